Context: an optimization exercise on an open-source flow, tuned for small area. The choices shown serve that exercise and are no tape-out recipe.
The RTL was checked by simulation tests, not by an equivalence proof against the original design.
Order is by start time. A run may have started before the one above it ended, and the first run may already hold edits.
Not every run is shown, and edits may drop behaviour that the tests do not exercise.

$ cat design/flow/run.sh
#!/bin/bash
# synth_recipe.tcl (not shown) runs the flow's synth.tcl, then flattens the netlist and writes it again
# the make line also repeats each setting of config.mk as NAME=value (left out here)
make -C /OpenROAD-flow-scripts/flow DESIGN_CONFIG=/design/flow/config.mk WORK_HOME=/design/flow/orfs CLKGATE_MAP_FILE= SYNTH_SCRIPT=/design/flow/synth_recipe.tcl finish
$ cat design/flow/constraint.sdc
create_clock -name core_clock -period 5.0 [get_ports {CLK}]
set_input_delay 1.0000 -clock core_clock [delete_from_list [all_inputs] [get_ports {CLK}]]
set_output_delay 1.0000 -clock core_clock [all_outputs]
set_load 0.01 [all_outputs]
$ cat design/flow/design.v
`default_nettype none
package frameGenPkg;
  localparam int BYTE_W   = 8;
  localparam int STAMP_W  = 24;   
  localparam int FRAMES_W = 8;    
  localparam int PCNT_W   = 13;   
  localparam int TS_W     = 6;    
  localparam int FIFO_AF_LEVEL = 240;   
  localparam logic [39:0] HIT_RECORD = {
    2'b00,      
    5'd4,       
    7'd28,      
    13'h1555,   
    13'h00E0    
  };
endpackage
`default_nettype wire
`timescale 1ns/1ps
`default_nettype none
import frameGenPkg::*;
module burstTimer (
  input  wire                 CLK,
  input  wire                 RST,
  input  wire                 nimIn,
  input  wire                 regTrigger,
  output logic                nimOut,
  output logic                startPulse,
  output logic [STAMP_W-1:0]  eventNumber,
  output logic [TS_W-1:0]     stamp
);
  logic              armed;
  logic [PCNT_W-1:0] periodCnt;
  logic [PCNT_W-1:0] periodInc;
  logic              tsValid;
  assign armed     = nimIn | regTrigger;
  assign periodInc = periodCnt + 1'b1;
  always_ff @(posedge CLK) begin
    if (RST) nimOut <= 1'b0;
    else     nimOut <= armed;
  end
  always_ff @(posedge CLK) begin
    if (RST || !armed || periodCnt[PCNT_W-1]) periodCnt <= '0;
    else                                      periodCnt <= periodInc;
  end
  always_ff @(posedge CLK) begin
    if (RST || !armed)                     eventNumber <= '0;
    else if (periodInc[PCNT_W-1] && !periodCnt[PCNT_W-1]) eventNumber <= eventNumber + 1'b1;
  end
  assign startPulse = armed && periodCnt[PCNT_W-1];
  always_ff @(posedge CLK) begin
    if (RST || !armed)   tsValid <= 1'b0;
    else if (startPulse) tsValid <= 1'b1;
  end
  assign stamp = tsValid ? periodInc[PCNT_W-1:7] : '0;
endmodule
`default_nettype wire
`timescale 1ns/1ps
`default_nettype none
import frameGenPkg::*;
module frameBuilder (
  input  wire                 CLK,
  input  wire                 RST,
  input  wire                 startPulse,
  input  wire  [FRAMES_W-1:0] frameCount,
  input  wire                 almostFull,
  output logic                wrEn,         
  output logic                burstStart,   
  output logic                frameStart,   
  output logic                footerStart,  
  output logic                frameEnd,     
  output logic                lastFrame
);
  logic                busy;
  logic [3:0]          grp;       
  logic [3:0]          idx;       
  logic [FRAMES_W-1:0] framesLeft;
  logic                stepEn;
  assign stepEn      = !almostFull;
  assign lastFrame   = (framesLeft == FRAMES_W'(1));
  assign wrEn        = busy && stepEn;
  assign burstStart  = !busy && stepEn && startPulse && (frameCount != '0);
  assign frameStart  = wrEn && grp == 4'd0 && idx == 4'd0;
  assign footerStart = wrEn && grp == 4'd9 && idx == 4'd0;
  assign frameEnd    = wrEn && grp == 4'd9 && idx == 4'd9;
  always_ff @(posedge CLK) begin
    if (RST) begin
      busy <= 1'b0;
      grp  <= '0;
      idx  <= '0;
    end else if (burstStart) begin
      busy       <= 1'b1;
    end else if (wrEn) begin
      if (idx == 4'd9) begin
        idx <= '0;
        if (grp == 4'd9) begin
          grp <= '0;
          if (lastFrame) busy <= 1'b0;
        end else begin
          grp <= grp + 1'b1;
        end
      end else begin
        idx <= idx + 1'b1;
      end
    end
  end
  always_ff @(posedge CLK) begin
    if (burstStart)    framesLeft <= frameCount;
    else if (frameEnd) framesLeft <= framesLeft - 1'b1;
  end
endmodule
`default_nettype wire
`timescale 1ns/1ps
`default_nettype none
import frameGenPkg::*;
module txByteFifo (
  input  wire                CLK,
  input  wire                RST,
  input  wire                wrEn,
  input  wire                burstStart,
  input  wire                frameStart,
  input  wire                footerStart,
  input  wire  [STAMP_W-1:0] eventNumber,
  input  wire                lastFrame,
  input  wire  [TS_W-1:0]    stamp,
  input  wire                txFull,
  output logic               almostFull,
  output logic               txWr,
  output logic [BYTE_W-1:0]  txData
);
  logic [STAMP_W-1:0] evMem   [4];
  logic               lastMem [4];
  logic [TS_W-1:0]    tsMem   [4];
  logic [1:0] evWr, frWr, evRd, frRd;
  logic [3:0] grp, idx;
  logic [7:0] count;
  logic       doRd;
  assign doRd       = !txFull && (count != '0);
  assign almostFull = (count[7:4] == 4'hF);
  always_ff @(posedge CLK) begin
    if (burstStart)  evMem[evWr]   <= eventNumber;
    if (frameStart)  lastMem[frWr] <= lastFrame;
    if (footerStart) tsMem[frWr]   <= stamp;
  end
  always_ff @(posedge CLK) begin
    if (RST) begin
      evWr  <= 2'd0;
      frWr  <= '0;
      count <= '0;
    end else begin
      if (burstStart) evWr <= evWr + 1'b1;
      if (footerStart) frWr <= frWr + 1'b1;
      case ({wrEn, doRd})
        2'b10:   count <= count + 1'b1;
        2'b01:   count <= count - 1'b1;
        default: count <= count;
      endcase
    end
  end
  logic               curLast;
  logic [STAMP_W-1:0] curEv;
  logic [TS_W-1:0]    curTs;
  logic [BYTE_W-1:0]  rdByte;
  logic [2:0]         recIdx;
  assign curLast = lastMem[frRd];
  assign curEv   = evMem[evRd];
  assign curTs   = tsMem[frRd];
  assign recIdx  = (idx >= 4'd5) ? 3'(idx - 4'd5) : idx[2:0];
  always_comb begin
    rdByte = '0;
    if (grp == 4'd0 || grp == 4'd9) begin
      case (idx)
        4'd0: rdByte = (grp == 4'd9) ? 8'hEA : 8'hAA;
        4'd1: rdByte = 8'h80;
        4'd3: rdByte = {((grp == 4'd9) ? curTs : 6'd0), 1'b0, curEv[23]};
        4'd4: rdByte = curEv[22:15];
        4'd5: rdByte = curEv[14:7];
        4'd6: rdByte = {curEv[6:0], curLast};
        4'd9: rdByte = 8'h10;
        default: rdByte = 8'h00;
      endcase
    end else begin
      rdByte = frameGenPkg::HIT_RECORD[(3'd4 - recIdx)*8 +: 8];
    end
  end
  always_ff @(posedge CLK) begin
    if (RST) begin
      evRd <= '0;
      frRd <= '0;
      grp  <= '0;
      idx  <= '0;
    end else if (doRd) begin
      if (idx == 4'd9) begin
        idx <= '0;
        if (grp == 4'd9) begin
          grp  <= '0;
          frRd <= frRd + 1'b1;
          if (curLast) evRd <= evRd + 1'b1;
        end else begin
          grp <= grp + 1'b1;
        end
      end else begin
        idx <= idx + 1'b1;
      end
    end
  end
  always_ff @(posedge CLK) begin
    if (RST) txWr <= 1'b0;
    else     txWr <= doRd;
  end
  always_ff @(posedge CLK) begin
    if (doRd) txData <= rdByte;
  end
endmodule
`default_nettype wire
`timescale 1ns/1ps
`default_nettype none
import frameGenPkg::*;
module frameSource (
  input  wire                 CLK,
  input  wire                 RST,
  input  wire                 nimIn,
  input  wire                 regTrigger,
  input  wire  [FRAMES_W-1:0] frameCount,
  input  wire                 txFull,
  output wire                 nimOut,
  output wire                 txWr,
  output wire  [BYTE_W-1:0]   txData
);
  wire               startPulse;
  wire [STAMP_W-1:0] eventNumber;
  wire [TS_W-1:0]    stamp;
  wire wrEn, burstStart, frameStart, footerStart, frameEnd, lastFrame;
  wire almostFull;
  burstTimer i_burstTimer (
    .CLK         (CLK),
    .RST         (RST),
    .nimIn       (nimIn),
    .regTrigger  (regTrigger),
    .nimOut      (nimOut),
    .startPulse  (startPulse),
    .eventNumber (eventNumber),
    .stamp       (stamp)
  );
  frameBuilder i_frameBuilder (
    .CLK         (CLK),
    .RST         (RST),
    .startPulse  (startPulse),
    .frameCount  (frameCount),
    .almostFull  (almostFull),
    .wrEn        (wrEn),
    .burstStart  (burstStart),
    .frameStart  (frameStart),
    .footerStart (footerStart),
    .frameEnd    (frameEnd),
    .lastFrame   (lastFrame)
  );
  txByteFifo i_txByteFifo (
    .CLK         (CLK),
    .RST         (RST),
    .wrEn        (wrEn),
    .burstStart  (burstStart),
    .frameStart  (frameStart),
    .footerStart (footerStart),
    .eventNumber (eventNumber),
    .lastFrame   (lastFrame),
    .stamp       (stamp),
    .txFull      (txFull),
    .almostFull  (almostFull),
    .txWr        (txWr),
    .txData      (txData)
  );
endmodule
`default_nettype wire
$ cat design/flow/config.mk
export PLATFORM = sky130hd
export DESIGN_NAME = frameSource
export DESIGN_NICKNAME = frameSource
export VERILOG_FILES = /design/flow/design.v
export SDC_FILE = /design/flow/constraint.sdc
export NUM_CORES = 4
export LEC_CHECK = 0
export CAP_MARGIN = 20
export CORE_MARGIN = 2
export CORE_UTILIZATION = 40
export SLEW_MARGIN = 20
==> results of run 1 <==
cell usage after synthesis, drive strengths merged, types with 6 or more instances:
master,count
nor2b,17
nand4,25
buf,18
nor2,101
and4,6
or3,8
o21ai,18
ha,26
edfxtp,140
nand3,27
clkbuf,12
nor3b,6
xnor2,26
and3,8
mux2,15
mux2i,12
a21oi,31
mux4,22
inv,31
dfxtp,77
and2,8
nor4,8
xor2,29
nor3,18
nand2,32
metrics by stage:
step | instances | setup WS (ns) | instance area, µm² | util (%)
4_1_cts | 1142 | 1.82 | 11200 | 46.3
6_report | 1142 | 1.82 | 11200 | 46.3
2_1_floorplan | 774 | 1.76 | 9760 | -
3_5_place_dp | 1101 | 1.29 | 10300 | 42.8
5_1_grt | 1142 | 1.59 | 11200 | 46.3
3_3_place_gp | 1101 | 1.28 | 10300 | 42.8
worst register-to-register path, stage by stage (launching register included):
cell      delay (ns)
dfxtp_1         0.46
inv_1           0.14
ha_1            0.37
nand2b_1        0.23
a21oi_2         0.24
xnor2_1         0.21
inv_1           0.10
ha_1            0.25
nor3_2          0.34
a211oi_1        0.13
a31o_1          0.20
o32ai_1         0.24
cell type report:
type / instances / area [µm²]
clock buffer: 29 / 618
sequential: 217 / 5750
multi-input combinational: 496 / 3750
fill: 2212 / 13000
tap: 324 / 405
timing repair buffer: 33 / 303
clock inverter: 12 / 216
inverter: 31 / 116
final timing paths:
kind,start,to,slack [ns],depth (start not counted)
max,txFull,i_txByteFifo.count[7],1.82,10
min,i_burstTimer.periodCnt[12],i_burstTimer.tsValid,0.47,2
min reg2reg,i_burstTimer.periodCnt[12],i_burstTimer.tsValid,0.47,2
max reg2reg,i_txByteFifo.idx[1],i_txByteFifo.txData[7],1.90,11
kinds of logic after synthesis:
logic type	Yosys count
xor gates and xnor gates	55
DFF	217
muxes	49
buffers and inverters	61
and+or+nand+nor	277
adders and majority gates	27
AOI/OAI and AO/OA	88
metal layers:
layer	routed length (µm)	global-route usage, %
met2	8450	23.8
met1	8640	20.2
met3	739	1.69
met5	0	0
met4	252	3.24
registers in the layout, indices dropped and copies added, names as in the netlist, named ones only:
signal	count
i_txByteFifo.idx	4
i_burstTimer.nimOut	1
i_txByteFifo.frRd	2
i_txByteFifo.evRd	2
i_txByteFifo.lastMem	4
i_frameBuilder.framesLeft	8
i_frameBuilder.idx	4
i_txByteFifo.frWr	2
i_txByteFifo.txWr	1
i_txByteFifo.evMem	96
i_burstTimer.tsValid	1
i_txByteFifo.count	8
i_txByteFifo.evWr	2
i_burstTimer.eventNumber	24
i_txByteFifo.grp	4
i_txByteFifo.tsMem	24
i_txByteFifo.txData	8
i_frameBuilder.busy	1
i_frameBuilder.grp	4
i_burstTimer.periodCnt	13
==> parameters.txt, run 1 <==
Parameter                              Value

Worst setup path
  Type of the worst setup path    in -> reg
  Maximum single-stage delay on the critical path    0.47 ns
  Bufs and invs on worst path    2
  Crit path launch type    primary input
  Required time of the worst setup path    5.38 ns
  Kind of cell adding the most delay to the critical path    compound AO/OA/AOI/OAI gates
  CP max-delay cell    clkdlybuf4s50_1
  Critical Path Sink Type    register
  Arrival time of data at the critical path endpoint    3.56 ns
  Worst path cell trace    clkdlybuf4s50_1, a21oi_2, buf_4, ha_1, ha_1, a211oi_1, o211ai_1, a211oi_1, a31oi_1, mux2_1
  Maximum net fanout on the critical path    18

Global routing
  Number of global-route vias before repair    5728
  Wire length of the first global-routing pass    29.8 mm
  Total Routing Usage GR    14.3%
  Initial antenna violation count    0
  Pin count of the biggest net entering global routing    40
  Aggregate global routing overflow    0

Cells and area
  Post-layout net count    842
  Most common library cell in the layout ignoring fill and taps    edfxtp_1
  Most frequent cells in the layout    140 x edfxtp_1, 97 x nor2_1, 77 x dfxtp_1
  Share of final-layout standard cells stronger than drive strength 1    14.5%
  Number of antenna diodes    0
  Signed area change from the synthesized netlist to the final layout    14.3%

Logic synthesis
  Proportion of register bits with asynchronous set or reset after synthesis    0%
  Cell Area, Synth    9760 µm²
  Synthesized-area fraction occupied by ao, oa, aoi and oai cells    5.83%
  Seq/Total Area, Yosys    58.9%
  Number of warnings printed during yosys synthesis    3
  Ranking of synthesized cells by area    edfxtp_1 43%, dfxtp_1 16%, mux4_2 5.1%
  Cell accounting for the most synthesized area    edfxtp_1
  Share of Yosys cell area claimed by the top area cell type    43.1%
  Synthesized-area fraction occupied by and/or/nand/nor cells    15.9%
  Number of enable flip-flop cells after synthesis    140
  Combinational family with the most area after synthesis    simple AND/OR/NAND/NOR gates
  Syn Inst Count    774
  Area share of xor/xnor cells in the synthesized design    4.94%
  Post-synthesis mux area share    8.04%
  Post-synthesis share of cell area spent on full adders, half adders and majority gates    3.54%
  Number of synthesized register bits    217
  Primary flip-flop cell chosen by synthesis mapping    edfxtp_1
  Avg Synthesized Cell Area    12.6 µm²
  Post-Syn Nets    814
  Number of different library cells in the post-synthesis netlist    73

Clocking
  Total of cells resized after clock tree synthesis    0
  Inserted Clock Buffers    23
  Post-cts hold buffer count    0
  Clk buf depth    3
  Post CTS Setup Buffer Count    0
  Clock tree sinks    217
  Clock insertion delay at the later pin of the skew report    0.50 ns
  Root Driver    clkbuf_16
  Post-CTS clock slew at the launch and capture registers of the worst setup and hold paths    0.06 ns
  Deepest level of the CTS H-tree    1
  TritonCTS clock tree    built

STA
  Maximum achievable frequency    314 MHz
  Fraction of the cycle the final worst path needs    63.6%
  Setup repair after global routing missed its margin    false
  Worst Max-Slew Pin Slew    0.797 ns
  Endpoints failing hold    0
  Worst clock skew on the final layout    0.0131 ns
  Final critical delay including setup and external delays    3.18 ns
  Relative slew slack    46.7%
  Worst hold-check slack    0.473 ns
  Number of failing setup endpoints in the final timing report    0
  Final sum of negative setup slack    0 ns
  Final slew viol count    0

Floorplan
  Area of the core    24100 µm²
  Die height    160 µm
  Top-level I/O count    23
  Cell row count    57
  Die span in x    160 µm
  Initial cell density of the core    40.5%
  Die area    25700 µm²

Placement
  Placer's final routability congestion estimate    0.770
  HPWL after detailed placement    11.9 mm
  Count of buffers inserted at the top-level ports    22

Detailed routing
  Vias    5842
  Final ANT Viol Nets    0
  Number of violations reported at the end of detailed-routing iteration 0    499
  Detailed-route vias per instance    5.12
  DRC violations left    0
  Detail-routed net length per standard cell    15.8 µm
  Detailed-routing iteration count for the pre-antenna-repair pass    4
  Aggregate routed wire length    18.1 mm

Min path
  Hold Crit Class    reg -> reg

Run status
  Result of the run  no timing/DRC/antenna violations

Run
  Number of maximum-capacitance violations    0
Power of run 1 is not shown: the default activity estimate is doubtful for this run.
==> run 2: changes to the inputs <==
--- a/design/flow/design.v
+++ b/design/flow/design.v
@@ -139,5 +139,10 @@
   always_ff @(posedge CLK) begin
-    if (burstStart)  evMem[evWr]   <= eventNumber;
-    if (frameStart)  lastMem[frWr] <= lastFrame;
-    if (footerStart) tsMem[frWr]   <= stamp;
+    if (burstStart)  evMem[evWr] <= eventNumber;
+    if (footerStart) tsMem[frWr] <= stamp;
+  end
+  always_ff @(posedge CLK) begin
+    for (int i = 0; i < 4; i++) begin
+      if (RST && i == 3)                      lastMem[i] <= 1'b1;
+      else if (frameStart && frWr == 2'(i))   lastMem[i] <= lastFrame;
+    end
   end
@@ -145,3 +150,3 @@
     if (RST) begin
-      evWr  <= 2'd0;
+      evWr  <= '0;
       frWr  <= '0;
@@ -161,3 +166,2 @@
   logic [TS_W-1:0]    curTs;
-  logic [BYTE_W-1:0]  rdByte;
   logic [2:0]         recIdx;
@@ -168,16 +172,16 @@
   always_comb begin
-    rdByte = '0;
+    txData = '0;
     if (grp == 4'd0 || grp == 4'd9) begin
       case (idx)
-        4'd0: rdByte = (grp == 4'd9) ? 8'hEA : 8'hAA;
-        4'd1: rdByte = 8'h80;
-        4'd3: rdByte = {((grp == 4'd9) ? curTs : 6'd0), 1'b0, curEv[23]};
-        4'd4: rdByte = curEv[22:15];
-        4'd5: rdByte = curEv[14:7];
-        4'd6: rdByte = {curEv[6:0], curLast};
-        4'd9: rdByte = 8'h10;
-        default: rdByte = 8'h00;
+        4'd0: txData = (grp == 4'd9) ? 8'hEA : 8'hAA;
+        4'd1: txData = 8'h80;
+        4'd3: txData = {((grp == 4'd9) ? curTs : 6'd0), 1'b0, curEv[23]};
+        4'd4: txData = curEv[22:15];
+        4'd5: txData = curEv[14:7];
+        4'd6: txData = {curEv[6:0], curLast};
+        4'd9: txData = 8'h10;
+        default: txData = 8'h00;
       endcase
     end else begin
-      rdByte = frameGenPkg::HIT_RECORD[(3'd4 - recIdx)*8 +: 8];
+      txData = frameGenPkg::HIT_RECORD[(3'd4 - recIdx)*8 +: 8];
     end
@@ -186,6 +190,6 @@
     if (RST) begin
-      evRd <= '0;
-      frRd <= '0;
-      grp  <= '0;
-      idx  <= '0;
+      evRd <= 2'd3;
+      frRd <= 2'd3;
+      grp  <= 4'd9;
+      idx  <= 4'd9;
     end else if (doRd) begin
@@ -208,5 +212,2 @@
     else     txWr <= doRd;
-  end
-  always_ff @(posedge CLK) begin
-    if (doRd) txData <= rdByte;
   end
==> run 2 against run 1 <==
  * Count of clock-buffer cells in the layout increased by 5
  * Routed wire length increased by 0.24%
  * Core utilization increased by 0.68 points
  * Non-clock buffer count increased by 5
  * Register-to-register slack got worse by 0.33 ns
  * Cell area decreased by 4.1%
  * Setup slack got worse by 1.5 ns
  * Maximum frequency decreased by 33%
  * Critical path depth increased by 2
  * Via count decreased by 0.89%
  * Worst hold slack got worse by 0.0033 ns
==> parameters.txt, run 2 <==
Parameter                              Value

STA
  Final critical delay including setup and external delays    4.73 ns (+1.55 ns)
  Setup repair after global routing missed its margin    false
  Final slew viol count    0 (unchanged)
  Final sum of negative setup slack    0 ns (unchanged)
  Number of failing setup endpoints in the final timing report    0 (unchanged)
  Maximum achievable frequency    212 MHz (-33%)
  Worst clock skew on the final layout    0.0128 ns (-0.000286 ns)
  Worst Max-Slew Pin Slew    0.831 ns (+0.0337 ns)
  Relative slew slack    44.2% (-2.6 points)
  Fraction of the cycle the final worst path needs    94.6% (+31 points)
  Endpoints failing hold    0 (unchanged)
  Worst hold-check slack    0.470 ns (-0.00327 ns)

Cells and area
  Most frequent cells in the layout    131 x edfxtp_1, 78 x dfxtp_1, 77 x nor2_1
  Most common library cell in the layout ignoring fill and taps    edfxtp_1
  Biggest regs    i_txByteFifo.evMem x96, i_burstTimer.eventNumber x24, i_txByteFifo.tsMem x24
  Core occupancy in the finished layout    46.9% (+0.68 points)
  Signed area change from the synthesized netlist to the final layout    14.6%
  Max FFs per register    96 (unchanged)
  Share of final-layout standard cells stronger than drive strength 1    11.7% (-2.8 points)
  Number of antenna diodes    0 (unchanged)
  Final cell count without fillers    1123 (-1.7%)
  Largest register by flop count    i_txByteFifo.evMem
  Post-layout net count    837 (-0.59%)

Clocking
  Root Driver    clkbuf_16
  Clock insertion delay at the later pin of the skew report    0.50 ns (about the same)
  Clk buf depth    3 (unchanged)
  Inserted Clock Buffers    23 (unchanged)
  Clock tree sinks    209 (-3.7%)
  Deepest level of the CTS H-tree    1 (unchanged)
  Post-CTS clock slew at the launch and capture registers of the worst setup and hold paths    0.06 ns (about the same)
  TritonCTS clock tree    built

Worst setup path
  Worst path cell trace    inv_1, ha_1, nand2b_1, a21oi_2, xnor2_1, inv_1, ha_1, nor3b_2, or3_1, o211ai_1, o311ai_0, clkdlybuf4s50_1
  Crit path launch type    register
  Critical Path Sink Type    output pin
  Arrival time of data at the critical path endpoint    3.73 ns (+0.17 ns)
  Required time of the worst setup path    4.00 ns (-1.38 ns)
  Type of the worst setup path    reg -> out
  Maximum single-stage delay on the critical path    0.59 ns (+0.12 ns)
  Maximum net fanout on the critical path    9 (-9)
  CP max-delay cell    clkdlybuf4s50_1

Logic synthesis
  Cell accounting for the most synthesized area    edfxtp_1
  Ranking of synthesized cells by area    edfxtp_1 42%, dfxtp_1 17%, mux4_2 6.3%
  Cell Area, Synth    9330 µm² (-4.4%)
  Primary flip-flop cell chosen by synthesis mapping    edfxtp_1
  Seq/Total Area, Yosys    58.9% (about the same)
  Area share of xor/xnor cells in the synthesized design    4.60% (-0.34 points)
  Most frequently used cell type in the post-synthesis netlist    edfxtp_1
  Post-Syn Nets    805 (-1.1%)
  Synthesized-area fraction occupied by and/or/nand/nor cells    14.0% (-1.9 points)
  Number of enable flip-flop cells after synthesis    131 (-6.4%)
  Post-synthesis share of cell area spent on full adders, half adders and majority gates    4.24% (+0.70 points)
  Avg Synthesized Cell Area    12.3 µm² (-2.8%)
  Number of warnings printed during yosys synthesis    4 (+1)
  Syn Inst Count    761 (-1.7%)
  Number of different library cells in the post-synthesis netlist    63 (-14%)
  Number of synthesized register bits    209 (-3.7%)
  List of most frequent post-synthesis cells    131 x edfxtp_1, 81 x nor2_1, 78 x dfxtp_1
  Proportion of register bits with asynchronous set or reset after synthesis    0% (unchanged)
  Share of Yosys cell area claimed by the top area cell type    42.2% (-0.91 points)
  Synthesized-area fraction occupied by ao, oa, aoi and oai cells    7.23% (+1.4 points)
  Combinational family with the most area after synthesis    simple AND/OR/NAND/NOR gates
  Post-synthesis mux area share    7.99% (-0.045 points)

Detailed routing
  Vias    5790 (-0.89%)
  Final ANT Viol Nets    0 (unchanged)
  Detail-routed net length per standard cell    16.1 µm (+1.9%)
  Number of violations reported at the end of detailed-routing iteration 0    373 (-25%)
  Aggregate routed wire length    18.1 mm (+0.24%)
  Detailed-routing iteration count for the pre-antenna-repair pass    4 (unchanged)
  Detailed-route vias per instance    5.16 (+0.79%)
  DRC violations left    0 (unchanged)

Floorplan
  Die height    157 µm (-2.2%)
  Initial cell density of the core    41.0% (+0.47 points)
  Area of the core    22800 µm² (-5.5%)
  Cell row count    55 (-3.5%)
  Top-level I/O count    23 (unchanged)
  Die area    24600 µm² (-4.3%)
  Die span in x    157 µm (-2.2%)

Placement
  Placer's final routability congestion estimate    0.823 (+6.9%)
  Number of instances in the placed design    1081 (-1.8%)
  Count of buffers inserted at the top-level ports    22 (unchanged)
  HPWL after detailed placement    12.1 mm (+1.5%)

Min path
  Hold Crit Class    reg -> reg

Global routing
  Number of global-route vias before repair    5782 (+0.94%)
  Aggregate global routing overflow    0 (unchanged)
  Total Routing Usage GR    15.4% (+1.1 points)
  Initial antenna violation count    0 (unchanged)
  Wire length of the first global-routing pass    30.0 mm (+0.83%)
  Pin count of the biggest net entering global routing    34 (-15%)

Run status
  Result of the run  no timing/DRC/antenna violations

Run
  Number of maximum-capacitance violations    0 (unchanged)
-- run 2: layout make-up --
type / count / area (µm²)
tap: 313 / 392
timing repair buffer: 38 / 340
multi-input combinational: 480 / 3580
clock inverter: 8 / 91.3
fill: 2026 / 12100
inverter: 41 / 154
clock buffer: 34 / 637
sequential: 209 / 5500
-- run 2: path summary, 6_finish.rpt --
kind                                                  from                     to  slack (ns)  cells past startpoint
worst max-delay path                   i_txByteFifo.idx[1]              txData[6]        0.27                     12
worst max register to register       i_txByteFifo.count[4]  i_txByteFifo.count[7]        1.57                     10
worst min register to register  i_burstTimer.periodCnt[12]   i_burstTimer.tsValid        0.47                      2
worst min-delay path            i_burstTimer.periodCnt[12]   i_burstTimer.tsValid        0.47                      2
-- run 2: layer usage --
metal | global-route usage [%] | vias up | wire, µm
met5 | 0 | - | 0
met4 | 3.54 | 0 | 302
met3 | 2.55 | 25 | 769
met2 | 25.1 | 87 | 8280
met1 | 21.7 | 2809 | 8770
li1 | - | 2869 | -
-- run 2: cells by family (layout without fill, tap and decap cells) --
kind of cell	count (synthesis)	after routing
adder cells (fa/ha/maj)	31	31
flip-flops	209	209
buffers and inverters	72	121
XOR/XNOR	49	49
AO/OA/AOI/OAI	104	104
AND/OR/NAND/NOR	254	254
multiplexers	42	42
-- run 2: worst max-delay path: cells and delay by family, from the launching register on --
family          cells  cell delay [ns]
compound gates      3             0.65
xor+xnor            1             0.22
fa+ha+maj           2             0.55
buf+inv             3             0.77
flops               1             0.33
simple gates        3             0.71
-- run 2: stage by stage --
stage,instance area [µm²],worst slack (ns)
after floorplan,9330,1.01
after global placement,9960,0.641
after detailed placement,9960,0.501
after CTS,10700,0.143
after global routing,10700,0.0442
final,10700,0.272
-- run 2: timing repair --
action | 4_1_cts | 5_1_grt
resized for setup | 1 | 1
setup buffers | 0 | 0
gates cloned | 0 | 0
setup endpoints to repair | 1 | 1
hold buffers | 0 | 0
Power of run 2 is not shown: the default activity estimate is doubtful for this run.
==> run 3: changes to the inputs <==
--- a/design/flow/config.mk
+++ b/design/flow/config.mk
@@ -9,3 +9,3 @@
 export CORE_MARGIN = 2
-export CORE_UTILIZATION = 40
+export CORE_UTILIZATION = 70
 export SLEW_MARGIN = 20
==> run 3 against run 2 <==
  * Largest cell class unchanged
  * Count of clock-buffer cells in the layout down 2
  * Still clean on timing, DRC and antenna
  * Cell area down 2.8%
  * Via count up 6.0%
  * Highest routed layer unchanged
==> parameters.txt, run 3 <==
Parameter                              Value

Global routing
  Aggregate global routing overflow    0 (unchanged)
  Number of global-route vias before repair    6086 (+5.3%)
  Initial antenna violation count    0 (unchanged)
  Wire length of the first global-routing pass    31.7 mm (+5.4%)
  Total Routing Usage GR    28.5% (+13 points)
  Pin count of the biggest net entering global routing    35 (+2.9%)

Logic synthesis
  Number of synthesized register bits    209 (unchanged)
  Cell Area, Synth    9330 µm² (unchanged)
  Syn Inst Count    761 (unchanged)
  Primary flip-flop cell chosen by synthesis mapping    edfxtp_1
  Most frequently used cell type in the post-synthesis netlist    edfxtp_1
  Number of enable flip-flop cells after synthesis    131 (unchanged)
  Post-Syn Nets    805 (unchanged)
  List of most frequent post-synthesis cells    131 x edfxtp_1, 81 x nor2_1, 78 x dfxtp_1
  Cell accounting for the most synthesized area    edfxtp_1
  Seq/Total Area, Yosys    58.9% (unchanged)
  Share of Yosys cell area claimed by the top area cell type    42.2% (unchanged)
  Ranking of synthesized cells by area    edfxtp_1 42%, dfxtp_1 17%, mux4_2 6.3%
  Proportion of register bits with asynchronous set or reset after synthesis    0% (unchanged)
  Number of warnings printed during yosys synthesis    4 (unchanged)
  Avg Synthesized Cell Area    12.3 µm² (unchanged)
  Number of different library cells in the post-synthesis netlist    63 (unchanged)

Worst setup path
  Worst path cell trace    inv_1, ha_1, nand2b_1, a21oi_2, xnor2_2, inv_1, ha_1, nor3b_4, or3_1, o211ai_1, o311ai_0, clkdlybuf4s50_1
  Required time of the worst setup path    4.00 ns (about the same)
  Arrival time of data at the critical path endpoint    3.79 ns (+0.06 ns)
  Maximum net fanout on the critical path    9 (unchanged)
  Maximum single-stage delay on the critical path    0.60 ns (about the same)
  Kind of cell adding the most delay to the critical path    buffers and inverters
  Critical Path Sink Type    output pin
  CP max-delay cell    clkdlybuf4s50_1
  Type of the worst setup path    reg -> out
  Crit path launch type    register
  Bufs and invs on worst path    3 (unchanged)

STA
  Setup repair after global routing missed its margin    false
  Number of failing setup endpoints in the final timing report    0 (unchanged)
  Final sum of negative setup slack    0 ns (unchanged)
  Endpoints failing hold    0 (unchanged)
  Final critical delay including setup and external delays    4.79 ns (+0.0661 ns)
  Fraction of the cycle the final worst path needs    95.9% (+1.3 points)
  Worst Max-Slew Pin Slew    0.994 ns (+0.163 ns)
  Maximum achievable frequency    209 MHz (-1.4%)
  Final slew viol count    0 (unchanged)
  Relative slew slack    33.6% (-11 points)
  Worst clock skew on the final layout    0.00997 ns (-0.00282 ns)

Cells and area
  Final cell count without fillers    978 (-13%)
  Most frequent cells in the layout    131 x edfxtp_1, 77 x nor2_1, 77 x dfxtp_1
  Share of final-layout standard cells stronger than drive strength 1    11.2% (-0.51 points)
  Post-layout net count    832 (-0.60%)
  Most common library cell in the layout ignoring fill and taps    edfxtp_1
  Signed area change from the synthesized netlist to the final layout    11.4%
  Max FFs per register    96 (unchanged)
  Fillcell total    796 (-61%)
  Biggest regs    i_txByteFifo.evMem x96, i_burstTimer.eventNumber x24, i_txByteFifo.tsMem x24
  Number of antenna diodes    0 (unchanged)
  Largest register by flop count    i_txByteFifo.evMem

Clocking
  Clk buf depth    3 (unchanged)
  Total of cells resized after clock tree synthesis    2 (+1)
  TritonCTS clock tree    built
  Root Driver    clkbuf_16
  Clock tree sinks    209 (unchanged)
  Post-cts hold buffer count    0 (unchanged)
  Deepest level of the CTS H-tree    1 (unchanged)
  Inserted Clock Buffers    21 (-8.7%)
  Post CTS Setup Buffer Count    0 (unchanged)
  Clock insertion delay at the later pin of the skew report    0.48 ns (-0.02 ns)
  Post-CTS clock slew at the launch and capture registers of the worst setup and hold paths    0.06 ns (about the same)

Min path
  Hold Crit Class    reg -> reg

Floorplan
  Top-level I/O count    23 (unchanged)
  Die area    14300 µm² (-42%)
  Area of the core    13100 µm² (-42%)
  Die span in x    119 µm (-24%)
  Cell row count    42 (-24%)
  Die height    119 µm (-24%)
  Initial cell density of the core    71.0% (+30 points)

Detailed routing
  Final ANT Viol Nets    0 (unchanged)
  Aggregate routed wire length    19.8 mm (+9.1%)
  Detailed-route vias per instance    6.28 (+22%)
  DRC violations left    0 (unchanged)
  Vias    6138 (+6.0%)
  Number of violations reported at the end of detailed-routing iteration 0    653 (+75%)
  Detailed-routing iteration count for the pre-antenna-repair pass    5 (+1)
  Detail-routed net length per standard cell    20.2 µm (+25%)

Placement
  Placer's final routability congestion estimate    0.837 (+1.7%)
  Number of instances in the placed design    941 (-13%)
  HPWL after detailed placement    13.2 mm (+9.7%)
  Count of buffers inserted at the top-level ports    22 (unchanged)

Run
  Number of maximum-capacitance violations    0 (unchanged)

Run status
  Result of the run  no timing/DRC/antenna violations
run 3: kinds of logic after synthesis:
family | Yosys count | share of synthesized area [%]
DFF | 209 | 58.9
buffers and inverters | 72 | 3.00
adders and majority gates | 31 | 4.24
muxes | 42 | 7.99
AOI/OAI and AO/OA | 104 | 7.23
and+or+nand+nor | 254 | 14.0
xor gates and xnor gates | 49 | 4.60
run 3: path summary, 6_finish.rpt:
check / slack (ns) / cells after the start / from / to
max: 0.21 / 12 / i_txByteFifo.idx[0] / txData[6]
min: 0.48 / 1 / i_burstTimer.periodCnt[0] / i_burstTimer.periodCnt[0]
max reg2reg: 1.43 / 10 / i_txByteFifo.count[7] / i_txByteFifo.count[7]
min reg2reg: 0.48 / 1 / i_burstTimer.periodCnt[0] / i_burstTimer.periodCnt[0]
run 3: layout make-up:
type | count | area [µm²] | share of cell area (%)
flip-flops and latches | 209 | 5500 | 52.9
multi-input cells | 480 | 3590 | 34.6
clock inverters | 5 | 23.8 | 0.229
inverters | 41 | 154 | 1.48
repair buffers | 35 | 318 | 3.06
clock buffers | 32 | 587 | 5.65
well taps | 176 | 220 | 2.12
run 3: stage by stage:
step / area [µm²] / hold WS [ns] / setup WS (ns) / util (%)
floorplan: 9330 / 0.434 / 1.01 / -
global placement: 9760 / 0.442 / 0.491 / 74.3
detailed placement: 9760 / 0.459 / 0.269 / 74.3
CTS: 10400 / 0.478 / 0.0236 / 79.0
global route: 10400 / 0.499 / 0.0312 / 79.1
finish: 10400 / 0.475 / 0.206 / 79.1
run 3: per-layer routing:
metal / GRT usage, % / share of wire (%) / wire [µm] / vias up
met2: 48.8 / 50 / 9900 / 227
met5: 0 / 0 / 0 / -
met3: 3.54 / 6.3 / 1250 / 37
li1: - / - / - / 2868
met1: 39.2 / 42 / 8210 / 3006
met4: 7.13 / 2.1 / 413 / 0
Power of run 3 is not shown: the default activity estimate is doubtful for this run.
==> run 4: changes to the inputs <==
--- a/design/flow/config.mk
+++ b/design/flow/config.mk
@@ -10,2 +10,3 @@
 export CORE_UTILIZATION = 70
+export CTS_BUF_LIST = sky130_fd_sc_hd__clkbuf_4
 export SLEW_MARGIN = 20
==> run 4 against run 3 <==
  * Worst hold slack got worse by 0.0091 ns
  * Count of clock-buffer cells in the layout grew 38
  * Synthesized cell count did not move
  * Register-to-register slack better by 0.03 ns
  * Routed wire length fell by 1.1%
  * Maximum frequency down 0.14%
  * Sequential share of layout area is 0.12 points lower
  * Sequential cell count stayed put
  * Synthesized area unchanged
  * Critical endpoint is now txData[7]
  * Largest cell class unchanged
==> parameters.txt, run 4 <==
Parameter                              Value

STA
  Relative slew slack    34.8% (+1.2 points)
  Number of failing setup endpoints in the final timing report    0 (unchanged)
  Fraction of the cycle the final worst path needs    96.0% (+0.13 points)
  Worst Max-Slew Pin Slew    0.975 ns (-0.0182 ns)
  Final sum of negative setup slack    0 ns (unchanged)
  Endpoints failing hold    0 (unchanged)
  Final critical delay including setup and external delays    4.80 ns (+0.00668 ns)
  Worst clock skew on the final layout    0.0270 ns (+0.0171 ns)
  Setup repair after global routing missed its margin    false
  Maximum achievable frequency    208 MHz (-0.14%)
  Final slew viol count    0 (unchanged)

Cells and area
  Max FFs per register    96 (unchanged)
  Most frequent cells in the layout    131 x edfxtp_1, 77 x nor2_1, 77 x dfxtp_1
  Most common library cell in the layout ignoring fill and taps    edfxtp_1
  Largest register by flop count    i_txByteFifo.evMem
  Share of final-layout standard cells stronger than drive strength 1    15.8% (+4.6 points)
  Signed area change from the synthesized netlist to the final layout    11.6%
  Fillcell total    820 (+3.0%)
  Biggest regs    i_txByteFifo.evMem x96, i_burstTimer.eventNumber x24, i_txByteFifo.tsMem x24
  Post-layout net count    862 (+3.6%)

Logic synthesis
  Number of warnings printed during yosys synthesis    4 (unchanged)
  Syn Inst Count    761 (unchanged)
  Seq/Total Area, Yosys    58.9% (unchanged)
  Avg Synthesized Cell Area    12.3 µm² (unchanged)
  List of most frequent post-synthesis cells    131 x edfxtp_1, 81 x nor2_1, 78 x dfxtp_1
  Cell accounting for the most synthesized area    edfxtp_1
  Most frequently used cell type in the post-synthesis netlist    edfxtp_1
  Ranking of synthesized cells by area    edfxtp_1 42%, dfxtp_1 17%, mux4_2 6.3%
  Post-Syn Nets    805 (unchanged)
  Number of synthesized register bits    209 (unchanged)
  Primary flip-flop cell chosen by synthesis mapping    edfxtp_1
  Number of different library cells in the post-synthesis netlist    63 (unchanged)
  Cell Area, Synth    9330 µm² (unchanged)
  Share of Yosys cell area claimed by the top area cell type    42.2% (unchanged)
  Number of enable flip-flop cells after synthesis    131 (unchanged)
  Proportion of register bits with asynchronous set or reset after synthesis    0% (unchanged)

Min path
  Cells on Worst Hold Path    2 (+1)
  Start point of the worst min-delay path    i_burstTimer.periodCnt[12]
  Hold Crit Class    reg -> reg
  Worst hold endpoint    i_burstTimer.tsValid

Worst setup path
  Required time of the worst setup path    4.00 ns (about the same)
  CP max-delay cell    clkdlybuf4s50_1
  Arrival time of data at the critical path endpoint    3.80 ns (about the same)
  Setup slack of the worst register-to-register path    1.46 ns (+0.03 ns)
  Crit path launch type    register
  Critical Path Sink Type    output pin
  FF-to-FF Start    i_txByteFifo.count[7]
  Maximum net fanout on the critical path    9 (unchanged)
  Kind of cell adding the most delay to the critical path    buffers and inverters
  Worst flop-to-flop path endpoint    i_txByteFifo.count[7]
  R2R depth    10 (unchanged)
  Worst path cell trace    inv_1, ha_1, nand2b_1, a21oi_2, xnor2_2, inv_1, ha_1, nor3b_4, nand2_1, a31o_2, o22ai_1, clkdlybuf4s50_1
  Bufs and invs on worst path    3 (unchanged)
  Maximum single-stage delay on the critical path    0.58 ns (-0.02 ns)
  Type of the worst setup path    reg -> out

Floorplan
  Cell row count    42 (unchanged)
  Initial cell density of the core    71.0% (unchanged)
  Die height    119 µm (unchanged)
  Area of the core    13100 µm² (unchanged)
  Die area    14300 µm² (unchanged)
  Die span in x    119 µm (unchanged)
  Top-level I/O count    23 (unchanged)

Global routing
  Total Routing Usage GR    28.6% (+0.13 points)
  Number of global-route vias before repair    6358 (+4.5%)
  Aggregate global routing overflow    0 (unchanged)
  Pin count of the biggest net entering global routing    35 (unchanged)
  Initial antenna violation count    1 (+1)
  Wire length of the first global-routing pass    31.6 mm (-0.35%)

Detailed routing
  Detail-routed net length per standard cell    18.8 µm (-6.9%)
  Detailed-routing iteration count for the pre-antenna-repair pass    5 (unchanged)
  Number of violations reported at the end of detailed-routing iteration 0    546 (-16%)
  Aggregate routed wire length    19.6 mm (-1.1%)
  DRC violations left    0 (unchanged)
  Final ANT Viol Nets    0 (unchanged)
  Vias    6351 (+3.5%)
  Detailed-route vias per instance    6.12 (-2.5%)

Clocking
  Root Driver    clkbuf_4
  Deepest level of the CTS H-tree    2 (+1)
  Total of cells resized after clock tree synthesis    5 (+3)
  Post CTS Setup Buffer Count    0 (unchanged)
  Post-CTS clock slew at the launch and capture registers of the worst setup and hold paths    0.06 ns (about the same)
  Clock insertion delay at the later pin of the skew report    0.66 ns (+0.18 ns)
  Clk buf depth    3 (unchanged)
  Clock tree sinks    209 (unchanged)
  Inserted Clock Buffers    51 (+140%)
  Post-cts hold buffer count    0 (unchanged)
  TritonCTS clock tree    built

Placement
  Placer's final routability congestion estimate    0.837 (unchanged)
  HPWL after detailed placement    13.2 mm (unchanged)
  Count of buffers inserted at the top-level ports    22 (unchanged)

Run status
  Result of the run  no timing/DRC/antenna violations

Run
  Number of maximum-capacitance violations    0 (unchanged)
==> run 4: changes by cell type in the layout (fill, tap and decap cells not counted), sizes merged <==
cell	change
diode	+1
clkinv	+20
clkinvlp	+1
dlygate4sd2	+1
clkbuf	+38
clkdlybuf4s50	-1
==> run 4: per-stage QoR <==
stage	util [%]	hold slack [ns]	instance area, µm²	setup WS (ns)	cells
2_1_floorplan	-	0.434	9330	1.01	761
3_3_place_gp	74.3	0.442	9760	0.491	941
3_5_place_dp	74.3	0.459	9760	0.269	941
4_1_cts	79.2	0.468	10400	0.143	1037
5_1_grt	79.3	0.490	10400	0.0158	1038
6_report	79.3	0.466	10400	0.199	1038
==> run 4: worst max path at each step <==
stage | from | endpoint | slack (ns) | cells after the start
floorplan | i_txByteFifo.idx[1] | txData[6] | 1.01 | 12
global placement | i_txByteFifo.idx[1] | txData[6] | 0.49 | 12
detailed placement | i_txByteFifo.idx[1] | txData[6] | 0.27 | 12
CTS | i_txByteFifo.idx[1] | txData[7] | 0.14 | 12
global route | i_txByteFifo.idx[0] | txData[7] | 0.02 | 12
finish | i_txByteFifo.idx[0] | txData[7] | 0.20 | 12
==> run 4: layer usage <==
layer	track usage (%)	part of all wire (%)	up-vias
met5	0	0	-
met4	11.0	2.3	0
met3	5.08	6.4	43
met2	48.4	50	225
met1	37.1	41	3111
li1	-	-	2972
==> run 4: logic make-up after synthesis <==
family	synth area share (%)
and+or+nand+nor	14.0
DFF	58.9
adders and majority gates	4.24
AOI/OAI and AO/OA	7.23
xor gates and xnor gates	4.60
muxes	7.99
buffers and inverters	3.00
==> run 4: tightest hold or removal path: cells and delay by family, from the launching register on <==
family / cells / cell delay (ns)
flip-flops: 1 / 0.31
AND/OR/NAND/NOR: 2 / 0.12
==> run 4: final cells by class <==
cell class              count  area, µm²  share of cell area [%]
flip-flops and latches    209       5500                    52.8
clock inverters            26        108                    1.03
repair buffers             35        317                    3.04
well taps                 176        220                    2.11
multi-input cells         480       3590                    34.5
diodes                      1       2.50                  0.0240
clock buffers              70        526                    5.05
inverters                  41        154                    1.48
Power of run 4 is not shown: the default activity estimate is doubtful for this run.
==> run 5: changes to the inputs <==
--- a/design/flow/design.v
+++ b/design/flow/design.v
@@ -44,5 +44,12 @@
   end
-  always_ff @(posedge CLK) begin
-    if (RST || !armed)                     eventNumber <= '0;
-    else if (periodInc[PCNT_W-1] && !periodCnt[PCNT_W-1]) eventNumber <= eventNumber + 1'b1;
+  logic evShift;
+  logic evCarry;
+  assign evShift = !periodCnt[PCNT_W-1] && (&periodCnt[11:5]) && (periodCnt[4] || periodCnt[3]);
+  always_ff @(posedge CLK) begin
+    if (RST || !armed)  eventNumber <= '0;
+    else if (evShift)   eventNumber <= {eventNumber[0] ^ evCarry, eventNumber[STAMP_W-1:1]};
+  end
+  always_ff @(posedge CLK) begin
+    if (evShift) evCarry <= evCarry & eventNumber[0];
+    else         evCarry <= 1'b1;
   end
--- a/design/flow/config.mk
+++ b/design/flow/config.mk
@@ -10,3 +10,2 @@
 export CORE_UTILIZATION = 70
-export CTS_BUF_LIST = sky130_fd_sc_hd__clkbuf_4
 export SLEW_MARGIN = 20
==> run 5 against run 4 <==
  * Still clean
  * Routed wire length fell by 2.6%
  * First-iteration DRC count rose by 19%
  * Count of clock-buffer cells in the layout fell by 43
  * Die area fell by 0.96%
  * Core utilization rose by 1.8 points
  * Synthesized cell count fell by 1.7%
  * Synthesized area fell by 0.99%
  * Non-clock buffer count rose by 2
  * Sequential share of layout area rose by 0.46 points
  * Critical endpoint is now txData[3]
  * Largest cell class unchanged
==> parameters.txt, run 5 <==
Parameter                              Value

Logic synthesis
  Seq/Total Area, Yosys    59.7% (+0.81 points)
  Proportion of register bits with asynchronous set or reset after synthesis    0% (unchanged)
  Syn Inst Count    748 (-1.7%)
  Most frequently used cell type in the post-synthesis netlist    edfxtp_1
  Number of different library cells in the post-synthesis netlist    66 (+4.8%)
  Ranking of synthesized cells by area    edfxtp_1 43%, dfxtp_1 17%, mux4_2 5.9%
  Post-Syn Nets    791 (-1.7%)
  Share of Yosys cell area claimed by the top area cell type    42.6% (+0.42 points)
  Number of synthesized register bits    210 (+0.48%)
  List of most frequent post-synthesis cells    131 x edfxtp_1, 79 x dfxtp_1, 68 x nand2_1
  Avg Synthesized Cell Area    12.3 µm² (+0.73%)
  Cell Area, Synth    9240 µm² (-0.99%)
  Primary flip-flop cell chosen by synthesis mapping    edfxtp_1
  Number of warnings printed during yosys synthesis    4 (unchanged)
  Cell accounting for the most synthesized area    edfxtp_1
  Number of enable flip-flop cells after synthesis    131 (unchanged)

Min path
  Cells on Worst Hold Path    1 (-1)
  Start point of the worst min-delay path    i_burstTimer.periodCnt[0]
  Hold Crit Class    reg -> reg
  Worst hold endpoint    i_burstTimer.periodCnt[0]

STA
  Fraction of the cycle the final worst path needs    93.6% (-2.5 points)
  Maximum achievable frequency    214 MHz (+2.6%)
  Final critical delay including setup and external delays    4.68 ns (-0.123 ns)
  Setup repair after global routing missed its margin    false
  Endpoints failing hold    0 (unchanged)
  Final slew viol count    0 (unchanged)
  Worst Max-Slew Pin Slew    0.862 ns (-0.113 ns)
  Worst clock skew on the final layout    0.0199 ns (-0.00716 ns)
  Number of failing setup endpoints in the final timing report    0 (unchanged)
  Final sum of negative setup slack    0 ns (unchanged)
  Relative slew slack    42.4% (+7.6 points)

Global routing
  Total Routing Usage GR    28.0% (-0.59 points)
  Initial antenna violation count    0 (-1)
  Pin count of the biggest net entering global routing    50 (+43%)
  Wire length of the first global-routing pass    31.4 mm (-0.63%)
  Number of global-route vias before repair    6147 (-3.3%)
  Aggregate global routing overflow    0 (unchanged)

Worst setup path
  Worst path cell trace    inv_1, ha_1, nor3b_1, nor3b_1, or2_2, ha_1, xnor2_1, a21oi_1, o31ai_1, clkdlybuf4s50_1
  Type of the worst setup path    reg -> out
  Worst flop-to-flop path endpoint    i_txByteFifo.count[7]
  Maximum net fanout on the critical path    10 (+1)
  Maximum single-stage delay on the critical path    0.57 ns (about the same)
  Critical Path Sink Type    output pin
  Arrival time of data at the critical path endpoint    3.68 ns (-0.12 ns)
  Required time of the worst setup path    4.00 ns (about the same)
  Crit path launch type    register
  CP max-delay cell    clkdlybuf4s50_1
  R2R depth    10 (unchanged)
  Setup slack of the worst register-to-register path    1.69 ns (+0.23 ns)
  FF-to-FF Start    i_txByteFifo.count[3]

Cells and area
  Max FFs per register    96 (unchanged)
  Share of final-layout standard cells stronger than drive strength 1    10.8% (-5.0 points)
  Largest register by flop count    i_txByteFifo.evMem
  Biggest regs    i_txByteFifo.evMem x96, i_burstTimer.eventNumber x24, i_txByteFifo.tsMem x24
  Number of antenna diodes    0 (-1)
  Most frequent cells in the layout    131 x edfxtp_1, 79 x dfxtp_1, 68 x nand2_1
  Post-layout net count    818 (-5.1%)
  Signed area change from the synthesized netlist to the final layout    12.2%
  Most common library cell in the layout ignoring fill and taps    edfxtp_1

Floorplan
  Die height    119 µm (-0.48%)
  Initial cell density of the core    72.3% (+1.3 points)
  Top-level I/O count    23 (unchanged)
  Die span in x    119 µm (-0.48%)
  Cell row count    41 (-2.4%)
  Area of the core    12800 µm² (-2.8%)
  Die area    14100 µm² (-0.96%)

Detailed routing
  Detailed-route vias per instance    6.34 (+3.6%)
  DRC violations left    0 (unchanged)
  Vias    6095 (-4.0%)
  Aggregate routed wire length    19.0 mm (-2.6%)
  Detail-routed net length per standard cell    19.8 µm (+5.1%)
  Number of violations reported at the end of detailed-routing iteration 0    649 (+19%)
  Detailed-routing iteration count for the pre-antenna-repair pass    8 (+3)
  Final ANT Viol Nets    0 (unchanged)

Placement
  HPWL after detailed placement    12.1 mm (-8.6%)
  Placer's final routability congestion estimate    0.925 (+10%)
  Count of buffers inserted at the top-level ports    22 (unchanged)

Clocking
  Post CTS Setup Buffer Count    0 (unchanged)
  Deepest level of the CTS H-tree    1 (-1)
  Inserted Clock Buffers    21 (-59%)
  Total of cells resized after clock tree synthesis    0 (-5)
  Post-CTS clock slew at the launch and capture registers of the worst setup and hold paths    0.06 ns (about the same)
  Clock tree sinks    210 (+0.48%)
  Root Driver    clkbuf_16
  Post-cts hold buffer count    0 (unchanged)
  Clk buf depth    3 (unchanged)
  TritonCTS clock tree    built
  Clock insertion delay at the later pin of the skew report    0.50 ns (-0.16 ns)

Run status
  Result of the run  no timing/DRC/antenna violations

Run
  Number of maximum-capacitance violations    0 (unchanged)
-- run 5: cell types whose count changed in the layout (fill, tap and decap cells not counted), moves of 23 or more --
| cell | delta |
|---|---|
| clkbuf_4 | -70 |
| nand2_1 | +29 |
| o21ai_0 | +29 |
| nor2_1 | -26 |
| nand3_1 | +23 |
-- run 5: cell families (layout without fill, tap and decap cells) --
family          count (synthesis)  count (layout)  synth area share, %
simple gates                  250             250                 13.7
buf+inv                        61             103                 2.86
flops                         210             210                 59.7
compound gates                124             124                 8.82
fa+ha+maj                      30              30                 4.14
xor+xnor                       30              30                 2.84
mux                            43              43                 7.91
-- run 5: final cells by class --
type / count / area [µm²]
clock buffers: 27 / 558
clock inverters: 11 / 163
fillers: 707 / 2410
well taps: 172 / 215
multi-input cells: 477 / 3470
inverters: 28 / 105
flip-flops and latches: 210 / 5520
repair buffers: 37 / 333
-- run 5: worst max-delay path by stage --
stage / startpoint / to / slack (ns)
CTS: i_txByteFifo.idx[1] / txData[6] / 0.36
floorplan: i_txByteFifo.idx[1] / txData[6] / 1.57
global placement: i_txByteFifo.idx[1] / txData[6] / 1.04
detailed placement: i_txByteFifo.idx[1] / txData[6] / 0.93
global route: i_txByteFifo.idx[1] / txData[3] / 0.16
finish: i_txByteFifo.idx[1] / txData[3] / 0.32
-- run 5: worst max-delay path, delay by kind of cell, from the launching register on --
family                     cells  cell delay (ns)
AOI/OAI and AO/OA              2             0.30
xor gates and xnor gates       1             0.25
adders and majority gates      2             0.66
buffers and inverters          2             0.68
DFF                            1             0.44
and+or+nand+nor                3             0.86
-- run 5: stage by stage --
stage | instances | setup slack, ns | hold WS (ns) | utilization (%) | cell area (µm²)
5_1_grt | 962 | 0.157 | 0.493 | 81.1 | 10400
4_1_cts | 962 | 0.363 | 0.475 | 81.1 | 10400
2_1_floorplan | 748 | 1.57 | 0.430 | - | 9240
6_report | 962 | 0.322 | 0.470 | 81.1 | 10400
3_3_place_gp | 924 | 1.04 | 0.447 | 75.5 | 9640
3_5_place_dp | 924 | 0.929 | 0.459 | 75.5 | 9640
-- run 5: layer usage --
metal | up-vias | part of all wire [%] | wire length [µm] | GRT usage, %
li1 | 2850 | - | - | -
met1 | 2967 | 41 | 7790 | 37.9
met2 | 235 | 50 | 9500 | 47.1
met3 | 43 | 6.9 | 1310 | 5.17
met4 | 0 | 2.4 | 453 | 7.74
met5 | - | 0 | 0 | 0
Power of run 5 is not shown: the default activity estimate is doubtful for this run.
==> run 6: changes to the inputs <==
==> design/flow/flow/run.sh (new file) <==
#!/bin/bash
# Standard synthesis and layout; only the clock tree options (no dummy
# loads, bigger clusters) and the port buffer cell differ from the standard flow's flow.
set -euo pipefail
bash standard.sh synth > synth.log 2>&1
export CTS_ARGS="-sink_clustering_enable -repair_clock_nets -dont_use_dummy_load ${CTS_OPTS:--buf_list sky130_fd_sc_hd__clkbuf_8 -sink_clustering_size 20 -sink_clustering_max_diameter 60}"
export BUFFER_PORTS_ARGS="-buffer_cell sky130_fd_sc_hd__buf_1"
bash standard.sh > layout.log 2>&1
==> design/flow/standard.sh (new file) <==
#!/bin/bash
# synth_recipe.tcl (not shown) runs the flow's synth.tcl, then flattens the netlist and writes it again
# the make line also repeats each setting of config.mk as NAME=value (left out here)
make -C /OpenROAD-flow-scripts/flow DESIGN_CONFIG=/design/flow/config.mk WORK_HOME=/design/flow/orfs CLKGATE_MAP_FILE= SYNTH_SCRIPT=/design/flow/synth_recipe.tcl "${@:-finish}"
removed: design/flow/run.sh
==> run 6 against run 5 <==
  * Still clean on timing, DRC and antenna
  * Via count fell by 4.5%
  * Non-clock buffer count fell by 1
  * Critical path depth fell by 1
  * Cell count fell by 2.5%
  * Clock skew rose by 0.034 ns
  * Count of clock-buffer cells in the layout fell by 12
  * Worst hold slack improved by 0.011 ns
  * Cell area fell by 6.4%
  * Highest routed layer unchanged
==> parameters.txt, run 6 <==
Parameter                              Value

Logic synthesis
  Post-Syn Nets    791 (unchanged)
  Proportion of register bits with asynchronous set or reset after synthesis    0% (unchanged)
  Number of different library cells in the post-synthesis netlist    66 (unchanged)
  Number of warnings printed during yosys synthesis    4 (unchanged)
  Share of Yosys cell area claimed by the top area cell type    42.6% (unchanged)
  Avg Synthesized Cell Area    12.3 µm² (unchanged)
  Seq/Total Area, Yosys    59.7% (unchanged)
  Number of enable flip-flop cells after synthesis    131 (unchanged)
  Number of synthesized register bits    210 (unchanged)
  Ranking of synthesized cells by area    edfxtp_1 43%, dfxtp_1 17%, mux4_2 5.9%
  List of most frequent post-synthesis cells    131 x edfxtp_1, 79 x dfxtp_1, 68 x nand2_1
  Cell accounting for the most synthesized area    edfxtp_1
  Cell Area, Synth    9240 µm² (unchanged)
  Most frequently used cell type in the post-synthesis netlist    edfxtp_1
  Primary flip-flop cell chosen by synthesis mapping    edfxtp_1
  Syn Inst Count    748 (unchanged)

Floorplan
  Cell row count    41 (unchanged)
  Die area    14100 µm² (unchanged)
  Die span in x    119 µm (unchanged)
  Die height    119 µm (unchanged)
  Area of the core    12800 µm² (unchanged)
  Top-level I/O count    23 (unchanged)
  Initial cell density of the core    72.3% (unchanged)

Clocking
  Post CTS Setup Buffer Count    0 (unchanged)
  Post-CTS clock slew at the launch and capture registers of the worst setup and hold paths    0.11 ns (+0.05 ns)
  Clk buf depth    3 (unchanged)
  Total of cells resized after clock tree synthesis    0 (unchanged)
  Clock insertion delay at the later pin of the skew report    0.50 ns (about the same)
  Inserted Clock Buffers    15 (-29%)
  Post-cts hold buffer count    0 (unchanged)
  Root Driver    clkbuf_8
  Clock tree sinks    210 (unchanged)
  Deepest level of the CTS H-tree    1 (unchanged)
  TritonCTS clock tree    built

Global routing
  Total Routing Usage GR    25.5% (-2.5 points)
  Number of global-route vias before repair    5618 (-8.6%)
  Wire length of the first global-routing pass    28.7 mm (-8.6%)
  Aggregate global routing overflow    0 (unchanged)
  Pin count of the biggest net entering global routing    51 (+2.0%)
  Initial antenna violation count    0 (unchanged)

Cells and area
  Footprint of the flip-flops and latches    5520 µm² (unchanged)
  Biggest regs    i_txByteFifo.evMem x96, i_burstTimer.eventNumber x24, i_txByteFifo.tsMem x24
  Fillcell total    811 (+15%)
  Signed area change from the synthesized netlist to the final layout    5.03%
  Max FFs per register    96 (unchanged)
  Share of final-layout standard cells stronger than drive strength 1    8.88% (-1.9 points)
  Most common library cell in the layout ignoring fill and taps    edfxtp_1
  Multi-input combinational cell area    3470 µm² (unchanged)
  Largest register by flop count    i_txByteFifo.evMem
  Post-layout net count    811 (-0.86%)
  Most frequent cells in the layout    131 x edfxtp_1, 79 x dfxtp_1, 68 x nand2_1
  Number of antenna diodes    0 (unchanged)

Worst setup path
  Arrival time of data at the critical path endpoint    3.24 ns (-0.44 ns)
  Crit path launch type    register
  Maximum net fanout on the critical path    10 (unchanged)
  Required time of the worst setup path    4.00 ns (about the same)
  Critical Path Sink Type    output pin
  Type of the worst setup path    reg -> out

STA
  Final sum of negative setup slack    0 ns (unchanged)
  Fraction of the cycle the final worst path needs    84.9% (-8.7 points)
  Endpoints failing hold    0 (unchanged)
  Worst Max-Slew Pin Slew    1.07 ns (+0.212 ns)
  Maximum achievable frequency    236 MHz (+10%)
  Final slew viol count    0 (unchanged)
  Worst clock skew on the final layout    0.0535 ns (+0.0336 ns)
  Final critical delay including setup and external delays    4.24 ns (-0.434 ns)
  Number of failing setup endpoints in the final timing report    0 (unchanged)
  Setup repair after global routing missed its margin    false
  Relative slew slack    28.2% (-14 points)

Detailed routing
  Detailed-routing iteration count for the pre-antenna-repair pass    5 (-3)
  Final ANT Viol Nets    0 (unchanged)
  Detailed-route vias per instance    6.20 (-2.1%)
  Vias    5818 (-4.5%)
  Detail-routed net length per standard cell    18.5 µm (-6.4%)
  Number of violations reported at the end of detailed-routing iteration 0    681 (+4.9%)
  DRC violations left    0 (unchanged)
  Aggregate routed wire length    17.4 mm (-8.7%)

Placement
  Placer's final routability congestion estimate    0.858 (-7.3%)
  Count of buffers inserted at the top-level ports    22 (unchanged)
  HPWL after detailed placement    11.8 mm (-2.1%)

Run status
  Result of the run  no timing/DRC/antenna violations

Run
  Number of maximum-capacitance violations    0 (unchanged)

Min path
  Hold Crit Class    reg -> reg
run 6: cell counts after synthesis:
No cell type changed its count.
run 6: metrics by stage:
stage	instance area, µm²	utilization [%]	hold WS [ns]	setup WS (ns)	instances
floorplan	9240	-	0.430	1.57	748
global placement	9500	74.3	0.446	1.43	923
detailed placement	9500	74.3	0.464	1.30	923
CTS	9700	76.0	0.490	0.787	938
global route	9700	76.0	0.512	0.509	938
finish	9700	76.0	0.481	0.756	938
run 6: area by class of cell:
cell class | instances | share of cell area [%]
Tap cell | 172 | 2.22
Inverter | 28 | 1.08
Sequential cell | 210 | 56.8
Multi-Input combinational cell | 477 | 35.8
Clock buffer | 15 | 2.13
Timing Repair Buffer | 36 | 1.93
run 6: cell families (layout without fill, tap and decap cells):
kind of cell    count (synthesis)  count (layout)  share of synthesized area (%)
fa+ha+maj                      30              30                           4.14
compound gates                124             124                           8.82
simple gates                  250             250                           13.7
mux                            43              43                           7.91
flops                         210             210                           59.7
xor+xnor                       30              30                           2.84
buf+inv                        61              79                           2.86
run 6: path summary, 6_finish.rpt:
| check | startpoint | endpoint | slack [ns] | depth (start not counted) |
|---|---|---|---|---|
| max | i_txByteFifo.idx[1] | txData[6] | 0.76 | 9 |
| min | i_burstTimer.periodCnt[0] | i_burstTimer.periodCnt[0] | 0.48 | 1 |
| max reg2reg | i_txByteFifo.count[4] | i_txByteFifo.count[7] | 1.74 | 10 |
| min reg2reg | i_burstTimer.periodCnt[0] | i_burstTimer.periodCnt[0] | 0.48 | 1 |
run 6: critical path, stage by stage, from the launching register on:
cell and delay (ns):
dfxtp_1 0.42, inv_1 0.11, ha_1 0.30, nor3b_1 0.37, nor3b_1 0.14, or2_2 0.30, ha_1 0.36, or3_1 0.41
o2111ai_1 0.19, buf_1 0.18
run 6: metal layers:
layer	track usage, %	vias to the layer above	wire [µm]
li1	-	2803	-
met3	3.83	21	1050
met2	42.3	179	8450
met4	4.91	0	290
met5	0	-	0
met1	36.6	2815	7600
Power of run 6 is not shown: the default activity estimate is doubtful for this run.
==> run 7: changes to the inputs <==
--- a/design/flow/design.v
+++ b/design/flow/design.v
@@ -80,13 +80,13 @@
   logic                busy;
-  logic [3:0]          grp;       
-  logic [3:0]          idx;       
   logic [FRAMES_W-1:0] framesLeft;
-  logic                stepEn;
-  assign stepEn      = !almostFull;
-  assign lastFrame   = (framesLeft == FRAMES_W'(1));
-  assign wrEn        = busy && stepEn;
-  assign burstStart  = !busy && stepEn && startPulse && (frameCount != '0);
-  assign frameStart  = wrEn && grp == 4'd0 && idx == 4'd0;
-  assign footerStart = wrEn && grp == 4'd9 && idx == 4'd0;
-  assign frameEnd    = wrEn && grp == 4'd9 && idx == 4'd9;
+  assign lastFrame  = (framesLeft == FRAMES_W'(1));
+  assign wrEn       = busy && !almostFull;   
+  assign burstStart = !busy && !almostFull && startPulse && (frameCount != '0);
+  logic [6:0] wpos;
+  localparam logic [6:0] WP_FIRST  = 7'd0;
+  localparam logic [6:0] WP_FOOTER = 7'd4;
+  localparam logic [6:0] WP_LAST   = 7'd75;
+  assign frameStart  = wrEn && wpos == WP_FIRST;
+  assign footerStart = wrEn && wpos == WP_FOOTER;
+  assign frameEnd    = wrEn && wpos == WP_LAST;
   always_ff @(posedge CLK) begin
@@ -94,17 +94,11 @@
       busy <= 1'b0;
-      grp  <= '0;
-      idx  <= '0;
+      wpos <= WP_FIRST;
     end else if (burstStart) begin
-      busy       <= 1'b1;
+      busy <= 1'b1;
     end else if (wrEn) begin
-      if (idx == 4'd9) begin
-        idx <= '0;
-        if (grp == 4'd9) begin
-          grp <= '0;
-          if (lastFrame) busy <= 1'b0;
-        end else begin
-          grp <= grp + 1'b1;
-        end
+      if (wpos == WP_LAST) begin
+        wpos <= WP_FIRST;
+        if (lastFrame) busy <= 1'b0;
       end else begin
-        idx <= idx + 1'b1;
+        wpos <= {wpos[5:0], ~(wpos[6] ^ wpos[5])};
       end
@@ -140,3 +134,2 @@
   logic [1:0] evWr, frWr, evRd, frRd;
-  logic [3:0] grp, idx;
   logic [7:0] count;
@@ -144,3 +137,3 @@
   assign doRd       = !txFull && (count != '0);
-  assign almostFull = (count[7:4] == 4'hF);
+  assign almostFull = (count[7:4] == 4'hF);   
   always_ff @(posedge CLK) begin
@@ -151,4 +144,4 @@
     for (int i = 0; i < 4; i++) begin
-      if (RST && i == 3)                      lastMem[i] <= 1'b1;
-      else if (frameStart && frWr == 2'(i))   lastMem[i] <= lastFrame;
+      if (RST && i == 3)                    lastMem[i] <= 1'b1;
+      else if (frameStart && frWr == 2'(i)) lastMem[i] <= lastFrame;
     end
@@ -161,3 +154,3 @@
     end else begin
-      if (burstStart) evWr <= evWr + 1'b1;
+      if (burstStart)  evWr <= evWr + 1'b1;
       if (footerStart) frWr <= frWr + 1'b1;
@@ -173,3 +166,2 @@
   logic [TS_W-1:0]    curTs;
-  logic [2:0]         recIdx;
   assign curLast = lastMem[frRd];
@@ -177,19 +169,109 @@
   assign curTs   = tsMem[frRd];
-  assign recIdx  = (idx >= 4'd5) ? 3'(idx - 4'd5) : idx[2:0];
+  logic [7:0] rpos;
+  localparam logic [7:0] RP_FIRST = 8'd0;
+  localparam logic [7:0] RP_LAST  = 8'd153;
   always_comb begin
-    txData = '0;
-    if (grp == 4'd0 || grp == 4'd9) begin
-      case (idx)
-        4'd0: txData = (grp == 4'd9) ? 8'hEA : 8'hAA;
-        4'd1: txData = 8'h80;
-        4'd3: txData = {((grp == 4'd9) ? curTs : 6'd0), 1'b0, curEv[23]};
-        4'd4: txData = curEv[22:15];
-        4'd5: txData = curEv[14:7];
-        4'd6: txData = {curEv[6:0], curLast};
-        4'd9: txData = 8'h10;
-        default: txData = 8'h00;
-      endcase
-    end else begin
-      txData = frameGenPkg::HIT_RECORD[(3'd4 - recIdx)*8 +: 8];
-    end
+    case (rpos)
+      8'd0: txData = 8'hAA;
+      8'd1: txData = 8'h80;
+      8'd2: txData = 8'h00;
+      8'd3: txData = {7'd0, curEv[23]};
+      8'd4: txData = curEv[22:15];
+      8'd5: txData = curEv[14:7];
+      8'd6: txData = {curEv[6:0], curLast};
+      8'd7: txData = 8'h00;
+      8'd8: txData = 8'h00;
+      8'd9: txData = 8'h10;
+      8'd16: txData = 8'h08;
+      8'd17: txData = 8'h72;
+      8'd18: txData = 8'hAA;
+      8'd19: txData = 8'hA0;
+      8'd20: txData = 8'hE0;
+      8'd21: txData = 8'h08;
+      8'd22: txData = 8'h72;
+      8'd23: txData = 8'hAA;
+      8'd24: txData = 8'hA0;
+      8'd25: txData = 8'hE0;
+      8'd32: txData = 8'h08;
+      8'd33: txData = 8'h72;
+      8'd34: txData = 8'hAA;
+      8'd35: txData = 8'hA0;
+      8'd36: txData = 8'hE0;
+      8'd37: txData = 8'h08;
+      8'd38: txData = 8'h72;
+      8'd39: txData = 8'hAA;
+      8'd40: txData = 8'hA0;
+      8'd41: txData = 8'hE0;
+      8'd48: txData = 8'h08;
+      8'd49: txData = 8'h72;
+      8'd50: txData = 8'hAA;
+      8'd51: txData = 8'hA0;
+      8'd52: txData = 8'hE0;
+      8'd53: txData = 8'h08;
+      8'd54: txData = 8'h72;
+      8'd55: txData = 8'hAA;
+      8'd56: txData = 8'hA0;
+      8'd57: txData = 8'hE0;
+      8'd64: txData = 8'h08;
+      8'd65: txData = 8'h72;
+      8'd66: txData = 8'hAA;
+      8'd67: txData = 8'hA0;
+      8'd68: txData = 8'hE0;
+      8'd69: txData = 8'h08;
+      8'd70: txData = 8'h72;
+      8'd71: txData = 8'hAA;
+      8'd72: txData = 8'hA0;
+      8'd73: txData = 8'hE0;
+      8'd80: txData = 8'h08;
+      8'd81: txData = 8'h72;
+      8'd82: txData = 8'hAA;
+      8'd83: txData = 8'hA0;
+      8'd84: txData = 8'hE0;
+      8'd85: txData = 8'h08;
+      8'd86: txData = 8'h72;
+      8'd87: txData = 8'hAA;
+      8'd88: txData = 8'hA0;
+      8'd89: txData = 8'hE0;
+      8'd96: txData = 8'h08;
+      8'd97: txData = 8'h72;
+      8'd98: txData = 8'hAA;
+      8'd99: txData = 8'hA0;
+      8'd100: txData = 8'hE0;
+      8'd101: txData = 8'h08;
+      8'd102: txData = 8'h72;
+      8'd103: txData = 8'hAA;
+      8'd104: txData = 8'hA0;
+      8'd105: txData = 8'hE0;
+      8'd112: txData = 8'h08;
+      8'd113: txData = 8'h72;
+      8'd114: txData = 8'hAA;
+      8'd115: txData = 8'hA0;
+      8'd116: txData = 8'hE0;
+      8'd117: txData = 8'h08;
+      8'd118: txData = 8'h72;
+      8'd119: txData = 8'hAA;
+      8'd120: txData = 8'hA0;
+      8'd121: txData = 8'hE0;
+      8'd128: txData = 8'h08;
+      8'd129: txData = 8'h72;
+      8'd130: txData = 8'hAA;
+      8'd131: txData = 8'hA0;
+      8'd132: txData = 8'hE0;
+      8'd133: txData = 8'h08;
+      8'd134: txData = 8'h72;
+      8'd135: txData = 8'hAA;
+      8'd136: txData = 8'hA0;
+      8'd137: txData = 8'hE0;
+      8'd144: txData = 8'hEA;
+      8'd145: txData = 8'h80;
+      8'd146: txData = 8'h00;
+      8'd147: txData = {curTs, 1'b0, curEv[23]};
+      8'd148: txData = curEv[22:15];
+      8'd149: txData = curEv[14:7];
+      8'd150: txData = {curEv[6:0], curLast};
+      8'd151: txData = 8'h00;
+      8'd152: txData = 8'h00;
+      8'd153: txData = 8'h10;
+      default: txData = 8'h00;
+    endcase
   end
@@ -199,16 +281,10 @@
       frRd <= 2'd3;
-      grp  <= 4'd9;
-      idx  <= 4'd9;
+      rpos <= RP_LAST;
     end else if (doRd) begin
-      if (idx == 4'd9) begin
-        idx <= '0;
-        if (grp == 4'd9) begin
-          grp  <= '0;
-          frRd <= frRd + 1'b1;
-          if (curLast) evRd <= evRd + 1'b1;
-        end else begin
-          grp <= grp + 1'b1;
-        end
+      if (rpos == RP_LAST) begin
+        rpos <= RP_FIRST;
+        frRd <= frRd + 1'b1;
+        if (curLast) evRd <= evRd + 1'b1;
       end else begin
-        idx <= idx + 1'b1;
+        rpos <= (rpos[3:0] == 4'd9) ? {rpos[7:4] + 1'b1, 4'd0} : {rpos[7:4], rpos[3:0] + 1'b1};
       end
==> design/flow/flow/run.sh (replaced) <==
#!/bin/bash
# Standard synthesis and layout (standard.sh); only the clock tree
# options (no dummy loads, bigger sink clusters), the port buffer cell and
# the knobs in opts.sh differ from the standard flow's own flow.
set -euo pipefail
source flow/opts.sh
bash standard.sh synth > synth.log 2>&1
export CTS_ARGS="-sink_clustering_enable -repair_clock_nets -dont_use_dummy_load $CTS_OPTS"
export BUFFER_PORTS_ARGS="-buffer_cell sky130_fd_sc_hd__buf_1"
bash standard.sh > layout.log 2>&1
==> design/flow/flow/opts.sh (new file) <==
CTS_OPTS="-buf_list sky130_fd_sc_hd__clkbuf_8 -sink_clustering_size 20 -sink_clustering_max_diameter 60"
==> run 7 against run 6 <==
  * Global-route usage is 0.56 points lower
  * Synthesized cell count is 4.4% lower
  * Clock skew is 0.020 ns lower
  * Maximum frequency is 4.3% higher
  * Cell area is 2.5% lower
  * Synthesized area is 2.4% lower
  * Sequential cell count is 1 lower
  * Cell count is 4.1% lower
  * Core utilization is 0.98 points lower
  * Critical path type unchanged
  * Count of clock-buffer cells in the layout stayed put
  * Worst hold slack better by 0.018 ns
  * Still clean on timing, DRC and antenna
  * Critical path depth is 1 lower
==> parameters.txt, run 7 <==
Parameter                              Value

Worst setup path
  R2R depth    9 (-1)
  Arrival time of data at the critical path endpoint    3.07 ns (-0.17 ns)
  Maximum net fanout on the critical path    5 (-5)
  Critical Path Sink Type    output pin
  Type of the worst setup path    reg -> out
  Setup slack of the worst register-to-register path    1.79 ns (+0.05 ns)
  Crit path launch type    register
  Required time of the worst setup path    4.00 ns (about the same)

Detailed routing
  Detail-routed net length per standard cell    18.7 µm (+0.90%)
  DRC violations left    0 (unchanged)
  Detailed-route vias per instance    6.20 (about the same)
  Detailed-routing iteration count for the pre-antenna-repair pass    5 (unchanged)
  Vias    5578 (-4.1%)
  Final ANT Viol Nets    0 (unchanged)
  Aggregate routed wire length    16.8 mm (-3.2%)
  Number of violations reported at the end of detailed-routing iteration 0    534 (-22%)

Logic synthesis
  Syn Inst Count    715 (-4.4%)
  Number of enable flip-flop cells after synthesis    131 (unchanged)
  Number of different library cells in the post-synthesis netlist    58 (-12%)
  Seq/Total Area, Yosys    60.9% (+1.2 points)
  Cell accounting for the most synthesized area    edfxtp_1
  Primary flip-flop cell chosen by synthesis mapping    edfxtp_1
  Most frequently used cell type in the post-synthesis netlist    edfxtp_1
  List of most frequent post-synthesis cells    131 x edfxtp_1, 78 x dfxtp_1, 62 x nand2_1
  Cell Area, Synth    9020 µm² (-2.4%)
  Post-Syn Nets    757 (-4.3%)
  Ranking of synthesized cells by area    edfxtp_1 44%, dfxtp_1 17%, mux4_2 7.5%
  Proportion of register bits with asynchronous set or reset after synthesis    0% (unchanged)
  Share of Yosys cell area claimed by the top area cell type    43.6% (+1.0 points)
  Number of synthesized register bits    209 (-0.48%)
  Avg Synthesized Cell Area    12.6 µm² (+2.1%)
  Number of warnings printed during yosys synthesis    4 (unchanged)

STA
  Final sum of negative setup slack    0 ns (unchanged)
  Final critical delay including setup and external delays    4.07 ns (-0.176 ns)
  Worst clock skew on the final layout    0.0334 ns (-0.0201 ns)
  Maximum achievable frequency    246 MHz (+4.3%)
  Relative slew slack    26.7% (-1.5 points)
  Worst Max-Slew Pin Slew    1.10 ns (+0.0226 ns)
  Setup repair after global routing missed its margin    false
  Fraction of the cycle the final worst path needs    81.4% (-3.5 points)
  Final critical-path setup slack    0.932 ns (+0.176 ns)
  Endpoints failing hold    0 (unchanged)
  Number of failing setup endpoints in the final timing report    0 (unchanged)
  Final slew viol count    0 (unchanged)

Cells and area
  Max FFs per register    96 (unchanged)
  Most frequent cells in the layout    131 x edfxtp_1, 78 x dfxtp_1, 62 x nand2_1
  Biggest regs    i_txByteFifo.evMem x96, i_burstTimer.eventNumber x24, i_txByteFifo.tsMem x24
  Signed area change from the synthesized netlist to the final layout    4.90%
  Share of final-layout standard cells stronger than drive strength 1    8.79% (-0.086 points)
  Final cell count without fillers    900 (-4.1%)
  Final non-filler cell area    9460 µm² (-2.5%)
  Fillcell total    871 (+7.4%)
  Footprint of the flip-flops and latches    5500 µm² (-0.36%)
  Multi-input combinational cell area    3300 µm² (-4.9%)
  Post-layout net count    772 (-4.8%)
  Most common library cell in the layout ignoring fill and taps    edfxtp_1
  Number of antenna diodes    0 (unchanged)
  Largest register by flop count    i_txByteFifo.evMem

Floorplan
  Cell row count    41 (unchanged)
  Die area    13800 µm² (-2.3%)
  Top-level I/O count    23 (unchanged)
  Initial cell density of the core    71.5% (-0.84 points)
  Die span in x    118 µm (-1.1%)
  Area of the core    12600 µm² (-1.2%)
  Die height    118 µm (-1.1%)

Run status
  Result of the run  no timing/DRC/antenna violations

Clocking
  TritonCTS clock tree    built
  Root Driver    clkbuf_8
  Post CTS Setup Buffer Count    0 (unchanged)
  Clock insertion delay at the later pin of the skew report    0.49 ns (about the same)
  Deepest level of the CTS H-tree    1 (unchanged)
  Clk buf depth    3 (unchanged)
  Post-CTS clock slew at the launch and capture registers of the worst setup and hold paths    0.11 ns (about the same)
  Total of cells resized after clock tree synthesis    0 (unchanged)
  Inserted Clock Buffers    15 (unchanged)
  Post-cts hold buffer count    0 (unchanged)
  Clock tree sinks    209 (-0.48%)

Min path
  Hold Crit Class    reg -> reg
  Cells on Worst Hold Path    2 (+1)

Placement
  HPWL after detailed placement    11.3 mm (-4.2%)
  Number of instances in the placed design    885 (-4.1%)
  Cell area reported after detailed placement    9260 µm² (-2.5%)
  Placer's final routability congestion estimate    0.915 (+6.6%)
  Count of buffers inserted at the top-level ports    22 (unchanged)
  Worst slack after detailed placement    1.46 ns (+0.159 ns)

Run
  Number of maximum-capacitance violations    0 (unchanged)

Global routing
  Total Routing Usage GR    24.9% (-0.56 points)
  Aggregate global routing overflow    0 (unchanged)
  Pin count of the biggest net entering global routing    51 (unchanged)
  Initial antenna violation count    0 (unchanged)
  Wire length of the first global-routing pass    27.7 mm (-3.3%)
  Number of global-route vias before repair    5597 (-0.37%)
==> run 7: changes by cell type in the layout (fill, tap and decap cells not counted), sizes merged, moves of 5 or more <==
| cell | change |
|---|---|
| and2 | +7 |
| inv | -5 |
| mux2i | -7 |
| mux4 | +6 |
| nand2 | -6 |
| nand3 | +6 |
| nor3b | -7 |
==> run 7: area by class of cell <==
class / count / share of cell area, %
flip-flops and latches: 209 / 58.1
well taps: 172 / 2.27
repair buffers: 32 / 1.67
clock buffers: 15 / 2.18
inverters: 23 / 0.912
multi-input cells: 449 / 34.9
==> run 7: kinds of logic (layout without fill, tap and decap cells) <==
| family | after synthesis | in the layout | synth area share [%] |
|---|---|---|---|
| and+or+nand+nor | 236 | 236 | 12.6 |
| DFF | 209 | 209 | 60.9 |
| AOI/OAI and AO/OA | 109 | 109 | 7.57 |
| buffers and inverters | 57 | 70 | 2.62 |
| muxes | 46 | 46 | 9.32 |
| adders and majority gates | 29 | 29 | 4.11 |
| xor gates and xnor gates | 29 | 29 | 2.82 |
==> run 7: worst paths after layout <==
kind                                             start                endpoint
worst max-delay path              i_txByteFifo.rpos[4]               txData[5]
worst min-delay path            i_frameBuilder.wpos[4]  i_frameBuilder.wpos[5]
worst max register to register   i_txByteFifo.count[4]   i_txByteFifo.count[7]
worst min register to register  i_frameBuilder.wpos[4]  i_frameBuilder.wpos[5]
==> run 7: metal layers <==
metal / share of wire [%] / track usage (%) / vias to the layer above
met3: 6.2 / 3.20 / 28
met4: 1.6 / 4.74 / 0
li1: - / - / 2654
met1: 43 / 35.2 / 2701
met5: 0 / 0 / -
met2: 49 / 42.7 / 195
==> run 7: per-stage QoR <==
| stage | utilization (%) | hold WS (ns) |
|---|---|---|
| 3_3_place_gp | 73.3 | 0.445 |
| 4_1_cts | 75.0 | 0.496 |
| 3_5_place_dp | 73.3 | 0.480 |
| 5_1_grt | 75.0 | 0.512 |
| 6_report | 75.0 | 0.499 |
| 2_1_floorplan | - | 0.430 |
==> run 7: worst max-delay path, cell delays in order (launching register included) <==
cell       delay, ns
dfxtp_1         0.40
inv_1           0.12
ha_1            0.23
a2111oi_0       0.59
o21ai_0         0.24
a21oi_1         0.19
o32ai_1         0.10
or4_1           0.56
buf_1           0.15
Power of run 7 is not shown: the default activity estimate is doubtful for this run.
==> run 8: changes to the inputs <==
==> design/flow/flow/opts.sh (replaced) <==
CTS_OPTS="-buf_list sky130_fd_sc_hd__clkbuf_16 -sink_clustering_size 30 -sink_clustering_max_diameter 80"
--- a/design/flow/config.mk
+++ b/design/flow/config.mk
@@ -7,5 +7,5 @@
 export LEC_CHECK = 0
-export CAP_MARGIN = 20
+export CAP_MARGIN = 0
 export CORE_MARGIN = 2
 export CORE_UTILIZATION = 70
-export SLEW_MARGIN = 20
+export SLEW_MARGIN = 0
==> run 8 against run 7 <==
  * Setup slack improved by 0.077 ns
  * Register-to-register slack barely moved
  * Synthesized cell count did not move
  * Sequential cell count did not move
  * Sequential share of layout area fell by 0.42 points
  * Cell area rose by 0.73%
  * Maximum frequency rose by 1.9%
  * Global-route usage rose by 0.32 points
  * Still clean
==> parameters.txt, run 8 <==
Parameter                              Value

STA
  Worst hold-check slack    0.496 ns (-0.00307 ns)
  Final sum of negative setup slack    0 ns (unchanged)
  Setup repair after global routing missed its margin    false
  Relative slew slack    22.3% (-4.5 points)
  Fraction of the cycle the final worst path needs    79.8% (-1.5 points)
  Worst Max-Slew Pin Slew    1.15 ns (+0.0573 ns)
  Worst clock skew on the final layout    0.0380 ns (+0.00457 ns)
  Endpoints failing hold    0 (unchanged)
  Final critical delay including setup and external delays    3.99 ns (-0.0774 ns)
  Number of failing setup endpoints in the final timing report    0 (unchanged)
  Maximum achievable frequency    251 MHz (+1.9%)
  Final slew viol count    0 (unchanged)

Detailed routing
  Detailed-route vias per instance    6.24 (+0.63%)
  Number of violations reported at the end of detailed-routing iteration 0    557 (+4.3%)
  Detail-routed net length per standard cell    18.9 µm (+0.89%)
  Aggregate routed wire length    16.9 mm (+0.44%)
  Detailed-routing iteration count for the pre-antenna-repair pass    5 (unchanged)
  DRC violations left    0 (unchanged)
  Vias    5588 (+0.18%)
  Final ANT Viol Nets    0 (unchanged)

Global routing
  Wire length of the first global-routing pass    27.9 mm (+0.80%)
  Number of global-route vias before repair    5537 (-1.1%)
  Initial antenna violation count    0 (unchanged)
  Total Routing Usage GR    25.3% (+0.32 points)
  Aggregate global routing overflow    0 (unchanged)
  Pin count of the biggest net entering global routing    51 (unchanged)

Clocking
  Inserted Clock Buffers    11 (-4)
  Total of cells resized after clock tree synthesis    0 (unchanged)
  Clock tree sinks    209 (unchanged)
  Clk buf depth    3 (unchanged)
  Post CTS Setup Buffer Count    0 (unchanged)
  Root Driver    clkbuf_16
  Post-CTS clock slew at the launch and capture registers of the worst setup and hold paths    0.09 ns (-0.02 ns)
  TritonCTS clock tree    built
  Clock insertion delay at the later pin of the skew report    0.46 ns (-0.03 ns)
  Deepest level of the CTS H-tree    1 (unchanged)
  Post-cts hold buffer count    0 (unchanged)

Logic synthesis
  Share of Yosys cell area claimed by the top area cell type    43.6% (unchanged)
  Avg Synthesized Cell Area    12.6 µm² (unchanged)
  Cell accounting for the most synthesized area    edfxtp_1
  Number of warnings printed during yosys synthesis    4 (unchanged)
  Proportion of register bits with asynchronous set or reset after synthesis    0% (unchanged)
  Post-Syn Nets    757 (unchanged)
  Primary flip-flop cell chosen by synthesis mapping    edfxtp_1
  Seq/Total Area, Yosys    60.9% (unchanged)
  List of most frequent post-synthesis cells    131 x edfxtp_1, 78 x dfxtp_1, 62 x nand2_1
  Cell Area, Synth    9020 µm² (unchanged)
  Syn Inst Count    715 (unchanged)
  Ranking of synthesized cells by area    edfxtp_1 44%, dfxtp_1 17%, mux4_2 7.5%
  Number of enable flip-flop cells after synthesis    131 (unchanged)
  Number of different library cells in the post-synthesis netlist    58 (unchanged)
  Number of synthesized register bits    209 (unchanged)
  Most frequently used cell type in the post-synthesis netlist    edfxtp_1

Min path
  Hold Crit Class    reg -> reg
  Cells on Worst Hold Path    1 (-1)

Cells and area
  Biggest regs    i_txByteFifo.evMem x96, i_burstTimer.eventNumber x24, i_txByteFifo.tsMem x24
  Most common library cell in the layout ignoring fill and taps    edfxtp_1
  Most frequent cells in the layout    131 x edfxtp_1, 78 x dfxtp_1, 62 x nand2_1
  Max FFs per register    96 (unchanged)
  Fillcell total    853 (-2.1%)
  Number of antenna diodes    0 (unchanged)
  Signed area change from the synthesized netlist to the final layout    5.66%
  Post-layout net count    768 (-0.52%)
  Largest register by flop count    i_txByteFifo.evMem
  Final non-filler cell area    9530 µm² (+0.73%)
  Share of final-layout standard cells stronger than drive strength 1    8.29% (-0.50 points)

Run
  Number of maximum-capacitance violations    0 (unchanged)

Worst setup path
  Crit path launch type    register
  R2R depth    9 (unchanged)
  Type of the worst setup path    reg -> out
  Critical Path Sink Type    output pin
  CP max-delay cell    a2111oi_0
  Required time of the worst setup path    4.00 ns (about the same)
  Worst path cell trace    inv_1, ha_1, a2111oi_0, o21ai_0, a21oi_1, o32ai_1, or4_1, buf_1
  Arrival time of data at the critical path endpoint    2.99 ns (-0.08 ns)
  Maximum single-stage delay on the critical path    0.56 ns (-0.03 ns)
  Maximum net fanout on the critical path    5 (unchanged)
  Setup slack of the worst register-to-register path    1.78 ns (about the same)

Floorplan
  Initial cell density of the core    71.5% (unchanged)
  Top-level I/O count    23 (unchanged)
  Die height    118 µm (unchanged)
  Die area    13800 µm² (unchanged)
  Area of the core    12600 µm² (unchanged)
  Cell row count    41 (unchanged)
  Die span in x    118 µm (unchanged)

Placement
  HPWL after detailed placement    11.3 mm (unchanged)
  Cell area reported after detailed placement    9260 µm² (unchanged)
  Placer's final routability congestion estimate    0.915 (unchanged)
  Count of buffers inserted at the top-level ports    22 (unchanged)

Run status
  Result of the run  no timing/DRC/antenna violations
## run 8: cell counts after synthesis
No cell type changed its count.
## run 8: cell type report
class | count | area (µm²) | share of cell area, %
Inverter | 23 | 86.3 | 0.906
Clock buffer | 11 | 275 | 2.89
Tap cell | 172 | 215 | 2.26
Timing Repair Buffer | 32 | 158 | 1.65
Multi-Input combinational cell | 449 | 3300 | 34.6
Sequential cell | 209 | 5500 | 57.7
## run 8: layer usage
metal  vias to the layer above  routed length (µm)  share of wire (%)  GRT usage [%]
met3                        18                1150                6.8           3.54
met1                      2727                7100                 42           35.9
met4                         0                 248                1.5           4.44
met2                       197                8410                 50           42.9
met5                         -                   0                  0              0
li1                       2646                   -                  -              -
## run 8: worst max-delay path, delay by kind of cell, from the launching register on
kind	cells	cell delay, ns
AOI/OAI and AO/OA	4	1.08
DFF	1	0.39
buffers and inverters	2	0.27
adders and majority gates	1	0.24
and+or+nand+nor	1	0.56
## run 8: worst paths after layout
path                               end                      start
max                          txData[5]       i_txByteFifo.rpos[4]
min          i_burstTimer.periodCnt[0]  i_burstTimer.periodCnt[0]
max reg2reg      i_txByteFifo.count[7]      i_txByteFifo.count[4]
min reg2reg  i_burstTimer.periodCnt[0]  i_burstTimer.periodCnt[0]
## run 8: cell families after synthesis
family / after synthesis / synth area share (%)
buffers and inverters: 57 / 2.62
DFF: 209 / 60.9
xor gates and xnor gates: 29 / 2.82
adders and majority gates: 29 / 4.11
muxes: 46 / 9.32
and+or+nand+nor: 236 / 12.6
AOI/OAI and AO/OA: 109 / 7.57
## run 8: metrics by stage
stage / utilization [%] / setup slack [ns] / cells
3_5_place_dp: 73.3 / 1.46 / 885
4_1_cts: 75.5 / 1.00 / 896
3_3_place_gp: 73.3 / 1.59 / 885
2_1_floorplan: - / 1.90 / 715
6_report: 75.5 / 1.01 / 896
5_1_grt: 75.5 / 0.797 / 896
Power of run 8 is not shown: the default activity estimate is doubtful for this run.
==> run 9: changes to the inputs <==
==> design/flow/flow/run.sh (replaced) <==
#!/bin/bash
# The standard synthesis, then the combinational logic is mapped again
# with an area-oriented ABC script (registers, their names and cell types
# are kept as blackboxes), then the standard layout with the clock tree
# options (no dummy loads, bigger sink clusters) and port buffer cell below.
set -euo pipefail
source flow/opts.sh
bash standard.sh synth > synth.log 2>&1

R=orfs/results/$FLOW_PLATFORM/frameSource/base
LIB=$FLOW_HOME/platforms/sky130hd/lib/sky130_fd_sc_hd__tt_025C_1v80.lib
cp $R/1_2_yosys.v std_netlist.v
SEQ=$(grep -oE '^\s*sky130_fd_sc_hd__(df|edf|sdf|dl|conb)\w*' std_netlist.v | sort -u | tr -d ' ' | tr '\n' ' ')
DU=$(sed 's/^/-dont_use /' flow/dont_use.txt | tr '\n' ' ')
cat > resyn.ys <<EOT
read_liberty -ignore_miss_func $LIB
read_verilog std_netlist.v
hierarchy -top $FLOW_TOP
blackbox $SEQ
flatten
opt -purge
techmap
opt -purge
abc -script flow/area.abc -liberty $LIB $DU
setundef -zero
splitnets
opt_clean -purge
hilomap -singleton -hicell sky130_fd_sc_hd__conb_1 HI -locell sky130_fd_sc_hd__conb_1 LO
insbuf -buf sky130_fd_sc_hd__buf_4 A X
opt_clean -purge
stat -liberty $LIB
write_verilog -noexpr -noattr -nohex -nodec resyn_netlist.v
EOT
yosys -s resyn.ys > resyn.log 2>&1
cp resyn_netlist.v $R/1_2_yosys.v
touch $R/1_2_yosys.v

export CTS_ARGS="-sink_clustering_enable -repair_clock_nets -dont_use_dummy_load $CTS_OPTS"
export BUFFER_PORTS_ARGS="-buffer_cell sky130_fd_sc_hd__buf_1"
bash standard.sh > layout.log 2>&1
==> design/flow/flow/area.abc (new file) <==
&get -n
&st
&syn3
&dch -f
&nf -R 1000
&st
&syn3
&dch -f
&nf -R 1000
&st
&dch -f
&nf -R 1000
&put
==> design/flow/flow/dont_use.txt (new file) <==
sky130_fd_sc_hd__probe_p_8
sky130_fd_sc_hd__probec_p_8
sky130_fd_sc_hd__lpflow_bleeder_1
sky130_fd_sc_hd__lpflow_clkbufkapwr_1
sky130_fd_sc_hd__lpflow_clkbufkapwr_16
sky130_fd_sc_hd__lpflow_clkbufkapwr_2
sky130_fd_sc_hd__lpflow_clkbufkapwr_4
sky130_fd_sc_hd__lpflow_clkbufkapwr_8
sky130_fd_sc_hd__lpflow_clkinvkapwr_1
sky130_fd_sc_hd__lpflow_clkinvkapwr_16
sky130_fd_sc_hd__lpflow_clkinvkapwr_2
sky130_fd_sc_hd__lpflow_clkinvkapwr_4
sky130_fd_sc_hd__lpflow_clkinvkapwr_8
sky130_fd_sc_hd__lpflow_decapkapwr_12
sky130_fd_sc_hd__lpflow_decapkapwr_3
sky130_fd_sc_hd__lpflow_decapkapwr_4
sky130_fd_sc_hd__lpflow_decapkapwr_6
sky130_fd_sc_hd__lpflow_decapkapwr_8
sky130_fd_sc_hd__lpflow_inputiso0n_1
sky130_fd_sc_hd__lpflow_inputiso0p_1
sky130_fd_sc_hd__lpflow_inputiso1n_1
sky130_fd_sc_hd__lpflow_inputiso1p_1
sky130_fd_sc_hd__lpflow_inputisolatch_1
sky130_fd_sc_hd__lpflow_isobufsrc_1
sky130_fd_sc_hd__lpflow_isobufsrc_16
sky130_fd_sc_hd__lpflow_isobufsrc_2
sky130_fd_sc_hd__lpflow_isobufsrc_4
sky130_fd_sc_hd__lpflow_isobufsrc_8
sky130_fd_sc_hd__lpflow_isobufsrckapwr_16
sky130_fd_sc_hd__lpflow_lsbuf_lh_hl_isowell_tap_1
sky130_fd_sc_hd__lpflow_lsbuf_lh_hl_isowell_tap_2
sky130_fd_sc_hd__lpflow_lsbuf_lh_hl_isowell_tap_4
sky130_fd_sc_hd__lpflow_lsbuf_lh_isowell_4
sky130_fd_sc_hd__lpflow_lsbuf_lh_isowell_tap_1
sky130_fd_sc_hd__lpflow_lsbuf_lh_isowell_tap_2
sky130_fd_sc_hd__lpflow_lsbuf_lh_isowell_tap_4
sky130_fd_sc_hd__fill_1
sky130_fd_sc_hd__fill_2
sky130_fd_sc_hd__fill_4
sky130_fd_sc_hd__fill_8
==> design/flow/flow/opts.sh (replaced) <==
CTS_OPTS="-buf_list sky130_fd_sc_hd__clkbuf_8 -sink_clustering_size 20 -sink_clustering_max_diameter 60"
--- a/design/flow/config.mk
+++ b/design/flow/config.mk
@@ -7,5 +7,5 @@
 export LEC_CHECK = 0
-export CAP_MARGIN = 0
+export CAP_MARGIN = 20
 export CORE_MARGIN = 2
 export CORE_UTILIZATION = 70
-export SLEW_MARGIN = 0
+export SLEW_MARGIN = 20
==> run 9 against run 8 <==
  * Maximum frequency up 3.1%
  * Clock skew grew 0.014 ns
  * Cell count down 8.7%
  * Synthesized cell count decreased by 12%
  * Via count down 6.1%
  * Synthesized area is 8.9% lower
  * Worst hold slack got worse by 0.024 ns
  * Core utilization increased by 1.4 points
  * Non-clock buffer count stayed put
  * Die area fell by 8.6%
  * Sequential share of layout area rose by 4.9 points
  * Register-to-register slack improved by 0.65 ns
==> parameters.txt, run 9 <==
Parameter                              Value

Detailed routing
  Detail-routed net length per standard cell    18.9 µm (-0.11%)
  Detailed-routing iteration count for the pre-antenna-repair pass    5 (unchanged)
  Detailed-route vias per instance    6.42 (+2.9%)
  Final ANT Viol Nets    0 (unchanged)
  Aggregate routed wire length    15.4 mm (-8.8%)
  Number of violations reported at the end of detailed-routing iteration 0    569 (+2.2%)
  Vias    5248 (-6.1%)
  DRC violations left    0 (unchanged)

Logic synthesis
  Number of warnings printed during yosys synthesis    4 (unchanged)
  Avg Synthesized Cell Area    13.1 µm² (+3.8%)
  Syn Inst Count    628 (-12%)
  Cell Area, Synth    8220 µm² (-8.9%)
  Post-Syn Nets    641 (-15%)

Clocking
  Post-cts hold buffer count    0 (unchanged)
  TritonCTS clock tree    built
  Inserted Clock Buffers    15 (+4)
  Clock tree sinks    209 (unchanged)
  Clock insertion delay at the later pin of the skew report    0.50 ns (+0.04 ns)
  Total of cells resized after clock tree synthesis    0 (unchanged)
  Post CTS Setup Buffer Count    0 (unchanged)
  Deepest level of the CTS H-tree    1 (unchanged)
  Root Driver    clkbuf_8
  Post-CTS clock slew at the launch and capture registers of the worst setup and hold paths    0.11 ns (+0.02 ns)
  Clk buf depth    3 (unchanged)

Global routing
  Aggregate global routing overflow    0 (unchanged)
  Initial antenna violation count    0 (unchanged)
  Met1 global-route usage    38.0% (+2.1 points)
  Highest-utilization routing layer at the global route stage    met2
  Pin count of the biggest net entering global routing    37 (-27%)
  Wire length of the first global-routing pass    25.3 mm (-9.5%)
  Number of global-route vias before repair    4967 (-10%)
  Met3 Resource Use GR    3.08% (-0.46 points)
  GR Util met2    40.5% (-2.4 points)
  Total Routing Usage GR    25.2% (-0.033 points)

Cells and area
  Largest register by flop count    i_txByteFifo.evMem
  Biggest regs    i_txByteFifo.evMem x96, i_burstTimer.eventNumber x24, i_txByteFifo.tsMem x24
  Most common library cell in the layout ignoring fill and taps    edfxtp_1
  Most frequent cells in the layout    131 x edfxtp_1, 91 x nand2_1, 77 x dfxtp_1
  Share of final-layout standard cells stronger than drive strength 1    8.59% (+0.31 points)
  Number of antenna diodes    0 (unchanged)
  Max FFs per register    96 (unchanged)
  Post-layout net count    690 (-10%)
  Signed area change from the synthesized netlist to the final layout    6.85%

STA
  Fraction of the cycle the final worst path needs    77.5% (-2.4 points)
  Endpoints failing hold    0 (unchanged)
  Setup repair after global routing missed its margin    false
  Maximum achievable frequency    258 MHz (+3.1%)
  Final critical-path setup slack    1.13 ns (+0.118 ns)
  Final critical delay including setup and external delays    3.87 ns (-0.118 ns)
  Worst Max-Slew Pin Slew    0.963 ns (-0.191 ns)
  Number of failing setup endpoints in the final timing report    0 (unchanged)
  Final sum of negative setup slack    0 ns (unchanged)
  Final slew viol count    0 (unchanged)
  Worst hold-check slack    0.472 ns (-0.0237 ns)
  Worst clock skew on the final layout    0.0521 ns (+0.0141 ns)
  Relative slew slack    35.8% (+14 points)

Floorplan
  Top-level I/O count    23 (unchanged)
  Die height    112 µm (-4.4%)
  Die area    12600 µm² (-8.6%)
  Initial cell density of the core    72.0% (+0.53 points)
  Die span in x    112 µm (-4.4%)
  Cell row count    39 (-4.9%)
  Area of the core    11400 µm² (-9.5%)

Placement
  HPWL after detailed placement    10.4 mm (-8.4%)
  Placer's final routability congestion estimate    0.912 (-0.28%)
  Count of buffers inserted at the top-level ports    22 (unchanged)
  Worst slack after detailed placement    1.64 ns (+0.181 ns)

Worst setup path
  FF-to-FF Start    i_txByteFifo.count[5]
  Arrival time of data at the critical path endpoint    2.87 ns (-0.12 ns)
  Type of the worst setup path    reg -> out
  Worst flop-to-flop path endpoint    i_txByteFifo.evMem[0][17]
  Critical Path Sink Type    output pin
  Setup slack of the worst register-to-register path    2.43 ns (+0.65 ns)
  Required time of the worst setup path    4.00 ns (about the same)
  Critical path capture point    txData[4]
  R2R depth    8 (-1)
  Crit path launch type    register
  Maximum net fanout on the critical path    25 (+20)

Run status
  Result of the run  no timing/DRC/antenna violations

Min path
  Hold Crit Class    reg -> reg

Run
  Number of maximum-capacitance violations    0 (unchanged)
## run 9: per-layer routing
metal / routed length [µm] / share of wire, % / vias up
met1: 6710 / 44 / 2578
met3: 990 / 6.4 / 32
li1: - / - / 2459
met2: 7370 / 48 / 179
met5: 0 / 0 / -
met4: 350 / 2.3 / 0
## run 9: final cells by class
type	instances	area, µm²
Sequential cell	209	5500
Multi-Input combinational cell	412	2720
Fill cell	713	2630
Clock buffer	15	206
Tap cell	143	179
Timing Repair Buffer	32	158
Inverter	7	26.3
## run 9: worst min-delay path by stage
stage | startpoint | to | slack (ns) | cells after the start
2_1_floorplan | i_txByteFifo.lastMem[3] | i_txByteFifo.lastMem[3] | 0.43 | 2
6_report | i_burstTimer.evCarry | i_burstTimer.evCarry | 0.47 | 2
4_1_cts | i_burstTimer.evCarry | i_burstTimer.evCarry | 0.48 | 2
5_1_grt | i_burstTimer.evCarry | i_burstTimer.evCarry | 0.50 | 2
3_5_place_dp | i_burstTimer.periodCnt[0] | i_burstTimer.periodCnt[0] | 0.46 | 1
3_3_place_gp | i_burstTimer.periodCnt[0] | i_burstTimer.periodCnt[0] | 0.44 | 1
## run 9: worst max-delay path, cell delays in order (launching register included)
cell and delay [ns]:
dfxtp_2 0.95, mux4_2 0.59, mux2_1 0.31, a221oi_1 0.30, nand3_1 0.11, buf_1 0.14
## run 9: per-stage QoR
step           area, µm²  utilization, %  std cells
4_1_cts             8780            76.9        818
6_report            8780            76.9        818
3_5_place_dp        8580            75.1        803
2_1_floorplan       8230               -        628
5_1_grt             8780            76.9        818
3_3_place_gp        8580            75.1        803
Power of run 9 is not shown: the default activity estimate is doubtful for this run.
==> run 10: changes to the inputs <==
--- a/design/flow/flow/run.sh
+++ b/design/flow/flow/run.sh
@@ -1,6 +1,7 @@
 #!/bin/bash
-# The standard synthesis, then the combinational logic is mapped again
-# with an area-oriented ABC script (registers, their names and cell types
-# are kept as blackboxes), then the standard layout with the clock tree
-# options (no dummy loads, bigger sink clusters) and port buffer cell below.
+# The standard synthesis; then the combinational logic is mapped again
+# for area (ABC &deepsyn from a few seeds, the smallest result is kept;
+# registers, their names and cell types are kept as blackboxes); then
+# the standard layout with the clock tree options (no dummy loads,
+# bigger sink clusters) and port buffer cell below.
 set -euo pipefail
@@ -14,3 +15,5 @@
 DU=$(sed 's/^/-dont_use /' flow/dont_use.txt | tr '\n' ' ')
-cat > resyn.ys <<EOT
+for S in $RESYN_SEEDS; do
+  sed "s/@SEED@/$S/; s/@TIME@/$RESYN_TIME/" flow/area.abc > area_$S.abc
+  cat > resyn_$S.ys <<EOT
 read_liberty -ignore_miss_func $LIB
@@ -23,3 +26,3 @@
 opt -purge
-abc -script flow/area.abc -liberty $LIB $DU
+abc -script area_$S.abc -liberty $LIB $DU
 setundef -zero
@@ -30,7 +33,11 @@
 opt_clean -purge
-stat -liberty $LIB
-write_verilog -noexpr -noattr -nohex -nodec resyn_netlist.v
+tee -o resyn_$S.stat stat -liberty $LIB
+write_verilog -noexpr -noattr -nohex -nodec resyn_$S.v
 EOT
-yosys -s resyn.ys > resyn.log 2>&1
-cp resyn_netlist.v $R/1_2_yosys.v
+  yosys -s resyn_$S.ys > resyn_$S.log 2>&1 &
+done
+wait
+BEST=$(for S in $RESYN_SEEDS; do echo "$(grep 'Chip area' resyn_$S.stat | awk '{print $NF}') $S"; done | sort -g | head -1 | awk '{print $2}')
+echo "resyn areas: $(grep -h 'Chip area' resyn_*.stat | awk '{print $NF}' | tr '\n' ' '); kept seed $BEST" > resyn_choice.log
+cp resyn_$BEST.v $R/1_2_yosys.v
 touch $R/1_2_yosys.v
==> design/flow/flow/area.abc (replaced) <==
&get -n
&st
&deepsyn -S @SEED@ -T @TIME@
&dch -f
&nf -R 1000
&put
==> design/flow/flow/opts.sh (replaced) <==
CTS_OPTS="-buf_list sky130_fd_sc_hd__clkbuf_8 -sink_clustering_size 20 -sink_clustering_max_diameter 60"
RESYN_SEEDS="0 1 2 3"
RESYN_TIME=60
==> run 10 against run 9 <==
  * Worst hold slack worse by 0.019 ns
  * Count of clock-buffer cells in the layout stayed put
  * Clock skew is 0.018 ns higher
  * Cell area is 4.6% lower
  * Via count is 1.4% lower
  * Maximum frequency is 14% lower
  * Routed wire length is 4.0% higher
  * Non-clock buffer count stayed put
  * Critical path depth is 5 higher
  * Sequential cell count stayed put
  * First-iteration DRC count is 17% lower
  * Critical path type unchanged
  * Critical endpoint is now txData[2]
  * Largest cell class unchanged
==> parameters.txt, run 10 <==
Parameter                              Value

Run status
  Result of the run  no timing/DRC/antenna violations

Cells and area
  Max FFs per register    96 (unchanged)
  Most common library cell in the layout ignoring fill and taps    edfxtp_1
  Footprint of the flip-flops and latches    5500 µm² (about the same)
  Largest register by flop count    i_txByteFifo.evMem
  Post-layout net count    662 (-4.1%)
  Biggest regs    i_txByteFifo.evMem x96, i_burstTimer.eventNumber x24, i_txByteFifo.tsMem x24
  Multi-input combinational cell area    2320 µm² (-15%)
  Fillcell total    706 (-0.98%)
  Share of final-layout standard cells stronger than drive strength 1    4.48% (-4.1 points)
  Number of antenna diodes    0 (unchanged)
  Most frequent cells in the layout    131 x edfxtp_1, 78 x dfxtp_1, 63 x nor2_1
  Signed area change from the synthesized netlist to the final layout    7.08%

Clocking
  Clock insertion delay at the later pin of the skew report    0.51 ns (about the same)
  Deepest level of the CTS H-tree    1 (unchanged)
  Post CTS Setup Buffer Count    0 (unchanged)
  Root Driver    clkbuf_8
  Total of cells resized after clock tree synthesis    0 (unchanged)
  Inserted Clock Buffers    15 (unchanged)
  TritonCTS clock tree    built
  Post-CTS clock slew at the launch and capture registers of the worst setup and hold paths    0.12 ns (about the same)
  Clock tree sinks    209 (unchanged)
  Clk buf depth    3 (unchanged)
  Post-cts hold buffer count    0 (unchanged)

Global routing
  Pin count of the biggest net entering global routing    34 (-8.1%)
  Total Routing Usage GR    27.8% (+2.6 points)
  Number of global-route vias before repair    4931 (-0.72%)
  Initial antenna violation count    1 (+1)
  Aggregate global routing overflow    0 (unchanged)
  Wire length of the first global-routing pass    25.3 mm (about the same)

Run
  Number of maximum-capacitance violations    0 (unchanged)

STA
  Worst clock skew on the final layout    0.0705 ns (+0.0184 ns)
  Endpoints failing hold    0 (unchanged)
  Number of failing setup endpoints in the final timing report    0 (unchanged)
  Final critical delay including setup and external delays    4.52 ns (+0.643 ns)
  Final sum of negative setup slack    0 ns (unchanged)
  Maximum achievable frequency    221 MHz (-14%)
  Relative slew slack    36.1% (+0.31 points)
  Setup repair after global routing missed its margin    false
  Worst Max-Slew Pin Slew    0.958 ns (-0.00470 ns)
  Fraction of the cycle the final worst path needs    90.3% (+13 points)
  Final slew viol count    0 (unchanged)

Worst setup path
  Required time of the worst setup path    4.00 ns (about the same)
  Maximum net fanout on the critical path    6 (-76%)
  Crit path launch type    register
  Setup slack of the worst register-to-register path    2.16 ns (-0.27 ns)
  R2R depth    9 (+1)
  Worst path cell trace    nor3_1, xnor2_1, nor3_1, nand2_1, nor2_1, nand2_1, nor3b_1, a22oi_1, nand3_1, buf_1
  Maximum single-stage delay on the critical path    0.73 ns (-0.22 ns)
  Critical Path Sink Type    output pin
  Arrival time of data at the critical path endpoint    3.52 ns (+0.65 ns)
  Worst Setup SP    i_txByteFifo.rpos[5]
  CP max-delay cell    nor3b_1
  Critical path capture point    txData[2]
  Type of the worst setup path    reg -> out
  FF-to-FF Start    i_txByteFifo.rpos[3]

Min path
  Hold Crit Class    reg -> reg

Floorplan
  Top-level I/O count    23 (unchanged)
  Cell row count    38 (-2.6%)
  Die area    12000 µm² (-4.7%)
  Die height    110 µm (-2.4%)
  Die span in x    110 µm (-2.4%)
  Initial cell density of the core    71.9% (-0.13 points)
  Area of the core    10900 µm² (-4.6%)

Logic synthesis
  Post-Syn Nets    613 (-4.4%)
  Number of warnings printed during yosys synthesis    4 (unchanged)
  Syn Inst Count    600 (-4.5%)
  Cell Area, Synth    7830 µm² (-4.8%)
  Avg Synthesized Cell Area    13.0 µm² (-0.38%)

Placement
  Count of buffers inserted at the top-level ports    22 (unchanged)
  HPWL after detailed placement    10.5 mm (+0.85%)
  Placer's final routability congestion estimate    0.907 (-0.54%)

Detailed routing
  DRC violations left    0 (unchanged)
  Number of violations reported at the end of detailed-routing iteration 0    475 (-17%)
  Detailed-route vias per instance    6.57 (+2.5%)
  Detailed-routing iteration count for the pre-antenna-repair pass    6 (+1)
  Final ANT Viol Nets    0 (unchanged)
  Detail-routed net length per standard cell    20.4 µm (+8.1%)
  Aggregate routed wire length    16.0 mm (+4.0%)
  Vias    5174 (-1.4%)
[run 10: how the worst min path moves through the flow]
| stage | slack (ns) | endpoint | cells past startpoint | start |
|---|---|---|---|---|
| after floorplan | 0.43 | i_txByteFifo.lastMem[3] | 2 | i_txByteFifo.lastMem[3] |
| after global placement | 0.44 | i_burstTimer.periodCnt[0] | 1 | i_burstTimer.periodCnt[0] |
| after detailed placement | 0.46 | i_burstTimer.evCarry | 2 | i_burstTimer.evCarry |
| after CTS | 0.45 | i_burstTimer.eventNumber[23] | 2 | i_burstTimer.evCarry |
| after global routing | 0.50 | i_burstTimer.periodCnt[0] | 1 | i_burstTimer.periodCnt[0] |
| final | 0.45 | i_burstTimer.eventNumber[23] | 2 | i_burstTimer.evCarry |
[run 10: metrics by stage]
stage / util [%] / hold slack, ns / setup slack (ns) / std cells / area (µm²)
5_1_grt: 77.0 / 0.500 / 0.191 / 787 / 8380
3_3_place_gp: 75.1 / 0.441 / 1.24 / 772 / 8170
2_1_floorplan: - / 0.427 / 0.959 / 600 / 7830
6_report: 77.0 / 0.453 / 0.484 / 787 / 8380
4_1_cts: 77.0 / 0.451 / 0.573 / 787 / 8380
3_5_place_dp: 75.1 / 0.459 / 1.13 / 772 / 8170
[run 10: layout make-up]
cell class                 instances  share of cell area (%)
clock buffer                      15                    2.46
tap                              140                    2.09
sequential                       209                    65.6
multi-input combinational        384                    27.7
timing repair buffer              32                    1.88
inverter                           7                   0.314
[run 10: layer usage]
layer,routed length (µm),track usage [%]
met4,354,7.59
met5,10,0
met3,1210,4.09
met1,6960,40.6
met2,7510,44.5
[run 10: worst max-delay path: cells and delay by family (launching register included)]
kind | cells | cell delay, ns
AND/OR/NAND/NOR | 7 | 2.11
XOR/XNOR | 1 | 0.18
flip-flops | 1 | 0.38
AO/OA/AOI/OAI | 1 | 0.16
buffers and inverters | 1 | 0.18
Power of run 10 is not shown: the default activity estimate is doubtful for this run.
==> run 11: changes to the inputs <==
==> design/flow/flow/opts.sh (replaced) <==
CTS_OPTS="-buf_list sky130_fd_sc_hd__clkbuf_8 -sink_clustering_size 16 -sink_clustering_max_diameter 50"
RESYN_SEEDS="0 1 2 3"
RESYN_TIME=60
==> run 11 against run 10 <==
  * Cell count increased by 0.38%
  * Count of clock-buffer cells in the layout increased by 3
  * Worst hold slack improved by 0.016 ns
  * Via count decreased by 0.60%
  * Critical path type unchanged
  * Largest cell class unchanged
==> parameters.txt, run 11 <==
Parameter                              Value

Run status
  Result of the run  no timing/DRC/antenna violations

Floorplan
  Cell row count    38 (unchanged)
  Initial cell density of the core    71.9% (unchanged)
  Top-level I/O count    23 (unchanged)
  Die area    12000 µm² (unchanged)
  Die span in x    110 µm (unchanged)
  Area of the core    10900 µm² (unchanged)
  Die height    110 µm (unchanged)

Logic synthesis
  Post-Syn Nets    613 (unchanged)
  Cell Area, Synth    7830 µm² (unchanged)
  Syn Inst Count    600 (unchanged)
  Number of warnings printed during yosys synthesis    4 (unchanged)
  Avg Synthesized Cell Area    13.0 µm² (unchanged)

Worst setup path
  Maximum net fanout on the critical path    6 (unchanged)
  Critical Path Sink Type    output pin
  Setup slack of the worst register-to-register path    2.24 ns (+0.08 ns)
  Required time of the worst setup path    4.00 ns (about the same)
  Arrival time of data at the critical path endpoint    3.45 ns (-0.07 ns)
  Type of the worst setup path    reg -> out
  Crit path launch type    register

Clocking
  Post CTS Setup Buffer Count    0 (unchanged)
  Total of cells resized after clock tree synthesis    0 (unchanged)
  Deepest level of the CTS H-tree    1 (unchanged)
  Clk buf depth    3 (unchanged)
  Clock insertion delay at the later pin of the skew report    0.50 ns (about the same)
  Post-cts hold buffer count    0 (unchanged)
  Clock tree sinks    209 (unchanged)
  TritonCTS clock tree    built
  Post-CTS clock slew at the launch and capture registers of the worst setup and hold paths    0.09 ns (-0.03 ns)
  Inserted Clock Buffers    18 (+3)
  Root Driver    clkbuf_8

STA
  Worst Max-Slew Pin Slew    0.963 ns (+0.00539 ns)
  Maximum achievable frequency    225 MHz (+1.5%)
  Number of failing setup endpoints in the final timing report    0 (unchanged)
  Setup repair after global routing missed its margin    false
  Final slew viol count    0 (unchanged)
  Fraction of the cycle the final worst path needs    89.0% (-1.4 points)
  Endpoints failing hold    0 (unchanged)
  Final critical delay including setup and external delays    4.45 ns (-0.0677 ns)
  Relative slew slack    35.8% (-0.36 points)
  Worst clock skew on the final layout    0.0615 ns (-0.00906 ns)
  Final sum of negative setup slack    0 ns (unchanged)

Cells and area
  Footprint of the flip-flops and latches    5500 µm² (unchanged)
  Max FFs per register    96 (unchanged)
  Most common library cell in the layout ignoring fill and taps    edfxtp_1
  Signed area change from the synthesized netlist to the final layout    7.61%
  Fillcell total    700 (-0.85%)
  Share of final-layout standard cells stronger than drive strength 1    4.92% (+0.44 points)
  Most frequent cells in the layout    131 x edfxtp_1, 78 x dfxtp_1, 63 x nor2_1
  Largest register by flop count    i_txByteFifo.evMem
  Number of antenna diodes    0 (unchanged)
  Biggest regs    i_txByteFifo.evMem x96, i_burstTimer.eventNumber x24, i_txByteFifo.tsMem x24
  Post-layout net count    665 (+0.45%)
  Multi-input combinational cell area    2320 µm² (unchanged)

Detailed routing
  Final ANT Viol Nets    0 (unchanged)
  Aggregate routed wire length    15.9 mm (-0.67%)
  DRC violations left    0 (unchanged)
  Number of violations reported at the end of detailed-routing iteration 0    463 (-2.5%)
  Detail-routed net length per standard cell    20.2 µm (-1.1%)
  Detailed-routing iteration count for the pre-antenna-repair pass    5 (-1)
  Vias    5143 (-0.60%)
  Detailed-route vias per instance    6.51 (-0.98%)

Global routing
  Pin count of the biggest net entering global routing    34 (unchanged)
  Aggregate global routing overflow    0 (unchanged)
  Total Routing Usage GR    27.9% (about the same)
  Initial antenna violation count    0 (-1)
  Number of global-route vias before repair    4923 (-0.16%)
  Wire length of the first global-routing pass    25.3 mm (-0.11%)

Placement
  Placer's final routability congestion estimate    0.907 (unchanged)
  HPWL after detailed placement    10.5 mm (unchanged)
  Count of buffers inserted at the top-level ports    22 (unchanged)

Min path
  Hold Crit Class    reg -> reg

Run
  Number of maximum-capacitance violations    0 (unchanged)
## run 11: changes by cell type in the layout (fill, tap and decap cells not counted)
cell / change
clkbuf_8: +3
## run 11: layout make-up
cell class / instances / share of cell area [%]
clock buffer: 18 / 2.94
inverter: 7 / 0.312
multi-input combinational: 384 / 27.5
tap: 140 / 2.08
sequential: 209 / 65.3
timing repair buffer: 32 / 1.87
## run 11: through the flow
step	utilization (%)	instances	hold WS [ns]	worst slack, ns	area [µm²]
floorplan	-	600	0.427	0.959	7830
global placement	75.1	772	0.441	1.24	8170
detailed placement	75.1	772	0.459	1.13	8170
CTS	77.3	790	0.470	0.603	8420
global route	77.3	790	0.491	0.251	8420
finish	77.3	790	0.468	0.552	8420
## run 11: final timing paths
kind         depth (start not counted)                      start                   endpoint
max                                 10       i_txByteFifo.rpos[5]                  txData[3]
min                                  1  i_burstTimer.periodCnt[0]  i_burstTimer.periodCnt[0]
max reg2reg                          9       i_txByteFifo.rpos[3]       i_txByteFifo.evRd[1]
min reg2reg                          1  i_burstTimer.periodCnt[0]  i_burstTimer.periodCnt[0]
## run 11: worst max-delay path, cell delays in order, from the launching register on
cell and delay [ns]:
dfxtp_1 0.37, nor3_1 0.25, xnor2_1 0.18, nor3_1 0.49, nand2_1 0.13, nor2_1 0.18, nand2_1 0.12, nor3b_1 0.65
a222oi_1 0.25, nand3_1 0.19, buf_1 0.18
## run 11: metal layers
| metal | global-route usage (%) | share of wire [%] | up-vias | wire length (µm) |
|---|---|---|---|---|
| li1 | - | - | 2443 | - |
| met1 | 40.3 | 43 | 2477 | 6890 |
| met2 | 44.4 | 48 | 201 | 7580 |
| met3 | 4.86 | 7.2 | 22 | 1150 |
| met4 | 7.41 | 2.0 | 0 | 316 |
| met5 | 0 | 0 | - | 0 |
Power of run 11 is not shown: the default activity estimate is doubtful for this run.
==> run 12: changes to the inputs <==
==> design/flow/flow/opts.sh (replaced) <==
CTS_OPTS="-buf_list sky130_fd_sc_hd__clkbuf_16 -sink_clustering_size 30 -sink_clustering_max_diameter 70"
RESYN_SEEDS="0 1 2 3"
RESYN_TIME=60
==> run 12 against run 11 <==
  * Global-route usage rose by 0.19 points
  * Sequential share of layout area fell by 0.42 points
  * Cell count fell by 0.63%
  * Still clean
  * Largest cell class unchanged
  * Critical path depth did not move
  * Synthesized area did not move
  * Clock skew fell by 0.0048 ns
  * Cell area rose by 0.65%
  * Die area did not move
  * Via count rose by 1.7%
  * Critical endpoint unchanged
  * Core utilization rose by 0.51 points
==> parameters.txt, run 12 <==
Parameter                              Value

Worst setup path
  Arrival time of data at the critical path endpoint    3.40 ns (-0.05 ns)
  Maximum net fanout on the critical path    6 (unchanged)
  FF-to-FF Start    i_txByteFifo.rpos[3]
  CP max-delay cell    nor3b_1
  Required time of the worst setup path    4.00 ns (about the same)
  Maximum single-stage delay on the critical path    0.65 ns (about the same)
  Worst Setup SP    i_txByteFifo.rpos[5]
  Setup slack of the worst register-to-register path    2.20 ns (-0.04 ns)
  Critical Path Sink Type    output pin
  Crit path launch type    register
  Type of the worst setup path    reg -> out
  Worst path cell trace    nor3_1, xnor2_1, nor3_1, nand2_1, nor2_1, nand2_1, nor3b_1, a222oi_1, nand3_1, buf_1

Logic synthesis
  Syn Inst Count    600 (unchanged)
  Avg Synthesized Cell Area    13.0 µm² (unchanged)
  Cell Area, Synth    7830 µm² (unchanged)
  Post-Syn Nets    613 (unchanged)
  Number of warnings printed during yosys synthesis    4 (unchanged)

STA
  Endpoints failing hold    0 (unchanged)
  Number of failing setup endpoints in the final timing report    0 (unchanged)
  Final sum of negative setup slack    0 ns (unchanged)
  Maximum achievable frequency    227 MHz (+0.98%)
  Relative slew slack    35.5% (-0.30 points)
  Setup repair after global routing missed its margin    false
  Final slew viol count    0 (unchanged)
  Worst Max-Slew Pin Slew    0.968 ns (+0.00451 ns)
  Fraction of the cycle the final worst path needs    88.1% (-0.87 points)
  Final critical delay including setup and external delays    4.40 ns (-0.0433 ns)
  Final critical-path setup slack    0.595 ns (+0.0433 ns)
  Worst clock skew on the final layout    0.0567 ns (-0.00480 ns)

Cells and area
  Post-layout net count    659 (-0.90%)
  Most frequent cells in the layout    131 x edfxtp_1, 78 x dfxtp_1, 63 x nor2_1
  Share of final-layout standard cells stronger than drive strength 1    4.04% (-0.89 points)
  Final non-filler cell area    8480 µm² (+0.65%)
  Max FFs per register    96 (unchanged)
  Largest register by flop count    i_txByteFifo.evMem
  Most common library cell in the layout ignoring fill and taps    edfxtp_1
  Core occupancy in the finished layout    77.8% (+0.51 points)
  Signed area change from the synthesized netlist to the final layout    8.31%
  Biggest regs    i_txByteFifo.evMem x96, i_burstTimer.eventNumber x24, i_txByteFifo.tsMem x24
  Fillcell total    685 (-2.1%)

Clocking
  Total of cells resized after clock tree synthesis    0 (unchanged)
  Clock insertion delay at the later pin of the skew report    0.46 ns (-0.04 ns)
  Post-CTS clock slew at the launch and capture registers of the worst setup and hold paths    0.11 ns (+0.02 ns)
  TritonCTS clock tree    built
  Clock tree sinks    209 (unchanged)
  Post CTS Setup Buffer Count    0 (unchanged)
  Inserted Clock Buffers    12 (-6)
  Post-cts hold buffer count    0 (unchanged)
  Deepest level of the CTS H-tree    1 (unchanged)
  Root Driver    clkbuf_16
  Clk buf depth    3 (unchanged)

Global routing
  Wire length of the first global-routing pass    25.4 mm (+0.68%)
  Total Routing Usage GR    28.1% (+0.19 points)
  GR Util met2    45.2% (+0.88 points)
  Aggregate global routing overflow    0 (unchanged)
  Pin count of the biggest net entering global routing    34 (unchanged)
  Number of global-route vias before repair    4937 (+0.28%)
  Highest-utilization routing layer at the global route stage    met2
  Met1 global-route usage    40.7% (+0.39 points)
  Met3 Resource Use GR    3.91% (-0.95 points)
  Initial antenna violation count    1 (+1)

Placement
  Count of buffers inserted at the top-level ports    22 (unchanged)
  Placer's final routability congestion estimate    0.907 (unchanged)
  Cell area reported after detailed placement    8170 µm² (unchanged)
  HPWL after detailed placement    10.5 mm (unchanged)
  Worst slack after detailed placement    1.13 ns (unchanged)

Floorplan
  Initial cell density of the core    71.9% (unchanged)
  Top-level I/O count    23 (unchanged)
  Die span in x    110 µm (unchanged)
  Cell row count    38 (unchanged)
  Area of the core    10900 µm² (unchanged)
  Die height    110 µm (unchanged)
  Die area    12000 µm² (unchanged)

Min path
  Start point of the worst min-delay path    i_burstTimer.periodCnt[0]
  Hold Crit Class    reg -> reg

Detailed routing
  Final ANT Viol Nets    0 (unchanged)
  DRC violations left    0 (unchanged)
  Vias    5232 (+1.7%)
  Detailed-routing iteration count for the pre-antenna-repair pass    5 (unchanged)
  Number of violations reported at the end of detailed-routing iteration 0    540 (+17%)
  Detailed-route vias per instance    6.66 (+2.4%)
  Aggregate routed wire length    16.3 mm (+2.3%)
  Detail-routed net length per standard cell    20.8 µm (+3.0%)

Run status
  Result of the run  no timing/DRC/antenna violations

Run
  Number of maximum-capacitance violations    0 (unchanged)
run 12: final cells by class:
| class | count | area, µm² | share of cell area [%] |
|---|---|---|---|
| timing repair buffer | 32 | 158 | 1.86 |
| inverter | 7 | 26.3 | 0.310 |
| multi-input combinational | 384 | 2320 | 27.4 |
| antenna | 1 | 2.50 | 0.0295 |
| tap | 140 | 175 | 2.07 |
| clock buffer | 12 | 300 | 3.54 |
| sequential | 209 | 5500 | 64.8 |
run 12: stage by stage:
stage,hold slack [ns],instances
after floorplan,0.427,600
after global placement,0.441,772
after detailed placement,0.459,772
after CTS,0.482,784
after global routing,0.498,784
final,0.473,785
run 12: metal layers:
layer | vias to the layer above | routed length [µm]
met2 | 244 | 7780
li1 | 2426 | -
met3 | 27 | 1410
met5 | - | 0
met1 | 2535 | 6810
met4 | 0 | 306
run 12: worst paths after layout:
path	to	depth (start not counted)
setup / recovery	txData[3]	10
hold / removal	i_burstTimer.periodCnt[0]	1
setup reg to reg	i_txByteFifo.evRd[1]	9
hold reg to reg	i_burstTimer.periodCnt[0]	1
run 12: worst max-delay path, delay by kind of cell, from the launching register on:
family	cells	cell delay, ns
XOR/XNOR	1	0.18
AND/OR/NAND/NOR	7	1.97
AO/OA/AOI/OAI	1	0.25
buffers and inverters	1	0.17
flip-flops	1	0.38
Power of run 12 is not shown: the default activity estimate is doubtful for this run.
==> run 13: changes to the inputs <==
--- a/design/flow/design.v
+++ b/design/flow/design.v
@@ -132,4 +132,5 @@
   logic               lastMem [4];
-  logic [TS_W-1:0]    tsMem   [4];
+  logic [TS_W-1:0]    tsMem   [3];
   logic [1:0] evWr, frWr, evRd, frRd;
+  logic [1:0] tsWr, tsRd;   
   logic [7:0] count;
@@ -137,6 +138,6 @@
   assign doRd       = !txFull && (count != '0);
-  assign almostFull = (count[7:4] == 4'hF);   
+  assign almostFull = (count >= 8'(FIFO_AF_LEVEL));
   always_ff @(posedge CLK) begin
     if (burstStart)  evMem[evWr] <= eventNumber;
-    if (footerStart) tsMem[frWr] <= stamp;
+    if (footerStart) tsMem[tsWr] <= stamp;
   end
@@ -168,3 +169,3 @@
   assign curEv   = evMem[evRd];
-  assign curTs   = tsMem[frRd];
+  assign curTs   = tsMem[tsRd];
   logic [7:0] rpos;
@@ -184,82 +185,82 @@
       8'd9: txData = 8'h10;
-      8'd16: txData = 8'h08;
-      8'd17: txData = 8'h72;
-      8'd18: txData = 8'hAA;
-      8'd19: txData = 8'hA0;
-      8'd20: txData = 8'hE0;
-      8'd21: txData = 8'h08;
-      8'd22: txData = 8'h72;
-      8'd23: txData = 8'hAA;
-      8'd24: txData = 8'hA0;
-      8'd25: txData = 8'hE0;
-      8'd32: txData = 8'h08;
-      8'd33: txData = 8'h72;
-      8'd34: txData = 8'hAA;
-      8'd35: txData = 8'hA0;
-      8'd36: txData = 8'hE0;
-      8'd37: txData = 8'h08;
-      8'd38: txData = 8'h72;
-      8'd39: txData = 8'hAA;
-      8'd40: txData = 8'hA0;
-      8'd41: txData = 8'hE0;
-      8'd48: txData = 8'h08;
-      8'd49: txData = 8'h72;
-      8'd50: txData = 8'hAA;
-      8'd51: txData = 8'hA0;
-      8'd52: txData = 8'hE0;
-      8'd53: txData = 8'h08;
-      8'd54: txData = 8'h72;
-      8'd55: txData = 8'hAA;
-      8'd56: txData = 8'hA0;
-      8'd57: txData = 8'hE0;
-      8'd64: txData = 8'h08;
-      8'd65: txData = 8'h72;
-      8'd66: txData = 8'hAA;
-      8'd67: txData = 8'hA0;
-      8'd68: txData = 8'hE0;
-      8'd69: txData = 8'h08;
-      8'd70: txData = 8'h72;
-      8'd71: txData = 8'hAA;
-      8'd72: txData = 8'hA0;
-      8'd73: txData = 8'hE0;
-      8'd80: txData = 8'h08;
-      8'd81: txData = 8'h72;
-      8'd82: txData = 8'hAA;
-      8'd83: txData = 8'hA0;
-      8'd84: txData = 8'hE0;
-      8'd85: txData = 8'h08;
-      8'd86: txData = 8'h72;
-      8'd87: txData = 8'hAA;
-      8'd88: txData = 8'hA0;
-      8'd89: txData = 8'hE0;
-      8'd96: txData = 8'h08;
-      8'd97: txData = 8'h72;
-      8'd98: txData = 8'hAA;
-      8'd99: txData = 8'hA0;
-      8'd100: txData = 8'hE0;
-      8'd101: txData = 8'h08;
-      8'd102: txData = 8'h72;
-      8'd103: txData = 8'hAA;
-      8'd104: txData = 8'hA0;
-      8'd105: txData = 8'hE0;
-      8'd112: txData = 8'h08;
-      8'd113: txData = 8'h72;
-      8'd114: txData = 8'hAA;
-      8'd115: txData = 8'hA0;
-      8'd116: txData = 8'hE0;
-      8'd117: txData = 8'h08;
-      8'd118: txData = 8'h72;
-      8'd119: txData = 8'hAA;
-      8'd120: txData = 8'hA0;
-      8'd121: txData = 8'hE0;
-      8'd128: txData = 8'h08;
-      8'd129: txData = 8'h72;
-      8'd130: txData = 8'hAA;
-      8'd131: txData = 8'hA0;
-      8'd132: txData = 8'hE0;
-      8'd133: txData = 8'h08;
-      8'd134: txData = 8'h72;
-      8'd135: txData = 8'hAA;
-      8'd136: txData = 8'hA0;
-      8'd137: txData = 8'hE0;
+      8'd16: txData = frameGenPkg::HIT_RECORD[39:32];
+      8'd17: txData = frameGenPkg::HIT_RECORD[31:24];
+      8'd18: txData = frameGenPkg::HIT_RECORD[23:16];
+      8'd19: txData = frameGenPkg::HIT_RECORD[15:8];
+      8'd20: txData = frameGenPkg::HIT_RECORD[7:0];
+      8'd21: txData = frameGenPkg::HIT_RECORD[39:32];
+      8'd22: txData = frameGenPkg::HIT_RECORD[31:24];
+      8'd23: txData = frameGenPkg::HIT_RECORD[23:16];
+      8'd24: txData = frameGenPkg::HIT_RECORD[15:8];
+      8'd25: txData = frameGenPkg::HIT_RECORD[7:0];
+      8'd32: txData = frameGenPkg::HIT_RECORD[39:32];
+      8'd33: txData = frameGenPkg::HIT_RECORD[31:24];
+      8'd34: txData = frameGenPkg::HIT_RECORD[23:16];
+      8'd35: txData = frameGenPkg::HIT_RECORD[15:8];
+      8'd36: txData = frameGenPkg::HIT_RECORD[7:0];
+      8'd37: txData = frameGenPkg::HIT_RECORD[39:32];
+      8'd38: txData = frameGenPkg::HIT_RECORD[31:24];
+      8'd39: txData = frameGenPkg::HIT_RECORD[23:16];
+      8'd40: txData = frameGenPkg::HIT_RECORD[15:8];
+      8'd41: txData = frameGenPkg::HIT_RECORD[7:0];
+      8'd48: txData = frameGenPkg::HIT_RECORD[39:32];
+      8'd49: txData = frameGenPkg::HIT_RECORD[31:24];
+      8'd50: txData = frameGenPkg::HIT_RECORD[23:16];
+      8'd51: txData = frameGenPkg::HIT_RECORD[15:8];
+      8'd52: txData = frameGenPkg::HIT_RECORD[7:0];
+      8'd53: txData = frameGenPkg::HIT_RECORD[39:32];
+      8'd54: txData = frameGenPkg::HIT_RECORD[31:24];
+      8'd55: txData = frameGenPkg::HIT_RECORD[23:16];
+      8'd56: txData = frameGenPkg::HIT_RECORD[15:8];
+      8'd57: txData = frameGenPkg::HIT_RECORD[7:0];
+      8'd64: txData = frameGenPkg::HIT_RECORD[39:32];
+      8'd65: txData = frameGenPkg::HIT_RECORD[31:24];
+      8'd66: txData = frameGenPkg::HIT_RECORD[23:16];
+      8'd67: txData = frameGenPkg::HIT_RECORD[15:8];
+      8'd68: txData = frameGenPkg::HIT_RECORD[7:0];
+      8'd69: txData = frameGenPkg::HIT_RECORD[39:32];
+      8'd70: txData = frameGenPkg::HIT_RECORD[31:24];
+      8'd71: txData = frameGenPkg::HIT_RECORD[23:16];
+      8'd72: txData = frameGenPkg::HIT_RECORD[15:8];
+      8'd73: txData = frameGenPkg::HIT_RECORD[7:0];
+      8'd80: txData = frameGenPkg::HIT_RECORD[39:32];
+      8'd81: txData = frameGenPkg::HIT_RECORD[31:24];
+      8'd82: txData = frameGenPkg::HIT_RECORD[23:16];
+      8'd83: txData = frameGenPkg::HIT_RECORD[15:8];
+      8'd84: txData = frameGenPkg::HIT_RECORD[7:0];
+      8'd85: txData = frameGenPkg::HIT_RECORD[39:32];
+      8'd86: txData = frameGenPkg::HIT_RECORD[31:24];
+      8'd87: txData = frameGenPkg::HIT_RECORD[23:16];
+      8'd88: txData = frameGenPkg::HIT_RECORD[15:8];
+      8'd89: txData = frameGenPkg::HIT_RECORD[7:0];
+      8'd96: txData = frameGenPkg::HIT_RECORD[39:32];
+      8'd97: txData = frameGenPkg::HIT_RECORD[31:24];
+      8'd98: txData = frameGenPkg::HIT_RECORD[23:16];
+      8'd99: txData = frameGenPkg::HIT_RECORD[15:8];
+      8'd100: txData = frameGenPkg::HIT_RECORD[7:0];
+      8'd101: txData = frameGenPkg::HIT_RECORD[39:32];
+      8'd102: txData = frameGenPkg::HIT_RECORD[31:24];
+      8'd103: txData = frameGenPkg::HIT_RECORD[23:16];
+      8'd104: txData = frameGenPkg::HIT_RECORD[15:8];
+      8'd105: txData = frameGenPkg::HIT_RECORD[7:0];
+      8'd112: txData = frameGenPkg::HIT_RECORD[39:32];
+      8'd113: txData = frameGenPkg::HIT_RECORD[31:24];
+      8'd114: txData = frameGenPkg::HIT_RECORD[23:16];
+      8'd115: txData = frameGenPkg::HIT_RECORD[15:8];
+      8'd116: txData = frameGenPkg::HIT_RECORD[7:0];
+      8'd117: txData = frameGenPkg::HIT_RECORD[39:32];
+      8'd118: txData = frameGenPkg::HIT_RECORD[31:24];
+      8'd119: txData = frameGenPkg::HIT_RECORD[23:16];
+      8'd120: txData = frameGenPkg::HIT_RECORD[15:8];
+      8'd121: txData = frameGenPkg::HIT_RECORD[7:0];
+      8'd128: txData = frameGenPkg::HIT_RECORD[39:32];
+      8'd129: txData = frameGenPkg::HIT_RECORD[31:24];
+      8'd130: txData = frameGenPkg::HIT_RECORD[23:16];
+      8'd131: txData = frameGenPkg::HIT_RECORD[15:8];
+      8'd132: txData = frameGenPkg::HIT_RECORD[7:0];
+      8'd133: txData = frameGenPkg::HIT_RECORD[39:32];
+      8'd134: txData = frameGenPkg::HIT_RECORD[31:24];
+      8'd135: txData = frameGenPkg::HIT_RECORD[23:16];
+      8'd136: txData = frameGenPkg::HIT_RECORD[15:8];
+      8'd137: txData = frameGenPkg::HIT_RECORD[7:0];
       8'd144: txData = 8'hEA;
@@ -291,2 +292,11 @@
     end
+  end
+  always_ff @(posedge CLK) begin
+    if (RST) begin
+      tsWr <= 2'd0;
+      tsRd <= 2'd2;
+    end else begin
+      if (footerStart) tsWr <= (tsWr == 2'd2) ? 2'd0 : tsWr + 1'b1;
+      if (doRd && rpos == RP_LAST) tsRd <= (tsRd == 2'd2) ? 2'd0 : tsRd + 1'b1;
+    end
   end
==> design/flow/flow/opts.sh (replaced) <==
CTS_OPTS="-buf_list sky130_fd_sc_hd__clkbuf_8 -sink_clustering_size 18 -sink_clustering_max_diameter 60"
RESYN_SEEDS="0 1 2 3"
RESYN_TIME=60
==> run 13 against run 12 <==
  * Synthesized area down 0.56%
  * Global-route usage fell by 0.37 points
  * Critical endpoint is now txData[4]
  * Routed wire length down 0.82%
  * Still clean on timing, DRC and antenna
  * Critical path depth down 1
  * Clock skew shrank 0.022 ns
==> parameters.txt, run 13 <==
Parameter                              Value

Global routing
  Wire length of the first global-routing pass    25.2 mm (-0.79%)
  Initial antenna violation count    0 (-1)
  Pin count of the biggest net entering global routing    26 (-24%)
  Total Routing Usage GR    27.7% (-0.37 points)
  Aggregate global routing overflow    0 (unchanged)
  Number of global-route vias before repair    5060 (+2.5%)

Floorplan
  Initial cell density of the core    71.8% (-0.089 points)
  Die span in x    109 µm (-0.27%)
  Die height    109 µm (-0.27%)
  Top-level I/O count    23 (unchanged)
  Cell row count    38 (unchanged)
  Die area    12000 µm² (-0.55%)
  Area of the core    10800 µm² (-0.44%)

Cells and area
  Largest register by flop count    i_txByteFifo.evMem
  Final non-filler cell area    8350 µm² (-1.5%)
  Share of final-layout standard cells stronger than drive strength 1    4.83% (+0.79 points)
  Most frequent cells in the layout    125 x edfxtp_1, 82 x dfxtp_1, 68 x nor2_1
  Signed area change from the synthesized netlist to the final layout    7.32%
  Post-layout net count    678 (+2.9%)
  Most common library cell in the layout ignoring fill and taps    edfxtp_1
  Max FFs per register    96 (unchanged)
  Biggest regs    i_txByteFifo.evMem x96, i_burstTimer.eventNumber x24, i_txByteFifo.tsMem x18
  Number of antenna diodes    0 (-1)

Worst setup path
  Maximum single-stage delay on the critical path    0.69 ns (+0.04 ns)
  CP max-delay cell    a2111oi_0
  FF-to-FF Start    i_txByteFifo.count[1]
  Critical Path Sink Type    output pin
  Cell repeated most along the worst path    o21ai_0
  Bufs and invs on worst path    2 (+1)
  Maximum net fanout on the critical path    13 (+7)
  Type of the worst setup path    reg -> out
  Arrival time of data at the critical path endpoint    3.07 ns (-0.33 ns)
  R2R depth    10 (+1)
  Worst path cell trace    nand2b_1, buf_4, o22ai_1, nor2_1, o21ai_0, o21ai_0, a2111oi_0, o211ai_1, buf_1
  Crit path launch type    register
  Kind of cell adding the most delay to the critical path    compound AO/OA/AOI/OAI gates
  Required time of the worst setup path    4.00 ns (about the same)
  Setup slack of the worst register-to-register path    2.20 ns (about the same)

Placement
  HPWL after detailed placement    11.0 mm (+4.6%)
  Placer's final routability congestion estimate    0.897 (-1.1%)
  Cell area reported after detailed placement    8140 µm² (-0.41%)
  Count of buffers inserted at the top-level ports    22 (unchanged)

Clocking
  Clk buf depth    3 (unchanged)
  Clock insertion delay at the later pin of the skew report    0.50 ns (+0.04 ns)
  TritonCTS clock tree    built
  Post-CTS clock slew at the launch and capture registers of the worst setup and hold paths    0.10 ns (about the same)
  Clock tree sinks    207 (-0.96%)
  Inserted Clock Buffers    15 (+3)
  Post-cts hold buffer count    0 (unchanged)
  Deepest level of the CTS H-tree    1 (unchanged)
  Root Driver    clkbuf_8
  Total of cells resized after clock tree synthesis    0 (unchanged)
  Post CTS Setup Buffer Count    0 (unchanged)

STA
  Worst clock skew on the final layout    0.0352 ns (-0.0215 ns)
  Number of failing setup endpoints in the final timing report    0 (unchanged)
  Endpoints failing hold    0 (unchanged)
  Setup repair after global routing missed its margin    false
  Final slew viol count    0 (unchanged)
  Worst Max-Slew Pin Slew    0.934 ns (-0.0340 ns)
  Final sum of negative setup slack    0 ns (unchanged)
  Maximum achievable frequency    246 MHz (+8.2%)
  Final critical delay including setup and external delays    4.07 ns (-0.333 ns)
  Relative slew slack    37.3% (+1.8 points)
  Fraction of the cycle the final worst path needs    81.4% (-6.7 points)

Detailed routing
  Vias    5284 (+0.99%)
  DRC violations left    0 (unchanged)
  Detail-routed net length per standard cell    20.1 µm (-3.0%)
  Final ANT Viol Nets    0 (unchanged)
  Aggregate routed wire length    16.2 mm (-0.82%)
  Detailed-routing iteration count for the pre-antenna-repair pass    5 (unchanged)
  Detailed-route vias per instance    6.58 (-1.3%)
  Number of violations reported at the end of detailed-routing iteration 0    669 (+24%)

Min path
  Cells on Worst Hold Path    1 (unchanged)
  Start point of the worst min-delay path    i_burstTimer.periodCnt[0]
  Hold Crit Class    reg -> reg
  Worst hold endpoint    i_burstTimer.periodCnt[0]

Logic synthesis
  Cell Area, Synth    7780 µm² (-0.56%)
  Number of warnings printed during yosys synthesis    4 (unchanged)
  Post-Syn Nets    628 (+2.4%)
  Syn Inst Count    615 (+2.5%)
  Avg Synthesized Cell Area    12.7 µm² (-3.0%)

Run
  Number of maximum-capacitance violations    0 (unchanged)

Run status
  Result of the run  no timing/DRC/antenna violations
-- run 13: worst max path at each step --
| stage | start | depth (start not counted) | endpoint |
|---|---|---|---|
| 2_1_floorplan | regTrigger | 4 | i_txByteFifo.evMem[2][0] |
| 5_1_grt | register | 9 | txData[4] |
| 4_1_cts | i_txByteFifo.rpos[0] | 9 | txData[5] |
| 3_3_place_gp | i_txByteFifo.rpos[0] | 9 | txData[5] |
| 3_5_place_dp | i_txByteFifo.rpos[0] | 9 | txData[5] |
| 6_report | register | 9 | txData[4] |
-- run 13: final cells by class --
| class | instances | area, µm² |
|---|---|---|
| clock buffer | 15 | 206 |
| tap | 140 | 175 |
| inverter | 5 | 18.8 |
| sequential | 207 | 5400 |
| timing repair buffer | 33 | 165 |
| multi-input combinational | 403 | 2390 |
| fill | 689 | 2490 |
-- run 13: worst register-to-register path, delay by kind of cell, from the launching register on --
kind,cells,cell delay (ns)
AND/OR/NAND/NOR,7,1.39
flip-flops,1,0.50
buffers and inverters,1,0.19
AO/OA/AOI/OAI,2,0.59
-- run 13: through the flow --
step	hold WS, ns	worst slack (ns)	utilization, %	std cells
2_1_floorplan	0.427	0.569	-	615
3_3_place_gp	0.441	1.55	75.1	788
3_5_place_dp	0.459	1.50	75.1	788
4_1_cts	0.485	1.00	77.0	803
5_1_grt	0.520	0.666	77.0	803
6_report	0.478	0.929	77.0	803
-- run 13: per-layer routing --
layer	vias to the layer above	share of wire [%]	global-route usage (%)
li1	2471	-	-
met1	2569	43	39.6
met2	215	47	44.2
met3	29	8.0	4.68
met4	0	2.2	8.41
met5	-	0	0
Power of run 13 is not shown: the default activity estimate is doubtful for this run.
==> run 14: changes to the inputs <==
--- a/design/flow/config.mk
+++ b/design/flow/config.mk
@@ -7,5 +7,6 @@
 export LEC_CHECK = 0
-export CAP_MARGIN = 20
+export CAP_MARGIN = 0
 export CORE_MARGIN = 2
 export CORE_UTILIZATION = 70
-export SLEW_MARGIN = 20
+export GPL_TIMING_DRIVEN = 0
+export SLEW_MARGIN = 0
==> run 14 against run 13 <==
  * Still clean on timing, DRC and antenna
  * Synthesized area stayed put
  * Setup slack lost 0.38 ns
  * First-iteration DRC count is 22% lower
  * Non-clock buffer count is 2 lower
  * Clock skew decreased by 0.014 ns
  * Via count fell by 1.2%
==> parameters.txt, run 14 <==
Parameter                              Value

Run status
  Result of the run  no timing/DRC/antenna violations

Global routing
  Number of global-route vias before repair    5113 (+1.0%)
  Pin count of the biggest net entering global routing    39 (+50%)
  Initial antenna violation count    0 (unchanged)
  Aggregate global routing overflow    0 (unchanged)
  Wire length of the first global-routing pass    25.8 mm (+2.0%)
  Total Routing Usage GR    28.4% (+0.75 points)

Worst setup path
  FF-to-FF Start    i_txByteFifo.count[1]
  Setup slack of the worst register-to-register path    1.91 ns (-0.29 ns)
  Type of the worst setup path    reg -> out
  R2R depth    11 (+1)
  Critical Path Sink Type    output pin
  Required time of the worst setup path    4.00 ns (about the same)
  Maximum net fanout on the critical path    21 (+8)
  CP max-delay cell    a2111oi_0
  Crit path launch type    register
  Worst path cell trace    nand2_1, o22ai_1, nor3_1, a21oi_1, o31ai_1, a2111oi_0, o211ai_1, buf_1
  Worst flop-to-flop path endpoint    i_txByteFifo.count[7]
  Maximum single-stage delay on the critical path    0.79 ns (+0.10 ns)
  Arrival time of data at the critical path endpoint    3.45 ns (+0.38 ns)

Clocking
  Clock tree sinks    207 (unchanged)
  Total of cells resized after clock tree synthesis    0 (unchanged)
  TritonCTS clock tree    built
  Deepest level of the CTS H-tree    1 (unchanged)
  Clock insertion delay at the later pin of the skew report    0.49 ns (about the same)
  Post-cts hold buffer count    0 (unchanged)
  Root Driver    clkbuf_8
  Inserted Clock Buffers    15 (unchanged)
  Clk buf depth    3 (unchanged)
  Post-CTS clock slew at the launch and capture registers of the worst setup and hold paths    0.11 ns (about the same)
  Post CTS Setup Buffer Count    0 (unchanged)

Cells and area
  Fillcell total    672 (-2.5%)
  Core occupancy in the finished layout    77.4% (+0.32 points)
  Most common library cell in the layout ignoring fill and taps    edfxtp_1
  Final non-filler cell area    8390 µm² (+0.42%)
  Number of antenna diodes    0 (unchanged)
  Multi-input combinational cell area    2380 µm² (-0.21%)
  Signed area change from the synthesized netlist to the final layout    7.77%
  Share of final-layout standard cells stronger than drive strength 1    4.54% (-0.29 points)
  Most frequent cells in the layout    125 x edfxtp_1, 82 x dfxtp_1, 68 x nor2_1
  Max FFs per register    96 (unchanged)
  Footprint of the flip-flops and latches    5400 µm² (unchanged)
  Post-layout net count    676 (-0.29%)
  Biggest regs    i_txByteFifo.evMem x96, i_burstTimer.eventNumber x24, i_txByteFifo.tsMem x18
  Largest register by flop count    i_txByteFifo.evMem

Floorplan
  Area of the core    10800 µm² (unchanged)
  Cell row count    38 (unchanged)
  Die height    109 µm (unchanged)
  Die area    12000 µm² (unchanged)
  Initial cell density of the core    71.8% (unchanged)
  Die span in x    109 µm (unchanged)
  Top-level I/O count    23 (unchanged)

Min path
  Cells on Worst Hold Path    2 (+1)
  Worst hold endpoint    i_burstTimer.evCarry
  Start point of the worst min-delay path    i_burstTimer.evCarry
  Hold Crit Class    reg -> reg

Placement
  Placer's final routability congestion estimate    0.819 (-8.7%)
  Cell area reported after detailed placement    8180 µm² (+0.49%)
  Count of buffers inserted at the top-level ports    22 (unchanged)
  Worst slack after detailed placement    1.10 ns (-0.404 ns)
  HPWL after detailed placement    10.9 mm (-0.44%)

STA
  Number of failing setup endpoints in the final timing report    0 (unchanged)
  Setup repair after global routing missed its margin    false
  Final slew viol count    0 (unchanged)
  Final critical-path setup slack    0.552 ns (-0.377 ns)
  Worst Max-Slew Pin Slew    1.34 ns (+0.408 ns)
  Relative slew slack    10.5% (-27 points)
  Final critical delay including setup and external delays    4.45 ns (+0.377 ns)
  Fraction of the cycle the final worst path needs    89.0% (+7.5 points)
  Worst clock skew on the final layout    0.0208 ns (-0.0143 ns)
  Final sum of negative setup slack    0 ns (unchanged)
  Endpoints failing hold    0 (unchanged)
  Maximum achievable frequency    225 MHz (-8.5%)

Logic synthesis
  Syn Inst Count    615 (unchanged)
  Cell Area, Synth    7780 µm² (unchanged)
  Number of warnings printed during yosys synthesis    4 (unchanged)
  Post-Syn Nets    628 (unchanged)
  Avg Synthesized Cell Area    12.7 µm² (unchanged)

Detailed routing
  Detailed-routing iteration count for the pre-antenna-repair pass    6 (+1)
  DRC violations left    0 (unchanged)
  Detailed-route vias per instance    6.51 (-1.0%)
  Aggregate routed wire length    16.3 mm (+1.1%)
  Vias    5218 (-1.2%)
  Number of violations reported at the end of detailed-routing iteration 0    520 (-22%)
  Detail-routed net length per standard cell    20.4 µm (+1.3%)
  Final ANT Viol Nets    0 (unchanged)

Run
  Number of maximum-capacitance violations    0 (unchanged)
run 14: changes by cell type in the layout (fill, tap and decap cells not counted), sizes merged:
cell / change
buf: -2
run 14: worst max path at each step:
| stage | end | depth (start not counted) | start |
|---|---|---|---|
| global route | txData[5] | 9 | i_txByteFifo.rpos[2] |
| global placement | i_txByteFifo.evMem[2][15] | 5 | regTrigger |
| floorplan | i_txByteFifo.evMem[2][0] | 4 | regTrigger |
| CTS | txData[4] | 8 | register |
| detailed placement | txData[4] | 8 | register |
| finish | txData[5] | 8 | register |
run 14: worst max-delay path: cells and delay by family (launching register included):
| kind | cells | cell delay (ns) |
|---|---|---|
| simple gates | 2 | 0.71 |
| buf+inv | 1 | 0.16 |
| compound gates | 5 | 1.60 |
| flops | 1 | 0.48 |
run 14: cell type report:
type,instances,area share (%)
inverter,5,0.224
timing repair buffer,31,2.45
sequential,207,64.3
tap,140,2.09
multi-input combinational,403,28.4
clock buffer,15,2.46
run 14: per-layer routing:
metal | share of wire [%] | global-route usage, % | vias to the layer above
li1 | - | - | 2455
met4 | 2.0 | 7.59 | 0
met2 | 48 | 46.2 | 217
met1 | 42 | 40.3 | 2518
met5 | 0 | 0 | -
met3 | 8.4 | 4.92 | 28
run 14: metrics by stage:
step | hold WS, ns | std cells
detailed placement | 0.461 | 786
floorplan | 0.427 | 615
CTS | 0.489 | 801
global placement | 0.441 | 777
finish | 0.496 | 801
global route | 0.523 | 801
Power of run 14 is not shown: the default activity estimate is doubtful for this run.
==> run 15: changes to the inputs <==
--- a/design/flow/design.v
+++ b/design/flow/design.v
@@ -133,4 +133,6 @@
   logic [TS_W-1:0]    tsMem   [3];
-  logic [1:0] evWr, frWr, evRd, frRd;
-  logic [1:0] tsWr, tsRd;   
+  logic [1:0] evWr, frWr, frRd;
+  logic [3:0] evRd;   
+  logic [1:0] tsWr;   
+  logic [2:0] tsRd;   
   logic [7:0] count;
@@ -168,4 +170,10 @@
   assign curLast = lastMem[frRd];
-  assign curEv   = evMem[evRd];
-  assign curTs   = tsMem[tsRd];
+  always_comb begin
+    curEv = '0;
+    for (int i = 0; i < 4; i++) if (evRd[i]) curEv = curEv | evMem[i];
+  end
+  always_comb begin
+    curTs = '0;
+    for (int i = 0; i < 3; i++) if (tsRd[i]) curTs = curTs | tsMem[i];
+  end
   logic [7:0] rpos;
@@ -280,3 +288,3 @@
     if (RST) begin
-      evRd <= 2'd3;
+      evRd <= 4'b1000;
       frRd <= 2'd3;
@@ -287,3 +295,3 @@
         frRd <= frRd + 1'b1;
-        if (curLast) evRd <= evRd + 1'b1;
+        if (curLast) evRd <= {evRd[2:0], evRd[3]};
       end else begin
@@ -296,6 +304,6 @@
       tsWr <= 2'd0;
-      tsRd <= 2'd2;
+      tsRd <= 3'b100;
     end else begin
       if (footerStart) tsWr <= (tsWr == 2'd2) ? 2'd0 : tsWr + 1'b1;
-      if (doRd && rpos == RP_LAST) tsRd <= (tsRd == 2'd2) ? 2'd0 : tsRd + 1'b1;
+      if (doRd && rpos == RP_LAST) tsRd <= {tsRd[1:0], tsRd[2]};
     end
==> run 15 against run 14 <==
  * Still clean on timing, DRC and antenna
  * Via count fell by 1.1%
  * Die area shrank 0.89%
  * First-iteration DRC count did not move
  * Register-to-register slack worse by 0.10 ns
  * Synthesized area decreased by 0.93%
  * Critical path depth grew 1
  * Count of clock-buffer cells in the layout unchanged
  * Critical path type unchanged
  * Largest cell class unchanged
==> parameters.txt, run 15 <==
Parameter                              Value

Detailed routing
  DRC violations left    0 (unchanged)
  Highest signal layer in the routed design    met5
  Detailed-route vias per instance    6.63 (+1.7%)
  Aggregate routed wire length    15.6 mm (-4.8%)
  Vias    5161 (-1.1%)
  Number of violations reported at the end of detailed-routing iteration 0    520 (unchanged)
  Met2 wire length    7.71 mm (-1.0%)
  Routed met1 length    6.21 mm (-9.2%)
  Routed length on met3    1.05 mm (-24%)
  Final ANT Viol Nets    0 (unchanged)
  Detailed-routing iteration count for the pre-antenna-repair pass    8 (+2)
  Detail-routed net length per standard cell    20.0 µm (-2.1%)

STA
  Worst Max-Slew Pin Slew    1.33 ns (-0.00955 ns)
  Endpoints failing hold    0 (unchanged)
  Worst hold-check slack    0.482 ns (-0.0131 ns)
  Setup repair after global routing missed its margin    false
  Final critical delay including setup and external delays    4.31 ns (-0.135 ns)
  Final slew viol count    0 (unchanged)
  Relative slew slack    11.2% (+0.69 points)
  Fraction of the cycle the final worst path needs    86.3% (-2.7 points)
  Worst clock skew on the final layout    0.0206 ns (-0.000231 ns)
  Number of failing setup endpoints in the final timing report    0 (unchanged)
  Maximum achievable frequency    232 MHz (+3.1%)

Cells and area
  Max FFs per register    96 (unchanged)
  Share of final-layout standard cells stronger than drive strength 1    4.54% (about the same)
  Signed area change from the synthesized netlist to the final layout    7.45%
  Biggest regs    i_txByteFifo.evMem x96, i_burstTimer.eventNumber x24, i_txByteFifo.tsMem x18
  Most frequent cells in the layout    125 x edfxtp_1, 81 x dfxtp_1, 58 x nor2_1
  Number of antenna diodes    0 (unchanged)
  Post-layout net count    654 (-3.3%)
  Most common library cell in the layout ignoring fill and taps    edfxtp_1
  Footprint of the flip-flops and latches    5380 µm² (-0.37%)
  Largest register by flop count    i_txByteFifo.evMem
  Final non-filler cell area    8280 µm² (-1.2%)
  Fillcell total    684 (+1.8%)
  Multi-input combinational cell area    2330 µm² (-2.5%)

Global routing
  Initial antenna violation count    1 (+1)
  Pin count of the biggest net entering global routing    37 (-5.1%)
  Wire length of the first global-routing pass    24.8 mm (-3.7%)
  Total Routing Usage GR    27.3% (-1.1 points)
  Aggregate global routing overflow    0 (unchanged)
  Number of global-route vias before repair    4844 (-5.3%)

Min path
  Worst hold endpoint    i_burstTimer.periodCnt[0]
  Start point of the worst min-delay path    i_burstTimer.periodCnt[0]
  Cells on Worst Hold Path    1 (-1)
  Hold Crit Class    reg -> reg

Worst setup path
  Crit path launch type    register
  Type of the worst setup path    reg -> out
  Arrival time of data at the critical path endpoint    3.31 ns (-0.14 ns)
  R2R depth    10 (-1)
  FF-to-FF Start    i_txByteFifo.count[2]
  Setup slack of the worst register-to-register path    1.81 ns (-0.10 ns)
  Critical Path Sink Type    output pin
  Required time of the worst setup path    4.00 ns (about the same)
  Maximum net fanout on the critical path    7 (-67%)
  Worst flop-to-flop path endpoint    i_txByteFifo.evRd[2]

Clocking
  Clk buf depth    3 (unchanged)
  TritonCTS clock tree    built
  Clock tree sinks    206 (-0.48%)
  Clock insertion delay at the later pin of the skew report    0.48 ns (about the same)
  Inserted Clock Buffers    15 (unchanged)
  Total of cells resized after clock tree synthesis    0 (unchanged)
  Post-cts hold buffer count    0 (unchanged)
  Post-CTS clock slew at the launch and capture registers of the worst setup and hold paths    0.11 ns (about the same)
  Deepest level of the CTS H-tree    1 (unchanged)
  Post CTS Setup Buffer Count    0 (unchanged)
  Root Driver    clkbuf_8

Placement
  Count of buffers inserted at the top-level ports    22 (unchanged)
  Placer's final routability congestion estimate    0.844 (+3.1%)
  Cell area reported after detailed placement    8080 µm² (-1.3%)
  HPWL after detailed placement    10.2 mm (-6.2%)

Logic synthesis
  Avg Synthesized Cell Area    13.0 µm² (+2.4%)
  Cell Area, Synth    7710 µm² (-0.93%)
  Number of warnings printed during yosys synthesis    4 (unchanged)
  Post-Syn Nets    608 (-3.2%)
  Syn Inst Count    595 (-3.3%)

Floorplan
  Die area    11900 µm² (-0.89%)
  Die height    109 µm (-0.45%)
  Area of the core    10800 µm² (-0.44%)
  Top-level I/O count    23 (unchanged)
  Die span in x    109 µm (-0.45%)
  Initial cell density of the core    71.4% (-0.36 points)
  Cell row count    38 (unchanged)

Run status
  Result of the run  no timing/DRC/antenna violations

Run
  Number of maximum-capacitance violations    0 (unchanged)
==> run 15: how the worst max path moves through the flow <==
stage	slack, ns	startpoint	end	cells after the start
2_1_floorplan	1.05	nimIn	i_txByteFifo.evMem[2][0]	4
3_3_place_gp	-0.74	nimIn	i_txByteFifo.evMem[2][7]	5
3_5_place_dp	1.27	i_txByteFifo.rpos[6]	txData[6]	8
4_1_cts	0.72	i_txByteFifo.rpos[6]	txData[6]	8
5_1_grt	0.41	i_txByteFifo.rpos[6]	txData[6]	9
6_report	0.69	i_txByteFifo.rpos[6]	txData[6]	9
==> run 15: critical path, stage by stage (launching register included) <==
cell and delay, ns:
dfxtp_1 0.36, nor3_1 0.32, xnor2_1 0.19, nor3_1 0.16, nor3b_1 0.22, nand2_1 0.16
o21ai_0 0.11, a2111oi_0 0.94, o21ai_0 0.19, buf_1 0.18
==> run 15: cell type report <==
type	instances	area share, %
tap	140	2.11
multi-input combinational	381	28.1
inverter	8	0.363
clock buffer	15	2.49
timing repair buffer	29	2.05
sequential	206	64.9
==> run 15: per-layer routing <==
metal,global-route usage (%),vias to the layer above
met5,0,-
met4,9.89,2
met3,3.71,44
met2,46.0,213
met1,36.6,2482
li1,-,2420
==> run 15: metrics by stage <==
step,TNS [ns],std cells,util (%),setup WS (ns)
finish,0,779,76.7,0.687
detailed placement,0,764,74.8,1.27
floorplan,0,595,-,1.05
CTS,0,779,76.7,0.720
global placement,-27.99,757,73.8,-0.739
global route,0,779,76.7,0.413
Power of run 15 is not shown: the default activity estimate is doubtful for this run.
==> run 16: changes to the inputs <==
--- a/design/flow/config.mk
+++ b/design/flow/config.mk
@@ -9,3 +9,3 @@
 export CORE_MARGIN = 2
-export CORE_UTILIZATION = 70
+export CORE_UTILIZATION = 80
 export GPL_TIMING_DRIVEN = 0
==> run 16 against run 15 <==
  * Sequential share of layout area grew 0.21 points
  * Highest routed layer is now met4
  * Cell area shrank 0.32%
  * Setup slack lost 0.072 ns
  * Critical path depth is the same
  * Count of clock-buffer cells in the layout is the same
  * Cell count shrank 1.5%
  * Die area shrank 12%
  * Routed wire length grew 6.9%
  * Still clean on timing, DRC and antenna
  * Worst hold slack gained 0.0068 ns
==> parameters.txt, run 16 <==
Parameter                              Value

Run status
  Result of the run  no timing/DRC/antenna violations

Worst setup path
  Critical Path Sink Type    output pin
  R2R depth    10 (unchanged)
  Maximum net fanout on the critical path    7 (unchanged)
  CP max-delay cell    nor3_1
  Maximum single-stage delay on the critical path    0.62 ns (-0.32 ns)
  Kind of cell adding the most delay to the critical path    simple AND/OR/NAND/NOR gates
  Required time of the worst setup path    4.00 ns (about the same)
  WP depth    9 (unchanged)
  Worst path cell trace    nor3_1, xnor2_1, nor3_1, nor3b_1, nand3_1, o21ai_0, a2111oi_0, o21ai_0, buf_1
  Type of the worst setup path    reg -> out
  Arrival time of data at the critical path endpoint    3.39 ns (+0.08 ns)
  Bufs and invs on worst path    1 (unchanged)
  Crit path launch type    register

STA
  Worst Max-Slew Pin Slew    1.32 ns (-0.0119 ns)
  Relative slew slack    12.0% (+0.79 points)
  Maximum achievable frequency    228 MHz (-1.6%)
  Endpoints failing hold    0 (unchanged)
  Final slew viol count    0 (unchanged)
  Fraction of the cycle the final worst path needs    87.7% (+1.4 points)
  Number of failing setup endpoints in the final timing report    0 (unchanged)
  Worst clock skew on the final layout    0.0477 ns (+0.0271 ns)
  Setup repair after global routing missed its margin    false
  Final critical delay including setup and external delays    4.39 ns (+0.0722 ns)

Cells and area
  Largest register by flop count    i_txByteFifo.evMem
  Max FFs per register    96 (unchanged)
  Core occupancy in the finished layout    88.9% (+12 points)
  Share of final-layout standard cells stronger than drive strength 1    4.39% (-0.15 points)
  Most common library cell in the layout ignoring fill and taps    edfxtp_1
  Post-layout net count    653 (-0.15%)
  Signed area change from the synthesized netlist to the final layout    7.11%
  Biggest regs    i_txByteFifo.evMem x96, i_burstTimer.eventNumber x24, i_txByteFifo.tsMem x18
  Number of antenna diodes    0 (unchanged)
  Most frequent cells in the layout    125 x edfxtp_1, 81 x dfxtp_1, 58 x nor2_1

Clocking
  Post CTS Setup Buffer Count    0 (unchanged)
  Post-cts hold buffer count    0 (unchanged)
  Clock insertion delay at the later pin of the skew report    0.48 ns (about the same)
  Total of cells resized after clock tree synthesis    0 (unchanged)
  Inserted Clock Buffers    15 (unchanged)
  Clock tree sinks    206 (unchanged)
  TritonCTS clock tree    built
  Clk buf depth    3 (unchanged)
  Deepest level of the CTS H-tree    1 (unchanged)
  Post-CTS clock slew at the launch and capture registers of the worst setup and hold paths    0.11 ns (about the same)
  Root Driver    clkbuf_8

Floorplan
  Initial cell density of the core    83.0% (+12 points)
  Top-level I/O count    23 (unchanged)
  Die height    102 µm (-6.2%)
  Die span in x    102 µm (-6.2%)
  Cell row count    35 (-7.9%)
  Die area    10400 µm² (-12%)
  Area of the core    9280 µm² (-14%)

Detailed routing
  Detailed-routing iteration count for the pre-antenna-repair pass    6 (-2)
  Final ANT Viol Nets    0 (unchanged)
  Detailed-route vias per instance    6.96 (+5.1%)
  Detail-routed net length per standard cell    21.7 µm (+8.5%)
  Aggregate routed wire length    16.6 mm (+6.9%)
  Number of violations reported at the end of detailed-routing iteration 0    684 (+32%)
  DRC violations left    0 (unchanged)
  Vias    5341 (+3.5%)

Min path
  Cells on Worst Hold Path    2 (+1)
  Hold Crit Class    reg -> reg

Logic synthesis
  Avg Synthesized Cell Area    13.0 µm² (unchanged)
  Post-Syn Nets    608 (unchanged)
  Syn Inst Count    595 (unchanged)
  Cell Area, Synth    7710 µm² (unchanged)
  Number of warnings printed during yosys synthesis    4 (unchanged)

Global routing
  Initial antenna violation count    0 (-1)
  Aggregate global routing overflow    0 (unchanged)
  Wire length of the first global-routing pass    26.4 mm (+6.4%)
  Pin count of the biggest net entering global routing    37 (unchanged)
  Number of global-route vias before repair    5155 (+6.4%)
  Total Routing Usage GR    33.3% (+6.0 points)

Run
  Number of maximum-capacitance violations    0 (unchanged)

Placement
  Count of buffers inserted at the top-level ports    22 (unchanged)
  HPWL after detailed placement    10.7 mm (+4.6%)
  Placer's final routability congestion estimate    0.915 (+8.4%)
==> run 16: worst paths after layout <==
check | end | startpoint | slack (ns)
worst max-delay path | txData[6] | i_txByteFifo.rpos[6] | 0.61
worst min-delay path | i_txByteFifo.lastMem[3] | i_txByteFifo.lastMem[3] | 0.49
worst max register to register | i_txByteFifo.evRd[0] | i_txByteFifo.count[2] | 1.71
worst min register to register | i_txByteFifo.lastMem[3] | i_txByteFifo.lastMem[3] | 0.49
==> run 16: cell type report <==
cell class | instances | area [µm²]
clock buffer | 15 | 206
fill | 442 | 1030
inverter | 8 | 30.0
multi-input combinational | 381 | 2320
sequential | 206 | 5380
tap | 129 | 161
timing repair buffer | 28 | 163
==> run 16: per-stage QoR <==
| step | setup TNS, ns | setup slack, ns | instance area (µm²) | hold slack, ns | instances |
|---|---|---|---|---|---|
| after CTS | 0 | 0.658 | 8260 | 0.487 | 767 |
| after global routing | 0 | 0.355 | 8260 | 0.518 | 767 |
| final | 0 | 0.614 | 8260 | 0.489 | 767 |
| after detailed placement | 0 | 1.27 | 8050 | 0.463 | 752 |
| after global placement | -19.57 | -0.546 | 7950 | 0.441 | 746 |
| after floorplan | 0 | 1.05 | 7710 | 0.427 | 595 |
==> run 16: layer usage <==
metal  share of wire (%)  up-vias  GRT usage [%]
li1                    -     2423              -
met5                   0        -              0
met3                 9.7       49           4.99
met2                  50      322           55.3
met4                 2.9        0           12.5
met1                  38     2547           45.5
==> run 16: worst reg2reg max path, stage by stage (launching register included) <==
cell and delay, ns:
dfxtp_1 0.46, or3_1 0.18, nor2_1 0.07, a21oi_1 0.40, and2_0 0.40, and3_1 0.30
nand2_1 0.11, nor2_1 0.46, and2_0 0.43, nor2_1 0.14, a22o_1 0.24
Power of run 16 is not shown: the default activity estimate is doubtful for this run.
==> run 17: changes to the inputs <==
==> design/flow/flow/opts.sh (replaced) <==
CTS_OPTS="-buf_list sky130_fd_sc_hd__clkbuf_4 -sink_clustering_size 10 -sink_clustering_max_diameter 40"
RESYN_SEEDS="0 1 2 3"
RESYN_TIME=60
==> run 17 against run 16 <==
  * Routed wire length shrank 1.6%
  * Clock skew is 0.0066 ns higher
  * Sequential share of layout area is 0.21 points higher
  * Register-to-register slack improved by 0.03 ns
  * First-iteration DRC count decreased by 9.4%
==> parameters.txt, run 17 <==
Parameter                              Value

Worst setup path
  Arrival time of data at the critical path endpoint    3.51 ns (+0.12 ns)
  Worst path cell trace    nor3_1, xnor2_1, nor3_1, nor3b_1, nand3_1, o21ai_0, a2111oi_0, o21ai_0, buf_1
  Required time of the worst setup path    4.00 ns (about the same)
  Worst flop-to-flop path endpoint    i_txByteFifo.evRd[0]
  Type of the worst setup path    reg -> out
  Maximum single-stage delay on the critical path    0.60 ns (-0.02 ns)
  R2R depth    10 (unchanged)
  Maximum net fanout on the critical path    7 (unchanged)
  FF-to-FF Start    i_txByteFifo.count[2]
  Setup slack of the worst register-to-register path    1.74 ns (+0.03 ns)
  CP max-delay cell    nor3_1
  Crit path launch type    register
  Critical Path Sink Type    output pin

Min path
  Start point of the worst min-delay path    i_txByteFifo.lastMem[3]
  Cells on Worst Hold Path    2 (unchanged)
  Worst hold endpoint    i_txByteFifo.lastMem[3]
  Hold Crit Class    reg -> reg

Run
  Number of maximum-capacitance violations    0 (unchanged)

Global routing
  Aggregate global routing overflow    0 (unchanged)
  Total Routing Usage GR    33.3% (-0.040 points)
  Number of global-route vias before repair    5286 (+2.5%)
  Initial antenna violation count    0 (unchanged)
  Wire length of the first global-routing pass    26.3 mm (-0.34%)
  Pin count of the biggest net entering global routing    37 (unchanged)

Clocking
  Inserted Clock Buffers    24 (+9)
  Clock tree sinks    206 (unchanged)
  Total of cells resized after clock tree synthesis    0 (unchanged)
  Root Driver    clkbuf_4
  Post CTS Setup Buffer Count    0 (unchanged)
  Clock insertion delay at the later pin of the skew report    0.61 ns (+0.13 ns)
  Deepest level of the CTS H-tree    1 (unchanged)
  Post-CTS clock slew at the launch and capture registers of the worst setup and hold paths    0.11 ns (about the same)
  TritonCTS clock tree    built
  Clk buf depth    3 (unchanged)
  Post-cts hold buffer count    0 (unchanged)

STA
  Worst Max-Slew Pin Slew    1.36 ns (+0.0372 ns)
  Number of failing setup endpoints in the final timing report    0 (unchanged)
  Final critical-path setup slack    0.489 ns (-0.126 ns)
  Endpoints failing hold    0 (unchanged)
  Worst clock skew on the final layout    0.0543 ns (+0.00662 ns)
  Relative slew slack    9.47% (-2.5 points)
  Fraction of the cycle the final worst path needs    90.2% (+2.5 points)
  Worst hold-check slack    0.491 ns (+0.00217 ns)
  Setup repair after global routing missed its margin    false
  Final sum of negative setup slack    0 ns (unchanged)
  Final slew viol count    0 (unchanged)
  Final critical delay including setup and external delays    4.51 ns (+0.126 ns)
  Maximum achievable frequency    222 MHz (-2.8%)

Placement
  Worst slack after detailed placement    1.27 ns (unchanged)
  Placer's final routability congestion estimate    0.915 (unchanged)
  Number of instances in the placed design    752 (unchanged)
  HPWL after detailed placement    10.7 mm (unchanged)
  Count of buffers inserted at the top-level ports    22 (unchanged)

Floorplan
  Die height    102 µm (unchanged)
  Die span in x    102 µm (unchanged)
  Cell row count    35 (unchanged)
  Top-level I/O count    23 (unchanged)
  Initial cell density of the core    83.0% (unchanged)
  Die area    10400 µm² (unchanged)
  Area of the core    9280 µm² (unchanged)

Cells and area
  Share of final-layout standard cells stronger than drive strength 1    5.72% (+1.3 points)
  Most frequent cells in the layout    125 x edfxtp_1, 81 x dfxtp_1, 58 x nor2_1
  Signed area change from the synthesized netlist to the final layout    6.77%
  Final cell count without fillers    776 (+1.2%)
  Biggest regs    i_txByteFifo.evMem x96, i_burstTimer.eventNumber x24, i_txByteFifo.tsMem x18
  Largest register by flop count    i_txByteFifo.evMem
  Most common library cell in the layout ignoring fill and taps    edfxtp_1
  Number of antenna diodes    0 (unchanged)
  Post-layout net count    662 (+1.4%)
  Fillcell total    449 (+1.6%)
  Max FFs per register    96 (unchanged)

Detailed routing
  Vias    5350 (+0.17%)
  Aggregate routed wire length    16.4 mm (-1.6%)
  Number of violations reported at the end of detailed-routing iteration 0    620 (-9.4%)
  Detailed-routing iteration count for the pre-antenna-repair pass    11 (+5)
  Detail-routed net length per standard cell    21.1 µm (-2.7%)
  Detailed-route vias per instance    6.89 (-0.99%)
  Final ANT Viol Nets    0 (unchanged)
  DRC violations left    0 (unchanged)

Logic synthesis
  Avg Synthesized Cell Area    13.0 µm² (unchanged)
  Post-Syn Nets    608 (unchanged)
  Syn Inst Count    595 (unchanged)
  Number of warnings printed during yosys synthesis    4 (unchanged)
  Cell Area, Synth    7710 µm² (unchanged)

Run status
  Result of the run  no timing/DRC/antenna violations
run 17: through the flow:
stage                     util, %  area [µm²]
final                        88.7        8230
after floorplan                 -        7710
after CTS                    88.7        8230
after detailed placement     86.7        8050
after global routing         88.7        8230
after global placement       85.7        7950
run 17: worst max path at each step:
| stage | startpoint | cells after the start | end |
|---|---|---|---|
| after global placement | nimIn | 5 | i_txByteFifo.evMem[2][16] |
| after global routing | i_txByteFifo.rpos[6] | 9 | txData[6] |
| after floorplan | nimIn | 4 | i_txByteFifo.evMem[2][0] |
| after detailed placement | i_txByteFifo.rpos[6] | 9 | txData[6] |
| after CTS | i_txByteFifo.rpos[6] | 9 | txData[6] |
| final | i_txByteFifo.rpos[6] | 9 | txData[6] |
run 17: layout make-up:
class,instances,area (µm²),share of cell area [%]
Inverter,8,30.0,0.365
Multi-Input combinational cell,381,2320,28.2
Timing Repair Buffer,28,163,1.98
Tap cell,129,161,1.96
Clock buffer,24,180,2.19
Sequential cell,206,5380,65.3
run 17: metal layers:
layer	share of wire (%)	routed length, µm	track usage, %
met4	3.0	483	12.5
met2	48	7910	54.9
met5	0	0	0
met1	38	6230	44.7
met3	11	1740	6.57
run 17: worst max-delay path: cells and delay by family (launching register included):
kind | cells | cell delay (ns)
compound gates | 3 | 0.54
xor+xnor | 1 | 0.15
buf+inv | 1 | 0.17
flops | 1 | 0.36
simple gates | 4 | 1.70
Power of run 17 is not shown: the default activity estimate is doubtful for this run.
==> run 18: changes to the inputs <==
==> design/flow/flow/opts.sh (replaced) <==
CTS_OPTS="-buf_list sky130_fd_sc_hd__clkbuf_8 -sink_clustering_size 18 -sink_clustering_max_diameter 60 -root_buf sky130_fd_sc_hd__clkbuf_16"
RESYN_SEEDS="0 1 2 3"
RESYN_TIME=60
==> run 18 against run 17 <==
  * Register-to-register slack is essentially flat
  * Core utilization is 0.65 points higher
  * Critical path type unchanged
  * Still clean on timing, DRC and antenna
  * Via count rose by 1.2%
==> parameters.txt, run 18 <==
Parameter                              Value

Floorplan
  Area of the core    9280 µm² (unchanged)
  Top-level I/O count    23 (unchanged)
  Die height    102 µm (unchanged)
  Initial cell density of the core    83.0% (unchanged)
  Die span in x    102 µm (unchanged)
  Die area    10400 µm² (unchanged)
  Cell row count    35 (unchanged)

STA
  Maximum achievable frequency    224 MHz (+1.1%)
  Worst clock skew on the final layout    0.0408 ns (-0.0136 ns)
  Worst Max-Slew Pin Slew    1.33 ns (-0.0309 ns)
  Final critical-path setup slack    0.537 ns (+0.0479 ns)
  Final slew viol count    0 (unchanged)
  Final critical delay including setup and external delays    4.46 ns (-0.0479 ns)
  Relative slew slack    11.5% (+2.1 points)
  Worst hold-check slack    0.490 ns (-0.00142 ns)
  Setup repair after global routing missed its margin    false
  Number of failing setup endpoints in the final timing report    0 (unchanged)
  Fraction of the cycle the final worst path needs    89.3% (-0.96 points)
  Endpoints failing hold    0 (unchanged)

Cells and area
  Signed area change from the synthesized netlist to the final layout    7.55%
  Biggest regs    i_txByteFifo.evMem x96, i_burstTimer.eventNumber x24, i_txByteFifo.tsMem x18
  Max FFs per register    96 (unchanged)
  Share of final-layout standard cells stronger than drive strength 1    4.39% (-1.3 points)
  Largest register by flop count    i_txByteFifo.evMem
  Post-layout net count    653 (-1.4%)
  Final non-filler cell area    8290 µm² (+0.73%)
  Number of antenna diodes    0 (unchanged)
  Most common library cell in the layout ignoring fill and taps    edfxtp_1
  Most frequent cells in the layout    125 x edfxtp_1, 81 x dfxtp_1, 58 x nor2_1
  Fillcell total    417 (-7.1%)

Clocking
  Clock tree sinks    206 (unchanged)
  Post-CTS clock slew at the launch and capture registers of the worst setup and hold paths    0.10 ns (about the same)
  Clk buf depth    3 (unchanged)
  Inserted Clock Buffers    15 (-38%)
  Post CTS Setup Buffer Count    0 (unchanged)
  Total of cells resized after clock tree synthesis    0 (unchanged)
  Clock insertion delay at the later pin of the skew report    0.46 ns (-0.15 ns)
  TritonCTS clock tree    built
  Deepest level of the CTS H-tree    1 (unchanged)
  Post-cts hold buffer count    0 (unchanged)
  Root Driver    clkbuf_16

Worst setup path
  Arrival time of data at the critical path endpoint    3.46 ns (-0.05 ns)
  Type of the worst setup path    reg -> out
  Critical Path Sink Type    output pin
  Crit path launch type    register
  Maximum single-stage delay on the critical path    0.66 ns (+0.06 ns)
  Maximum net fanout on the critical path    7 (unchanged)
  Worst path cell trace    nor3_1, xnor2_1, nor3_1, nor3b_1, nand3_1, o21ai_0, a2111oi_0, o21ai_0, buf_1
  Required time of the worst setup path    4.00 ns (about the same)
  R2R depth    10 (unchanged)
  CP max-delay cell    nor3_1

Global routing
  Number of global-route vias before repair    5276 (-0.19%)
  Total Routing Usage GR    34.8% (+1.5 points)
  Aggregate global routing overflow    0 (unchanged)
  Initial antenna violation count    0 (unchanged)
  Wire length of the first global-routing pass    27.4 mm (+4.2%)
  Pin count of the biggest net entering global routing    37 (unchanged)

Detailed routing
  Detailed-routing iteration count for the pre-antenna-repair pass    10 (-1)
  Number of violations reported at the end of detailed-routing iteration 0    775 (+25%)
  Detail-routed net length per standard cell    22.5 µm (+6.5%)
  Final ANT Viol Nets    0 (unchanged)
  Detailed-route vias per instance    7.06 (+2.4%)
  Vias    5413 (+1.2%)
  DRC violations left    0 (unchanged)
  Aggregate routed wire length    17.2 mm (+5.3%)

Placement
  Cell area reported after detailed placement    8050 µm² (unchanged)
  Placer's final routability congestion estimate    0.915 (unchanged)
  Worst slack after detailed placement    1.27 ns (unchanged)
  HPWL after detailed placement    10.7 mm (unchanged)
  Count of buffers inserted at the top-level ports    22 (unchanged)

Logic synthesis
  Cell Area, Synth    7710 µm² (unchanged)
  Number of warnings printed during yosys synthesis    4 (unchanged)
  Avg Synthesized Cell Area    13.0 µm² (unchanged)
  Syn Inst Count    595 (unchanged)
  Post-Syn Nets    608 (unchanged)

Min path
  Hold Crit Class    reg -> reg
  Cells on Worst Hold Path    2 (unchanged)

Run status
  Result of the run  no timing/DRC/antenna violations

Run
  Number of maximum-capacitance violations    0 (unchanged)
run 18: final timing paths:
check | from | endpoint | slack [ns]
worst max-delay path | i_txByteFifo.rpos[6] | txData[6] | 0.54
worst min-delay path | i_txByteFifo.lastMem[3] | i_txByteFifo.lastMem[3] | 0.49
worst max register to register | i_txByteFifo.count[2] | i_txByteFifo.evRd[0] | 1.75
worst min register to register | i_txByteFifo.lastMem[3] | i_txByteFifo.lastMem[3] | 0.49
run 18: stage by stage:
step                      TNS [ns]  utilization [%]  std cells
final                            0             89.3        767
after global routing             0             89.3        767
after CTS                        0             89.3        767
after detailed placement         0             86.7        752
after global placement      -19.57             85.7        746
after floorplan                  0                -        595
run 18: critical path: cells and delay by family, from the launching register on:
kind                      cells  cell delay (ns)
DFF                           1             0.36
xor gates and xnor gates      1             0.15
buffers and inverters         1             0.17
AOI/OAI and AO/OA             3             0.54
and+or+nand+nor               4             1.78
run 18: final cells by class:
class                   count  area [µm²]  area share, %
inverters                   8        30.0          0.362
multi-input cells         381        2320           28.0
repair buffers             28         163           1.96
clock buffers              15         240           2.90
flip-flops and latches    206        5380           64.8
well taps                 129         161           1.95
run 18: layer usage:
| layer | track usage [%] | share of wire, % | vias up |
|---|---|---|---|
| li1 | - | - | 2415 |
| met1 | 46.8 | 37 | 2550 |
| met2 | 58.6 | 49 | 384 |
| met3 | 5.13 | 11 | 64 |
| met4 | 13.0 | 3.7 | 0 |
| met5 | 0 | 0 | - |
Power of run 18 is not shown: the default activity estimate is doubtful for this run.
==> run 19: changes to the inputs <==
--- a/design/flow/design.v
+++ b/design/flow/design.v
@@ -46,11 +46,17 @@
   logic evCarry;
+  logic evZero;
+  logic evBit;
   assign evShift = !periodCnt[PCNT_W-1] && (&periodCnt[11:5]) && (periodCnt[4] || periodCnt[3]);
+  assign evBit   = eventNumber[0] && !evZero;
   always_ff @(posedge CLK) begin
-    if (RST || !armed)  eventNumber <= '0;
-    else if (evShift)   eventNumber <= {eventNumber[0] ^ evCarry, eventNumber[STAMP_W-1:1]};
+    if (evShift) eventNumber <= {evBit ^ evCarry, eventNumber[STAMP_W-1:1]};
   end
   always_ff @(posedge CLK) begin
-    if (evShift) evCarry <= evCarry & eventNumber[0];
+    if (evShift) evCarry <= evCarry & evBit;
     else         evCarry <= 1'b1;
   end
+  always_ff @(posedge CLK) begin
+    if (RST || !armed)                          evZero <= 1'b1;
+    else if (evShift && (&periodCnt[11:0]))     evZero <= 1'b0;
+  end
   assign startPulse = armed && periodCnt[PCNT_W-1];
@@ -130,3 +136,7 @@
 );
-  logic [STAMP_W-1:0] evMem   [4];
+  logic [7:0]         evRing  [4][3];
+  logic [1:0]         ph;           
+  logic               ld1, ld2;     
+  logic               evLoad;
+  logic [7:0]         evIn;
   logic               lastMem [4];
@@ -142,3 +152,2 @@
   always_ff @(posedge CLK) begin
-    if (burstStart)  evMem[evWr] <= eventNumber;
     if (footerStart) tsMem[tsWr] <= stamp;
@@ -146,2 +155,31 @@
   always_ff @(posedge CLK) begin
+    ph <= (ph == 2'd2) ? 2'd0 : ph + 1'b1;
+  end
+  always_ff @(posedge CLK) begin
+    if (RST) begin
+      ld1  <= 1'b0;
+      ld2  <= 1'b0;
+      evWr <= '0;
+    end else begin
+      ld1 <= burstStart;
+      ld2 <= ld1;
+      if (ld2) evWr <= evWr + 1'b1;
+    end
+  end
+  assign evLoad = burstStart || ld1 || ld2;
+  always_comb begin
+    case (ph)
+      2'd0:    evIn = eventNumber[22:15];
+      2'd1:    evIn = eventNumber[14:7];
+      default: evIn = {eventNumber[6:0], eventNumber[23]};
+    endcase
+  end
+  always_ff @(posedge CLK) begin
+    for (int s = 0; s < 4; s++) begin
+      evRing[s][0] <= evRing[s][1];
+      evRing[s][1] <= evRing[s][2];
+      evRing[s][2] <= (evLoad && evWr == 2'(s)) ? evIn : evRing[s][0];
+    end
+  end
+  always_ff @(posedge CLK) begin
     for (int i = 0; i < 4; i++) begin
@@ -153,3 +191,2 @@
     if (RST) begin
-      evWr  <= '0;
       frWr  <= '0;
@@ -157,3 +194,2 @@
     end else begin
-      if (burstStart)  evWr <= evWr + 1'b1;
       if (footerStart) frWr <= frWr + 1'b1;
@@ -170,6 +206,18 @@
   assign curLast = lastMem[frRd];
+  logic [7:0] evG0, evG1, evG2;
   always_comb begin
-    curEv = '0;
-    for (int i = 0; i < 4; i++) if (evRd[i]) curEv = curEv | evMem[i];
+    evG0 = '0;
+    evG1 = '0;
+    evG2 = '0;
+    for (int s = 0; s < 4; s++) begin
+      if (evRd[s]) begin
+        case (ph)
+          2'd0: begin evG0 = evG0 | evRing[s][0]; evG1 = evG1 | evRing[s][1]; evG2 = evG2 | evRing[s][2]; end
+          2'd1: begin evG0 = evG0 | evRing[s][2]; evG1 = evG1 | evRing[s][0]; evG2 = evG2 | evRing[s][1]; end
+          default: begin evG0 = evG0 | evRing[s][1]; evG1 = evG1 | evRing[s][2]; evG2 = evG2 | evRing[s][0]; end
+        endcase
+      end
+    end
   end
+  assign curEv = {evG2[0], evG0, evG1, evG2[7:1]};
   always_comb begin
--- a/design/flow/flow/run.sh
+++ b/design/flow/flow/run.sh
@@ -15,5 +15,10 @@
 DU=$(sed 's/^/-dont_use /' flow/dont_use.txt | tr '\n' ' ')
-for S in $RESYN_SEEDS; do
-  sed "s/@SEED@/$S/; s/@TIME@/$RESYN_TIME/" flow/area.abc > area_$S.abc
-  cat > resyn_$S.ys <<EOT
+# each candidate is a dash-separated list of deepsyn seeds, one per round
+run_candidate() {
+  local C=$1
+  : > area_$C.abc
+  for S in ${C//-/ }; do
+    sed "s/@SEED@/$S/; s/@TIME@/$RESYN_TIME/" flow/area.abc >> area_$C.abc
+  done
+  cat > resyn_$C.ys <<EOT
 read_liberty -ignore_miss_func $LIB
@@ -26,3 +31,3 @@
 opt -purge
-abc -script area_$S.abc -liberty $LIB $DU
+abc -script area_$C.abc -liberty $LIB $DU
 setundef -zero
@@ -33,10 +38,15 @@
 opt_clean -purge
-tee -o resyn_$S.stat stat -liberty $LIB
-write_verilog -noexpr -noattr -nohex -nodec resyn_$S.v
+tee -o resyn_$C.stat stat -liberty $LIB
+write_verilog -noexpr -noattr -nohex -nodec resyn_$C.v
 EOT
-  yosys -s resyn_$S.ys > resyn_$S.log 2>&1 &
+  yosys -s resyn_$C.ys > resyn_$C.log 2>&1
+}
+for BATCH in "${RESYN_BATCHES[@]}"; do
+  for C in $BATCH; do run_candidate $C & done
+  wait
 done
-wait
-BEST=$(for S in $RESYN_SEEDS; do echo "$(grep 'Chip area' resyn_$S.stat | awk '{print $NF}') $S"; done | sort -g | head -1 | awk '{print $2}')
-echo "resyn areas: $(grep -h 'Chip area' resyn_*.stat | awk '{print $NF}' | tr '\n' ' '); kept seed $BEST" > resyn_choice.log
+ALL=$(for B in "${RESYN_BATCHES[@]}"; do echo $B; done | tr ' ' '\n')
+BEST=$(for C in $ALL; do echo "$(grep 'Chip area' resyn_$C.stat | awk '{print $NF}') $C"; done | sort -g | head -1 | awk '{print $2}')
+for C in $ALL; do echo "$C $(grep 'Chip area' resyn_$C.stat | awk '{print $NF}')"; done > resyn_choice.log
+echo "kept $BEST" >> resyn_choice.log
 cp resyn_$BEST.v $R/1_2_yosys.v
==> design/flow/flow/opts.sh (replaced) <==
CTS_OPTS="-buf_list sky130_fd_sc_hd__clkbuf_8 -sink_clustering_size 18 -sink_clustering_max_diameter 60"
RESYN_BATCHES=("1 2 0 3" "1-2 2-1 0-4 3-5")
RESYN_TIME=30
==> run 19 against run 18 <==
  * Non-clock buffer count shrank 4
  * Sequential cell count grew 5
  * Core utilization shrank 0.88 points
  * Register-to-register slack is essentially flat
  * Cell area shrank 6.1%
  * Still clean
  * Critical path depth shrank 3
  * Clock skew shrank 0.024 ns
  * Routed wire length shrank 1.3%
  * Count of clock-buffer cells in the layout is the same
  * Worst hold slack lost 0.13 ns
==> parameters.txt, run 19 <==
Parameter                              Value

Global routing
  Number of global-route vias before repair    5511 (+4.5%)
  Wire length of the first global-routing pass    26.9 mm (-1.7%)
  Initial antenna violation count    0 (unchanged)
  Total Routing Usage GR    34.5% (-0.26 points)
  Aggregate global routing overflow    0 (unchanged)
  Pin count of the biggest net entering global routing    41 (+11%)

Cells and area
  Most frequent cells in the layout    158 x dfxtp_1, 75 x nor2_1, 70 x nand2_1
  Final non-filler cell area    7790 µm² (-6.1%)
  Largest register by flop count    i_txByteFifo.evRing
  Fillcell total    427 (+2.4%)
  Share of final-layout standard cells stronger than drive strength 1    3.17% (-1.2 points)
  Core occupancy in the finished layout    88.4% (-0.88 points)
  Footprint of the flip-flops and latches    4750 µm² (-12%)
  Multi-input combinational cell area    2550 µm² (+9.7%)
  Post-layout net count    709 (+8.6%)
  Signed area change from the synthesized netlist to the final layout    6.36%
  Max FFs per register    96 (unchanged)
  Most common library cell in the layout ignoring fill and taps    dfxtp_1
  Number of antenna diodes    0 (unchanged)
  Biggest regs    i_txByteFifo.evRing x96, i_burstTimer.eventNumber x24, i_txByteFifo.tsMem x18

Worst setup path
  Critical Path Sink Type    output pin
  Crit path launch type    register
  Arrival time of data at the critical path endpoint    3.20 ns (-0.26 ns)
  Setup slack of the worst register-to-register path    1.74 ns (about the same)
  Type of the worst setup path    reg -> out
  R2R depth    9 (-1)
  Worst flop-to-flop path endpoint    i_txByteFifo.evRing[11][7]
  Maximum net fanout on the critical path    14 (+7)
  FF-to-FF Start    i_txByteFifo.count[4]
  Required time of the worst setup path    4.00 ns (about the same)

Floorplan
  Die height    99.7 µm (-2.4%)
  Area of the core    8810 µm² (-5.1%)
  Cell row count    34 (-2.9%)
  Die span in x    99.7 µm (-2.4%)
  Top-level I/O count    23 (unchanged)
  Die area    9930 µm² (-4.8%)
  Initial cell density of the core    83.1% (+0.10 points)

Clocking
  Deepest level of the CTS H-tree    1 (unchanged)
  Clock insertion delay at the later pin of the skew report    0.50 ns (+0.04 ns)
  Post-CTS clock slew at the launch and capture registers of the worst setup and hold paths    0.11 ns (about the same)
  Post CTS Setup Buffer Count    0 (unchanged)
  Root Driver    clkbuf_8
  TritonCTS clock tree    built
  Total of cells resized after clock tree synthesis    0 (unchanged)
  Inserted Clock Buffers    15 (unchanged)
  Post-cts hold buffer count    0 (unchanged)
  Clock tree sinks    211 (+2.4%)
  Clk buf depth    3 (unchanged)

Logic synthesis
  Cell Area, Synth    7320 µm² (-5.0%)
  Post-Syn Nets    668 (+9.9%)
  Avg Synthesized Cell Area    11.2 µm² (-14%)
  Number of warnings printed during yosys synthesis    5 (+1)
  Syn Inst Count    655 (+10%)

STA
  Final critical delay including setup and external delays    4.20 ns (-0.261 ns)
  Final slew viol count    0 (unchanged)
  Final critical-path setup slack    0.798 ns (+0.261 ns)
  Setup repair after global routing missed its margin    false
  Worst clock skew on the final layout    0.0168 ns (-0.0240 ns)
  Relative slew slack    29.4% (+18 points)
  Number of failing setup endpoints in the final timing report    0 (unchanged)
  Worst Max-Slew Pin Slew    1.05 ns (-0.276 ns)
  Final sum of negative setup slack    0 ns (unchanged)
  Fraction of the cycle the final worst path needs    84.0% (-5.2 points)
  Maximum achievable frequency    238 MHz (+6.2%)
  Endpoints failing hold    0 (unchanged)

Run
  Number of maximum-capacitance violations    0 (unchanged)

Detailed routing
  Detail-routed net length per standard cell    21.2 µm (-5.6%)
  Detailed-route vias per instance    6.96 (-1.4%)
  Aggregate routed wire length    17.0 mm (-1.3%)
  Vias    5579 (+3.1%)
  Final ANT Viol Nets    0 (unchanged)
  Number of violations reported at the end of detailed-routing iteration 0    666 (-14%)
  Detailed-routing iteration count for the pre-antenna-repair pass    10 (unchanged)
  DRC violations left    0 (unchanged)

Placement
  HPWL after detailed placement    11.2 mm (+4.8%)
  Count of buffers inserted at the top-level ports    22 (unchanged)
  Worst slack after detailed placement    1.19 ns (-0.0807 ns)
  Placer's final routability congestion estimate    0.864 (-5.6%)
  Cell area reported after detailed placement    7580 µm² (-5.9%)

Min path
  Hold Crit Class    reg -> reg
  Worst hold endpoint    i_txByteFifo.evRing[4][7]
  Start point of the worst min-delay path    i_txByteFifo.evRing[5][7]
  Cells on Worst Hold Path    0 (-2)

Run status
  Result of the run  no timing/DRC/antenna violations
-- run 19: per-stage QoR --
| step | hold slack, ns | std cells |
|---|---|---|
| 2_1_floorplan | 0.326 | 655 |
| 3_3_place_gp | 0.330 | 785 |
| 3_5_place_dp | 0.333 | 787 |
| 4_1_cts | 0.354 | 802 |
| 5_1_grt | 0.358 | 802 |
| 6_report | 0.356 | 802 |
-- run 19: critical path: stages, from the launching register on --
cell     delay [ns]
dfxtp_1        0.71
nor2b_1        0.39
a32oi_1        0.35
a21o_1         0.36
o22ai_1        0.16
or4_1          0.58
buf_1          0.16
-- run 19: per-layer routing --
| layer | global-route usage [%] | share of wire (%) | vias to the layer above | wire (µm) |
|---|---|---|---|---|
| met3 | 5.48 | 8.9 | 58 | 1510 |
| met4 | 13.3 | 3.4 | 0 | 584 |
| li1 | - | - | 2552 | - |
| met5 | 0 | 0 | - | 0 |
| met1 | 42.7 | 38 | 2644 | 6490 |
| met2 | 61.0 | 49 | 325 | 8420 |
-- run 19: how the worst max path moves through the flow --
stage / startpoint / to / slack [ns]
final: i_txByteFifo.ph[1] / txData[4] / 0.80
after global routing: i_txByteFifo.rpos[4] / txData[4] / 0.56
after CTS: i_txByteFifo.rpos[4] / txData[4] / 0.86
after detailed placement: nimIn / i_txByteFifo.evRing[5][4] / 1.19
after global placement: nimIn / i_txByteFifo.evRing[2][3] / 0.89
after floorplan: nimIn / i_txByteFifo.evRing[2][3] / 1.73
-- run 19: area by class of cell --
| type | count | area share, % |
|---|---|---|
| tap | 108 | 1.74 |
| timing repair buffer | 24 | 1.41 |
| inverter | 9 | 0.434 |
| sequential | 211 | 61.1 |
| multi-input combinational | 435 | 32.7 |
| clock buffer | 15 | 2.65 |
Power of run 19 is not shown: the default activity estimate is doubtful for this run.
==> run 20: changes to the inputs <==
--- a/design/flow/design.v
+++ b/design/flow/design.v
@@ -27,3 +27,4 @@
   output logic                startPulse,
-  output logic [STAMP_W-1:0]  eventNumber,
+  output logic [1:0]          ph,           
+  output logic [7:0]          evGroup,      
   output logic [TS_W-1:0]     stamp
@@ -44,19 +45,35 @@
   end
-  logic evShift;
-  logic evCarry;
-  logic evZero;
-  logic evBit;
-  assign evShift = !periodCnt[PCNT_W-1] && (&periodCnt[11:5]) && (periodCnt[4] || periodCnt[3]);
-  assign evBit   = eventNumber[0] && !evZero;
+  logic [7:0] evRing [3];
+  logic       evStep1, evStep2, evStep3;
+  logic       evCarry;
+  logic       evZero;
+  logic [7:0] evOld;
+  logic [8:0] evSum;
   always_ff @(posedge CLK) begin
-    if (evShift) eventNumber <= {evBit ^ evCarry, eventNumber[STAMP_W-1:1]};
+    ph <= (ph == 2'd2) ? 2'd0 : ph + 1'b1;
+  end
+  assign evStep1 = !periodCnt[PCNT_W-1] && (&periodCnt[11:3])
+                   && (periodCnt[2:0] >= 3'd2) && (periodCnt[2:0] <= 3'd4) && (ph == 2'd0);
+  always_ff @(posedge CLK) begin
+    if (RST || !armed) begin
+      evStep2 <= 1'b0;
+      evStep3 <= 1'b0;
+    end else begin
+      evStep2 <= evStep1;
+      evStep3 <= evStep2;
+    end
   end
+  assign evOld = evZero ? 8'd0 : evRing[0];
+  assign evSum = evOld + {7'd0, evStep1 | evCarry};
   always_ff @(posedge CLK) begin
-    if (evShift) evCarry <= evCarry & evBit;
-    else         evCarry <= 1'b1;
+    evRing[0] <= evRing[1];
+    evRing[1] <= evRing[2];
+    evRing[2] <= (evStep1 || evStep2 || evStep3) ? evSum[7:0] : evRing[0];
+    evCarry   <= evSum[8];
   end
   always_ff @(posedge CLK) begin
-    if (RST || !armed)                          evZero <= 1'b1;
-    else if (evShift && (&periodCnt[11:0]))     evZero <= 1'b0;
+    if (RST || !armed) evZero <= 1'b1;
+    else if (evStep3)  evZero <= 1'b0;
   end
+  assign evGroup = evRing[0];
   assign startPulse = armed && periodCnt[PCNT_W-1];
@@ -128,3 +145,4 @@
   input  wire                footerStart,
-  input  wire  [STAMP_W-1:0] eventNumber,
+  input  wire  [1:0]         ph,
+  input  wire  [7:0]         evGroup,
   input  wire                lastFrame,
@@ -137,6 +155,4 @@
   logic [7:0]         evRing  [4][3];
-  logic [1:0]         ph;           
   logic               ld1, ld2;     
   logic               evLoad;
-  logic [7:0]         evIn;
   logic               lastMem [4];
@@ -155,5 +171,2 @@
   always_ff @(posedge CLK) begin
-    ph <= (ph == 2'd2) ? 2'd0 : ph + 1'b1;
-  end
-  always_ff @(posedge CLK) begin
     if (RST) begin
@@ -169,9 +182,2 @@
   assign evLoad = burstStart || ld1 || ld2;
-  always_comb begin
-    case (ph)
-      2'd0:    evIn = eventNumber[22:15];
-      2'd1:    evIn = eventNumber[14:7];
-      default: evIn = {eventNumber[6:0], eventNumber[23]};
-    endcase
-  end
   always_ff @(posedge CLK) begin
@@ -180,3 +186,3 @@
       evRing[s][1] <= evRing[s][2];
-      evRing[s][2] <= (evLoad && evWr == 2'(s)) ? evIn : evRing[s][0];
+      evRing[s][2] <= (evLoad && evWr == 2'(s)) ? evGroup : evRing[s][0];
     end
@@ -221,3 +227,3 @@
   end
-  assign curEv = {evG2[0], evG0, evG1, evG2[7:1]};
+  assign curEv = {evG2, evG1, evG0};
   always_comb begin
@@ -379,3 +385,4 @@
   wire               startPulse;
-  wire [STAMP_W-1:0] eventNumber;
+  wire [1:0]         ph;
+  wire [7:0]         evGroup;
   wire [TS_W-1:0]    stamp;
@@ -390,3 +397,4 @@
     .startPulse  (startPulse),
-    .eventNumber (eventNumber),
+    .ph          (ph),
+    .evGroup     (evGroup),
     .stamp       (stamp)
@@ -413,3 +421,4 @@
     .footerStart (footerStart),
-    .eventNumber (eventNumber),
+    .ph          (ph),
+    .evGroup     (evGroup),
     .lastFrame   (lastFrame),
==> run 20 against run 19 <==
  * Clock skew is 0.016 ns higher
  * Routed wire length is 5.4% lower
  * Critical path depth is 2 higher
  * Maximum frequency is 9.6% lower
  * Sequential cell count is 2 higher
  * Register-to-register slack worse by 0.21 ns
  * Critical path type unchanged
  * Largest cell class unchanged
==> parameters.txt, run 20 <==
Parameter                              Value

Detailed routing
  Aggregate routed wire length    16.1 mm (-5.4%)
  Detailed-route vias per instance    6.70 (-3.7%)
  Final ANT Viol Nets    0 (unchanged)
  Routed length on met3    1.16 mm (-24%)
  Detailed-routing iteration count for the pre-antenna-repair pass    10 (unchanged)
  Number of violations reported at the end of detailed-routing iteration 0    436 (-35%)
  Met2 wire length    8.14 mm (-3.3%)
  Routed met1 length    6.16 mm (-5.0%)
  Vias    5365 (-3.8%)
  DRC violations left    0 (unchanged)
  Highest signal layer in the routed design    met4
  Detail-routed net length per standard cell    20.1 µm (-5.2%)

Global routing
  Pin count of the biggest net entering global routing    41 (unchanged)
  Wire length of the first global-routing pass    25.8 mm (-4.1%)
  Total Routing Usage GR    33.0% (-1.5 points)
  Initial antenna violation count    0 (unchanged)
  Number of global-route vias before repair    5264 (-4.5%)
  Aggregate global routing overflow    0 (unchanged)

STA
  Worst clock skew on the final layout    0.0331 ns (+0.0163 ns)
  Setup repair after global routing missed its margin    false
  Maximum achievable frequency    215 MHz (-9.6%)
  Final slew viol count    0 (unchanged)
  Worst Max-Slew Pin Slew    1.28 ns (+0.231 ns)
  Endpoints failing hold    0 (unchanged)
  Final critical-path setup slack    0.353 ns (-0.445 ns)
  Fraction of the cycle the final worst path needs    92.9% (+8.9 points)
  Number of failing setup endpoints in the final timing report    0 (unchanged)
  Final critical delay including setup and external delays    4.65 ns (+0.445 ns)
  Relative slew slack    13.8% (-16 points)
  Final sum of negative setup slack    0 ns (unchanged)

Cells and area
  Post-layout net count    708 (-0.14%)
  Max FFs per register    96 (unchanged)
  Footprint of the flip-flops and latches    4550 µm² (-4.2%)
  Most frequent cells in the layout    184 x dfxtp_1, 74 x nor2_1, 58 x a21oi_1
  Signed area change from the synthesized netlist to the final layout    5.91%
  Number of antenna diodes    0 (unchanged)
  Most common library cell in the layout ignoring fill and taps    dfxtp_1
  Multi-input combinational cell area    2700 µm² (+6.0%)
  Share of final-layout standard cells stronger than drive strength 1    2.60% (-0.57 points)
  Largest register by flop count    i_txByteFifo.evRing
  Biggest regs    i_txByteFifo.evRing x96, i_burstTimer.evRing x24, i_txByteFifo.tsMem x18
  Fillcell total    416 (-2.6%)

Logic synthesis
  Avg Synthesized Cell Area    11.1 µm² (-0.66%)
  Cell Area, Synth    7280 µm² (-0.51%)
  Syn Inst Count    656 (+0.15%)
  Post-Syn Nets    669 (+0.15%)
  Number of warnings printed during yosys synthesis    6 (+1)

Worst setup path
  Type of the worst setup path    reg -> out
  Critical Path Sink Type    output pin
  Required time of the worst setup path    4.00 ns (about the same)
  Crit path launch type    register
  Maximum net fanout on the critical path    9 (-5)
  Arrival time of data at the critical path endpoint    3.65 ns (+0.45 ns)

Floorplan
  Die area    9880 µm² (-0.49%)
  Die span in x    99.4 µm (-0.25%)
  Top-level I/O count    23 (unchanged)
  Die height    99.4 µm (-0.25%)
  Cell row count    34 (unchanged)
  Initial cell density of the core    83.1% (about the same)
  Area of the core    8760 µm² (-0.48%)

Run status
  Result of the run  no timing/DRC/antenna violations

Clocking
  Post-CTS clock slew at the launch and capture registers of the worst setup and hold paths    0.11 ns (about the same)
  Total of cells resized after clock tree synthesis    0 (unchanged)
  Root Driver    clkbuf_8
  Clock insertion delay at the later pin of the skew report    0.49 ns (about the same)
  Clock tree sinks    213 (+0.95%)
  Deepest level of the CTS H-tree    1 (unchanged)
  Clk buf depth    3 (unchanged)
  TritonCTS clock tree    built
  Post-cts hold buffer count    0 (unchanged)
  Inserted Clock Buffers    15 (unchanged)
  Post CTS Setup Buffer Count    0 (unchanged)

Placement
  Count of buffers inserted at the top-level ports    22 (unchanged)
  Placer's final routability congestion estimate    0.861 (-0.36%)
  HPWL after detailed placement    10.9 mm (-2.9%)
  Worst slack after detailed placement    0.889 ns (-0.303 ns)

Min path
  Hold Crit Class    reg -> reg

Run
  Number of maximum-capacitance violations    0 (unchanged)
[run 20: changes by cell type in the layout (fill, tap and decap cells not counted), moves of 8 or more]
cell / delta
a222oi_1: -8
o21ai_0: -19
nand2_1: -18
dfxtp_1: +26
mux2_1: +32
edfxtp_1: -24
nor3_1: +9
[run 20: worst paths after layout]
kind | startpoint | end | slack, ns | cells after the start
setup / recovery | i_txByteFifo.rpos[5] | txData[5] | 0.35 | 8
hold / removal | i_burstTimer.evRing[2][6] | i_burstTimer.evRing[1][6] | 0.33 | 0
setup reg to reg | i_txByteFifo.count[2] | i_txByteFifo.evRd[0] | 1.53 | 11
hold reg to reg | i_burstTimer.evRing[2][6] | i_burstTimer.evRing[1][6] | 0.33 | 0
[run 20: layout make-up]
cell class | count | area share [%]
clock buffers | 15 | 2.68
inverters | 9 | 0.438
multi-input cells | 434 | 35.0
flip-flops and latches | 213 | 59.0
well taps | 108 | 1.75
repair buffers | 22 | 1.09
[run 20: critical path, cell delays in order (launching register included)]
cell	delay (ns)
dfxtp_1	0.40
nor3_1	0.29
xnor2_1	0.15
nor4_1	0.82
o21ai_0	0.76
a21oi_1	0.34
nor3_1	0.14
o211ai_1	0.10
buf_1	0.17
[run 20: stage by stage]
stage	util, %	hold WS, ns	std cells	cell area (µm²)
floorplan	-	0.310	656	7280
global placement	85.6	0.311	786	7500
detailed placement	85.7	0.313	786	7510
CTS	88.0	0.333	801	7710
global route	88.0	0.333	801	7710
finish	88.0	0.327	801	7710
[run 20: per-layer routing]
layer | up-vias | GRT usage (%)
met5 | - | 0
met4 | 0 | 13.7
met3 | 52 | 4.78
met2 | 259 | 58.6
met1 | 2537 | 40.3
li1 | 2517 | -
Power of run 20 is not shown: the default activity estimate is doubtful for this run.
==> run 21: changes to the inputs <==
--- a/design/flow/design.v
+++ b/design/flow/design.v
@@ -29,2 +29,3 @@
   output logic [7:0]          evGroup,      
+  output logic                evIncStart,   
   output logic [TS_W-1:0]     stamp
@@ -46,3 +47,5 @@
   logic [7:0] evRing [3];
-  logic       evStep1, evStep2, evStep3;
+  logic       evWin;        
+  logic       evStep;       
+  logic       evStep1;      
   logic       evCarry;
@@ -54,13 +57,7 @@
   end
-  assign evStep1 = !periodCnt[PCNT_W-1] && (&periodCnt[11:3])
-                   && (periodCnt[2:0] >= 3'd2) && (periodCnt[2:0] <= 3'd4) && (ph == 2'd0);
-  always_ff @(posedge CLK) begin
-    if (RST || !armed) begin
-      evStep2 <= 1'b0;
-      evStep3 <= 1'b0;
-    end else begin
-      evStep2 <= evStep1;
-      evStep3 <= evStep2;
-    end
-  end
+  assign evWin   = !periodCnt[PCNT_W-1] && (&periodCnt[11:3]);
+  assign evStep1 = evWin && (ph == 2'd0) && (periodCnt[2:0] >= 3'd2) && (periodCnt[2:0] <= 3'd4);
+  assign evStep  = evStep1
+                   || (evWin && (ph == 2'd1) && (periodCnt[2:0] >= 3'd3) && (periodCnt[2:0] <= 3'd5))
+                   || (evWin && (ph == 2'd2) && (periodCnt[2:0] >= 3'd4) && (periodCnt[2:0] <= 3'd6));
   assign evOld = evZero ? 8'd0 : evRing[0];
@@ -70,3 +67,3 @@
     evRing[1] <= evRing[2];
-    evRing[2] <= (evStep1 || evStep2 || evStep3) ? evSum[7:0] : evRing[0];
+    evRing[2] <= evStep ? evSum[7:0] : evRing[0];
     evCarry   <= evSum[8];
@@ -74,6 +71,7 @@
   always_ff @(posedge CLK) begin
-    if (RST || !armed) evZero <= 1'b1;
-    else if (evStep3)  evZero <= 1'b0;
+    if (RST || !armed)               evZero <= 1'b1;
+    else if (evStep && ph == 2'd2)   evZero <= 1'b0;
   end
-  assign evGroup = evRing[0];
+  assign evGroup    = evRing[0];
+  assign evIncStart = evStep1;
   assign startPulse = armed && periodCnt[PCNT_W-1];
@@ -147,2 +145,3 @@
   input  wire  [7:0]         evGroup,
+  input  wire                evIncStart,
   input  wire                lastFrame,
@@ -155,4 +154,3 @@
   logic [7:0]         evRing  [4][3];
-  logic               ld1, ld2;     
-  logic               evLoad;
+  logic               evLoad;       
   logic               lastMem [4];
@@ -172,12 +170,11 @@
     if (RST) begin
-      ld1  <= 1'b0;
-      ld2  <= 1'b0;
-      evWr <= '0;
-    end else begin
-      ld1 <= burstStart;
-      ld2 <= ld1;
-      if (ld2) evWr <= evWr + 1'b1;
+      evLoad <= 1'b0;
+      evWr   <= 2'd3;
+    end else if (burstStart) begin
+      evLoad <= 1'b1;
+      evWr   <= evWr + 1'b1;
+    end else if (evIncStart) begin
+      evLoad <= 1'b0;
     end
   end
-  assign evLoad = burstStart || ld1 || ld2;
   always_ff @(posedge CLK) begin
@@ -387,2 +384,3 @@
   wire [7:0]         evGroup;
+  wire               evIncStart;
   wire [TS_W-1:0]    stamp;
@@ -399,2 +397,3 @@
     .evGroup     (evGroup),
+    .evIncStart  (evIncStart),
     .stamp       (stamp)
@@ -423,2 +422,3 @@
     .evGroup     (evGroup),
+    .evIncStart  (evIncStart),
     .lastFrame   (lastFrame),
==> design/flow/flow/opts.sh (replaced) <==
CTS_OPTS="-buf_list sky130_fd_sc_hd__clkbuf_4 -sink_clustering_size 10 -sink_clustering_max_diameter 40"
RESYN_BATCHES=("1 2 0 3" "1-2 2-1 0-4 3-5")
RESYN_TIME=30
==> run 21 against run 20 <==
  * Still clean
  * Core utilization is 0.70 points lower
  * Via count is 0.15% higher
  * Non-clock buffer count is 1 higher
  * Largest cell class unchanged
==> parameters.txt, run 21 <==
Parameter                              Value

Cells and area
  Signed area change from the synthesized netlist to the final layout    5.79%
  Multi-input combinational cell area    2710 µm² (+0.23%)
  Most common library cell in the layout ignoring fill and taps    dfxtp_1
  Post-layout net count    712 (+0.56%)
  Biggest regs    i_txByteFifo.evRing x96, i_burstTimer.evRing x24, i_txByteFifo.tsMem x18
  Largest register by flop count    i_txByteFifo.evRing
  Max FFs per register    96 (unchanged)
  Share of final-layout standard cells stronger than drive strength 1    4.16% (+1.6 points)
  Number of antenna diodes    0 (unchanged)
  Core occupancy in the finished layout    87.3% (-0.70 points)
  Fillcell total    452 (+8.7%)
  Most frequent cells in the layout    181 x dfxtp_1, 65 x a21oi_1, 63 x nor2_1
  Footprint of the flip-flops and latches    4490 µm² (-1.3%)

Logic synthesis
  Number of warnings printed during yosys synthesis    6 (unchanged)
  Cell Area, Synth    7230 µm² (-0.69%)
  Avg Synthesized Cell Area    11.1 µm² (+0.38%)
  Post-Syn Nets    662 (-1.0%)
  Syn Inst Count    649 (-1.1%)

Clocking
  Total of cells resized after clock tree synthesis    0 (unchanged)
  Root Driver    clkbuf_4
  Clock tree sinks    210 (-1.4%)
  TritonCTS clock tree    built
  Post-CTS clock slew at the launch and capture registers of the worst setup and hold paths    0.11 ns (about the same)
  Clk buf depth    3 (unchanged)
  Deepest level of the CTS H-tree    1 (unchanged)
  Clock insertion delay at the later pin of the skew report    0.61 ns (+0.12 ns)
  Post-cts hold buffer count    0 (unchanged)
  Inserted Clock Buffers    25 (+10)
  Post CTS Setup Buffer Count    0 (unchanged)

STA
  Final slew viol count    0 (unchanged)
  Relative slew slack    31.2% (+17 points)
  Final critical delay including setup and external delays    4.54 ns (-0.107 ns)
  Fraction of the cycle the final worst path needs    90.8% (-2.1 points)
  Number of failing setup endpoints in the final timing report    0 (unchanged)
  Maximum achievable frequency    220 MHz (+2.4%)
  Worst clock skew on the final layout    0.0573 ns (+0.0241 ns)
  Worst Max-Slew Pin Slew    1.03 ns (-0.251 ns)
  Setup repair after global routing missed its margin    false
  Final sum of negative setup slack    0 ns (unchanged)
  Endpoints failing hold    0 (unchanged)

Detailed routing
  DRC violations left    0 (unchanged)
  Vias    5373 (+0.15%)
  Final ANT Viol Nets    0 (unchanged)
  Number of violations reported at the end of detailed-routing iteration 0    456 (+4.6%)
  Detail-routed net length per standard cell    19.4 µm (-3.5%)
  Detailed-route vias per instance    6.67 (-0.35%)
  Detailed-routing iteration count for the pre-antenna-repair pass    5 (-5)
  Aggregate routed wire length    15.6 mm (-3.0%)

Global routing
  Wire length of the first global-routing pass    25.5 mm (-1.1%)
  Total Routing Usage GR    32.3% (-0.70 points)
  Aggregate global routing overflow    0 (unchanged)
  Number of global-route vias before repair    5322 (+1.1%)
  Initial antenna violation count    0 (unchanged)
  Pin count of the biggest net entering global routing    41 (unchanged)

Worst setup path
  Crit path launch type    register
  Required time of the worst setup path    4.00 ns (about the same)
  Setup slack of the worst register-to-register path    1.82 ns (+0.29 ns)
  FF-to-FF Start    i_burstTimer.ph[1]
  Worst Setup SP    i_txByteFifo.rpos[4]
  Critical Path Sink Type    output pin
  Arrival time of data at the critical path endpoint    3.54 ns (-0.11 ns)
  Type of the worst setup path    reg -> out
  Maximum net fanout on the critical path    7 (-2)

Placement
  Count of buffers inserted at the top-level ports    22 (unchanged)
  HPWL after detailed placement    10.4 mm (-4.6%)
  Placer's final routability congestion estimate    0.853 (-0.87%)

Floorplan
  Die height    99.1 µm (-0.33%)
  Area of the core    8760 µm² (unchanged)
  Top-level I/O count    23 (unchanged)
  Die span in x    99.1 µm (-0.33%)
  Cell row count    34 (unchanged)
  Initial cell density of the core    82.5% (-0.57 points)
  Die area    9820 µm² (-0.66%)

Min path
  Hold Crit Class    reg -> reg
  Start point of the worst min-delay path    i_txByteFifo.evRing[4][7]

Run status
  Result of the run  no timing/DRC/antenna violations

Run
  Number of maximum-capacitance violations    0 (unchanged)
run 21: cell type report:
cell class              count  share of cell area, %
well taps                 108                   1.77
multi-input cells         429                   35.4
flip-flops and latches    210                   58.7
inverters                  10                  0.491
clock buffers              25                   2.45
repair buffers             23                   1.19
run 21: stage by stage:
stage / worst slack (ns) / area, µm² / cells / hold WS (ns)
after floorplan: 1.69 / 7230 / 649 / 0.310
after global placement: 0.977 / 7450 / 779 / 0.310
after detailed placement: 0.842 / 7460 / 780 / 0.312
after CTS: 0.187 / 7650 / 805 / 0.307
after global routing: 0.260 / 7650 / 805 / 0.313
final: 0.460 / 7650 / 805 / 0.304
run 21: routing by layer:
| metal | global-route usage, % | vias to the layer above | wire (µm) | part of all wire [%] |
|---|---|---|---|---|
| met2 | 55.7 | 230 | 7800 | 50 |
| li1 | - | 2521 | - | - |
| met3 | 5.53 | 46 | 936 | 6.0 |
| met4 | 13.7 | 0 | 561 | 3.6 |
| met5 | 0 | - | 0 | 0 |
| met1 | 40.2 | 2576 | 6310 | 40 |
run 21: path summary, 6_finish.rpt:
check | cells past startpoint | end
max reg2reg | 13 | i_burstTimer.evRing[2][7]
min | 0 | i_txByteFifo.evRing[3][7]
max | 9 | txData[1]
min reg2reg | 0 | i_txByteFifo.evRing[3][7]
run 21: worst max-delay path: stages (launching register included):
cell     delay [ns]
dfxtp_1        0.44
nor3_1         0.08
xnor2_1        0.30
or3_1          0.22
nor2_1         0.10
and3_1         0.23
a21oi_1        0.73
a21oi_1        0.12
or4_1          0.56
buf_1          0.16
Power of run 21 is not shown: the default activity estimate is doubtful for this run.
==> run 22: changes to the inputs <==
--- a/design/flow/design.v
+++ b/design/flow/design.v
@@ -51,3 +51,2 @@
   logic       evCarry;
-  logic       evZero;
   logic [7:0] evOld;
@@ -62,3 +61,3 @@
                    || (evWin && (ph == 2'd2) && (periodCnt[2:0] >= 3'd4) && (periodCnt[2:0] <= 3'd6));
-  assign evOld = evZero ? 8'd0 : evRing[0];
+  assign evOld = tsValid ? evRing[0] : 8'd0;
   assign evSum = evOld + {7'd0, evStep1 | evCarry};
@@ -70,6 +69,2 @@
   end
-  always_ff @(posedge CLK) begin
-    if (RST || !armed)               evZero <= 1'b1;
-    else if (evStep && ph == 2'd2)   evZero <= 1'b0;
-  end
   assign evGroup    = evRing[0];
==> design/flow/flow/opts.sh (replaced) <==
CTS_OPTS="-buf_list sky130_fd_sc_hd__clkbuf_8 -sink_clustering_size 18 -sink_clustering_max_diameter 60"
RESYN_BATCHES=("1 2 0 3" "1-2 2-1 0-4 3-5")
RESYN_TIME=30
==> run 22 against run 21 <==
  * Still clean
  * Sequential share of layout area about the same
  * Die area decreased by 0.67%
  * Critical path depth increased by 2
  * Maximum frequency increased by 5.7%
==> parameters.txt, run 22 <==
Parameter                              Value

Floorplan
  Top-level I/O count    23 (unchanged)
  Initial cell density of the core    82.4% (-0.17 points)
  Cell row count    34 (unchanged)
  Die height    98.8 µm (-0.33%)
  Die area    9750 µm² (-0.67%)
  Die span in x    98.8 µm (-0.33%)
  Area of the core    8720 µm² (-0.49%)

Worst setup path
  Arrival time of data at the critical path endpoint    3.29 ns (-0.25 ns)
  Required time of the worst setup path    4.00 ns (about the same)
  Type of the worst setup path    reg -> out
  FF-to-FF Start    i_txByteFifo.count[1]
  Worst flop-to-flop path endpoint    i_txByteFifo.count[7]
  Critical Path Sink Type    output pin
  Setup slack of the worst register-to-register path    1.93 ns (+0.11 ns)
  Maximum net fanout on the critical path    10 (+3)
  Crit path launch type    register
  R2R depth    10 (-3)

STA
  Worst clock skew on the final layout    0.0427 ns (-0.0146 ns)
  Final sum of negative setup slack    0 ns (unchanged)
  Setup repair after global routing missed its margin    false
  Endpoints failing hold    0 (unchanged)
  Final slew viol count    0 (unchanged)
  Relative slew slack    28.3% (-2.9 points)
  Maximum achievable frequency    233 MHz (+5.7%)
  Fraction of the cycle the final worst path needs    85.9% (-4.9 points)
  Final critical delay including setup and external delays    4.29 ns (-0.246 ns)
  Worst Max-Slew Pin Slew    1.07 ns (+0.0428 ns)
  Number of failing setup endpoints in the final timing report    0 (unchanged)

Clocking
  Clk buf depth    3 (unchanged)
  Post CTS Setup Buffer Count    0 (unchanged)
  Clock insertion delay at the later pin of the skew report    0.48 ns (-0.13 ns)
  Inserted Clock Buffers    15 (-40%)
  Clock tree sinks    209 (-0.48%)
  Total of cells resized after clock tree synthesis    0 (unchanged)
  TritonCTS clock tree    built
  Post-CTS clock slew at the launch and capture registers of the worst setup and hold paths    0.11 ns (about the same)
  Deepest level of the CTS H-tree    1 (unchanged)
  Root Driver    clkbuf_8
  Post-cts hold buffer count    0 (unchanged)

Global routing
  Highest-utilization routing layer at the global route stage    met2
  Pin count of the biggest net entering global routing    37 (-9.8%)
  Total Routing Usage GR    33.1% (+0.83 points)
  Aggregate global routing overflow    0 (unchanged)
  GR Util met2    58.5% (+2.9 points)
  Initial antenna violation count    0 (unchanged)
  Met3 Resource Use GR    4.40% (-1.1 points)
  Met1 global-route usage    41.1% (+0.88 points)
  Number of global-route vias before repair    5371 (+0.92%)
  Wire length of the first global-routing pass    25.9 mm (+1.5%)

Placement
  Count of buffers inserted at the top-level ports    22 (unchanged)
  HPWL after detailed placement    10.6 mm (+2.3%)
  Placer's final routability congestion estimate    0.884 (+3.6%)

Cells and area
  Post-layout net count    692 (-2.8%)
  Max FFs per register    96 (unchanged)
  Most common library cell in the layout ignoring fill and taps    dfxtp_1
  Biggest regs    i_txByteFifo.evRing x96, i_burstTimer.evRing x24, i_txByteFifo.tsMem x18
  Most frequent cells in the layout    180 x dfxtp_1, 68 x a21oi_1, 54 x nor2_1
  Number of antenna diodes    0 (unchanged)
  Largest register by flop count    i_txByteFifo.evRing
  Share of final-layout standard cells stronger than drive strength 1    2.66% (-1.5 points)
  Signed area change from the synthesized netlist to the final layout    5.99%

Min path
  Hold Crit Class    reg -> reg
  Cells on Worst Hold Path    0 (unchanged)
  Start point of the worst min-delay path    i_burstTimer.evRing[2][5]
  Worst hold endpoint    i_burstTimer.evRing[1][5]

Run status
  Result of the run  no timing/DRC/antenna violations

Logic synthesis
  Syn Inst Count    640 (-1.4%)
  Cell Area, Synth    7180 µm² (-0.69%)
  Post-Syn Nets    653 (-1.4%)
  Number of warnings printed during yosys synthesis    6 (unchanged)
  Avg Synthesized Cell Area    11.2 µm² (+0.70%)

Detailed routing
  Number of violations reported at the end of detailed-routing iteration 0    550 (+21%)
  DRC violations left    0 (unchanged)
  Final ANT Viol Nets    0 (unchanged)
  Vias    5415 (+0.78%)
  Detailed-route vias per instance    6.90 (+3.3%)
  Detail-routed net length per standard cell    20.5 µm (+6.0%)
  Aggregate routed wire length    16.1 mm (+3.4%)
  Detailed-routing iteration count for the pre-antenna-repair pass    8 (+3)

Run
  Number of maximum-capacitance violations    0 (unchanged)
[run 22: per-layer routing]
metal,routed length (µm),up-vias
met2,8050,242
li1,-,2486
met4,610,0
met3,1070,63
met5,0,-
met1,6400,2624
[run 22: worst max-delay path: stages, from the launching register on]
cell and delay, ns:
dfxtp_1 0.52, clkinv_1 0.17, nor2_1 0.36, a21oi_1 0.16, nand2_1 0.09, nor3_1 0.06, a21oi_1 0.23, nand2b_1 0.39
a21oi_1 0.10, a2111oi_0 0.41, nand3_1 0.15, buf_1 0.15
[run 22: worst max path at each step]
stage | from | end | cells after the start
floorplan | i_txByteFifo.rpos[2] | txData[3] | 9
global placement | i_burstTimer.ph[1] | txData[1] | 11
detailed placement | i_txByteFifo.rpos[2] | txData[1] | 11
CTS | i_txByteFifo.rpos[2] | txData[1] | 11
global route | i_txByteFifo.rpos[2] | txData[1] | 11
finish | i_txByteFifo.rpos[2] | txData[1] | 11
[run 22: layout make-up]
| cell class | instances | area, µm² |
|---|---|---|
| Inverter | 11 | 41.3 |
| Sequential cell | 209 | 4470 |
| Fill cell | 453 | 1110 |
| Multi-Input combinational cell | 420 | 2670 |
| Timing Repair Buffer | 22 | 83.8 |
| Tap cell | 108 | 135 |
| Clock buffer | 15 | 206 |
[run 22: metrics by stage]
| stage | instance area (µm²) | hold WS, ns | cells | setup slack (ns) | utilization (%) |
|---|---|---|---|---|---|
| floorplan | 7180 | 0.310 | 640 | 2.04 | - |
| global placement | 7400 | 0.310 | 770 | 1.43 | 84.9 |
| detailed placement | 7400 | 0.314 | 770 | 1.42 | 84.9 |
| CTS | 7610 | 0.336 | 785 | 0.810 | 87.2 |
| global route | 7610 | 0.338 | 785 | 0.442 | 87.3 |
| finish | 7610 | 0.336 | 785 | 0.706 | 87.3 |
Power of run 22 is not shown: the default activity estimate is doubtful for this run.
==> run 23: changes to the inputs <==
--- a/design/flow/design.v
+++ b/design/flow/design.v
@@ -150,6 +150,9 @@
   logic               evLoad;       
+  logic [1:0]         evNew;        
+  logic               evShift1;     
+  logic               evShift2, evShift3;
+  logic               evShift;
   logic               lastMem [4];
   logic [TS_W-1:0]    tsMem   [3];
-  logic [1:0] evWr, frWr, frRd;
-  logic [3:0] evRd;   
+  logic [1:0] frWr, frRd;
   logic [1:0] tsWr;   
@@ -164,12 +167,21 @@
   always_ff @(posedge CLK) begin
+    if (RST)             evLoad <= 1'b0;
+    else if (burstStart) evLoad <= 1'b1;
+    else if (evIncStart) evLoad <= 1'b0;
+  end
+  assign evShift1 = doRd && rpos == RP_LAST && curLast;
+  assign evShift  = evShift1 || evShift2 || evShift3;
+  always_ff @(posedge CLK) begin
     if (RST) begin
-      evLoad <= 1'b0;
-      evWr   <= 2'd3;
-    end else if (burstStart) begin
-      evLoad <= 1'b1;
-      evWr   <= evWr + 1'b1;
-    end else if (evIncStart) begin
-      evLoad <= 1'b0;
+      evShift2 <= 1'b0;
+      evShift3 <= 1'b0;
+      evNew    <= 2'd0;
+    end else begin
+      evShift2 <= evShift1;
+      evShift3 <= evShift2;
+      evNew    <= evNew + 2'(burstStart) - 2'(evShift1);
     end
   end
+  logic [1:0] evTarget;
+  assign evTarget = evNew - 2'(evShift1);
   always_ff @(posedge CLK) begin
@@ -178,3 +190,5 @@
       evRing[s][1] <= evRing[s][2];
-      evRing[s][2] <= (evLoad && evWr == 2'(s)) ? evGroup : evRing[s][0];
+      if (evLoad && evTarget == 2'(s))  evRing[s][2] <= evGroup;
+      else if (evShift && s < 3)        evRing[s][2] <= evRing[(s + 1) % 4][0];
+      else                              evRing[s][2] <= evRing[s][0];
     end
@@ -206,14 +220,7 @@
   always_comb begin
-    evG0 = '0;
-    evG1 = '0;
-    evG2 = '0;
-    for (int s = 0; s < 4; s++) begin
-      if (evRd[s]) begin
-        case (ph)
-          2'd0: begin evG0 = evG0 | evRing[s][0]; evG1 = evG1 | evRing[s][1]; evG2 = evG2 | evRing[s][2]; end
-          2'd1: begin evG0 = evG0 | evRing[s][2]; evG1 = evG1 | evRing[s][0]; evG2 = evG2 | evRing[s][1]; end
-          default: begin evG0 = evG0 | evRing[s][1]; evG1 = evG1 | evRing[s][2]; evG2 = evG2 | evRing[s][0]; end
-        endcase
-      end
-    end
+    case (ph)
+      2'd0:    begin evG0 = evRing[0][0]; evG1 = evRing[0][1]; evG2 = evRing[0][2]; end
+      2'd1:    begin evG0 = evRing[0][2]; evG1 = evRing[0][0]; evG2 = evRing[0][1]; end
+      default: begin evG0 = evRing[0][1]; evG1 = evRing[0][2]; evG2 = evRing[0][0]; end
+    endcase
   end
@@ -334,3 +341,2 @@
     if (RST) begin
-      evRd <= 4'b1000;
       frRd <= 2'd3;
@@ -341,3 +347,2 @@
         frRd <= frRd + 1'b1;
-        if (curLast) evRd <= {evRd[2:0], evRd[3]};
       end else begin
==> run 23 against run 22 <==
  * Worst hold slack worse by 0.010 ns
  * Count of clock-buffer cells in the layout stayed put
  * Critical path depth is 1 higher
  * Register-to-register slack worse by 1.5 ns
==> parameters.txt, run 23 <==
Parameter                              Value

Run status
  Result of the run  no timing/DRC/antenna violations

Worst setup path
  Crit path launch type    primary input
  Type of the worst setup path    in -> reg
  Critical Path Sink Type    register
  Required time of the worst setup path    5.35 ns (+1.35 ns)
  Setup slack of the worst register-to-register path    0.43 ns (-1.50 ns)
  Arrival time of data at the critical path endpoint    4.95 ns (+1.66 ns)
  Maximum net fanout on the critical path    10 (unchanged)

Global routing
  Number of global-route vias before repair    4872 (-9.3%)
  Pin count of the biggest net entering global routing    39 (+5.4%)
  Aggregate global routing overflow    0 (unchanged)
  Wire length of the first global-routing pass    23.7 mm (-8.5%)
  Initial antenna violation count    0 (unchanged)
  Total Routing Usage GR    33.1% (about the same)

Placement
  Placer's final routability congestion estimate    1.03 (+17%)
  Count of buffers inserted at the top-level ports    22 (unchanged)
  Number of instances in the placed design    739 (-4.0%)
  Cell area reported after detailed placement    7060 µm² (-4.6%)
  HPWL after detailed placement    10.2 mm (-4.2%)

STA
  Fraction of the cycle the final worst path needs    91.9% (+6.1 points)
  Final critical delay including setup and external delays    4.60 ns (+0.303 ns)
  Final sum of negative setup slack    0 ns (unchanged)
  Setup repair after global routing missed its margin    false
  Worst clock skew on the final layout    0.0328 ns (-0.00991 ns)
  Endpoints failing hold    0 (unchanged)
  Relative slew slack    29.3% (+1.0 points)
  Final slew viol count    0 (unchanged)
  Worst Max-Slew Pin Slew    1.06 ns (-0.0160 ns)
  Maximum achievable frequency    218 MHz (-6.6%)
  Number of failing setup endpoints in the final timing report    0 (unchanged)

Logic synthesis
  Cell Area, Synth    6840 µm² (-4.7%)
  Number of warnings printed during yosys synthesis    6 (unchanged)
  Syn Inst Count    612 (-4.4%)
  Post-Syn Nets    625 (-4.3%)
  Avg Synthesized Cell Area    11.2 µm² (-0.38%)

Clocking
  Root Driver    clkbuf_8
  TritonCTS clock tree    built
  Inserted Clock Buffers    15 (unchanged)
  Post-cts hold buffer count    0 (unchanged)
  Post-CTS clock slew at the launch and capture registers of the worst setup and hold paths    0.11 ns (about the same)
  Clock insertion delay at the later pin of the skew report    0.49 ns (about the same)
  Clk buf depth    3 (unchanged)
  Clock tree sinks    207 (-0.96%)
  Deepest level of the CTS H-tree    1 (unchanged)

Cells and area
  Share of final-layout standard cells stronger than drive strength 1    2.77% (+0.11 points)
  Signed area change from the synthesized netlist to the final layout    6.24%
  Multi-input combinational cell area    2270 µm² (-15%)
  Number of antenna diodes    0 (unchanged)
  Final cell count without fillers    754 (-3.9%)
  Post-layout net count    664 (-4.0%)
  Footprint of the flip-flops and latches    4430 µm² (-0.89%)
  Max FFs per register    96 (unchanged)
  Most frequent cells in the layout    178 x dfxtp_1, 77 x nor2_1, 37 x clkinv_1
  Largest register by flop count    i_txByteFifo.evRing
  Biggest regs    i_txByteFifo.evRing x96, i_burstTimer.evRing x24, i_txByteFifo.tsMem x18
  Fillcell total    419 (-7.5%)
  Final non-filler cell area    7270 µm² (-4.5%)
  Most common library cell in the layout ignoring fill and taps    dfxtp_1

Detailed routing
  Detailed-routing iteration count for the pre-antenna-repair pass    6 (-2)
  DRC violations left    0 (unchanged)
  Vias    5072 (-6.3%)
  Number of violations reported at the end of detailed-routing iteration 0    424 (-23%)
  Final ANT Viol Nets    0 (unchanged)
  Detail-routed net length per standard cell    20.2 µm (-1.9%)
  Aggregate routed wire length    15.2 mm (-5.7%)
  Detailed-route vias per instance    6.73 (-2.5%)

Floorplan
  Die area    9310 µm² (-4.5%)
  Die height    96.5 µm (-2.3%)
  Initial cell density of the core    82.9% (+0.50 points)
  Top-level I/O count    23 (unchanged)
  Cell row count    33 (-2.9%)
  Area of the core    8260 µm² (-5.3%)
  Die span in x    96.5 µm (-2.3%)

Min path
  Hold Crit Class    reg -> reg

Run
  Number of maximum-capacitance violations    0 (unchanged)
## run 23: cell types whose count changed in the layout (fill, tap and decap cells not counted), sizes merged, moves of 4 or more
cell,before,now
a222oi,30,36
nand2,46,22
a21oi,68,35
mux2,33,7
clkinv,11,37
and3,17,13
xor2,4,10
nor2,54,77
nand2b,9,5
a21boi,5,0
or4,5,0
and2,3,14
nor3,19,27
## run 23: per-stage QoR
| step | worst slack (ns) | hold WS (ns) | utilization, % |
|---|---|---|---|
| 2_1_floorplan | 1.12 | 0.310 | - |
| 3_3_place_gp | 0.289 | 0.310 | 85.5 |
| 3_5_place_dp | -0.0319 | 0.312 | 85.5 |
| 4_1_cts | 0.399 | 0.326 | 88.0 |
| 5_1_grt | 0.0808 | 0.338 | 88.0 |
| 6_report | 0.404 | 0.326 | 88.0 |
## run 23: metal layers
layer	GRT usage, %	wire length, µm	up-vias
li1	-	-	2304
met1	40.3	5950	2432
met2	57.9	7530	278
met3	5.51	1160	58
met4	14.7	559	0
met5	0	0	-
## run 23: area by class of cell
cell class                 instances  share of cell area (%)
sequential                       207                    61.0
multi-input combinational        368                    31.3
clock buffer                      15                    2.84
inverter                          37                    1.91
tap                              105                    1.81
timing repair buffer              22                    1.15
## run 23: repair_timing
action,in CTS,in global routing
resized for setup,0,1
endpoints found under the setup margin,0,1
setup buffers,0,0
## run 23: critical path, stage by stage
cell and delay (ns):
buf_1 0.09, a31oi_1 0.50, and2_0 0.38, and3_1 0.31
and3_1 0.29, and2_0 0.31, xor2_1 0.39, nand2_1 0.10
nor2_1 0.59, nor2_1 0.34, a222oi_1 0.47, clkinv_1 0.18
## run 23: path summary, 6_finish.rpt
path / start / end / depth (start not counted)
max: txFull / i_txByteFifo.evRing[5][0] / 12
max reg2reg: i_txByteFifo.count[1] / i_txByteFifo.evRing[5][0] / 12
min reg2reg: i_txByteFifo.evRing[11][2] / i_txByteFifo.evRing[10][2] / 0
min: i_txByteFifo.evRing[11][2] / i_txByteFifo.evRing[10][2] / 0
Power of run 23 is not shown: the default activity estimate is doubtful for this run.
==> run 24: changes to the inputs <==
==> design/flow/flow/opts.sh (replaced) <==
CTS_OPTS="-buf_list sky130_fd_sc_hd__clkbuf_8 -sink_clustering_size 18 -sink_clustering_max_diameter 60"
RESYN_BATCHES=("1 2 0 3" "4 5 6 7" "1-2 2-1 0-4 3-5")
RESYN_TIME=30
==> run 24 against run 23 <==
  * First-iteration DRC count did not move
  * Register-to-register slack barely moved
  * Die area did not move
  * Setup slack did not move
  * Cell count did not move
  * Global-route usage did not move
  * Routed wire length did not move
  * Critical path depth did not move
  * Count of clock-buffer cells in the layout did not move
  * Via count did not move
  * Core utilization did not move
==> parameters.txt, run 24 <==
Parameter                              Value

Cells and area
  Multi-input combinational cell area    2270 µm² (unchanged)
  Fillcell total    419 (unchanged)
  Core occupancy in the finished layout    88.0% (unchanged)
  Max FFs per register    96 (unchanged)
  Footprint of the flip-flops and latches    4430 µm² (unchanged)
  Number of antenna diodes    0 (unchanged)
  Signed area change from the synthesized netlist to the final layout    6.24% (unchanged)
  Largest register by flop count    i_txByteFifo.evRing
  Share of final-layout standard cells stronger than drive strength 1    2.77% (unchanged)
  Most common library cell in the layout ignoring fill and taps    dfxtp_1
  Post-layout net count    664 (unchanged)
  Final cell count without fillers    754 (unchanged)
  Most frequent cells in the layout    178 x dfxtp_1, 77 x nor2_1, 37 x clkinv_1
  Biggest regs    i_txByteFifo.evRing x96, i_burstTimer.evRing x24, i_txByteFifo.tsMem x18

Detailed routing
  Detail-routed net length per standard cell    20.2 µm (unchanged)
  Final ANT Viol Nets    0 (unchanged)
  Vias    5072 (unchanged)
  DRC violations left    0 (unchanged)
  Detailed-route vias per instance    6.73 (unchanged)
  Aggregate routed wire length    15.2 mm (unchanged)
  Number of violations reported at the end of detailed-routing iteration 0    424 (unchanged)
  Detailed-routing iteration count for the pre-antenna-repair pass    6 (unchanged)

Clocking
  Post-CTS clock slew at the launch and capture registers of the worst setup and hold paths    0.11 ns (about the same)
  Clock tree sinks    207 (unchanged)
  Deepest level of the CTS H-tree    1 (unchanged)
  Clock insertion delay at the later pin of the skew report    0.49 ns (about the same)
  Root Driver    clkbuf_8
  Inserted Clock Buffers    15 (unchanged)
  Post CTS Setup Buffer Count    0 (unchanged)
  Clk buf depth    3 (unchanged)
  TritonCTS clock tree    built

Worst setup path
  CP max-delay cell    nor2_1
  Kind of cell adding the most delay to the critical path    simple AND/OR/NAND/NOR gates
  Arrival time of data at the critical path endpoint    4.95 ns (about the same)
  Required time of the worst setup path    5.35 ns (about the same)
  Maximum net fanout on the critical path    10 (unchanged)
  Worst Setup SP    txFull
  Maximum single-stage delay on the critical path    0.59 ns (about the same)
  Bufs and invs on worst path    2 (unchanged)
  Critical Path Sink Type    register
  Type of the worst setup path    in -> reg
  Worst path cell trace    buf_1, a31oi_1, and2_0, and3_1, and3_1, and2_0, xor2_1, nand2_1, nor2_1, nor2_1, a222oi_1, clkinv_1
  Crit path launch type    primary input
  FF-to-FF Start    i_txByteFifo.count[1]

Global routing
  Initial antenna violation count    0 (unchanged)
  Number of global-route vias before repair    4872 (unchanged)
  Total Routing Usage GR    33.1% (unchanged)
  Pin count of the biggest net entering global routing    39 (unchanged)
  Wire length of the first global-routing pass    23.7 mm (unchanged)
  Aggregate global routing overflow    0 (unchanged)

STA
  Fraction of the cycle the final worst path needs    91.9% (unchanged)
  Worst clock skew on the final layout    0.0328 ns (unchanged)
  Final slew viol count    0 (unchanged)
  Endpoints failing hold    0 (unchanged)
  Maximum achievable frequency    218 MHz (unchanged)
  Number of failing setup endpoints in the final timing report    0 (unchanged)
  Relative slew slack    29.3% (unchanged)
  Final sum of negative setup slack    0 ns (unchanged)
  Setup repair after global routing missed its margin    false
  Final critical-path setup slack    0.404 ns (unchanged)
  Final critical delay including setup and external delays    4.60 ns (unchanged)
  Worst Max-Slew Pin Slew    1.06 ns (unchanged)

Floorplan
  Initial cell density of the core    82.9% (unchanged)
  Die height    96.5 µm (unchanged)
  Top-level I/O count    23 (unchanged)
  Die area    9310 µm² (unchanged)
  Area of the core    8260 µm² (unchanged)
  Cell row count    33 (unchanged)
  Die span in x    96.5 µm (unchanged)

Logic synthesis
  Post-Syn Nets    625 (unchanged)
  Cell Area, Synth    6840 µm² (unchanged)
  Number of warnings printed during yosys synthesis    6 (unchanged)
  Syn Inst Count    612 (unchanged)
  Avg Synthesized Cell Area    11.2 µm² (unchanged)

Placement
  Worst slack after detailed placement    -0.0319 ns (unchanged)
  HPWL after detailed placement    10.2 mm (unchanged)
  Number of instances in the placed design    739 (unchanged)
  Placer's final routability congestion estimate    1.03 (unchanged)
  Count of buffers inserted at the top-level ports    22 (unchanged)

Min path
  Start point of the worst min-delay path    i_txByteFifo.evRing[11][2]
  Hold Crit Class    reg -> reg

Run status
  Result of the run  no timing/DRC/antenna violations

Run
  Number of maximum-capacitance violations    0 (unchanged)
==> run 24: cell counts in the layout (fill, tap and decap cells not counted) <==
Identical to the previous run, type by type.
==> run 24: metal layers <==
layer | GRT usage, % | routed length, µm | up-vias
met4 | 14.7 | 559 | 0
met3 | 5.51 | 1160 | 58
met5 | 0 | 0 | -
met2 | 57.9 | 7530 | 278
li1 | - | - | 2304
met1 | 40.3 | 5950 | 2432
==> run 24: layout make-up <==
type / instances / share of cell area [%]
sequential: 207 / 61.0
clock buffer: 15 / 2.84
tap: 105 / 1.81
inverter: 37 / 1.91
timing repair buffer: 22 / 1.15
multi-input combinational: 368 / 31.3
==> run 24: through the flow <==
step | hold WS, ns | instance area [µm²]
floorplan | 0.310 | 6840
detailed placement | 0.312 | 7060
global route | 0.338 | 7270
global placement | 0.310 | 7060
CTS | 0.326 | 7260
finish | 0.326 | 7270
==> run 24: final timing paths <==
path | endpoint | slack, ns | cells after the start
setup / recovery | i_txByteFifo.evRing[5][0] | 0.40 | 12
hold / removal | i_txByteFifo.evRing[10][2] | 0.33 | 0
setup reg to reg | i_txByteFifo.evRing[5][0] | 0.43 | 12
hold reg to reg | i_txByteFifo.evRing[10][2] | 0.33 | 0
==> run 24: worst reg2reg max path, delay by kind of cell, from the launching register on <==
| kind | cells | cell delay [ns] |
|---|---|---|
| buffers and inverters | 1 | 0.18 |
| flip-flops | 1 | 0.44 |
| AO/OA/AOI/OAI | 2 | 1.03 |
| AND/OR/NAND/NOR | 8 | 2.42 |
| XOR/XNOR | 1 | 0.39 |
==> run 24: what timing repair did <==
action,CTS,global route
endpoints found under the setup margin,0,1
resized for setup,0,1
hold buffers,0,0
Power of run 24 is not shown: the default activity estimate is doubtful for this run.
==> run 25: changes to the inputs <==
==> design/flow/flow/opts.sh (replaced) <==
CTS_OPTS="-buf_list sky130_fd_sc_hd__clkbuf_8 -sink_clustering_size 18 -sink_clustering_max_diameter 60"
RESYN_BATCHES=("1 2 0 3" "1-2 2-1 0-4 3-5")
RESYN_TIME=30
--- a/design/flow/config.mk
+++ b/design/flow/config.mk
@@ -9,3 +9,3 @@
 export CORE_MARGIN = 2
-export CORE_UTILIZATION = 80
+export CORE_UTILIZATION = 70
 export GPL_TIMING_DRIVEN = 0
==> run 25 against run 24 <==
  * Core utilization fell by 12 points
  * Non-clock buffer count did not move
  * Register-to-register slack improved by 0.11 ns
  * Routed wire length fell by 14%
  * Sequential share of layout area fell by 0.25 points
  * Via count fell by 7.5%
  * Clock skew rose by 0.017 ns
  * Die area rose by 14%
  * Critical path type unchanged
  * Sequential cell count did not move
  * First-iteration DRC count fell by 21%
  * Maximum frequency rose by 2.7%
  * Synthesized area did not move
==> parameters.txt, run 25 <==
Parameter                              Value

Run status
  Result of the run  no timing/DRC/antenna violations

STA
  Worst Max-Slew Pin Slew    1.04 ns (-0.0172 ns)
  Worst clock skew on the final layout    0.0494 ns (+0.0166 ns)
  Endpoints failing hold    0 (unchanged)
  Setup repair after global routing missed its margin    false
  Final slew viol count    0 (unchanged)
  Relative slew slack    30.5% (+1.1 points)
  Worst hold-check slack    0.309 ns (-0.0167 ns)
  Final critical delay including setup and external delays    4.48 ns (-0.119 ns)
  Number of failing setup endpoints in the final timing report    0 (unchanged)
  Maximum achievable frequency    223 MHz (+2.7%)
  Final sum of negative setup slack    0 ns (unchanged)
  Fraction of the cycle the final worst path needs    89.6% (-2.4 points)

Cells and area
  Biggest regs    i_txByteFifo.evRing x96, i_burstTimer.evRing x24, i_txByteFifo.tsMem x18
  Number of antenna diodes    0 (unchanged)
  Post-layout net count    664 (unchanged)
  Max FFs per register    96 (unchanged)
  Core occupancy in the finished layout    75.7% (-12 points)
  Final cell count without fillers    782 (+3.7%)
  Most frequent cells in the layout    178 x dfxtp_1, 77 x nor2_1, 37 x clkinv_1
  Largest register by flop count    i_txByteFifo.evRing
  Signed area change from the synthesized netlist to the final layout    6.67%
  Share of final-layout standard cells stronger than drive strength 1    2.62% (-0.15 points)
  Fillcell total    701 (+67%)
  Most common library cell in the layout ignoring fill and taps    dfxtp_1

Worst setup path
  Critical path capture point    i_txByteFifo.evRing[2][0]
  CP max-delay cell    nor3b_1
  Crit path launch type    primary input
  Maximum net fanout on the critical path    10 (unchanged)
  Worst flop-to-flop path endpoint    i_txByteFifo.evRing[2][0]
  Setup slack of the worst register-to-register path    0.54 ns (+0.11 ns)
  Type of the worst setup path    in -> reg
  R2R depth    11 (-1)
  Required time of the worst setup path    5.34 ns (about the same)
  Maximum single-stage delay on the critical path    0.87 ns (+0.28 ns)
  FF-to-FF Start    i_txByteFifo.count[1]
  Arrival time of data at the critical path endpoint    4.82 ns (-0.13 ns)
  Critical Path Sink Type    register
  Worst Setup SP    txFull
  Worst path cell trace    buf_1, a31oi_1, and2_0, and3_1, and3_1, and2_0, xor2_1, nor3b_1, nor2_1, a222oi_1, clkinv_1

Min path
  Cells on Worst Hold Path    0 (unchanged)
  Hold Crit Class    reg -> reg

Logic synthesis
  Syn Inst Count    612 (unchanged)
  Number of warnings printed during yosys synthesis    6 (unchanged)
  Cell Area, Synth    6840 µm² (unchanged)
  Avg Synthesized Cell Area    11.2 µm² (unchanged)
  Post-Syn Nets    625 (unchanged)

Run
  Number of maximum-capacitance violations    0 (unchanged)

Detailed routing
  Aggregate routed wire length    13.0 mm (-14%)
  Vias    4691 (-7.5%)
  Number of violations reported at the end of detailed-routing iteration 0    333 (-21%)
  DRC violations left    0 (unchanged)
  Detailed-route vias per instance    6.00 (-11%)
  Final ANT Viol Nets    0 (unchanged)
  Detail-routed net length per standard cell    16.7 µm (-17%)
  Detailed-routing iteration count for the pre-antenna-repair pass    6 (unchanged)

Placement
  Number of instances in the placed design    767 (+3.8%)
  HPWL after detailed placement    9.18 mm (-9.8%)
  Placer's final routability congestion estimate    0.914 (-11%)
  Count of buffers inserted at the top-level ports    22 (unchanged)

Clocking
  Clock tree sinks    207 (unchanged)
  Post-CTS clock slew at the launch and capture registers of the worst setup and hold paths    0.10 ns (about the same)
  Root Driver    clkbuf_8
  Clk buf depth    3 (unchanged)
  Deepest level of the CTS H-tree    1 (unchanged)
  TritonCTS clock tree    built
  Post-cts hold buffer count    0 (unchanged)
  Post CTS Setup Buffer Count    0 (unchanged)
  Inserted Clock Buffers    15 (unchanged)
  Total of cells resized after clock tree synthesis    0 (unchanged)
  Clock insertion delay at the later pin of the skew report    0.50 ns (about the same)

Global routing
  Wire length of the first global-routing pass    21.2 mm (-11%)
  Aggregate global routing overflow    0 (unchanged)
  Initial antenna violation count    0 (unchanged)
  Pin count of the biggest net entering global routing    39 (unchanged)
  Number of global-route vias before repair    4468 (-8.3%)
  Total Routing Usage GR    25.4% (-7.6 points)

Floorplan
  Die span in x    103 µm (+6.6%)
  Die area    10600 µm² (+14%)
  Top-level I/O count    23 (unchanged)
  Initial cell density of the core    71.0% (-12 points)
  Die height    103 µm (+6.6%)
  Area of the core    9640 µm² (+17%)
  Cell row count    36 (+9.1%)
run 25: layout make-up:
cell class / instances / area, µm² / area share [%]
timing repair buffer: 22 / 83.8 / 1.15
inverter: 37 / 139 / 1.90
multi-input combinational: 368 / 2270 / 31.1
tap: 133 / 166 / 2.28
sequential: 207 / 4430 / 60.7
clock buffer: 15 / 206 / 2.83
run 25: how the worst min path moves through the flow:
stage	start	end	slack, ns
global route	i_txByteFifo.evRing[1][5]	i_txByteFifo.evRing[0][5]	0.31
CTS	i_burstTimer.evRing[1][0]	i_burstTimer.evRing[0][0]	0.32
finish	i_txByteFifo.evRing[1][5]	i_txByteFifo.evRing[0][5]	0.31
floorplan	i_burstTimer.evRing[1][0]	i_burstTimer.evRing[0][0]	0.31
detailed placement	i_burstTimer.evRing[1][1]	i_burstTimer.evRing[0][1]	0.31
global placement	i_burstTimer.evRing[1][3]	i_burstTimer.evRing[0][3]	0.31
run 25: per-layer routing:
metal | GRT usage [%] | vias to the layer above | wire length (µm)
li1 | - | 2308 | -
met1 | 34.4 | 2244 | 5870
met2 | 42.5 | 115 | 6100
met3 | 3.53 | 24 | 688
met4 | 8.91 | 0 | 376
met5 | 0 | - | 0
run 25: metrics by stage:
step | cell area [µm²] | setup slack [ns]
6_report | 7300 | 0.522
5_1_grt | 7300 | 0.137
4_1_cts | 7300 | 0.510
3_5_place_dp | 7090 | 0.0364
3_3_place_gp | 7090 | 0.210
2_1_floorplan | 6840 | 1.12
run 25: critical path: cells and delay by family:
kind,cells,cell delay [ns]
simple gates,6,2.45
compound gates,2,0.93
buf+inv,2,0.23
xor+xnor,1,0.20
Power of run 25 is not shown: the default activity estimate is doubtful for this run.
==> run 26: changes to the inputs <==
--- a/design/flow/design.v
+++ b/design/flow/design.v
@@ -148,5 +148,19 @@
 );
-  logic [7:0]         evRing  [4][3];
+  logic [7:0] count;        
+  logic       doRd;
+  logic [7:0] rpos;
+  localparam logic [7:0] RP_FIRST = 8'h00;
+  localparam logic [7:0] RP_LAST  = 8'h99;
+  logic       nextFrame;    
+  logic       lastQ [4];
+  logic [1:0] lastNew;
+  logic       curLast;
+  logic [TS_W-1:0] tsMem [3];
+  logic [1:0]      tsWr;    
+  logic [2:0]      tsRd;    
+  logic [TS_W-1:0] curTs;
+  logic [7:0]         evRing [4][3];
   logic               evLoad;       
   logic [1:0]         evNew;        
+  logic [1:0]         evTarget;     
   logic               evShift1;     
@@ -154,11 +168,34 @@
   logic               evShift;
-  logic               lastMem [4];
-  logic [TS_W-1:0]    tsMem   [3];
-  logic [1:0] frWr, frRd;
-  logic [1:0] tsWr;   
-  logic [2:0] tsRd;   
-  logic [7:0] count;
-  logic       doRd;
+  logic [STAMP_W-1:0] curEv;
   assign doRd       = !txFull && (count != '0);
   assign almostFull = (count >= 8'(FIFO_AF_LEVEL));
+  assign nextFrame  = doRd && (rpos == RP_LAST);
+  always_ff @(posedge CLK) begin
+    if (RST) begin
+      count <= '0;
+    end else begin
+      case ({wrEn, doRd})
+        2'b10:   count <= count + 1'b1;
+        2'b01:   count <= count - 1'b1;
+        default: count <= count;
+      endcase
+    end
+  end
+  assign curLast = lastQ[0];
+  always_ff @(posedge CLK) begin
+    if (RST) begin
+      lastQ[0] <= 1'b1;
+      lastNew  <= 2'd0;
+    end else begin
+      for (int i = 0; i < 4; i++) begin
+        if (nextFrame) begin
+          if (frameStart && lastNew == 2'(i)) lastQ[i] <= lastFrame;
+          else if (i < 3)                     lastQ[i] <= lastQ[(i + 1) % 4];
+        end else if (frameStart && lastNew + 2'd1 == 2'(i)) begin
+          lastQ[i] <= lastFrame;
+        end
+      end
+      lastNew <= lastNew + 2'(frameStart) - 2'(nextFrame);
+    end
+  end
   always_ff @(posedge CLK) begin
@@ -167,2 +204,15 @@
   always_ff @(posedge CLK) begin
+    if (RST) begin
+      tsWr <= 2'd0;
+      tsRd <= 3'b100;
+    end else begin
+      if (footerStart) tsWr <= (tsWr == 2'd2) ? 2'd0 : tsWr + 1'b1;
+      if (nextFrame)   tsRd <= {tsRd[1:0], tsRd[2]};
+    end
+  end
+  always_comb begin
+    curTs = '0;
+    for (int i = 0; i < 3; i++) if (tsRd[i]) curTs = curTs | tsMem[i];
+  end
+  always_ff @(posedge CLK) begin
     if (RST)             evLoad <= 1'b0;
@@ -171,3 +221,3 @@
   end
-  assign evShift1 = doRd && rpos == RP_LAST && curLast;
+  assign evShift1 = nextFrame && curLast;
   assign evShift  = evShift1 || evShift2 || evShift3;
@@ -184,3 +234,2 @@
   end
-  logic [1:0] evTarget;
   assign evTarget = evNew - 2'(evShift1);
@@ -195,25 +244,2 @@
   end
-  always_ff @(posedge CLK) begin
-    for (int i = 0; i < 4; i++) begin
-      if (RST && i == 3)                    lastMem[i] <= 1'b1;
-      else if (frameStart && frWr == 2'(i)) lastMem[i] <= lastFrame;
-    end
-  end
-  always_ff @(posedge CLK) begin
-    if (RST) begin
-      frWr  <= '0;
-      count <= '0;
-    end else begin
-      if (footerStart) frWr <= frWr + 1'b1;
-      case ({wrEn, doRd})
-        2'b10:   count <= count + 1'b1;
-        2'b01:   count <= count - 1'b1;
-        default: count <= count;
-      endcase
-    end
-  end
-  logic               curLast;
-  logic [STAMP_W-1:0] curEv;
-  logic [TS_W-1:0]    curTs;
-  assign curLast = lastMem[frRd];
   logic [7:0] evG0, evG1, evG2;
@@ -227,9 +253,11 @@
   assign curEv = {evG2, evG1, evG0};
-  always_comb begin
-    curTs = '0;
-    for (int i = 0; i < 3; i++) if (tsRd[i]) curTs = curTs | tsMem[i];
+  always_ff @(posedge CLK) begin
+    if (RST) begin
+      rpos <= RP_LAST;
+    end else if (doRd) begin
+      if (rpos == RP_LAST)       rpos <= RP_FIRST;
+      else if (rpos[3:0] == 4'd9) rpos <= {rpos[7:4] + 1'b1, 4'd0};
+      else                       rpos <= {rpos[7:4], rpos[3:0] + 1'b1};
+    end
   end
-  logic [7:0] rpos;
-  localparam logic [7:0] RP_FIRST = 8'd0;
-  localparam logic [7:0] RP_LAST  = 8'd153;
   always_comb begin
@@ -339,24 +367,2 @@
   end
-  always_ff @(posedge CLK) begin
-    if (RST) begin
-      frRd <= 2'd3;
-      rpos <= RP_LAST;
-    end else if (doRd) begin
-      if (rpos == RP_LAST) begin
-        rpos <= RP_FIRST;
-        frRd <= frRd + 1'b1;
-      end else begin
-        rpos <= (rpos[3:0] == 4'd9) ? {rpos[7:4] + 1'b1, 4'd0} : {rpos[7:4], rpos[3:0] + 1'b1};
-      end
-    end
-  end
-  always_ff @(posedge CLK) begin
-    if (RST) begin
-      tsWr <= 2'd0;
-      tsRd <= 3'b100;
-    end else begin
-      if (footerStart) tsWr <= (tsWr == 2'd2) ? 2'd0 : tsWr + 1'b1;
-      if (doRd && rpos == RP_LAST) tsRd <= {tsRd[1:0], tsRd[2]};
-    end
-  end
   always_ff @(posedge CLK) begin
==> run 26 against run 25 <==
  * Routed wire length down 0.14%
  * Via count rose by 5.6%
  * Register-to-register slack gained 0.25 ns
  * Synthesized cell count increased by 7.0%
  * Worst hold slack gained 0.020 ns
  * Maximum frequency up 6.4%
  * Critical path type is now reg -> reg
  * Critical endpoint is now i_txByteFifo.evRing[5][5]
  * Highest routed layer unchanged
==> parameters.txt, run 26 <==
Parameter                              Value

Worst setup path
  Required time of the worst setup path    5.35 ns (about the same)
  Critical Path Sink Type    register
  Maximum net fanout on the critical path    10 (unchanged)
  Maximum single-stage delay on the critical path    0.70 ns (-0.17 ns)
  CP max-delay cell    a22oi_1
  Worst path cell trace    or3_1, nor2_1, a21oi_1, and3_1, and2_0, and3_1, nand2_1, and2_0, a22oi_1, nand2_1, o22ai_1, nor2_1
  Arrival time of data at the critical path endpoint    4.55 ns (-0.27 ns)
  Bufs and invs on worst path    0 (-2)
  FF-to-FF Start    i_txByteFifo.count[2]
  Type of the worst setup path    reg -> reg
  Worst Setup SP    i_txByteFifo.count[2]
  Crit path launch type    register
  Kind of cell adding the most delay to the critical path    simple AND/OR/NAND/NOR gates

Clocking
  Clk buf depth    3 (unchanged)
  TritonCTS clock tree    built
  Post-CTS clock slew at the launch and capture registers of the worst setup and hold paths    0.10 ns (about the same)
  Total of cells resized after clock tree synthesis    0 (unchanged)
  Inserted Clock Buffers    15 (unchanged)
  Deepest level of the CTS H-tree    1 (unchanged)
  Post CTS Setup Buffer Count    0 (unchanged)
  Clock tree sinks    205 (-0.97%)
  Root Driver    clkbuf_8
  Post-cts hold buffer count    0 (unchanged)
  Clock insertion delay at the later pin of the skew report    0.49 ns (about the same)

Cells and area
  Post-layout net count    707 (+6.5%)
  Number of antenna diodes    0 (unchanged)
  Biggest regs    i_txByteFifo.evRing x96, i_burstTimer.evRing x24, i_txByteFifo.tsMem x18
  Most common library cell in the layout ignoring fill and taps    dfxtp_1
  Fillcell total    698 (-0.43%)
  Most frequent cells in the layout    176 x dfxtp_1, 127 x nor2_1, 60 x nand2_1
  Signed area change from the synthesized netlist to the final layout    6.67% (about the same)
  Share of final-layout standard cells stronger than drive strength 1    2.31% (-0.31 points)
  Max FFs per register    96 (unchanged)
  Largest register by flop count    i_txByteFifo.evRing

Detailed routing
  Detail-routed net length per standard cell    15.8 µm (-5.3%)
  Detailed-routing iteration count for the pre-antenna-repair pass    7 (+1)
  Vias    4952 (+5.6%)
  Number of violations reported at the end of detailed-routing iteration 0    360 (+8.1%)
  Detailed-route vias per instance    6.00 (about the same)
  Aggregate routed wire length    13.0 mm (-0.14%)
  DRC violations left    0 (unchanged)
  Final ANT Viol Nets    0 (unchanged)

Placement
  Count of buffers inserted at the top-level ports    22 (unchanged)
  Placer's final routability congestion estimate    0.870 (-4.8%)
  HPWL after detailed placement    9.11 mm (-0.79%)

Global routing
  Wire length of the first global-routing pass    21.6 mm (+2.1%)
  Number of global-route vias before repair    4532 (+1.4%)
  Initial antenna violation count    0 (unchanged)
  Aggregate global routing overflow    0 (unchanged)
  Total Routing Usage GR    25.5% (+0.10 points)
  Pin count of the biggest net entering global routing    38 (-2.6%)

Floorplan
  Cell row count    36 (unchanged)
  Top-level I/O count    23 (unchanged)
  Die area    10600 µm² (about the same)
  Initial cell density of the core    71.0% (about the same)
  Die span in x    103 µm (about the same)
  Die height    103 µm (about the same)
  Area of the core    9640 µm² (unchanged)

STA
  Number of failing setup endpoints in the final timing report    0 (unchanged)
  Maximum achievable frequency    238 MHz (+6.4%)
  Setup repair after global routing missed its margin    false
  Final critical delay including setup and external delays    4.21 ns (-0.270 ns)
  Endpoints failing hold    0 (unchanged)
  Worst Max-Slew Pin Slew    1.03 ns (-0.0109 ns)
  Relative slew slack    31.2% (+0.73 points)
  Worst clock skew on the final layout    0.0582 ns (+0.00879 ns)
  Final sum of negative setup slack    0 ns (unchanged)
  Final slew viol count    0 (unchanged)
  Fraction of the cycle the final worst path needs    84.2% (-5.4 points)

Min path
  Hold Crit Class    reg -> reg
  Start point of the worst min-delay path    i_txByteFifo.evRing[10][7]

Run status
  Result of the run  no timing/DRC/antenna violations

Run
  Number of maximum-capacitance violations    0 (unchanged)

Logic synthesis
  Syn Inst Count    655 (+7.0%)
  Post-Syn Nets    668 (+6.9%)
  Number of warnings printed during yosys synthesis    6 (unchanged)
  Cell Area, Synth    6850 µm² (about the same)
  Avg Synthesized Cell Area    10.5 µm² (-6.5%)
==> run 26: per-stage QoR <==
step	setup slack, ns	util, %	hold WS [ns]	cell area [µm²]	instances
2_1_floorplan	1.50	-	0.310	6850	655
3_3_place_gp	0.605	73.6	0.310	7100	810
3_5_place_dp	0.580	73.6	0.312	7100	810
4_1_cts	0.813	75.8	0.332	7300	825
5_1_grt	0.410	75.8	0.342	7300	825
6_report	0.792	75.8	0.329	7300	825
==> run 26: routing by layer <==
layer / vias to the layer above / share of wire [%] / global-route usage [%]
li1: 2409 / - / -
met1: 2361 / 47 / 37.2
met2: 150 / 45 / 39.7
met3: 32 / 5.4 / 4.61
met4: 0 / 2.3 / 7.09
met5: - / 0 / 0
==> run 26: final cells by class <==
type	count	area, µm²	share of cell area [%]
clock buffers	15	206	2.83
flip-flops and latches	205	4390	60.2
well taps	133	166	2.28
multi-input cells	444	2430	33.3
repair buffers	22	83.8	1.15
inverters	6	22.5	0.308
==> run 26: final timing paths <==
kind / cells past startpoint / slack [ns] / end
worst max-delay path: 12 / 0.79 / i_txByteFifo.evRing[5][5]
worst min-delay path: 0 / 0.33 / i_txByteFifo.evRing[9][7]
worst max register to register: 12 / 0.79 / i_txByteFifo.evRing[5][5]
worst min register to register: 0 / 0.33 / i_txByteFifo.evRing[9][7]
==> run 26: worst register-to-register path: cells and delay by family, from the launching register on <==
kind	cells	cell delay, ns
simple gates	9	2.13
flops	1	0.51
compound gates	3	1.48
Power of run 26 is not shown: the default activity estimate is doubtful for this run.
==> run 27: changes to the inputs <==
==> design/flow/flow/opts.sh (replaced) <==
CTS_OPTS="-buf_list {sky130_fd_sc_hd__clkbuf_4 sky130_fd_sc_hd__clkbuf_8} -sink_clustering_size 14 -sink_clustering_max_diameter 50"
RESYN_BATCHES=("1 2 0 3" "1-2 2-1 0-4 3-5")
RESYN_TIME=30
==> run 27 against run 26 <==
  * Setup slack got worse by 0.38 ns
  * Critical path depth fell by 2
  * Die area barely moved
  * Still clean
  * Highest routed layer unchanged
  * Cell area rose by 0.72%
  * First-iteration DRC count rose by 40%
  * Register-to-register slack got worse by 0.27 ns
==> parameters.txt, run 27 <==
Parameter                              Value

Worst setup path
  Crit path launch type    register
  Bufs and invs on worst path    1 (+1)
  CP max-delay cell    nor4_1
  Cell repeated most along the worst path    nand2_1
  Arrival time of data at the critical path endpoint    3.58 ns (-0.97 ns)
  Critical Path Sink Type    output pin
  Required time of the worst setup path    4.00 ns (-1.35 ns)
  Worst path cell trace    nor3_1, xnor2_1, nor4_1, nand2_1, o21ai_0, nand2_1, or4_1, nand2_1, nand3_1, buf_1
  Kind of cell adding the most delay to the critical path    simple AND/OR/NAND/NOR gates
  Maximum net fanout on the critical path    9 (-1)
  Maximum single-stage delay on the critical path    0.66 ns (-0.04 ns)
  Type of the worst setup path    reg -> out

Global routing
  Initial antenna violation count    0 (unchanged)
  Pin count of the biggest net entering global routing    37 (-2.6%)
  Total Routing Usage GR    25.8% (+0.26 points)
  Highest-utilization routing layer at the global route stage    met2
  Met3 Resource Use GR    3.86% (-0.75 points)
  Aggregate global routing overflow    0 (unchanged)
  GR Util met2    42.4% (+2.7 points)
  Number of global-route vias before repair    4446 (-1.9%)
  Met1 global-route usage    35.5% (-1.8 points)
  Wire length of the first global-routing pass    21.4 mm (-0.80%)

Min path
  Hold Crit Class    reg -> reg

STA
  Final slew viol count    0 (unchanged)
  Fraction of the cycle the final worst path needs    91.7% (+7.5 points)
  Worst clock skew on the final layout    0.0200 ns (-0.0382 ns)
  Maximum achievable frequency    218 MHz (-8.2%)
  Final critical-path setup slack    0.415 ns (-0.377 ns)
  Final critical delay including setup and external delays    4.58 ns (+0.377 ns)
  Setup repair after global routing missed its margin    false
  Worst Max-Slew Pin Slew    1.26 ns (+0.234 ns)
  Endpoints failing hold    0 (unchanged)
  Relative slew slack    15.7% (-15 points)
  Number of failing setup endpoints in the final timing report    0 (unchanged)

Clocking
  TritonCTS clock tree    built
  Deepest level of the CTS H-tree    1 (unchanged)
  Clock insertion delay at the later pin of the skew report    0.49 ns (about the same)
  Root Driver    clkbuf_8
  Clk buf depth    3 (unchanged)
  Inserted Clock Buffers    18 (+3)
  Clock tree sinks    205 (unchanged)
  Post-cts hold buffer count    0 (unchanged)
  Post CTS Setup Buffer Count    0 (unchanged)
  Post-CTS clock slew at the launch and capture registers of the worst setup and hold paths    0.09 ns (about the same)
  Total of cells resized after clock tree synthesis    0 (unchanged)

Cells and area
  Biggest regs    i_txByteFifo.evRing x96, i_burstTimer.evRing x24, i_txByteFifo.tsMem x18
  Signed area change from the synthesized netlist to the final layout    7.46%
  Share of final-layout standard cells stronger than drive strength 1    3.18% (+0.86 points)
  Post-layout net count    676 (-4.4%)
  Most frequent cells in the layout    176 x dfxtp_1, 73 x nor2_1, 44 x nand2_1
  Max FFs per register    96 (unchanged)
  Most common library cell in the layout ignoring fill and taps    dfxtp_1
  Final cell count without fillers    794 (-3.8%)
  Largest register by flop count    i_txByteFifo.evRing
  Number of antenna diodes    0 (unchanged)

Detailed routing
  Detail-routed net length per standard cell    17.4 µm (+10%)
  DRC violations left    0 (unchanged)
  Final ANT Viol Nets    0 (unchanged)
  Number of violations reported at the end of detailed-routing iteration 0    503 (+40%)
  Detailed-route vias per instance    6.10 (+1.6%)
  Vias    4843 (-2.2%)
  Detailed-routing iteration count for the pre-antenna-repair pass    6 (-1)
  Aggregate routed wire length    13.8 mm (+5.9%)

Floorplan
  Initial cell density of the core    71.0% (about the same)
  Top-level I/O count    23 (unchanged)
  Cell row count    36 (unchanged)
  Area of the core    9640 µm² (unchanged)
  Die area    10600 µm² (about the same)
  Die height    103 µm (about the same)
  Die span in x    103 µm (about the same)

Run
  Number of maximum-capacitance violations    0 (unchanged)

Logic synthesis
  Syn Inst Count    621 (-5.2%)
  Number of warnings printed during yosys synthesis    6 (unchanged)
  Post-Syn Nets    634 (-5.1%)
  Avg Synthesized Cell Area    11.0 µm² (+5.5%)
  Cell Area, Synth    6850 µm² (about the same)

Placement
  Count of buffers inserted at the top-level ports    22 (unchanged)
  HPWL after detailed placement    9.49 mm (+4.2%)
  Worst slack after detailed placement    -0.112 ns (-0.691 ns)
  Placer's final routability congestion estimate    0.862 (-0.99%)
  Number of instances in the placed design    776 (-4.2%)

Run status
  Result of the run  no timing/DRC/antenna violations
[run 27: final cells by class]
type,count,area (µm²)
fillers,649,2280
clock buffers,18,248
well taps,133,166
repair buffers,22,83.8
inverters,31,116
multi-input cells,385,2350
flip-flops and latches,205,4390
[run 27: metrics by stage]
| stage | setup TNS [ns] | util, % | area (µm²) | hold slack (ns) |
|---|---|---|---|---|
| 2_1_floorplan | 0 | - | 6850 | 0.310 |
| 3_3_place_gp | -0.0231 | 73.6 | 7090 | 0.310 |
| 3_5_place_dp | -0.749 | 73.6 | 7090 | 0.312 |
| 4_1_cts | 0 | 76.2 | 7340 | 0.320 |
| 5_1_grt | 0 | 76.3 | 7360 | 0.329 |
| 6_report | 0 | 76.3 | 7360 | 0.312 |
[run 27: path summary, 6_finish.rpt]
check | from | to | slack, ns | cells after the start
min reg2reg | i_txByteFifo.evRing[5][2] | i_txByteFifo.evRing[4][2] | 0.31 | 0
max | i_txByteFifo.rpos[5] | txData[7] | 0.42 | 10
max reg2reg | i_txByteFifo.count[2] | i_txByteFifo.evRing[5][0] | 0.52 | 12
min | i_txByteFifo.evRing[5][2] | i_txByteFifo.evRing[4][2] | 0.31 | 0
[run 27: layer usage]
layer	part of all wire (%)	wire (µm)	vias to the layer above
met4	2.1	288	0
met2	48	6600	172
met3	5.9	820	28
met1	44	6080	2282
met5	0	0	-
li1	-	-	2361
Power of run 27 is not shown: the default activity estimate is doubtful for this run.
==> run 28: changes to the inputs <==
==> design/flow/flow/opts.sh (replaced) <==
CTS_OPTS="-buf_list sky130_fd_sc_hd__clkbuf_8 -sink_clustering_size 20 -sink_clustering_max_diameter 80"
RESYN_BATCHES=("1 2 0 3" "1-2 2-1 0-4 3-5")
RESYN_TIME=30
==> run 28 against run 27 <==
  * Synthesized cell count rose by 5.5%
  * Sequential share of layout area rose by 0.54 points
  * Critical path depth fell by 1
==> parameters.txt, run 28 <==
Parameter                              Value

Run status
  Result of the run  no timing/DRC/antenna violations

Worst setup path
  Type of the worst setup path    reg -> out
  Crit path launch type    register
  Worst Setup SP    i_txByteFifo.rpos[5]
  Arrival time of data at the critical path endpoint    3.20 ns (-0.38 ns)
  Setup slack of the worst register-to-register path    0.82 ns (+0.30 ns)
  Critical Path Sink Type    output pin
  Worst flop-to-flop path endpoint    i_txByteFifo.evRing[5][5]
  Required time of the worst setup path    4.00 ns (about the same)
  Critical path capture point    txData[2]
  R2R depth    12 (unchanged)
  FF-to-FF Start    i_txByteFifo.count[2]
  Maximum net fanout on the critical path    7 (-2)

Clocking
  Clock tree sinks    205 (unchanged)
  TritonCTS clock tree    built
  Total of cells resized after clock tree synthesis    0 (unchanged)
  Inserted Clock Buffers    14 (-4)
  Post-CTS clock slew at the launch and capture registers of the worst setup and hold paths    0.11 ns (+0.02 ns)
  Post-cts hold buffer count    0 (unchanged)
  Clk buf depth    3 (unchanged)
  Post CTS Setup Buffer Count    0 (unchanged)
  Root Driver    clkbuf_8
  Deepest level of the CTS H-tree    1 (unchanged)
  Clock insertion delay at the later pin of the skew report    0.47 ns (-0.02 ns)

Cells and area
  Number of antenna diodes    0 (unchanged)
  Share of final-layout standard cells stronger than drive strength 1    2.17% (-1.0 points)
  Biggest regs    i_txByteFifo.evRing x96, i_burstTimer.evRing x24, i_txByteFifo.tsMem x18
  Final cell count without fillers    824 (+3.8%)
  Largest register by flop count    i_txByteFifo.evRing
  Post-layout net count    706 (+4.4%)
  Most common library cell in the layout ignoring fill and taps    dfxtp_1
  Multi-input combinational cell area    2430 µm² (+3.5%)
  Footprint of the flip-flops and latches    4390 µm² (unchanged)
  Max FFs per register    96 (unchanged)
  Most frequent cells in the layout    176 x dfxtp_1, 127 x nor2_1, 60 x nand2_1
  Signed area change from the synthesized netlist to the final layout    6.47%
  Fillcell total    700 (+7.9%)

Detailed routing
  Detailed-routing iteration count for the pre-antenna-repair pass    5 (-1)
  DRC violations left    0 (unchanged)
  Detail-routed net length per standard cell    15.7 µm (-9.4%)
  Final ANT Viol Nets    0 (unchanged)
  Aggregate routed wire length    13.0 mm (-6.0%)
  Detailed-route vias per instance    5.94 (-2.6%)
  Number of violations reported at the end of detailed-routing iteration 0    317 (-37%)
  Vias    4893 (+1.0%)

Global routing
  Number of global-route vias before repair    4552 (+2.4%)
  Pin count of the biggest net entering global routing    38 (+2.7%)
  Aggregate global routing overflow    0 (unchanged)
  Wire length of the first global-routing pass    21.5 mm (+0.55%)
  Total Routing Usage GR    25.5% (-0.29 points)
  Initial antenna violation count    0 (unchanged)

Floorplan
  Die height    103 µm (about the same)
  Cell row count    36 (unchanged)
  Die span in x    103 µm (about the same)
  Top-level I/O count    23 (unchanged)
  Initial cell density of the core    71.0% (about the same)
  Area of the core    9640 µm² (unchanged)
  Die area    10600 µm² (about the same)

STA
  Final critical delay including setup and external delays    4.20 ns (-0.387 ns)
  Final sum of negative setup slack    0 ns (unchanged)
  Number of failing setup endpoints in the final timing report    0 (unchanged)
  Worst clock skew on the final layout    0.0623 ns (+0.0424 ns)
  Relative slew slack    29.8% (+14 points)
  Final slew viol count    0 (unchanged)
  Fraction of the cycle the final worst path needs    84.0% (-7.7 points)
  Setup repair after global routing missed its margin    false
  Worst Max-Slew Pin Slew    1.05 ns (-0.213 ns)
  Maximum achievable frequency    238 MHz (+9.2%)
  Endpoints failing hold    0 (unchanged)

Placement
  Number of instances in the placed design    810 (+4.4%)
  HPWL after detailed placement    9.11 mm (-4.1%)
  Count of buffers inserted at the top-level ports    22 (unchanged)
  Placer's final routability congestion estimate    0.870 (+1.0%)

Logic synthesis
  Cell Area, Synth    6850 µm² (about the same)
  Syn Inst Count    655 (+5.5%)
  Number of warnings printed during yosys synthesis    6 (unchanged)
  Post-Syn Nets    668 (+5.4%)
  Avg Synthesized Cell Area    10.5 µm² (-5.2%)

Min path
  Hold Crit Class    reg -> reg

Run
  Number of maximum-capacitance violations    0 (unchanged)
run 28: area by class of cell:
type / instances / share of cell area, %
sequential: 205 / 60.3
multi-input combinational: 444 / 33.3
clock buffer: 14 / 2.64
tap: 133 / 2.28
timing repair buffer: 22 / 1.15
inverter: 6 / 0.309
run 28: critical path, stage by stage, from the launching register on:
cell,delay [ns]
dfxtp_1,0.38
nor4_1,0.28
or2_0,0.23
nand2_1,0.11
or4_1,0.48
o21ai_0,0.73
nand2_1,0.10
o21ai_0,0.11
a221o_1,0.15
buf_1,0.15
run 28: worst min-delay path by stage:
stage,start,endpoint,slack (ns),cells past startpoint
2_1_floorplan,i_burstTimer.evRing[1][0],i_burstTimer.evRing[0][0],0.31,0
3_3_place_gp,i_txByteFifo.evRing[8][3],i_txByteFifo.evRing[7][3],0.31,0
3_5_place_dp,i_burstTimer.evRing[1][3],i_burstTimer.evRing[0][3],0.31,0
4_1_cts,i_txByteFifo.evRing[7][6],i_txByteFifo.evRing[6][6],0.33,0
5_1_grt,i_txByteFifo.evRing[10][3],i_txByteFifo.evRing[9][3],0.34,0
6_report,i_txByteFifo.evRing[7][6],i_txByteFifo.evRing[6][6],0.33,0
run 28: per-stage QoR:
| step | hold slack [ns] | utilization (%) | worst slack [ns] | cell area (µm²) |
|---|---|---|---|---|
| 2_1_floorplan | 0.310 | - | 1.50 | 6850 |
| 3_3_place_gp | 0.310 | 73.6 | 0.605 | 7100 |
| 3_5_place_dp | 0.312 | 73.6 | 0.580 | 7100 |
| 4_1_cts | 0.335 | 75.6 | 0.780 | 7290 |
| 5_1_grt | 0.344 | 75.6 | 0.413 | 7290 |
| 6_report | 0.333 | 75.6 | 0.802 | 7290 |
run 28: routing by layer:
metal	wire, µm	track usage (%)	vias up	part of all wire (%)
li1	-	-	2407	-
met1	6180	37.0	2313	48
met2	5740	38.4	138	44
met3	663	4.68	35	5.1
met4	382	9.82	0	2.9
met5	0	0	-	0
Power of run 28 is not shown: the default activity estimate is doubtful for this run.

==> port drivers added, routing unchanged <==
No port has a modelled driver above. Below, the same layouts with a new extraction and two added sets of constraints.
Step 1 assumes that a clkbuf_16 drives the clock port and a buf_2 every other input.
Step 2 adds t to the input delays and takes it off the output delays; t is the mean of the earliest and latest rising clock arrival at the registers after step 1. Input paths then give back, and output paths get back, about the clock's delay inside the block.
a / b / c = ideal ports / drivers / drivers and shift; a / b = the first two.
| run | t, ns | slack for setup (ns) | slew at the worst register clock pin (ns) | worst data-port slew with drivers (ns) | pins driven straight from the clock port |
|---|---|---|---|---|---|
| run 1 | 0.536 | 1.820 / 1.838 / 1.303 | 0.06 / 0.06 | 0.03 | 1 |
| run 2 | 0.538 | 0.272 / 0.227 / 0.765 | 0.06 / 0.06 | 0.03 | 1 |
| run 3 | 0.520 | 0.206 / 0.164 / 0.684 | 0.06 / 0.06 | 0.04 | 1 |
| run 4 | 0.683 | 0.199 / 0.166 / 0.720 | 0.07 / 0.07 | 0.04 | 1 |
| run 5 | 0.530 | 0.322 / 0.278 / 0.808 | 0.06 / 0.06 | 0.04 | 1 |
| run 6 | 0.515 | 0.756 / 0.718 / 1.233 | 0.11 / 0.11 | 0.03 | 1 |
| run 7 | 0.506 | 0.932 / 0.894 / 1.401 | 0.11 / 0.11 | 0.03 | 1 |
| run 8 | 0.481 | 1.009 / 0.968 / 1.449 | 0.11 / 0.11 | 0.03 | 1 |
| run 9 | 0.509 | 1.127 / 1.093 / 1.602 | 0.11 / 0.11 | 0.03 | 1 |
| run 10 | 0.510 | 0.484 / 0.445 / 0.956 | 0.12 / 0.12 | 0.03 | 1 |
| run 11 | 0.510 | 0.552 / 0.514 / 1.024 | 0.10 / 0.10 | 0.03 | 1 |
| run 12 | 0.471 | 0.595 / 0.554 / 1.025 | 0.11 / 0.11 | 0.03 | 1 |
| run 13 | 0.515 | 0.929 / 0.892 / 1.407 | 0.12 / 0.12 | 0.03 | 1 |
| run 14 | 0.517 | 0.552 / 0.514 / 1.031 | 0.11 / 0.11 | 0.04 | 1 |
| run 15 | 0.506 | 0.687 / 0.651 / 1.156 | 0.11 / 0.11 | 0.03 | 1 |
| run 16 | 0.492 | 0.614 / 0.580 / 1.071 | 0.11 / 0.11 | 0.05 | 1 |
| run 17 | 0.611 | 0.489 / 0.461 / 1.072 | 0.11 / 0.11 | 0.05 | 1 |
| run 18 | 0.475 | 0.537 / 0.500 / 0.974 | 0.11 / 0.11 | 0.05 | 1 |
| run 19 | 0.528 | 0.798 / 0.759 / 1.288 | 0.11 / 0.11 | 0.04 | 1 |
| run 20 | 0.512 | 0.353 / 0.317 / 0.829 | 0.11 / 0.11 | 0.03 | 1 |
| run 21 | 0.610 | 0.460 / 0.429 / 1.039 | 0.12 / 0.12 | 0.03 | 1 |
| run 22 | 0.502 | 0.706 / 0.670 / 1.172 | 0.11 / 0.11 | 0.03 | 1 |
| run 23 | 0.499 | 0.404 / 0.387 / -0.086 | 0.11 / 0.11 | 0.03 | 1 |
| run 24 | 0.499 | 0.404 / 0.387 / -0.086 | 0.11 / 0.11 | 0.03 | 1 |
| run 25 | 0.510 | 0.522 / 0.536 / 0.029 | 0.10 / 0.10 | 0.03 | 1 |
| run 26 | 0.491 | 0.792 / 0.776 / 0.431 | 0.10 / 0.10 | 0.03 | 1 |
| run 27 | 0.509 | 0.415 / 0.383 / 0.064 | 0.09 / 0.09 | 0.03 | 1 |
| run 28 | 0.474 | 0.802 / 0.769 / 0.529 | 0.12 / 0.12 | 0.03 | 1 |
Met with ideal ports but missed after step 2: setup timing in run 23 and run 24. The setup slack of run 1, which loses most, moves by +0.018 ns with the drivers and by -0.517 ns with both steps.
